Context: an optimization exercise on an open-source flow, tuned for small area, a short achievable clock period and few clock cycles. The choices shown serve that exercise and are no tape-out recipe.
RTL that was checked went through simulation tests only; none was proved equivalent to the original.
Runs are listed by start time; runs that overlapped did not see each other's results, and the first one shown may already differ from the original design.
Not every run is shown, and edits may drop behaviour that the tests do not exercise.
Function not checked in runs 7 and 14: the RTL went through the layout flow alone.

### flow/config.mk
export PLATFORM = sky130hd
export DESIGN_NAME = dsp_mac_ex_unit
export DESIGN_NICKNAME = dsp_mac_ex_unit
export VERILOG_FILES = /design/flow/design.v
export SDC_FILE = /design/flow/constraint.sdc
export NUM_CORES = 4
export LEC_CHECK = 0
export CAP_MARGIN = 20
export CORE_MARGIN = 2
export CORE_UTILIZATION = 40
export SLEW_MARGIN = 20
### flow/constraint.sdc
create_clock -name core_clock -period 9.0 [get_ports {clk}]
set_input_delay 1.8000 -clock core_clock [delete_from_list [all_inputs] [get_ports {clk}]]
set_output_delay 1.8000 -clock core_clock [all_outputs]
set_load 0.01 [all_outputs]
### flow/design.v
module dsp_mac_ex_unit #(
   parameter int BITS_PER_CYCLE = 8,
   parameter int ACC_W          = 64
) (
   input  logic             clk,
   input  logic             rst,
   input  logic             start,
   input  logic [2:0]       op,
   input  logic [31:0]      rs1_val,
   input  logic [31:0]      rs2_val,
   input  logic [4:0]       rd_in,
   input  logic             ex_stall,
   input  logic             ex_flush,
   output logic             busy,
   output logic             result_valid,
   output logic [31:0]      result,
   output logic [4:0]       result_rd,
   output logic [ACC_W-1:0] acc_out
   , output logic           sat_flag
);
   localparam int N     = 32 / BITS_PER_CYCLE;
   localparam int CNT_W = (N > 1) ? $clog2(N) : 1;
   localparam logic [2:0] OP_MUL  = 3'b000;
   localparam logic [2:0] OP_MULH = 3'b001;
   localparam logic [2:0] OP_MAC  = 3'b010;
   localparam logic [2:0] OP_MSU  = 3'b011;
   localparam logic [2:0] OP_CLR  = 3'b100;
   localparam logic [2:0] OP_RDH  = 3'b101;
   typedef enum logic [1:0] {
      IDLE  = 2'b00,
      MUL   = 2'b01,
      WRITE = 2'b10
   } state_t;
   state_t state, state_nxt;
   logic [CNT_W-1:0] cnt;
   logic [2:0]       op_q;
   logic [4:0]       rd_q;
   logic [63:0]      mcand;
   logic [31:0]      mplier;
   logic             neg_q;
   logic [63:0]      pp;
   logic [ACC_W-1:0] acc;
   logic             accept;
   logic             last_iter;
   logic             commit;
   logic [31:0]      mag_a;
   logic [31:0]      mag_b;
   logic [63:0]      pp_sum;
   logic signed [63:0]      prod_s;
   logic signed [ACC_W-1:0] prod_x;
   logic [ACC_W-1:0] sum;
   logic [ACC_W-1:0] diff;
   logic [ACC_W-1:0] acc_new;
   logic [31:0]      res;
   logic             sat;
   localparam logic [ACC_W-1:0] SMAX = {1'b0, {(ACC_W-1){1'b1}}};
   localparam logic [ACC_W-1:0] SMIN = {1'b1, {(ACC_W-1){1'b0}}};
   assign accept    = (state == IDLE) && start && !ex_flush && !ex_stall;
   assign last_iter = (cnt == CNT_W'(N - 1));
   assign commit    = (state == WRITE) && !ex_stall && !ex_flush;
   assign mag_a  = rs1_val[31] ? (32'd0 - rs1_val) : rs1_val;
   assign mag_b  = rs2_val[31] ? (32'd0 - rs2_val) : rs2_val;
   assign pp_sum = pp + (mcand * 64'(mplier[BITS_PER_CYCLE-1:0]));
   assign prod_s = $signed(pp);
   assign prod_x = ACC_W'(prod_s);
   always_ff @(posedge clk) begin
      if (rst) begin
         state  <= IDLE;
         cnt    <= '0;
         op_q   <= '0;
         rd_q   <= '0;
         mcand  <= '0;
         mplier <= '0;
         neg_q  <= 1'b0;
         pp     <= '0;
         acc    <= '0;
      end else begin
         state <= state_nxt;
         if (ex_flush) begin
            cnt <= '0;
         end else if (accept) begin
            op_q   <= op;
            rd_q   <= rd_in;
            mcand  <= {32'd0, mag_a};
            mplier <= mag_b;
            neg_q  <= rs1_val[31] ^ rs2_val[31];
            pp     <= '0;
            cnt    <= '0;
         end else if (state == MUL) begin
            mcand  <= mcand << BITS_PER_CYCLE;
            mplier <= mplier >> BITS_PER_CYCLE;
            cnt    <= last_iter ? '0 : cnt + CNT_W'(1);
            pp     <= (last_iter && neg_q) ? (64'd0 - pp_sum) : pp_sum;
         end
         if (commit) begin
            acc <= acc_new;
         end
      end
   end
   always_comb begin
      state_nxt = state;
      if (ex_flush) begin
         state_nxt = IDLE;
      end else begin
         case (state)
            IDLE:    if (accept) state_nxt = op[2] ? WRITE : MUL;
            MUL:     if (last_iter) state_nxt = WRITE;
            WRITE:   if (!ex_stall) state_nxt = IDLE;
            default: state_nxt = IDLE;
         endcase
      end
   end
   always_comb begin
      sum     = acc + prod_x;
      diff    = acc - prod_x;
      acc_new = acc;
      sat     = 1'b0;
      case (op_q)
         OP_MAC:  acc_new = sum;
         OP_MSU:  acc_new = diff;
         OP_CLR:  acc_new = '0;
         default: acc_new = acc;
      endcase
      if ((op_q == OP_MAC) && (acc[ACC_W-1] == prod_x[ACC_W-1]) && (sum[ACC_W-1] != acc[ACC_W-1]))
         sat = 1'b1;
      if ((op_q == OP_MSU) && (acc[ACC_W-1] != prod_x[ACC_W-1]) && (diff[ACC_W-1] != acc[ACC_W-1]))
         sat = 1'b1;
      if (sat)
         acc_new = acc[ACC_W-1] ? SMIN : SMAX;
   end
   always_comb begin
      res = '0;
      if (state == WRITE) begin
         case (op_q)
            OP_MUL:         res = pp[31:0];
            OP_MULH:        res = pp[63:32];
            OP_MAC, OP_MSU: res = acc_new[31:0];
            OP_CLR:         res = acc[31:0];
            OP_RDH:         res = acc[63:32];
            default:        res = '0;
         endcase
      end
   end
   assign busy         = (state != IDLE);
   assign result_valid = (state == WRITE);
   assign result       = res;
   assign result_rd    = rd_q;
   assign acc_out      = acc;
   assign sat_flag     = (state == WRITE) && sat;
endmodule
### flow/run.sh
#!/bin/bash
# synth_recipe.tcl (not shown) runs the flow's synth.tcl, then flattens the netlist and writes it again
# the make line also repeats each setting of config.mk as NAME=value (left out here)
make -C /OpenROAD-flow-scripts/flow DESIGN_CONFIG=/design/flow/config.mk WORK_HOME=/design/flow/orfs CLKGATE_MAP_FILE= SYNTH_SCRIPT=/design/flow/synth_recipe.tcl finish
==> results.txt, run 1 <==
core area 93200 um2; proportion of layout cells with a drive suffix above 1 0.0354; DP Area 40100 um2; Post-Synthesis Cells 4910; site row count 112; post-synthesis simple-gate area fraction 0.214; most common cell after layout, fill and taps aside inv_1; 1st-pass router iterations 6; number of synthesized flops with an enable pin 0; die area 96300 um2; cells on worst reg2reg path 21; Final setup viols 0; Max Transition Viols Final 0; flip-flop and latch count after synthesis 237; clock transition at the registers of the reported paths 0.06 ns; Synth Warn # 1; Adder-Cell Fraction of Synth Area 0.288; hpwl dp 115000 um; WP data arrival 6.54 ns; CTS tree built; syn avg cell area 7.64 um2; FF-to-FF setup slack 1.25 ns; Final Skew 0.0273 ns; Detail Route Antenna Nets 0; die height 310 um; register area share after synthesis 0.126; drt initial violations 3399; setup bufs post-CTS 0; CTS Buffer Depth 3; Post-synth ARST share 0; Worst path slowest cell mux4_2; CTS H-tree depth 1; dpl ws 1.34 ns; RSZ-0062 raised after global routing no; flip-flop and latch area 4750 um2; Hold Startpoint rd_q[3]; Max Cap Viol 0; crit path kind register to output pin; total gr overflow 0; worst hold path class register to register; Compound-Gate Fraction of Synth Area 0.220; CP max stage delay 0.66 ns; highest achievable clock rate 120 MHz; CTS Buf Count 31; Reg-to-Reg Start mplier[2]; vias in the first global route 34300; antenna violations before repair 12; cts hold-fix bufs 0; DRC errors left 0; total clock sinks 237; critical path peak fanout 25; Layout Nets 5534; worst hold path cell count 2; largest family of logic cells by synthesized area adder cells; Wirelength per Cell 23.2 um; Multi-input gate area 29400 um2; fin crit period 8.34 ns; vias per cell 5.88; most frequent CP cell or3_1; Hold EP rd_q[3]; gp weighted congestion 0.986; Final Instance Area 41200 um2; Syn Std Cell Area 37500 um2; I/O pins 181; Slew @ Worst Pin 1.05 ns; PortBufs 180; Synth cell types 93; mux contribution to synthesized area 0.00527; post-CTS sizing 0; final worst path period share 0.927; Worst Path Required 7.20 ns; CP cell instances inv_1 > ha_1 > a21o_1 > or3_1 > o211ai_1 > a311o_1 > a211oi_1 > o211a_1 > o2111a_1 > or3_1 > mux4_2 > nor2_2 > buf_4 > a2111oi_0 > o21ai_0 > clkdlybuf4s50_1; Routed WL 142000 um; Worst Hold Slack 0.458 ns; first-pass GRT wire length 213000 um; nature of the critical path endpoint output pin; RR Endpoint pp[62]; largest net degree at the start of global routing 86; setup TNS 0 ns; Area Overhead vs Synth 9.70%; fill count 9514; setup slack after layout 0.655 ns; status complete, no violations; total number of vias 36000; startpoint types register; XOR/XNOR Fraction of Synth Area 0.0544; Rel. slew slack 0.302; Final Hold Viols 0; Clk Latency, worst-skew pair 0.63 ns; ys flop type dfxtp_1; Initial Utilization 0.403; most frequent cells in the layout inv_1, nand2_1, fa_1, a21oi_1, and2_1; die width 310 um; Overall Global Routing Usage 0.290; CTS root buffer clkbuf_16
worst max-delay path by stage:
| stage | from | endpoint | slack [ns] | cells past startpoint |
|---|---|---|---|---|
| finish | pp[6] | result[9] | 0.66 | 16 |
| global route | pp[8] | result[21] | 0.37 | 16 |
| CTS | pp[2] | result[9] | 0.82 | 16 |
| detailed placement | mplier[2] | pp[62] | 1.34 | 21 |
| global placement | mplier[2] | pp[62] | 1.45 | 21 |
| floorplan | mplier[0] | pp[61] | 2.34 | 24 |
critical path, delay by kind of cell (launching register included):
| family | cells | cell delay, ns |
|---|---|---|
| flip-flops | 1 | 0.45 |
| adder cells (fa/ha/maj) | 1 | 0.44 |
| buffers and inverters | 3 | 1.13 |
| multiplexers | 1 | 0.66 |
| AND/OR/NAND/NOR | 3 | 0.98 |
| AO/OA/AOI/OAI | 8 | 2.23 |
layer usage:
| layer | part of all wire | GRT usage | vias up |
|---|---|---|---|
| met2 | 0.47 | 0.473 | 1314 |
| met4 | 0.039 | 0.0982 | 4 |
| met1 | 0.43 | 0.396 | 18000 |
| met3 | 0.067 | 0.0360 | 230 |
| met5 | 0.00019 | 0 | - |
| li1 | - | - | 16400 |
state kept, by name, summed over array words and instances, names as in the netlist:
signal  flops
rd_q        5
op_q        3
neg_q       1
state       2
mplier     32
acc        64
cnt         2
mcand      64
pp         64
cell usage after synthesis, types with 41 or more instances:
library cell	count	area [um2]
inv_1	584	2190
nor2_1	308	1160
dfxtp_1	237	4740
xor2_1	42	368
ha_1	203	2540
a21o_1	43	323
o21ai_0	236	1180
and2_1	354	2210
o21bai_1	51	383
a31oi_1	41	257
a22oi_1	67	503
fa_1	412	8250
o31ai_1	48	360
a21oi_1	386	1930
a22o_1	55	482
nand2_1	519	1950
buf_1	45	169
nand3_1	105	526
xnor2_1	191	1670
nor3_1	90	450
clkbuf_1	272	1020
layout make-up:
| class | instances | area share |
|---|---|---|
| well taps | 1254 | 0.0381 |
| inverters | 585 | 0.0534 |
| flip-flops and latches | 237 | 0.115 |
| repair buffers | 228 | 0.0524 |
| diodes | 6 | 0.000365 |
| clock inverters | 12 | 0.00328 |
| multi-input cells | 3759 | 0.714 |
| clock buffers | 44 | 0.0227 |
kinds of logic after synthesis:
family | count (synthesis)
mux | 18
simple gates | 1635
flops | 237
compound gates | 1258
xor+xnor | 233
fa+ha+maj | 615
buf+inv | 914
per-stage QoR:
| stage | utilization | instances |
|---|---|---|
| after floorplan | - | 4910 |
| after global placement | 0.430 | 6063 |
| after detailed placement | 0.430 | 6063 |
| after CTS | 0.441 | 6119 |
| after global routing | 0.441 | 6121 |
| final | 0.442 | 6125 |
Testbench counts, summed over its fixed seeds: cycles 26,692.
Power of run 1 is not shown: the default activity estimate is doubtful for this run.
==> run 2: too many edits to list; what changed since run 1 <==
flow/design.v: 150 -> 2311 lines; modules unchanged: 0
  dsp_mac_ex_unit: edited, 150 -> 2311 lines, shown in part
==> module dsp_mac_ex_unit as of run 2, first 57 of 2311 lines <==
module dsp_mac_ex_unit #(
   parameter int ACC_W = 64
) (
   input  logic             clk,
   input  logic             rst,
   input  logic             start,
   input  logic [2:0]       op,
   input  logic [31:0]      rs1_val,
   input  logic [31:0]      rs2_val,
   input  logic [4:0]       rd_in,
   input  logic             ex_stall,
   input  logic             ex_flush,
   output logic             busy,
   output logic             result_valid,
   output logic [31:0]      result,
   output logic [4:0]       result_rd,
   output logic [ACC_W-1:0] acc_out
   , output logic           sat_flag
);
   localparam logic [2:0] OP_MUL  = 3'b000;
   localparam logic [2:0] OP_MULH = 3'b001;
   localparam logic [2:0] OP_MAC  = 3'b010;
   localparam logic [2:0] OP_MSU  = 3'b011;
   localparam logic [2:0] OP_CLR  = 3'b100;
   localparam logic [2:0] OP_RDH  = 3'b101;
   logic        busy_q;
   logic [2:0]  op_q;
   logic [4:0]  rd_q;
   logic [64:0] s_q;
   logic [64:0] c_q;
   logic [63:0] acc;
   logic        accept;
   logic        commit;
   assign accept = !busy_q && start && !ex_flush && !ex_stall;
   assign commit = busy_q && !ex_stall && !ex_flush;
   logic        mul_en;    
   logic        acc_en;    
   logic        msu;
   logic [32:0] a_ext;
   logic [32:0] b_ext;
   logic [15:0] one;
   logic [15:0] two;
   logic [15:0] neg;
   logic [63:0] acc_g;
   logic [64:0] cs_s;
   logic [64:0] cs_c;
   assign mul_en = !op[2];
   assign acc_en = op[2] ^ op[1];
   assign msu    = (op == OP_MSU);
   assign a_ext  = {rs1_val[31], rs1_val};
   assign b_ext  = {rs2_val, 1'b0};
   assign acc_g  = acc_en ? acc : 64'd0;
   genvar gi;
   generate
      for (gi = 0; gi < 16; gi++) begin : g_booth
         logic [2:0]  bb;
         logic [32:0] x;
==> results.txt, run 2 <==
status complete, no violations; ys flop type edfxtp_1; Ant. Diodes 0; most frequent cells in the layout a22oi_1, fa_1, xor2_1, inv_1, nand2_1; most common cell after layout, fill and taps aside a22oi_1; crit path kind register to output pin; core area 83400 um2; most common library cells after synthesis a22oi_1, fa_1, xor2_1; RSZ-0062 raised after global routing no; DP Area 36600 um2; flip-flop and latch count after synthesis 202; fin crit period 7.67 ns; Max Transition Viols Final 0; Routed WL 125000 um; post-CTS sizing 0; most frequent cell after synthesis a22oi_1; die height 294 um; Post-synth ARST share 0; Worst Hold Slack 0.467 ns; Final setup viols 0; worst hold path cell count 2; crit path buf inv count 2; proportion of layout cells with a drive suffix above 1 0.0655; number of synthesized flops with an enable pin 137; cells on worst reg2reg path 13; largest net degree at the start of global routing 77; Initial Utilization 0.403; CTS Buffer Depth 3; Most flops, register s_q; CTS Buf Count 24; Synth Warn # 1; CP Depth 14; Detail Route Antenna Nets 0; CTS root buffer clkbuf_16; CTS H-tree depth 1; die width 294 um; CP max stage delay 0.65 ns; vias in the first global route 27300; gp weighted congestion 0.963; WP data arrival 5.87 ns; total gr overflow 0; Worst path slowest cell a211oi_1; Final Skew 0.0394 ns; die area 86300 um2; drt initial violations 3308; Max Cap Viol 0; hpwl dp 97500 um; post-synth top area cell fa_1; Top Registers s_q: 65 flops, acc: 64 flops, c_q: 64 flops; Layout Nets 4251; delay-heaviest family, CP compound AO/OA/AOI/OAI gates; vias per cell 5.90; Clk Latency, worst-skew pair 0.57 ns; max reg flops 65; nature of the critical path endpoint output pin; Slew @ Worst Pin 1.17 ns; PortBufs 180; startpoint types register; area share of the largest cell type after synthesis 0.290; CP cell instances ha_1 > inv_1 > fa_1 > nand2b_1 > a21o_1 > a311oi_2 > o21ai_1 > a211oi_1 > nand3b_1 > nand3_2 > nand3_1 > nand2_1 > o21ai_0 > clkdlybuf4s50_1; final worst path period share 0.852; Synth cell types 83; setup TNS 0 ns; Area Overhead vs Synth 11.2%; highest achievable clock rate 130 MHz; Final Util 0.448; register area share after synthesis 0.161; Wirelength per Cell 26.9 um; I/O pins 181; antenna violations before repair 1; setup bufs post-CTS 0; 1st-pass router iterations 6; site row count 106; critical path peak fanout 31; Overall Global Routing Usage 0.289; Rel. slew slack 0.218; total clock sinks 202; Worst Path Required 7.20 ns; syn avg cell area 9.52 um2; first-pass GRT wire length 186000 um; cts hold-fix bufs 0; Final Instance Area 37400 um2; Syn Std Cell Area 33600 um2; CTS tree built; total number of vias 27400; clock transition at the registers of the reported paths 0.06 ns; Post-Synthesis Cells 3529; Final Hold Viols 0; Area contributors post-synth fa_1, edfxtp_1, xor2_1; DRC errors left 0; worst hold path class register to register
run 2: changes by cell type after synthesis, sizes merged, moves of 56 or more:
cell	previous run	this run
ha	203	147
o21ai	250	119
dfxtp	237	65
nor3	91	13
a22oi	67	496
inv	584	436
nand2	519	195
nor2	308	104
nand3	105	21
a21oi	387	95
xor2	42	438
and2	354	24
fa	412	486
edfxtp	0	137
run 2: kinds of logic (layout without fill, tap and decap cells):
group | after synthesis | after routing | share of synthesized area
fa+ha+maj | 634 | 634 | 0.345
flops | 202 | 202 | 0.161
buf+inv | 743 | 773 | 0.0850
compound gates | 876 | 876 | 0.184
mux | 18 | 18 | 0.00551
simple gates | 462 | 462 | 0.0645
xor+xnor | 594 | 594 | 0.155
run 2: metal layers:
layer / global-route usage / up-vias / part of all wire
met5: 0 / - / 0.00010
met4: 0.0927 / 2 / 0.037
met3: 0.0721 / 189 / 0.12
met2: 0.427 / 1628 / 0.43
met1: 0.413 / 13700 / 0.42
li1: - / 11900 / -
run 2: path summary, 6_finish.rpt:
kind / startpoint / slack (ns) / end
max reg2reg: c_q[0] / 3.81 / acc[29]
min reg2reg: acc[62] / 0.47 / acc[62]
min: acc[62] / 0.47 / acc[62]
max: c_q[0] / 1.33 / result[21]
run 2: final cells by class:
class / count / area [um2]
Multi-Input combinational cell: 2584 / 25600
Inverter: 436 / 1640
Fill cell: 7984 / 46100
Clock inverter: 11 / 90.1
Timing Repair Buffer: 293 / 2650
Clock buffer: 33 / 666
Sequential cell: 202 / 5420
Tap cell: 1080 / 1350
run 2: worst register-to-register path: cells and delay by family (launching register included):
kind                       cells  cell delay [ns]
buffers and inverters          1             0.08
adders and majority gates      2             0.58
and+or+nand+nor                4             1.29
DFF                            1             0.36
AOI/OAI and AO/OA              6             2.78
run 2: through the flow:
| step | cells | setup WS, ns |
|---|---|---|
| after detailed placement | 4595 | 0.877 |
| after global placement | 4595 | 0.967 |
| after global routing | 4639 | 1.19 |
| final | 4639 | 1.33 |
| after floorplan | 3529 | 2.16 |
| after CTS | 4639 | 1.46 |
Testbench counts for the RTL of run 2, summed over its fixed seeds: cycles 9,600.
Power of run 2 is not shown: the default activity estimate is doubtful for this run.
==> inputs of run 3 (changes only) <==
==> flow/design.v (replaced) <==
module dsp_mac_ex_unit #(
   parameter int ACC_W = 64
) (
   input  logic             clk,
   input  logic             rst,
   input  logic             start,
   input  logic [2:0]       op,
   input  logic [31:0]      rs1_val,
   input  logic [31:0]      rs2_val,
   input  logic [4:0]       rd_in,
   input  logic             ex_stall,
   input  logic             ex_flush,
   output logic             busy,
   output logic             result_valid,
   output logic [31:0]      result,
   output logic [4:0]       result_rd,
   output logic [ACC_W-1:0] acc_out
   , output logic           sat_flag
);
   localparam logic [2:0] OP_MUL  = 3'b000;
   localparam logic [2:0] OP_MULH = 3'b001;
   localparam logic [2:0] OP_MAC  = 3'b010;
   localparam logic [2:0] OP_MSU  = 3'b011;
   localparam logic [2:0] OP_CLR  = 3'b100;
   localparam logic [2:0] OP_RDH  = 3'b101;
   logic        busy_q;
   logic [2:0]  op_q;
   logic [4:0]  rd_q;
   logic [64:0] s_q;
   logic [64:0] c_q;
   logic [63:0] acc;
   logic        accept;
   logic        commit;
   assign accept = !busy_q && start && !ex_flush && !ex_stall;
   assign commit = busy_q && !ex_stall && !ex_flush;
   logic        mul_en;    
   logic        acc_en;    
   logic        msu;
   logic [32:0] a_ext;
   logic [32:0] b_ext;
   logic [15:0] one;
   logic [15:0] two;
   logic [15:0] neg;
   logic [63:0] acc_g;
   logic [64:0] cs_s;
   logic [64:0] cs_c;
   assign mul_en = !op[2];
   assign acc_en = op[2] ^ op[1];
   assign msu    = (op == OP_MSU);
   assign a_ext  = {rs1_val[31], rs1_val};
   assign b_ext  = {rs2_val, 1'b0};
   assign acc_g  = acc_en ? acc : 64'd0;
   genvar gi;
   generate
      for (gi = 0; gi < 16; gi++) begin : g_booth
         logic [2:0]  bb;
         logic [32:0] x;
         assign bb       = b_ext[2*gi+2 -: 3];
         assign one[gi]  = mul_en && (bb[1] ^ bb[0]);
         assign two[gi]  = mul_en && ((bb == 3'b100) || (bb == 3'b011));
         assign neg[gi]  = mul_en && (bb[2] ^ msu);
         assign x        = ({33{one[gi]}} & a_ext) | ({33{two[gi]}} & {a_ext[31:0], 1'b0});
      end
   endgenerate
   logic [31:0] pp0, pp1, pp2, pp3, pp4, pp5, pp6, pp7;
   logic [31:0] pp8, pp9, pp10, pp11, pp12, pp13, pp14, pp15;
   logic        ppn0, ppn1, ppn2, ppn3, ppn4, ppn5, ppn6, ppn7;
   logic        ppn8, ppn9, ppn10, ppn11, ppn12, ppn13, ppn14, ppn15;
   assign {ppn0, pp0} = {~neg[0], {32{neg[0]}}} ^ g_booth[0].x;
   assign {ppn1, pp1} = {~neg[1], {32{neg[1]}}} ^ g_booth[1].x;
   assign {ppn2, pp2} = {~neg[2], {32{neg[2]}}} ^ g_booth[2].x;
   assign {ppn3, pp3} = {~neg[3], {32{neg[3]}}} ^ g_booth[3].x;
   assign {ppn4, pp4} = {~neg[4], {32{neg[4]}}} ^ g_booth[4].x;
   assign {ppn5, pp5} = {~neg[5], {32{neg[5]}}} ^ g_booth[5].x;
   assign {ppn6, pp6} = {~neg[6], {32{neg[6]}}} ^ g_booth[6].x;
   assign {ppn7, pp7} = {~neg[7], {32{neg[7]}}} ^ g_booth[7].x;
   assign {ppn8, pp8} = {~neg[8], {32{neg[8]}}} ^ g_booth[8].x;
   assign {ppn9, pp9} = {~neg[9], {32{neg[9]}}} ^ g_booth[9].x;
   assign {ppn10, pp10} = {~neg[10], {32{neg[10]}}} ^ g_booth[10].x;
   assign {ppn11, pp11} = {~neg[11], {32{neg[11]}}} ^ g_booth[11].x;
   assign {ppn12, pp12} = {~neg[12], {32{neg[12]}}} ^ g_booth[12].x;
   assign {ppn13, pp13} = {~neg[13], {32{neg[13]}}} ^ g_booth[13].x;
   assign {ppn14, pp14} = {~neg[14], {32{neg[14]}}} ^ g_booth[14].x;
   assign {ppn15, pp15} = {~neg[15], {32{neg[15]}}} ^ g_booth[15].x;
   logic hs0;
   logic hc0;
   logic hs1;
   logic hc1;
   logic fs0;
   logic fc0;
   logic hs2;
   logic hc2;
   logic fs1;
   logic fc1;
   logic hs3;
   logic hc3;
   logic fs2;
   logic fc2;
   logic fs3;
   logic fc3;
   logic hs4;
   logic hc4;
   logic fs4;
   logic fc4;
   logic fs5;
   logic fc5;
   logic hs5;
   logic hc5;
   logic fs6;
   logic fc6;
   logic fs7;
   logic fc7;
   logic fs8;
   logic fc8;
   logic hs6;
   logic hc6;
   logic fs9;
   logic fc9;
   logic fs10;
   logic fc10;
   logic fs11;
   logic fc11;
   logic hs7;
   logic hc7;
   logic fs12;
   logic fc12;
   logic fs13;
   logic fc13;
   logic fs14;
   logic fc14;
   logic fs15;
   logic fc15;
   logic hs8;
   logic hc8;
   logic fs16;
   logic fc16;
   logic fs17;
   logic fc17;
   logic fs18;
   logic fc18;
   logic fs19;
   logic fc19;
   logic hs9;
   logic hc9;
   logic fs20;
   logic fc20;
   logic fs21;
   logic fc21;
   logic fs22;
   logic fc22;
   logic fs23;
   logic fc23;
   logic fs24;
   logic fc24;
   logic fs25;
   logic fc25;
   logic fs26;
   logic fc26;
   logic fs27;
   logic fc27;
   logic fs28;
   logic fc28;
   logic hs10;
   logic hc10;
   logic fs29;
   logic fc29;
   logic fs30;
   logic fc30;
   logic fs31;
   logic fc31;
   logic fs32;
   logic fc32;
   logic fs33;
   logic fc33;
   logic fs34;
   logic fc34;
   logic fs35;
   logic fc35;
   logic hs11;
   logic hc11;
   logic fs36;
   logic fc36;
   logic fs37;
   logic fc37;
   logic fs38;
   logic fc38;
   logic fs39;
   logic fc39;
   logic fs40;
   logic fc40;
   logic hs12;
   logic hc12;
   logic fs41;
   logic fc41;
   logic fs42;
   logic fc42;
   logic fs43;
   logic fc43;
   logic hs13;
   logic hc13;
   logic fs44;
   logic fc44;
   logic hs14;
   logic hc14;
   logic hs15;
   logic hc15;
   logic hs16;
   logic hc16;
   logic fs45;
   logic fc45;
   logic hs17;
   logic hc17;
   logic fs46;
   logic fc46;
   logic hs18;
   logic hc18;
   logic fs47;
   logic fc47;
   logic fs48;
   logic fc48;
   logic hs19;
   logic hc19;
   logic fs49;
   logic fc49;
   logic fs50;
   logic fc50;
   logic hs20;
   logic hc20;
   logic fs51;
   logic fc51;
   logic fs52;
   logic fc52;
   logic fs53;
   logic fc53;
   logic hs21;
   logic hc21;
   logic fs54;
   logic fc54;
   logic fs55;
   logic fc55;
   logic fs56;
   logic fc56;
   logic hs22;
   logic hc22;
   logic fs57;
   logic fc57;
   logic fs58;
   logic fc58;
   logic fs59;
   logic fc59;
   logic fs60;
   logic fc60;
   logic fs61;
   logic fc61;
   logic fs62;
   logic fc62;
   logic fs63;
   logic fc63;
   logic fs64;
   logic fc64;
   logic fs65;
   logic fc65;
   logic fs66;
   logic fc66;
   logic fs67;
   logic fc67;
   logic fs68;
   logic fc68;
   logic fs69;
   logic fc69;
   logic fs70;
   logic fc70;
   logic fs71;
   logic fc71;
   logic fs72;
   logic fc72;
   logic fs73;
   logic fc73;
   logic fs74;
   logic fc74;
   logic fs75;
   logic fc75;
   logic fs76;
   logic fc76;
   logic fs77;
   logic fc77;
   logic fs78;
   logic fc78;
   logic fs79;
   logic fc79;
   logic fs80;
   logic fc80;
   logic fs81;
   logic fc81;
   logic fs82;
   logic fc82;
   logic fs83;
   logic fc83;
   logic fs84;
   logic fc84;
   logic fs85;
   logic fc85;
   logic fs86;
   logic fc86;
   logic fs87;
   logic fc87;
   logic fs88;
   logic fc88;
   logic fs89;
   logic fc89;
   logic fs90;
   logic fc90;
   logic fs91;
   logic fc91;
   logic fs92;
   logic fc92;
   logic fs93;
   logic fc93;
   logic fs94;
   logic fc94;
   logic fs95;
   logic fc95;
   logic fs96;
   logic fc96;
   logic fs97;
   logic fc97;
   logic fs98;
   logic fc98;
   logic fs99;
   logic fc99;
   logic fs100;
   logic fc100;
   logic fs101;
   logic fc101;
   logic fs102;
   logic fc102;
   logic fs103;
   logic fc103;
   logic fs104;
   logic fc104;
   logic fs105;
   logic fc105;
   logic fs106;
   logic fc106;
   logic fs107;
   logic fc107;
   logic fs108;
   logic fc108;
   logic fs109;
   logic fc109;
   logic fs110;
   logic fc110;
   logic fs111;
   logic fc111;
   logic fs112;
   logic fc112;
   logic fs113;
   logic fc113;
   logic fs114;
   logic fc114;
   logic fs115;
   logic fc115;
   logic fs116;
   logic fc116;
   logic fs117;
   logic fc117;
   logic fs118;
   logic fc118;
   logic fs119;
   logic fc119;
   logic fs120;
   logic fc120;
   logic fs121;
   logic fc121;
   logic fs122;
   logic fc122;
   logic fs123;
   logic fc123;
   logic fs124;
   logic fc124;
   logic fs125;
   logic fc125;
   logic fs126;
   logic fc126;
   logic fs127;
   logic fc127;
   logic fs128;
   logic fc128;
   logic fs129;
   logic fc129;
   logic fs130;
   logic fc130;
   logic fs131;
   logic fc131;
   logic fs132;
   logic fc132;
   logic fs133;
   logic fc133;
   logic fs134;
   logic fc134;
   logic fs135;
   logic fc135;
   logic fs136;
   logic fc136;
   logic fs137;
   logic fc137;
   logic fs138;
   logic fc138;
   logic fs139;
   logic fc139;
   logic fs140;
   logic fc140;
   logic fs141;
   logic fc141;
   logic fs142;
   logic fc142;
   logic fs143;
   logic fc143;
   logic hs23;
   logic hc23;
   logic fs144;
   logic fc144;
   logic fs145;
   logic fc145;
   logic fs146;
   logic fc146;
   logic fs147;
   logic fc147;
   logic fs148;
   logic fc148;
   logic hs24;
   logic hc24;
   logic fs149;
   logic fc149;
   logic fs150;
   logic fc150;
   logic fs151;
   logic fc151;
   logic hs25;
   logic hc25;
   logic fs152;
   logic fc152;
   logic hs26;
   logic hc26;
   logic hs27;
   logic hc27;
   logic hs28;
   logic hc28;
   logic fs153;
   logic fc153;
   logic hs29;
   logic hc29;
   logic fs154;
   logic fc154;
   logic hs30;
   logic hc30;
   logic fs155;
   logic fc155;
   logic fs156;
   logic fc156;
   logic hs31;
   logic hc31;
   logic fs157;
   logic fc157;
   logic fs158;
   logic fc158;
   logic hs32;
   logic hc32;
   logic fs159;
   logic fc159;
   logic fs160;
   logic fc160;
   logic fs161;
   logic fc161;
   logic fs162;
   logic fc162;
   logic fs163;
   logic fc163;
   logic fs164;
   logic fc164;
   logic fs165;
   logic fc165;
   logic fs166;
   logic fc166;
   logic fs167;
   logic fc167;
   logic fs168;
   logic fc168;
   logic fs169;
   logic fc169;
   logic fs170;
   logic fc170;
   logic fs171;
   logic fc171;
   logic fs172;
   logic fc172;
   logic fs173;
   logic fc173;
   logic fs174;
   logic fc174;
   logic fs175;
   logic fc175;
   logic fs176;
   logic fc176;
   logic fs177;
   logic fc177;
   logic fs178;
   logic fc178;
   logic fs179;
   logic fc179;
   logic fs180;
   logic fc180;
   logic fs181;
   logic fc181;
   logic fs182;
   logic fc182;
   logic fs183;
   logic fc183;
   logic fs184;
   logic fc184;
   logic fs185;
   logic fc185;
   logic fs186;
   logic fc186;
   logic fs187;
   logic fc187;
   logic fs188;
   logic fc188;
   logic fs189;
   logic fc189;
   logic fs190;
   logic fc190;
   logic fs191;
   logic fc191;
   logic fs192;
   logic fc192;
   logic fs193;
   logic fc193;
   logic fs194;
   logic fc194;
   logic fs195;
   logic fc195;
   logic fs196;
   logic fc196;
   logic fs197;
   logic fc197;
   logic fs198;
   logic fc198;
   logic fs199;
   logic fc199;
   logic fs200;
   logic fc200;
   logic fs201;
   logic fc201;
   logic fs202;
   logic fc202;
   logic fs203;
   logic fc203;
   logic fs204;
   logic fc204;
   logic fs205;
   logic fc205;
   logic fs206;
   logic fc206;
   logic fs207;
   logic fc207;
   logic fs208;
   logic fc208;
   logic fs209;
   logic fc209;
   logic fs210;
   logic fc210;
   logic fs211;
   logic fc211;
   logic fs212;
   logic fc212;
   logic fs213;
   logic fc213;
   logic fs214;
   logic fc214;
   logic fs215;
   logic fc215;
   logic fs216;
   logic fc216;
   logic fs217;
   logic fc217;
   logic fs218;
   logic fc218;
   logic fs219;
   logic fc219;
   logic fs220;
   logic fc220;
   logic fs221;
   logic fc221;
   logic fs222;
   logic fc222;
   logic fs223;
   logic fc223;
   logic fs224;
   logic fc224;
   logic fs225;
   logic fc225;
   logic fs226;
   logic fc226;
   logic fs227;
   logic fc227;
   logic fs228;
   logic fc228;
   logic fs229;
   logic fc229;
   logic fs230;
   logic fc230;
   logic fs231;
   logic fc231;
   logic fs232;
   logic fc232;
   logic fs233;
   logic fc233;
   logic fs234;
   logic fc234;
   logic fs235;
   logic fc235;
   logic fs236;
   logic fc236;
   logic fs237;
   logic fc237;
   logic fs238;
   logic fc238;
   logic fs239;
   logic fc239;
   logic fs240;
   logic fc240;
   logic fs241;
   logic fc241;
   logic fs242;
   logic fc242;
   logic fs243;
   logic fc243;
   logic fs244;
   logic fc244;
   logic fs245;
   logic fc245;
   logic fs246;
   logic fc246;
   logic fs247;
   logic fc247;
   logic fs248;
   logic fc248;
   logic fs249;
   logic fc249;
   logic fs250;
   logic fc250;
   logic fs251;
   logic fc251;
   logic fs252;
   logic fc252;
   logic fs253;
   logic fc253;
   logic fs254;
   logic fc254;
   logic fs255;
   logic fc255;
   logic fs256;
   logic fc256;
   logic fs257;
   logic fc257;
   logic fs258;
   logic fc258;
   logic fs259;
   logic fc259;
   logic fs260;
   logic fc260;
   logic fs261;
   logic fc261;
   logic fs262;
   logic fc262;
   logic fs263;
   logic fc263;
   logic fs264;
   logic fc264;
   logic fs265;
   logic fc265;
   logic fs266;
   logic fc266;
   logic fs267;
   logic fc267;
   logic fs268;
   logic fc268;
   logic fs269;
   logic fc269;
   logic fs270;
   logic fc270;
   logic fs271;
   logic fc271;
   logic hs33;
   logic hc33;
   logic fs272;
   logic fc272;
   logic fs273;
   logic fc273;
   logic fs274;
   logic fc274;
   logic hs34;
   logic hc34;
   logic fs275;
   logic fc275;
   logic hs35;
   logic hc35;
   logic hs36;
   logic hc36;
   logic hs37;
   logic hc37;
   logic fs276;
   logic fc276;
   logic hs38;
   logic hc38;
   logic fs277;
   logic fc277;
   logic hs39;
   logic hc39;
   logic fs278;
   logic fc278;
   logic fs279;
   logic fc279;
   logic fs280;
   logic fc280;
   logic fs281;
   logic fc281;
   logic fs282;
   logic fc282;
   logic fs283;
   logic fc283;
   logic fs284;
   logic fc284;
   logic fs285;
   logic fc285;
   logic fs286;
   logic fc286;
   logic fs287;
   logic fc287;
   logic fs288;
   logic fc288;
   logic fs289;
   logic fc289;
   logic fs290;
   logic fc290;
   logic fs291;
   logic fc291;
   logic fs292;
   logic fc292;
   logic fs293;
   logic fc293;
   logic fs294;
   logic fc294;
   logic fs295;
   logic fc295;
   logic fs296;
   logic fc296;
   logic fs297;
   logic fc297;
   logic fs298;
   logic fc298;
   logic fs299;
   logic fc299;
   logic fs300;
   logic fc300;
   logic fs301;
   logic fc301;
   logic fs302;
   logic fc302;
   logic fs303;
   logic fc303;
   logic fs304;
   logic fc304;
   logic fs305;
   logic fc305;
   logic fs306;
   logic fc306;
   logic fs307;
   logic fc307;
   logic fs308;
   logic fc308;
   logic fs309;
   logic fc309;
   logic fs310;
   logic fc310;
   logic fs311;
   logic fc311;
   logic fs312;
   logic fc312;
   logic fs313;
   logic fc313;
   logic fs314;
   logic fc314;
   logic fs315;
   logic fc315;
   logic fs316;
   logic fc316;
   logic fs317;
   logic fc317;
   logic fs318;
   logic fc318;
   logic fs319;
   logic fc319;
   logic fs320;
   logic fc320;
   logic fs321;
   logic fc321;
   logic fs322;
   logic fc322;
   logic fs323;
   logic fc323;
   logic fs324;
   logic fc324;
   logic fs325;
   logic fc325;
   logic fs326;
   logic fc326;
   logic fs327;
   logic fc327;
   logic fs328;
   logic fc328;
   logic fs329;
   logic fc329;
   logic fs330;
   logic fc330;
   logic fs331;
   logic fc331;
   logic fs332;
   logic fc332;
   logic fs333;
   logic fc333;
   logic fs334;
   logic fc334;
   logic fs335;
   logic fc335;
   logic fs336;
   logic fc336;
   logic fs337;
   logic fc337;
   logic fs338;
   logic fc338;
   logic fs339;
   logic fc339;
   logic fs340;
   logic fc340;
   logic fs341;
   logic fc341;
   logic fs342;
   logic fc342;
   logic fs343;
   logic fc343;
   logic fs344;
   logic fc344;
   logic fs345;
   logic fc345;
   logic fs346;
   logic fc346;
   logic fs347;
   logic fc347;
   logic fs348;
   logic fc348;
   logic fs349;
   logic fc349;
   logic fs350;
   logic fc350;
   logic fs351;
   logic fc351;
   logic fs352;
   logic fc352;
   logic fs353;
   logic fc353;
   logic fs354;
   logic fc354;
   logic fs355;
   logic fc355;
   logic fs356;
   logic fc356;
   logic fs357;
   logic fc357;
   logic fs358;
   logic fc358;
   logic fs359;
   logic fc359;
   logic fs360;
   logic fc360;
   logic fs361;
   logic fc361;
   logic fs362;
   logic fc362;
   logic fs363;
   logic fc363;
   logic fs364;
   logic fc364;
   logic fs365;
   logic fc365;
   logic fs366;
   logic fc366;
   logic fs367;
   logic fc367;
   logic fs368;
   logic fc368;
   logic fs369;
   logic fc369;
   logic fs370;
   logic fc370;
   logic fs371;
   logic fc371;
   logic fs372;
   logic fc372;
   logic fs373;
   logic fc373;
   logic fs374;
   logic fc374;
   logic fs375;
   logic fc375;
   logic fs376;
   logic fc376;
   logic hs40;
   logic hc40;
   logic fs377;
   logic fc377;
   logic hs41;
   logic hc41;
   logic hs42;
   logic hc42;
   logic hs43;
   logic hc43;
   logic fs378;
   logic fc378;
   logic fs379;
   logic fc379;
   logic fs380;
   logic fc380;
   logic fs381;
   logic fc381;
   logic fs382;
   logic fc382;
   logic fs383;
   logic fc383;
   logic fs384;
   logic fc384;
   logic fs385;
   logic fc385;
   logic fs386;
   logic fc386;
   logic fs387;
   logic fc387;
   logic fs388;
   logic fc388;
   logic fs389;
   logic fc389;
   logic fs390;
   logic fc390;
   logic fs391;
   logic fc391;
   logic fs392;
   logic fc392;
   logic fs393;
   logic fc393;
   logic fs394;
   logic fc394;
   logic fs395;
   logic fc395;
   logic fs396;
   logic fc396;
   logic fs397;
   logic fc397;
   logic fs398;
   logic fc398;
   logic fs399;
   logic fc399;
   logic fs400;
   logic fc400;
   logic fs401;
   logic fc401;
   logic fs402;
   logic fc402;
   logic fs403;
   logic fc403;
   logic fs404;
   logic fc404;
   logic fs405;
   logic fc405;
   logic fs406;
   logic fc406;
   logic fs407;
   logic fc407;
   logic fs408;
   logic fc408;
   logic fs409;
   logic fc409;
   logic fs410;
   logic fc410;
   logic fs411;
   logic fc411;
   logic fs412;
   logic fc412;
   logic fs413;
   logic fc413;
   logic fs414;
   logic fc414;
   logic fs415;
   logic fc415;
   logic fs416;
   logic fc416;
   logic fs417;
   logic fc417;
   logic fs418;
   logic fc418;
   logic fs419;
   logic fc419;
   logic fs420;
   logic fc420;
   logic fs421;
   logic fc421;
   logic fs422;
   logic fc422;
   logic fs423;
   logic fc423;
   logic fs424;
   logic fc424;
   logic fs425;
   logic fc425;
   logic fs426;
   logic fc426;
   logic fs427;
   logic fc427;
   logic fs428;
   logic fc428;
   logic fs429;
   logic fc429;
   logic fs430;
   logic fc430;
   logic fs431;
   logic fc431;
   logic fs432;
   logic fc432;
   logic fs433;
   logic fc433;
   logic fs434;
   logic fc434;
   logic hs44;
   logic hc44;
   logic hs45;
   logic hc45;
   logic hs46;
   logic hc46;
   logic fs435;
   logic fc435;
   logic fs436;
   logic fc436;
   logic fs437;
   logic fc437;
   logic fs438;
   logic fc438;
   logic fs439;
   logic fc439;
   logic fs440;
   logic fc440;
   logic fs441;
   logic fc441;
   logic fs442;
   logic fc442;
   logic fs443;
   logic fc443;
   logic fs444;
   logic fc444;
   logic fs445;
   logic fc445;
   logic fs446;
   logic fc446;
   logic fs447;
   logic fc447;
   logic fs448;
   logic fc448;
   logic fs449;
   logic fc449;
   logic fs450;
   logic fc450;
   logic fs451;
   logic fc451;
   logic fs452;
   logic fc452;
   logic fs453;
   logic fc453;
   logic fs454;
   logic fc454;
   logic fs455;
   logic fc455;
   logic fs456;
   logic fc456;
   logic fs457;
   logic fc457;
   logic fs458;
   logic fc458;
   logic fs459;
   logic fc459;
   logic fs460;
   logic fc460;
   logic fs461;
   logic fc461;
   logic fs462;
   logic fc462;
   logic fs463;
   logic fc463;
   logic fs464;
   logic fc464;
   logic fs465;
   logic fc465;
   logic fs466;
   logic fc466;
   logic fs467;
   logic fc467;
   logic fs468;
   logic fc468;
   logic fs469;
   logic fc469;
   logic fs470;
   logic fc470;
   logic fs471;
   logic fc471;
   logic fs472;
   logic fc472;
   logic fs473;
   logic fc473;
   logic fs474;
   logic fc474;
   logic fs475;
   logic fc475;
   logic fs476;
   logic fc476;
   logic fs477;
   logic fc477;
   logic fs478;
   logic fc478;
   logic fs479;
   logic fc479;
   logic fs480;
   logic fc480;
   logic fs481;
   logic fc481;
   logic fs482;
   logic fc482;
   logic fs483;
   logic fc483;
   logic fs484;
   logic fc484;
   logic fs485;
   logic fc485;
   logic fs486;
   logic fc486;
   logic fs487;
   logic fc487;
   logic fs488;
   logic fc488;
   logic fs489;
   logic fc489;
   logic fs490;
   logic fc490;
   logic fs491;
   logic fc491;
   logic fs492;
   logic fc492;
   logic fs493;
   logic fc493;
   logic fs494;
   logic fc494;
   logic fs495;
   logic fc495;
   logic hs47;
   logic hc47;
   logic hs48;
   logic hc48;
   dsp_ha u_ha1 (.a(acc_g[22]), .b(neg[11]), .s(hs0), .co(hc0));
   dsp_ha u_ha2 (.a(acc_g[23]), .b(pp0[23]), .s(hs1), .co(hc1));
   dsp_fa u_fa1 (.a(acc_g[24]), .b(neg[12]), .c(pp0[24]), .s(fs0), .co(fc0));
   dsp_ha u_ha3 (.a(pp1[22]), .b(pp2[20]), .s(hs2), .co(hc2));
   dsp_fa u_fa2 (.a(acc_g[25]), .b(pp0[25]), .c(pp1[23]), .s(fs1), .co(fc1));
   dsp_ha u_ha4 (.a(pp2[21]), .b(pp3[19]), .s(hs3), .co(hc3));
   dsp_fa u_fa3 (.a(acc_g[26]), .b(neg[13]), .c(pp0[26]), .s(fs2), .co(fc2));
   dsp_fa u_fa4 (.a(pp1[24]), .b(pp2[22]), .c(pp3[20]), .s(fs3), .co(fc3));
   dsp_ha u_ha5 (.a(pp4[18]), .b(pp5[16]), .s(hs4), .co(hc4));
   dsp_fa u_fa5 (.a(acc_g[27]), .b(pp0[27]), .c(pp1[25]), .s(fs4), .co(fc4));
   dsp_fa u_fa6 (.a(pp2[23]), .b(pp3[21]), .c(pp4[19]), .s(fs5), .co(fc5));
   dsp_ha u_ha6 (.a(pp5[17]), .b(pp6[15]), .s(hs5), .co(hc5));
   dsp_fa u_fa7 (.a(acc_g[28]), .b(neg[14]), .c(pp0[28]), .s(fs6), .co(fc6));
   dsp_fa u_fa8 (.a(pp1[26]), .b(pp2[24]), .c(pp3[22]), .s(fs7), .co(fc7));
   dsp_fa u_fa9 (.a(pp4[20]), .b(pp5[18]), .c(pp6[16]), .s(fs8), .co(fc8));
   dsp_ha u_ha7 (.a(pp7[14]), .b(pp8[12]), .s(hs6), .co(hc6));
   dsp_fa u_fa10 (.a(acc_g[29]), .b(pp0[29]), .c(pp1[27]), .s(fs9), .co(fc9));
   dsp_fa u_fa11 (.a(pp2[25]), .b(pp3[23]), .c(pp4[21]), .s(fs10), .co(fc10));
   dsp_fa u_fa12 (.a(pp5[19]), .b(pp6[17]), .c(pp7[15]), .s(fs11), .co(fc11));
   dsp_ha u_ha8 (.a(pp8[13]), .b(pp9[11]), .s(hs7), .co(hc7));
   dsp_fa u_fa13 (.a(acc_g[30]), .b(neg[15]), .c(pp0[30]), .s(fs12), .co(fc12));
   dsp_fa u_fa14 (.a(pp1[28]), .b(pp2[26]), .c(pp3[24]), .s(fs13), .co(fc13));
   dsp_fa u_fa15 (.a(pp4[22]), .b(pp5[20]), .c(pp6[18]), .s(fs14), .co(fc14));
   dsp_fa u_fa16 (.a(pp7[16]), .b(pp8[14]), .c(pp9[12]), .s(fs15), .co(fc15));
   dsp_ha u_ha9 (.a(pp10[10]), .b(pp11[8]), .s(hs8), .co(hc8));
   dsp_fa u_fa17 (.a(acc_g[31]), .b(pp0[31]), .c(pp1[29]), .s(fs16), .co(fc16));
   dsp_fa u_fa18 (.a(pp2[27]), .b(pp3[25]), .c(pp4[23]), .s(fs17), .co(fc17));
   dsp_fa u_fa19 (.a(pp5[21]), .b(pp6[19]), .c(pp7[17]), .s(fs18), .co(fc18));
   dsp_fa u_fa20 (.a(pp8[15]), .b(pp9[13]), .c(pp10[11]), .s(fs19), .co(fc19));
   dsp_ha u_ha10 (.a(pp11[9]), .b(pp12[7]), .s(hs9), .co(hc9));
   assign fs20 = ~(acc_g[32] ^ ppn0);
   assign fc20 = acc_g[32] | ppn0;
   dsp_fa u_fa22 (.a(pp1[30]), .b(pp2[28]), .c(pp3[26]), .s(fs21), .co(fc21));
   dsp_fa u_fa23 (.a(pp4[24]), .b(pp5[22]), .c(pp6[20]), .s(fs22), .co(fc22));
   dsp_fa u_fa24 (.a(pp7[18]), .b(pp8[16]), .c(pp9[14]), .s(fs23), .co(fc23));
   dsp_fa u_fa25 (.a(pp10[12]), .b(pp11[10]), .c(pp12[8]), .s(fs24), .co(fc24));
   assign fs25 = ~(acc_g[33] ^ pp1[31]);
   assign fc25 = acc_g[33] | pp1[31];
   dsp_fa u_fa27 (.a(pp2[29]), .b(pp3[27]), .c(pp4[25]), .s(fs26), .co(fc26));
   dsp_fa u_fa28 (.a(pp5[23]), .b(pp6[21]), .c(pp7[19]), .s(fs27), .co(fc27));
   dsp_fa u_fa29 (.a(pp8[17]), .b(pp9[15]), .c(pp10[13]), .s(fs28), .co(fc28));
   dsp_ha u_ha11 (.a(pp11[11]), .b(pp12[9]), .s(hs10), .co(hc10));
   dsp_fa u_fa30 (.a(acc_g[34]), .b(ppn1), .c(pp2[30]), .s(fs29), .co(fc29));
   dsp_fa u_fa31 (.a(pp3[28]), .b(pp4[26]), .c(pp5[24]), .s(fs30), .co(fc30));
   dsp_fa u_fa32 (.a(pp6[22]), .b(pp7[20]), .c(pp8[18]), .s(fs31), .co(fc31));
   dsp_fa u_fa33 (.a(pp9[16]), .b(pp10[14]), .c(pp11[12]), .s(fs32), .co(fc32));
   assign fs33 = ~(acc_g[35] ^ pp2[31]);
   assign fc33 = acc_g[35] | pp2[31];
   dsp_fa u_fa35 (.a(pp3[29]), .b(pp4[27]), .c(pp5[25]), .s(fs34), .co(fc34));
   dsp_fa u_fa36 (.a(pp6[23]), .b(pp7[21]), .c(pp8[19]), .s(fs35), .co(fc35));
   dsp_ha u_ha12 (.a(pp9[17]), .b(pp10[15]), .s(hs11), .co(hc11));
   dsp_fa u_fa37 (.a(acc_g[36]), .b(ppn2), .c(pp3[30]), .s(fs36), .co(fc36));
   dsp_fa u_fa38 (.a(pp4[28]), .b(pp5[26]), .c(pp6[24]), .s(fs37), .co(fc37));
   dsp_fa u_fa39 (.a(pp7[22]), .b(pp8[20]), .c(pp9[18]), .s(fs38), .co(fc38));
   assign fs39 = ~(acc_g[37] ^ pp3[31]);
   assign fc39 = acc_g[37] | pp3[31];
   dsp_fa u_fa41 (.a(pp4[29]), .b(pp5[27]), .c(pp6[25]), .s(fs40), .co(fc40));
   dsp_ha u_ha13 (.a(pp7[23]), .b(pp8[21]), .s(hs12), .co(hc12));
   dsp_fa u_fa42 (.a(acc_g[38]), .b(ppn3), .c(pp4[30]), .s(fs41), .co(fc41));
   dsp_fa u_fa43 (.a(pp5[28]), .b(pp6[26]), .c(pp7[24]), .s(fs42), .co(fc42));
   assign fs43 = ~(acc_g[39] ^ pp4[31]);
   assign fc43 = acc_g[39] | pp4[31];
   dsp_ha u_ha14 (.a(pp5[29]), .b(pp6[27]), .s(hs13), .co(hc13));
   dsp_fa u_fa45 (.a(acc_g[40]), .b(ppn4), .c(pp5[30]), .s(fs44), .co(fc44));
   dsp_ha u_ha15 (.a(1'b1), .b(acc_g[41]), .s(hs14), .co(hc14));
   dsp_ha u_ha16 (.a(acc_g[14]), .b(neg[7]), .s(hs15), .co(hc15));
   dsp_ha u_ha17 (.a(acc_g[15]), .b(pp0[15]), .s(hs16), .co(hc16));
   dsp_fa u_fa46 (.a(acc_g[16]), .b(neg[8]), .c(pp0[16]), .s(fs45), .co(fc45));
   dsp_ha u_ha18 (.a(pp1[14]), .b(pp2[12]), .s(hs17), .co(hc17));
   dsp_fa u_fa47 (.a(acc_g[17]), .b(pp0[17]), .c(pp1[15]), .s(fs46), .co(fc46));
   dsp_ha u_ha19 (.a(pp2[13]), .b(pp3[11]), .s(hs18), .co(hc18));
   dsp_fa u_fa48 (.a(acc_g[18]), .b(neg[9]), .c(pp0[18]), .s(fs47), .co(fc47));
   dsp_fa u_fa49 (.a(pp1[16]), .b(pp2[14]), .c(pp3[12]), .s(fs48), .co(fc48));
   dsp_ha u_ha20 (.a(pp4[10]), .b(pp5[8]), .s(hs19), .co(hc19));
   dsp_fa u_fa50 (.a(acc_g[19]), .b(pp0[19]), .c(pp1[17]), .s(fs49), .co(fc49));
   dsp_fa u_fa51 (.a(pp2[15]), .b(pp3[13]), .c(pp4[11]), .s(fs50), .co(fc50));
   dsp_ha u_ha21 (.a(pp5[9]), .b(pp6[7]), .s(hs20), .co(hc20));
   dsp_fa u_fa52 (.a(acc_g[20]), .b(neg[10]), .c(pp0[20]), .s(fs51), .co(fc51));
   dsp_fa u_fa53 (.a(pp1[18]), .b(pp2[16]), .c(pp3[14]), .s(fs52), .co(fc52));
   dsp_fa u_fa54 (.a(pp4[12]), .b(pp5[10]), .c(pp6[8]), .s(fs53), .co(fc53));
   dsp_ha u_ha22 (.a(pp7[6]), .b(pp8[4]), .s(hs21), .co(hc21));
   dsp_fa u_fa55 (.a(acc_g[21]), .b(pp0[21]), .c(pp1[19]), .s(fs54), .co(fc54));
   dsp_fa u_fa56 (.a(pp2[17]), .b(pp3[15]), .c(pp4[13]), .s(fs55), .co(fc55));
   dsp_fa u_fa57 (.a(pp5[11]), .b(pp6[9]), .c(pp7[7]), .s(fs56), .co(fc56));
   dsp_ha u_ha23 (.a(pp8[5]), .b(pp9[3]), .s(hs22), .co(hc22));
   dsp_fa u_fa58 (.a(pp0[22]), .b(pp1[20]), .c(pp2[18]), .s(fs57), .co(fc57));
   dsp_fa u_fa59 (.a(pp3[16]), .b(pp4[14]), .c(pp5[12]), .s(fs58), .co(fc58));
   dsp_fa u_fa60 (.a(pp6[10]), .b(pp7[8]), .c(pp8[6]), .s(fs59), .co(fc59));
   dsp_fa u_fa61 (.a(pp9[4]), .b(pp10[2]), .c(pp11[0]), .s(fs60), .co(fc60));
   dsp_fa u_fa62 (.a(pp1[21]), .b(pp2[19]), .c(pp3[17]), .s(fs61), .co(fc61));
   dsp_fa u_fa63 (.a(pp4[15]), .b(pp5[13]), .c(pp6[11]), .s(fs62), .co(fc62));
   dsp_fa u_fa64 (.a(pp7[9]), .b(pp8[7]), .c(pp9[5]), .s(fs63), .co(fc63));
   dsp_fa u_fa65 (.a(pp10[3]), .b(pp11[1]), .c(hc0), .s(fs64), .co(fc64));
   dsp_fa u_fa66 (.a(pp3[18]), .b(pp4[16]), .c(pp5[14]), .s(fs65), .co(fc65));
   dsp_fa u_fa67 (.a(pp6[12]), .b(pp7[10]), .c(pp8[8]), .s(fs66), .co(fc66));
   dsp_fa u_fa68 (.a(pp9[6]), .b(pp10[4]), .c(pp11[2]), .s(fs67), .co(fc67));
   dsp_fa u_fa69 (.a(pp12[0]), .b(hc1), .c(hs2), .s(fs68), .co(fc68));
   dsp_fa u_fa70 (.a(pp4[17]), .b(pp5[15]), .c(pp6[13]), .s(fs69), .co(fc69));
   dsp_fa u_fa71 (.a(pp7[11]), .b(pp8[9]), .c(pp9[7]), .s(fs70), .co(fc70));
   dsp_fa u_fa72 (.a(pp10[5]), .b(pp11[3]), .c(pp12[1]), .s(fs71), .co(fc71));
   dsp_fa u_fa73 (.a(hc2), .b(hs3), .c(fc0), .s(fs72), .co(fc72));
   dsp_fa u_fa74 (.a(pp6[14]), .b(pp7[12]), .c(pp8[10]), .s(fs73), .co(fc73));
   dsp_fa u_fa75 (.a(pp9[8]), .b(pp10[6]), .c(pp11[4]), .s(fs74), .co(fc74));
   dsp_fa u_fa76 (.a(pp12[2]), .b(pp13[0]), .c(hc3), .s(fs75), .co(fc75));
   dsp_fa u_fa77 (.a(hs4), .b(fc1), .c(fs2), .s(fs76), .co(fc76));
   dsp_fa u_fa78 (.a(pp7[13]), .b(pp8[11]), .c(pp9[9]), .s(fs77), .co(fc77));
   dsp_fa u_fa79 (.a(pp10[7]), .b(pp11[5]), .c(pp12[3]), .s(fs78), .co(fc78));
   dsp_fa u_fa80 (.a(pp13[1]), .b(hc4), .c(hs5), .s(fs79), .co(fc79));
   dsp_fa u_fa81 (.a(fc2), .b(fc3), .c(fs4), .s(fs80), .co(fc80));
   dsp_fa u_fa82 (.a(pp9[10]), .b(pp10[8]), .c(pp11[6]), .s(fs81), .co(fc81));
   dsp_fa u_fa83 (.a(pp12[4]), .b(pp13[2]), .c(pp14[0]), .s(fs82), .co(fc82));
   dsp_fa u_fa84 (.a(hc5), .b(hs6), .c(fc4), .s(fs83), .co(fc83));
   dsp_fa u_fa85 (.a(fc5), .b(fs6), .c(fs7), .s(fs84), .co(fc84));
   dsp_fa u_fa86 (.a(pp10[9]), .b(pp11[7]), .c(pp12[5]), .s(fs85), .co(fc85));
   dsp_fa u_fa87 (.a(pp13[3]), .b(pp14[1]), .c(hc6), .s(fs86), .co(fc86));
   dsp_fa u_fa88 (.a(hs7), .b(fc6), .c(fc7), .s(fs87), .co(fc87));
   dsp_fa u_fa89 (.a(fc8), .b(fs9), .c(fs10), .s(fs88), .co(fc88));
   dsp_fa u_fa90 (.a(pp12[6]), .b(pp13[4]), .c(pp14[2]), .s(fs89), .co(fc89));
   dsp_fa u_fa91 (.a(pp15[0]), .b(hc7), .c(hs8), .s(fs90), .co(fc90));
   dsp_fa u_fa92 (.a(fc9), .b(fc10), .c(fc11), .s(fs91), .co(fc91));
   dsp_fa u_fa93 (.a(fs12), .b(fs13), .c(fs14), .s(fs92), .co(fc92));
   dsp_fa u_fa94 (.a(pp13[5]), .b(pp14[3]), .c(pp15[1]), .s(fs93), .co(fc93));
   dsp_fa u_fa95 (.a(hc8), .b(hs9), .c(fc12), .s(fs94), .co(fc94));
   dsp_fa u_fa96 (.a(fc13), .b(fc14), .c(fc15), .s(fs95), .co(fc95));
   dsp_fa u_fa97 (.a(fs16), .b(fs17), .c(fs18), .s(fs96), .co(fc96));
   dsp_fa u_fa98 (.a(pp13[6]), .b(pp14[4]), .c(pp15[2]), .s(fs97), .co(fc97));
   dsp_fa u_fa99 (.a(hc9), .b(fc16), .c(fc17), .s(fs98), .co(fc98));
   dsp_fa u_fa100 (.a(fc18), .b(fc19), .c(fs20), .s(fs99), .co(fc99));
   dsp_fa u_fa101 (.a(fs21), .b(fs22), .c(fs23), .s(fs100), .co(fc100));
   dsp_fa u_fa102 (.a(pp13[7]), .b(pp14[5]), .c(pp15[3]), .s(fs101), .co(fc101));
   dsp_fa u_fa103 (.a(hs10), .b(fc20), .c(fc21), .s(fs102), .co(fc102));
   dsp_fa u_fa104 (.a(fc22), .b(fc23), .c(fc24), .s(fs103), .co(fc103));
   dsp_fa u_fa105 (.a(fs25), .b(fs26), .c(fs27), .s(fs104), .co(fc104));
   dsp_fa u_fa106 (.a(pp12[10]), .b(pp13[8]), .c(pp14[6]), .s(fs105), .co(fc105));
   dsp_fa u_fa107 (.a(pp15[4]), .b(hc10), .c(fc25), .s(fs106), .co(fc106));
   dsp_fa u_fa108 (.a(fc26), .b(fc27), .c(fc28), .s(fs107), .co(fc107));
   dsp_fa u_fa109 (.a(fs29), .b(fs30), .c(fs31), .s(fs108), .co(fc108));
   dsp_fa u_fa110 (.a(pp11[13]), .b(pp12[11]), .c(pp13[9]), .s(fs109), .co(fc109));
   dsp_fa u_fa111 (.a(pp14[7]), .b(pp15[5]), .c(hs11), .s(fs110), .co(fc110));
   dsp_fa u_fa112 (.a(fc29), .b(fc30), .c(fc31), .s(fs111), .co(fc111));
   dsp_fa u_fa113 (.a(fc32), .b(fs33), .c(fs34), .s(fs112), .co(fc112));
   dsp_fa u_fa114 (.a(pp10[16]), .b(pp11[14]), .c(pp12[12]), .s(fs113), .co(fc113));
   dsp_fa u_fa115 (.a(pp13[10]), .b(pp14[8]), .c(pp15[6]), .s(fs114), .co(fc114));
   dsp_fa u_fa116 (.a(hc11), .b(fc33), .c(fc34), .s(fs115), .co(fc115));
   dsp_fa u_fa117 (.a(fc35), .b(fs36), .c(fs37), .s(fs116), .co(fc116));
   dsp_fa u_fa118 (.a(pp9[19]), .b(pp10[17]), .c(pp11[15]), .s(fs117), .co(fc117));
   dsp_fa u_fa119 (.a(pp12[13]), .b(pp13[11]), .c(pp14[9]), .s(fs118), .co(fc118));
   dsp_fa u_fa120 (.a(pp15[7]), .b(hs12), .c(fc36), .s(fs119), .co(fc119));
   dsp_fa u_fa121 (.a(fc37), .b(fc38), .c(fs39), .s(fs120), .co(fc120));
   dsp_fa u_fa122 (.a(pp8[22]), .b(pp9[20]), .c(pp10[18]), .s(fs121), .co(fc121));
   dsp_fa u_fa123 (.a(pp11[16]), .b(pp12[14]), .c(pp13[12]), .s(fs122), .co(fc122));
   dsp_fa u_fa124 (.a(pp14[10]), .b(pp15[8]), .c(hc12), .s(fs123), .co(fc123));
   dsp_fa u_fa125 (.a(fc39), .b(fc40), .c(fs41), .s(fs124), .co(fc124));
   dsp_fa u_fa126 (.a(pp7[25]), .b(pp8[23]), .c(pp9[21]), .s(fs125), .co(fc125));
   dsp_fa u_fa127 (.a(pp10[19]), .b(pp11[17]), .c(pp12[15]), .s(fs126), .co(fc126));
   dsp_fa u_fa128 (.a(pp13[13]), .b(pp14[11]), .c(pp15[9]), .s(fs127), .co(fc127));
   dsp_fa u_fa129 (.a(hs13), .b(fc41), .c(fc42), .s(fs128), .co(fc128));
   dsp_fa u_fa130 (.a(pp6[28]), .b(pp7[26]), .c(pp8[24]), .s(fs129), .co(fc129));
   dsp_fa u_fa131 (.a(pp9[22]), .b(pp10[20]), .c(pp11[18]), .s(fs130), .co(fc130));
   dsp_fa u_fa132 (.a(pp12[16]), .b(pp13[14]), .c(pp14[12]), .s(fs131), .co(fc131));
   dsp_fa u_fa133 (.a(pp15[10]), .b(hc13), .c(fc43), .s(fs132), .co(fc132));
   dsp_fa u_fa134 (.a(hs14), .b(pp5[31]), .c(pp6[29]), .s(fs133), .co(fc133));
   dsp_fa u_fa135 (.a(pp7[27]), .b(pp8[25]), .c(pp9[23]), .s(fs134), .co(fc134));
   dsp_fa u_fa136 (.a(pp10[21]), .b(pp11[19]), .c(pp12[17]), .s(fs135), .co(fc135));
   dsp_fa u_fa137 (.a(pp13[15]), .b(pp14[13]), .c(pp15[11]), .s(fs136), .co(fc136));
   dsp_fa u_fa138 (.a(acc_g[42]), .b(hc14), .c(ppn5), .s(fs137), .co(fc137));
   dsp_fa u_fa139 (.a(pp6[30]), .b(pp7[28]), .c(pp8[26]), .s(fs138), .co(fc138));
   dsp_fa u_fa140 (.a(pp9[24]), .b(pp10[22]), .c(pp11[20]), .s(fs139), .co(fc139));
   dsp_fa u_fa141 (.a(pp12[18]), .b(pp13[16]), .c(pp14[14]), .s(fs140), .co(fc140));
   assign fs141 = ~(acc_g[43] ^ pp6[31]);
   assign fc141 = acc_g[43] | pp6[31];
   dsp_fa u_fa143 (.a(pp7[29]), .b(pp8[27]), .c(pp9[25]), .s(fs142), .co(fc142));
   dsp_fa u_fa144 (.a(pp10[23]), .b(pp11[21]), .c(pp12[19]), .s(fs143), .co(fc143));
   dsp_ha u_ha24 (.a(pp13[17]), .b(pp14[15]), .s(hs23), .co(hc23));
   dsp_fa u_fa145 (.a(acc_g[44]), .b(ppn6), .c(pp7[30]), .s(fs144), .co(fc144));
   dsp_fa u_fa146 (.a(pp8[28]), .b(pp9[26]), .c(pp10[24]), .s(fs145), .co(fc145));
   dsp_fa u_fa147 (.a(pp11[22]), .b(pp12[20]), .c(pp13[18]), .s(fs146), .co(fc146));
   assign fs147 = ~(acc_g[45] ^ pp7[31]);
   assign fc147 = acc_g[45] | pp7[31];
   dsp_fa u_fa149 (.a(pp8[29]), .b(pp9[27]), .c(pp10[25]), .s(fs148), .co(fc148));
   dsp_ha u_ha25 (.a(pp11[23]), .b(pp12[21]), .s(hs24), .co(hc24));
   dsp_fa u_fa150 (.a(acc_g[46]), .b(ppn7), .c(pp8[30]), .s(fs149), .co(fc149));
   dsp_fa u_fa151 (.a(pp9[28]), .b(pp10[26]), .c(pp11[24]), .s(fs150), .co(fc150));
   assign fs151 = ~(acc_g[47] ^ pp8[31]);
   assign fc151 = acc_g[47] | pp8[31];
   dsp_ha u_ha26 (.a(pp9[29]), .b(pp10[27]), .s(hs25), .co(hc25));
   dsp_fa u_fa153 (.a(acc_g[48]), .b(ppn8), .c(pp9[30]), .s(fs152), .co(fc152));
   dsp_ha u_ha27 (.a(1'b1), .b(acc_g[49]), .s(hs26), .co(hc26));
   dsp_ha u_ha28 (.a(acc_g[8]), .b(neg[4]), .s(hs27), .co(hc27));
   dsp_ha u_ha29 (.a(acc_g[9]), .b(pp0[9]), .s(hs28), .co(hc28));
   dsp_fa u_fa154 (.a(acc_g[10]), .b(neg[5]), .c(pp0[10]), .s(fs153), .co(fc153));
   dsp_ha u_ha30 (.a(pp1[8]), .b(pp2[6]), .s(hs29), .co(hc29));
   dsp_fa u_fa155 (.a(acc_g[11]), .b(pp0[11]), .c(pp1[9]), .s(fs154), .co(fc154));
   dsp_ha u_ha31 (.a(pp2[7]), .b(pp3[5]), .s(hs30), .co(hc30));
   dsp_fa u_fa156 (.a(acc_g[12]), .b(neg[6]), .c(pp0[12]), .s(fs155), .co(fc155));
   dsp_fa u_fa157 (.a(pp1[10]), .b(pp2[8]), .c(pp3[6]), .s(fs156), .co(fc156));
   dsp_ha u_ha32 (.a(pp4[4]), .b(pp5[2]), .s(hs31), .co(hc31));
   dsp_fa u_fa158 (.a(acc_g[13]), .b(pp0[13]), .c(pp1[11]), .s(fs157), .co(fc157));
   dsp_fa u_fa159 (.a(pp2[9]), .b(pp3[7]), .c(pp4[5]), .s(fs158), .co(fc158));
   dsp_ha u_ha33 (.a(pp5[3]), .b(pp6[1]), .s(hs32), .co(hc32));
   dsp_fa u_fa160 (.a(pp0[14]), .b(pp1[12]), .c(pp2[10]), .s(fs159), .co(fc159));
   dsp_fa u_fa161 (.a(pp3[8]), .b(pp4[6]), .c(pp5[4]), .s(fs160), .co(fc160));
   dsp_fa u_fa162 (.a(pp6[2]), .b(pp7[0]), .c(hs15), .s(fs161), .co(fc161));
   dsp_fa u_fa163 (.a(pp1[13]), .b(pp2[11]), .c(pp3[9]), .s(fs162), .co(fc162));
   dsp_fa u_fa164 (.a(pp4[7]), .b(pp5[5]), .c(pp6[3]), .s(fs163), .co(fc163));
   dsp_fa u_fa165 (.a(pp7[1]), .b(hc15), .c(hs16), .s(fs164), .co(fc164));
   dsp_fa u_fa166 (.a(pp3[10]), .b(pp4[8]), .c(pp5[6]), .s(fs165), .co(fc165));
   dsp_fa u_fa167 (.a(pp6[4]), .b(pp7[2]), .c(pp8[0]), .s(fs166), .co(fc166));
   dsp_fa u_fa168 (.a(hc16), .b(hs17), .c(fs45), .s(fs167), .co(fc167));
   dsp_fa u_fa169 (.a(pp4[9]), .b(pp5[7]), .c(pp6[5]), .s(fs168), .co(fc168));
   dsp_fa u_fa170 (.a(pp7[3]), .b(pp8[1]), .c(hc17), .s(fs169), .co(fc169));
   dsp_fa u_fa171 (.a(hs18), .b(fc45), .c(fs46), .s(fs170), .co(fc170));
   dsp_fa u_fa172 (.a(pp6[6]), .b(pp7[4]), .c(pp8[2]), .s(fs171), .co(fc171));
   dsp_fa u_fa173 (.a(pp9[0]), .b(hc18), .c(hs19), .s(fs172), .co(fc172));
   dsp_fa u_fa174 (.a(fc46), .b(fs47), .c(fs48), .s(fs173), .co(fc173));
   dsp_fa u_fa175 (.a(pp7[5]), .b(pp8[3]), .c(pp9[1]), .s(fs174), .co(fc174));
   dsp_fa u_fa176 (.a(hc19), .b(hs20), .c(fc47), .s(fs175), .co(fc175));
   dsp_fa u_fa177 (.a(fc48), .b(fs49), .c(fs50), .s(fs176), .co(fc176));
   dsp_fa u_fa178 (.a(pp9[2]), .b(pp10[0]), .c(hc20), .s(fs177), .co(fc177));
   dsp_fa u_fa179 (.a(hs21), .b(fc49), .c(fc50), .s(fs178), .co(fc178));
   dsp_fa u_fa180 (.a(fs51), .b(fs52), .c(fs53), .s(fs179), .co(fc179));
   dsp_fa u_fa181 (.a(pp10[1]), .b(hc21), .c(hs22), .s(fs180), .co(fc180));
   dsp_fa u_fa182 (.a(fc51), .b(fc52), .c(fc53), .s(fs181), .co(fc181));
   dsp_fa u_fa183 (.a(fs54), .b(fs55), .c(fs56), .s(fs182), .co(fc182));
   dsp_fa u_fa184 (.a(hs0), .b(hc22), .c(fc54), .s(fs183), .co(fc183));
   dsp_fa u_fa185 (.a(fc55), .b(fc56), .c(fs57), .s(fs184), .co(fc184));
   dsp_fa u_fa186 (.a(fs58), .b(fs59), .c(fs60), .s(fs185), .co(fc185));
   dsp_fa u_fa187 (.a(hs1), .b(fc57), .c(fc58), .s(fs186), .co(fc186));
   dsp_fa u_fa188 (.a(fc59), .b(fc60), .c(fs61), .s(fs187), .co(fc187));
   dsp_fa u_fa189 (.a(fs62), .b(fs63), .c(fs64), .s(fs188), .co(fc188));
   dsp_fa u_fa190 (.a(fc61), .b(fc62), .c(fc63), .s(fs189), .co(fc189));
   dsp_fa u_fa191 (.a(fc64), .b(fs65), .c(fs66), .s(fs190), .co(fc190));
   dsp_fa u_fa192 (.a(fs67), .b(fs0), .c(fs68), .s(fs191), .co(fc191));
   dsp_fa u_fa193 (.a(fc65), .b(fc66), .c(fc67), .s(fs192), .co(fc192));
   dsp_fa u_fa194 (.a(fs69), .b(fs70), .c(fs71), .s(fs193), .co(fc193));
   dsp_fa u_fa195 (.a(fs1), .b(fc68), .c(fs72), .s(fs194), .co(fc194));
   dsp_fa u_fa196 (.a(fc69), .b(fc70), .c(fc71), .s(fs195), .co(fc195));
   dsp_fa u_fa197 (.a(fs73), .b(fs74), .c(fs3), .s(fs196), .co(fc196));
   dsp_fa u_fa198 (.a(fs75), .b(fc72), .c(fs76), .s(fs197), .co(fc197));
   dsp_fa u_fa199 (.a(fc73), .b(fc74), .c(fs77), .s(fs198), .co(fc198));
   dsp_fa u_fa200 (.a(fs78), .b(fs5), .c(fc75), .s(fs199), .co(fc199));
   dsp_fa u_fa201 (.a(fs79), .b(fc76), .c(fs80), .s(fs200), .co(fc200));
   dsp_fa u_fa202 (.a(fc77), .b(fc78), .c(fs81), .s(fs201), .co(fc201));
   dsp_fa u_fa203 (.a(fs82), .b(fs8), .c(fc79), .s(fs202), .co(fc202));
   dsp_fa u_fa204 (.a(fc80), .b(fs83), .c(fs84), .s(fs203), .co(fc203));
   dsp_fa u_fa205 (.a(fc81), .b(fc82), .c(fs85), .s(fs204), .co(fc204));
   dsp_fa u_fa206 (.a(fs11), .b(fs86), .c(fc83), .s(fs205), .co(fc205));
   dsp_fa u_fa207 (.a(fc84), .b(fs87), .c(fs88), .s(fs206), .co(fc206));
   dsp_fa u_fa208 (.a(fc85), .b(fs89), .c(fs15), .s(fs207), .co(fc207));
   dsp_fa u_fa209 (.a(fc86), .b(fs90), .c(fc87), .s(fs208), .co(fc208));
   dsp_fa u_fa210 (.a(fc88), .b(fs91), .c(fs92), .s(fs209), .co(fc209));
   dsp_fa u_fa211 (.a(fc89), .b(fs93), .c(fs19), .s(fs210), .co(fc210));
   dsp_fa u_fa212 (.a(fc90), .b(fc91), .c(fc92), .s(fs211), .co(fc211));
   dsp_fa u_fa213 (.a(fs94), .b(fs95), .c(fs96), .s(fs212), .co(fc212));
   dsp_fa u_fa214 (.a(fc93), .b(fs97), .c(fs24), .s(fs213), .co(fc213));
   dsp_fa u_fa215 (.a(fc94), .b(fc95), .c(fc96), .s(fs214), .co(fc214));
   dsp_fa u_fa216 (.a(fs98), .b(fs99), .c(fs100), .s(fs215), .co(fc215));
   dsp_fa u_fa217 (.a(fc97), .b(fs101), .c(fs28), .s(fs216), .co(fc216));
   dsp_fa u_fa218 (.a(fc98), .b(fc99), .c(fc100), .s(fs217), .co(fc217));
   dsp_fa u_fa219 (.a(fs102), .b(fs103), .c(fs104), .s(fs218), .co(fc218));
   dsp_fa u_fa220 (.a(fc101), .b(fs105), .c(fs32), .s(fs219), .co(fc219));
   dsp_fa u_fa221 (.a(fc102), .b(fc103), .c(fc104), .s(fs220), .co(fc220));
   dsp_fa u_fa222 (.a(fs106), .b(fs107), .c(fs108), .s(fs221), .co(fc221));
   dsp_fa u_fa223 (.a(fc105), .b(fs109), .c(fs35), .s(fs222), .co(fc222));
   dsp_fa u_fa224 (.a(fs110), .b(fc106), .c(fc107), .s(fs223), .co(fc223));
   dsp_fa u_fa225 (.a(fc108), .b(fs111), .c(fs112), .s(fs224), .co(fc224));
   dsp_fa u_fa226 (.a(fc109), .b(fs113), .c(fs114), .s(fs225), .co(fc225));
   dsp_fa u_fa227 (.a(fs38), .b(fc110), .c(fc111), .s(fs226), .co(fc226));
   dsp_fa u_fa228 (.a(fc112), .b(fs115), .c(fs116), .s(fs227), .co(fc227));
   dsp_fa u_fa229 (.a(fc113), .b(fc114), .c(fs117), .s(fs228), .co(fc228));
   dsp_fa u_fa230 (.a(fs118), .b(fs40), .c(fc115), .s(fs229), .co(fc229));
   dsp_fa u_fa231 (.a(fc116), .b(fs119), .c(fs120), .s(fs230), .co(fc230));
   dsp_fa u_fa232 (.a(fc117), .b(fc118), .c(fs121), .s(fs231), .co(fc231));
   dsp_fa u_fa233 (.a(fs122), .b(fs42), .c(fs123), .s(fs232), .co(fc232));
   dsp_fa u_fa234 (.a(fc119), .b(fc120), .c(fs124), .s(fs233), .co(fc233));
   dsp_fa u_fa235 (.a(fc121), .b(fc122), .c(fs125), .s(fs234), .co(fc234));
   dsp_fa u_fa236 (.a(fs126), .b(fs127), .c(fs43), .s(fs235), .co(fc235));
   dsp_fa u_fa237 (.a(fc123), .b(fc124), .c(fs128), .s(fs236), .co(fc236));
   dsp_fa u_fa238 (.a(fc125), .b(fc126), .c(fc127), .s(fs237), .co(fc237));
   dsp_fa u_fa239 (.a(fs129), .b(fs130), .c(fs131), .s(fs238), .co(fc238));
   dsp_fa u_fa240 (.a(fs44), .b(fc128), .c(fs132), .s(fs239), .co(fc239));
   dsp_fa u_fa241 (.a(fc129), .b(fc130), .c(fc131), .s(fs240), .co(fc240));
   dsp_fa u_fa242 (.a(fc44), .b(fs133), .c(fs134), .s(fs241), .co(fc241));
   dsp_fa u_fa243 (.a(fs135), .b(fs136), .c(fc132), .s(fs242), .co(fc242));
   dsp_fa u_fa244 (.a(pp15[12]), .b(fc133), .c(fc134), .s(fs243), .co(fc243));
   dsp_fa u_fa245 (.a(fc135), .b(fc136), .c(fs137), .s(fs244), .co(fc244));
   dsp_fa u_fa246 (.a(fs138), .b(fs139), .c(fs140), .s(fs245), .co(fc245));
   dsp_fa u_fa247 (.a(pp15[13]), .b(hs23), .c(fc137), .s(fs246), .co(fc246));
   dsp_fa u_fa248 (.a(fc138), .b(fc139), .c(fc140), .s(fs247), .co(fc247));
   dsp_fa u_fa249 (.a(fs141), .b(fs142), .c(fs143), .s(fs248), .co(fc248));
   dsp_fa u_fa250 (.a(pp14[16]), .b(pp15[14]), .c(hc23), .s(fs249), .co(fc249));
   dsp_fa u_fa251 (.a(fc141), .b(fc142), .c(fc143), .s(fs250), .co(fc250));
   dsp_fa u_fa252 (.a(fs144), .b(fs145), .c(fs146), .s(fs251), .co(fc251));
   dsp_fa u_fa253 (.a(pp13[19]), .b(pp14[17]), .c(pp15[15]), .s(fs252), .co(fc252));
   dsp_fa u_fa254 (.a(hs24), .b(fc144), .c(fc145), .s(fs253), .co(fc253));
   dsp_fa u_fa255 (.a(fc146), .b(fs147), .c(fs148), .s(fs254), .co(fc254));
   dsp_fa u_fa256 (.a(pp12[22]), .b(pp13[20]), .c(pp14[18]), .s(fs255), .co(fc255));
   dsp_fa u_fa257 (.a(pp15[16]), .b(hc24), .c(fc147), .s(fs256), .co(fc256));
   dsp_fa u_fa258 (.a(fc148), .b(fs149), .c(fs150), .s(fs257), .co(fc257));
   dsp_fa u_fa259 (.a(pp11[25]), .b(pp12[23]), .c(pp13[21]), .s(fs258), .co(fc258));
   dsp_fa u_fa260 (.a(pp14[19]), .b(pp15[17]), .c(hs25), .s(fs259), .co(fc259));
   dsp_fa u_fa261 (.a(fc149), .b(fc150), .c(fs151), .s(fs260), .co(fc260));
   dsp_fa u_fa262 (.a(pp10[28]), .b(pp11[26]), .c(pp12[24]), .s(fs261), .co(fc261));
   dsp_fa u_fa263 (.a(pp13[22]), .b(pp14[20]), .c(pp15[18]), .s(fs262), .co(fc262));
   dsp_fa u_fa264 (.a(hc25), .b(fc151), .c(fs152), .s(fs263), .co(fc263));
   dsp_fa u_fa265 (.a(hs26), .b(pp9[31]), .c(pp10[29]), .s(fs264), .co(fc264));
   dsp_fa u_fa266 (.a(pp11[27]), .b(pp12[25]), .c(pp13[23]), .s(fs265), .co(fc265));
   dsp_fa u_fa267 (.a(pp14[21]), .b(pp15[19]), .c(fc152), .s(fs266), .co(fc266));
   dsp_fa u_fa268 (.a(acc_g[50]), .b(hc26), .c(ppn9), .s(fs267), .co(fc267));
   dsp_fa u_fa269 (.a(pp10[30]), .b(pp11[28]), .c(pp12[26]), .s(fs268), .co(fc268));
   dsp_fa u_fa270 (.a(pp13[24]), .b(pp14[22]), .c(pp15[20]), .s(fs269), .co(fc269));
   assign fs270 = ~(acc_g[51] ^ pp10[31]);
   assign fc270 = acc_g[51] | pp10[31];
   dsp_fa u_fa272 (.a(pp11[29]), .b(pp12[27]), .c(pp13[25]), .s(fs271), .co(fc271));
   dsp_ha u_ha34 (.a(pp14[23]), .b(pp15[21]), .s(hs33), .co(hc33));
   dsp_fa u_fa273 (.a(acc_g[52]), .b(ppn10), .c(pp11[30]), .s(fs272), .co(fc272));
   dsp_fa u_fa274 (.a(pp12[28]), .b(pp13[26]), .c(pp14[24]), .s(fs273), .co(fc273));
   assign fs274 = ~(acc_g[53] ^ pp11[31]);
   assign fc274 = acc_g[53] | pp11[31];
   dsp_ha u_ha35 (.a(pp12[29]), .b(pp13[27]), .s(hs34), .co(hc34));
   dsp_fa u_fa276 (.a(acc_g[54]), .b(ppn11), .c(pp12[30]), .s(fs275), .co(fc275));
   dsp_ha u_ha36 (.a(1'b1), .b(acc_g[55]), .s(hs35), .co(hc35));
   dsp_ha u_ha37 (.a(acc_g[4]), .b(neg[2]), .s(hs36), .co(hc36));
   dsp_ha u_ha38 (.a(acc_g[5]), .b(pp0[5]), .s(hs37), .co(hc37));
   dsp_fa u_fa277 (.a(acc_g[6]), .b(neg[3]), .c(pp0[6]), .s(fs276), .co(fc276));
   dsp_ha u_ha39 (.a(pp1[4]), .b(pp2[2]), .s(hs38), .co(hc38));
   dsp_fa u_fa278 (.a(acc_g[7]), .b(pp0[7]), .c(pp1[5]), .s(fs277), .co(fc277));
   dsp_ha u_ha40 (.a(pp2[3]), .b(pp3[1]), .s(hs39), .co(hc39));
   dsp_fa u_fa279 (.a(pp0[8]), .b(pp1[6]), .c(pp2[4]), .s(fs278), .co(fc278));
   dsp_fa u_fa280 (.a(pp3[2]), .b(pp4[0]), .c(hs27), .s(fs279), .co(fc279));
   dsp_fa u_fa281 (.a(pp1[7]), .b(pp2[5]), .c(pp3[3]), .s(fs280), .co(fc280));
   dsp_fa u_fa282 (.a(pp4[1]), .b(hc27), .c(hs28), .s(fs281), .co(fc281));
   dsp_fa u_fa283 (.a(pp3[4]), .b(pp4[2]), .c(pp5[0]), .s(fs282), .co(fc282));
   dsp_fa u_fa284 (.a(hc28), .b(hs29), .c(fs153), .s(fs283), .co(fc283));
   dsp_fa u_fa285 (.a(pp4[3]), .b(pp5[1]), .c(hc29), .s(fs284), .co(fc284));
   dsp_fa u_fa286 (.a(hs30), .b(fc153), .c(fs154), .s(fs285), .co(fc285));
   dsp_fa u_fa287 (.a(pp6[0]), .b(hc30), .c(hs31), .s(fs286), .co(fc286));
   dsp_fa u_fa288 (.a(fc154), .b(fs155), .c(fs156), .s(fs287), .co(fc287));
   dsp_fa u_fa289 (.a(hc31), .b(hs32), .c(fc155), .s(fs288), .co(fc288));
   dsp_fa u_fa290 (.a(fc156), .b(fs157), .c(fs158), .s(fs289), .co(fc289));
   dsp_fa u_fa291 (.a(hc32), .b(fc157), .c(fc158), .s(fs290), .co(fc290));
   dsp_fa u_fa292 (.a(fs159), .b(fs160), .c(fs161), .s(fs291), .co(fc291));
   dsp_fa u_fa293 (.a(fc159), .b(fc160), .c(fs162), .s(fs292), .co(fc292));
   dsp_fa u_fa294 (.a(fs163), .b(fc161), .c(fs164), .s(fs293), .co(fc293));
   dsp_fa u_fa295 (.a(fc162), .b(fc163), .c(fs165), .s(fs294), .co(fc294));
   dsp_fa u_fa296 (.a(fs166), .b(fc164), .c(fs167), .s(fs295), .co(fc295));
   dsp_fa u_fa297 (.a(fc165), .b(fc166), .c(fs168), .s(fs296), .co(fc296));
   dsp_fa u_fa298 (.a(fs169), .b(fc167), .c(fs170), .s(fs297), .co(fc297));
   dsp_fa u_fa299 (.a(fc168), .b(fs171), .c(fc169), .s(fs298), .co(fc298));
   dsp_fa u_fa300 (.a(fs172), .b(fc170), .c(fs173), .s(fs299), .co(fc299));
   dsp_fa u_fa301 (.a(fc171), .b(fs174), .c(fc172), .s(fs300), .co(fc300));
   dsp_fa u_fa302 (.a(fc173), .b(fs175), .c(fs176), .s(fs301), .co(fc301));
   dsp_fa u_fa303 (.a(fc174), .b(fs177), .c(fc175), .s(fs302), .co(fc302));
   dsp_fa u_fa304 (.a(fc176), .b(fs178), .c(fs179), .s(fs303), .co(fc303));
   dsp_fa u_fa305 (.a(fc177), .b(fs180), .c(fc178), .s(fs304), .co(fc304));
   dsp_fa u_fa306 (.a(fc179), .b(fs181), .c(fs182), .s(fs305), .co(fc305));
   dsp_fa u_fa307 (.a(fc180), .b(fc181), .c(fc182), .s(fs306), .co(fc306));
   dsp_fa u_fa308 (.a(fs183), .b(fs184), .c(fs185), .s(fs307), .co(fc307));
   dsp_fa u_fa309 (.a(fc183), .b(fc184), .c(fc185), .s(fs308), .co(fc308));
   dsp_fa u_fa310 (.a(fs186), .b(fs187), .c(fs188), .s(fs309), .co(fc309));
   dsp_fa u_fa311 (.a(fc186), .b(fc187), .c(fs189), .s(fs310), .co(fc310));
   dsp_fa u_fa312 (.a(fc188), .b(fs190), .c(fs191), .s(fs311), .co(fc311));
   dsp_fa u_fa313 (.a(fc189), .b(fc190), .c(fs192), .s(fs312), .co(fc312));
   dsp_fa u_fa314 (.a(fs193), .b(fc191), .c(fs194), .s(fs313), .co(fc313));
   dsp_fa u_fa315 (.a(fc192), .b(fc193), .c(fs195), .s(fs314), .co(fc314));
   dsp_fa u_fa316 (.a(fs196), .b(fc194), .c(fs197), .s(fs315), .co(fc315));
   dsp_fa u_fa317 (.a(fc195), .b(fc196), .c(fs198), .s(fs316), .co(fc316));
   dsp_fa u_fa318 (.a(fs199), .b(fc197), .c(fs200), .s(fs317), .co(fc317));
   dsp_fa u_fa319 (.a(fc198), .b(fs201), .c(fc199), .s(fs318), .co(fc318));
   dsp_fa u_fa320 (.a(fs202), .b(fc200), .c(fs203), .s(fs319), .co(fc319));
   dsp_fa u_fa321 (.a(fc201), .b(fs204), .c(fc202), .s(fs320), .co(fc320));
   dsp_fa u_fa322 (.a(fs205), .b(fc203), .c(fs206), .s(fs321), .co(fc321));
   dsp_fa u_fa323 (.a(fc204), .b(fs207), .c(fc205), .s(fs322), .co(fc322));
   dsp_fa u_fa324 (.a(fs208), .b(fc206), .c(fs209), .s(fs323), .co(fc323));
   dsp_fa u_fa325 (.a(fc207), .b(fs210), .c(fc208), .s(fs324), .co(fc324));
   dsp_fa u_fa326 (.a(fc209), .b(fs211), .c(fs212), .s(fs325), .co(fc325));
   dsp_fa u_fa327 (.a(fc210), .b(fs213), .c(fc211), .s(fs326), .co(fc326));
   dsp_fa u_fa328 (.a(fc212), .b(fs214), .c(fs215), .s(fs327), .co(fc327));
   dsp_fa u_fa329 (.a(fc213), .b(fs216), .c(fc214), .s(fs328), .co(fc328));
   dsp_fa u_fa330 (.a(fc215), .b(fs217), .c(fs218), .s(fs329), .co(fc329));
   dsp_fa u_fa331 (.a(fc216), .b(fs219), .c(fc217), .s(fs330), .co(fc330));
   dsp_fa u_fa332 (.a(fc218), .b(fs220), .c(fs221), .s(fs331), .co(fc331));
   dsp_fa u_fa333 (.a(fc219), .b(fs222), .c(fc220), .s(fs332), .co(fc332));
   dsp_fa u_fa334 (.a(fs223), .b(fc221), .c(fs224), .s(fs333), .co(fc333));
   dsp_fa u_fa335 (.a(fc222), .b(fs225), .c(fc223), .s(fs334), .co(fc334));
   dsp_fa u_fa336 (.a(fs226), .b(fc224), .c(fs227), .s(fs335), .co(fc335));
   dsp_fa u_fa337 (.a(fc225), .b(fs228), .c(fc226), .s(fs336), .co(fc336));
   dsp_fa u_fa338 (.a(fs229), .b(fc227), .c(fs230), .s(fs337), .co(fc337));
   dsp_fa u_fa339 (.a(fc228), .b(fs231), .c(fs232), .s(fs338), .co(fc338));
   dsp_fa u_fa340 (.a(fc229), .b(fc230), .c(fs233), .s(fs339), .co(fc339));
   dsp_fa u_fa341 (.a(fc231), .b(fs234), .c(fs235), .s(fs340), .co(fc340));
   dsp_fa u_fa342 (.a(fc232), .b(fc233), .c(fs236), .s(fs341), .co(fc341));
   dsp_fa u_fa343 (.a(fc234), .b(fc235), .c(fs237), .s(fs342), .co(fc342));
   dsp_fa u_fa344 (.a(fs238), .b(fc236), .c(fs239), .s(fs343), .co(fc343));
   dsp_fa u_fa345 (.a(fc237), .b(fc238), .c(fs240), .s(fs344), .co(fc344));
   dsp_fa u_fa346 (.a(fs241), .b(fc239), .c(fs242), .s(fs345), .co(fc345));
   dsp_fa u_fa347 (.a(fc240), .b(fc241), .c(fs243), .s(fs346), .co(fc346));
   dsp_fa u_fa348 (.a(fs244), .b(fs245), .c(fc242), .s(fs347), .co(fc347));
   dsp_fa u_fa349 (.a(fc243), .b(fc244), .c(fc245), .s(fs348), .co(fc348));
   dsp_fa u_fa350 (.a(fs246), .b(fs247), .c(fs248), .s(fs349), .co(fc349));
   dsp_fa u_fa351 (.a(fs249), .b(fc246), .c(fc247), .s(fs350), .co(fc350));
   dsp_fa u_fa352 (.a(fc248), .b(fs250), .c(fs251), .s(fs351), .co(fc351));
   dsp_fa u_fa353 (.a(fs252), .b(fc249), .c(fc250), .s(fs352), .co(fc352));
   dsp_fa u_fa354 (.a(fc251), .b(fs253), .c(fs254), .s(fs353), .co(fc353));
   dsp_fa u_fa355 (.a(fc252), .b(fs255), .c(fc253), .s(fs354), .co(fc354));
   dsp_fa u_fa356 (.a(fc254), .b(fs256), .c(fs257), .s(fs355), .co(fc355));
   dsp_fa u_fa357 (.a(fc255), .b(fs258), .c(fs259), .s(fs356), .co(fc356));
   dsp_fa u_fa358 (.a(fc256), .b(fc257), .c(fs260), .s(fs357), .co(fc357));
   dsp_fa u_fa359 (.a(fc258), .b(fs261), .c(fs262), .s(fs358), .co(fc358));
   dsp_fa u_fa360 (.a(fc259), .b(fc260), .c(fs263), .s(fs359), .co(fc359));
   dsp_fa u_fa361 (.a(fc261), .b(fc262), .c(fs264), .s(fs360), .co(fc360));
   dsp_fa u_fa362 (.a(fs265), .b(fc263), .c(fs266), .s(fs361), .co(fc361));
   dsp_fa u_fa363 (.a(fc264), .b(fc265), .c(fs267), .s(fs362), .co(fc362));
   dsp_fa u_fa364 (.a(fs268), .b(fs269), .c(fc266), .s(fs363), .co(fc363));
   dsp_fa u_fa365 (.a(hs33), .b(fc267), .c(fc268), .s(fs364), .co(fc364));
   dsp_fa u_fa366 (.a(fc269), .b(fs270), .c(fs271), .s(fs365), .co(fc365));
   dsp_fa u_fa367 (.a(pp15[22]), .b(hc33), .c(fc270), .s(fs366), .co(fc366));
   dsp_fa u_fa368 (.a(fc271), .b(fs272), .c(fs273), .s(fs367), .co(fc367));
   dsp_fa u_fa369 (.a(pp14[25]), .b(pp15[23]), .c(hs34), .s(fs368), .co(fc368));
   dsp_fa u_fa370 (.a(fc272), .b(fc273), .c(fs274), .s(fs369), .co(fc369));
   dsp_fa u_fa371 (.a(pp13[28]), .b(pp14[26]), .c(pp15[24]), .s(fs370), .co(fc370));
   dsp_fa u_fa372 (.a(hc34), .b(fc274), .c(fs275), .s(fs371), .co(fc371));
   dsp_fa u_fa373 (.a(hs35), .b(pp12[31]), .c(pp13[29]), .s(fs372), .co(fc372));
   dsp_fa u_fa374 (.a(pp14[27]), .b(pp15[25]), .c(fc275), .s(fs373), .co(fc373));
   dsp_fa u_fa375 (.a(acc_g[56]), .b(hc35), .c(ppn12), .s(fs374), .co(fc374));
   dsp_fa u_fa376 (.a(pp13[30]), .b(pp14[28]), .c(pp15[26]), .s(fs375), .co(fc375));
   assign fs376 = ~(acc_g[57] ^ pp13[31]);
   assign fc376 = acc_g[57] | pp13[31];
   dsp_ha u_ha41 (.a(pp14[29]), .b(pp15[27]), .s(hs40), .co(hc40));
   dsp_fa u_fa378 (.a(acc_g[58]), .b(ppn13), .c(pp14[30]), .s(fs377), .co(fc377));
   dsp_ha u_ha42 (.a(1'b1), .b(acc_g[59]), .s(hs41), .co(hc41));
   dsp_ha u_ha43 (.a(acc_g[2]), .b(neg[1]), .s(hs42), .co(hc42));
   dsp_ha u_ha44 (.a(acc_g[3]), .b(pp0[3]), .s(hs43), .co(hc43));
   dsp_fa u_fa379 (.a(pp0[4]), .b(pp1[2]), .c(pp2[0]), .s(fs378), .co(fc378));
   dsp_fa u_fa380 (.a(pp1[3]), .b(pp2[1]), .c(hc36), .s(fs379), .co(fc379));
   dsp_fa u_fa381 (.a(pp3[0]), .b(hc37), .c(hs38), .s(fs380), .co(fc380));
   dsp_fa u_fa382 (.a(hc38), .b(hs39), .c(fc276), .s(fs381), .co(fc381));
   dsp_fa u_fa383 (.a(hc39), .b(fc277), .c(fs278), .s(fs382), .co(fc382));
   dsp_fa u_fa384 (.a(fc278), .b(fs280), .c(fc279), .s(fs383), .co(fc383));
   dsp_fa u_fa385 (.a(fc280), .b(fs282), .c(fc281), .s(fs384), .co(fc384));
   dsp_fa u_fa386 (.a(fc282), .b(fs284), .c(fc283), .s(fs385), .co(fc385));
   dsp_fa u_fa387 (.a(fc284), .b(fs286), .c(fc285), .s(fs386), .co(fc386));
   dsp_fa u_fa388 (.a(fc286), .b(fc287), .c(fs288), .s(fs387), .co(fc387));
   dsp_fa u_fa389 (.a(fc288), .b(fc289), .c(fs290), .s(fs388), .co(fc388));
   dsp_fa u_fa390 (.a(fc290), .b(fs292), .c(fc291), .s(fs389), .co(fc389));
   dsp_fa u_fa391 (.a(fc292), .b(fs294), .c(fc293), .s(fs390), .co(fc390));
   dsp_fa u_fa392 (.a(fc294), .b(fs296), .c(fc295), .s(fs391), .co(fc391));
   dsp_fa u_fa393 (.a(fc296), .b(fs298), .c(fc297), .s(fs392), .co(fc392));
   dsp_fa u_fa394 (.a(fc298), .b(fs300), .c(fc299), .s(fs393), .co(fc393));
   dsp_fa u_fa395 (.a(fc300), .b(fs302), .c(fc301), .s(fs394), .co(fc394));
   dsp_fa u_fa396 (.a(fc302), .b(fs304), .c(fc303), .s(fs395), .co(fc395));
   dsp_fa u_fa397 (.a(fc304), .b(fc305), .c(fs306), .s(fs396), .co(fc396));
   dsp_fa u_fa398 (.a(fc306), .b(fc307), .c(fs308), .s(fs397), .co(fc397));
   dsp_fa u_fa399 (.a(fc308), .b(fs310), .c(fc309), .s(fs398), .co(fc398));
   dsp_fa u_fa400 (.a(fc310), .b(fs312), .c(fc311), .s(fs399), .co(fc399));
   dsp_fa u_fa401 (.a(fc312), .b(fs314), .c(fc313), .s(fs400), .co(fc400));
   dsp_fa u_fa402 (.a(fc314), .b(fs316), .c(fc315), .s(fs401), .co(fc401));
   dsp_fa u_fa403 (.a(fc316), .b(fs318), .c(fc317), .s(fs402), .co(fc402));
   dsp_fa u_fa404 (.a(fc318), .b(fs320), .c(fc319), .s(fs403), .co(fc403));
   dsp_fa u_fa405 (.a(fc320), .b(fs322), .c(fc321), .s(fs404), .co(fc404));
   dsp_fa u_fa406 (.a(fc322), .b(fs324), .c(fc323), .s(fs405), .co(fc405));
   dsp_fa u_fa407 (.a(fc324), .b(fs326), .c(fc325), .s(fs406), .co(fc406));
   dsp_fa u_fa408 (.a(fc326), .b(fs328), .c(fc327), .s(fs407), .co(fc407));
   dsp_fa u_fa409 (.a(fc328), .b(fs330), .c(fc329), .s(fs408), .co(fc408));
   dsp_fa u_fa410 (.a(fc330), .b(fs332), .c(fc331), .s(fs409), .co(fc409));
   dsp_fa u_fa411 (.a(fs334), .b(fc332), .c(fc333), .s(fs410), .co(fc410));
   dsp_fa u_fa412 (.a(fc334), .b(fs336), .c(fc335), .s(fs411), .co(fc411));
   dsp_fa u_fa413 (.a(fs338), .b(fc336), .c(fc337), .s(fs412), .co(fc412));
   dsp_fa u_fa414 (.a(fs340), .b(fc338), .c(fc339), .s(fs413), .co(fc413));
   dsp_fa u_fa415 (.a(fc340), .b(fs342), .c(fc341), .s(fs414), .co(fc414));
   dsp_fa u_fa416 (.a(fc342), .b(fs344), .c(fc343), .s(fs415), .co(fc415));
   dsp_fa u_fa417 (.a(fc344), .b(fs346), .c(fs347), .s(fs416), .co(fc416));
   dsp_fa u_fa418 (.a(fc346), .b(fs348), .c(fs349), .s(fs417), .co(fc417));
   dsp_fa u_fa419 (.a(fc348), .b(fs350), .c(fc349), .s(fs418), .co(fc418));
   dsp_fa u_fa420 (.a(fc350), .b(fs352), .c(fc351), .s(fs419), .co(fc419));
   dsp_fa u_fa421 (.a(fc352), .b(fs354), .c(fc353), .s(fs420), .co(fc420));
   dsp_fa u_fa422 (.a(fs356), .b(fc354), .c(fc355), .s(fs421), .co(fc421));
   dsp_fa u_fa423 (.a(fs358), .b(fc356), .c(fc357), .s(fs422), .co(fc422));
   dsp_fa u_fa424 (.a(fc358), .b(fs360), .c(fc359), .s(fs423), .co(fc423));
   dsp_fa u_fa425 (.a(fc360), .b(fs362), .c(fc361), .s(fs424), .co(fc424));
   dsp_fa u_fa426 (.a(fc362), .b(fs364), .c(fs365), .s(fs425), .co(fc425));
   dsp_fa u_fa427 (.a(fc364), .b(fc365), .c(fs366), .s(fs426), .co(fc426));
   dsp_fa u_fa428 (.a(fs368), .b(fc366), .c(fc367), .s(fs427), .co(fc427));
   dsp_fa u_fa429 (.a(fs370), .b(fc368), .c(fc369), .s(fs428), .co(fc428));
   dsp_fa u_fa430 (.a(fc370), .b(fs372), .c(fc371), .s(fs429), .co(fc429));
   dsp_fa u_fa431 (.a(fc372), .b(fs374), .c(fs375), .s(fs430), .co(fc430));
   dsp_fa u_fa432 (.a(hs40), .b(fc374), .c(fc375), .s(fs431), .co(fc431));
   dsp_fa u_fa433 (.a(pp15[28]), .b(hc40), .c(fc376), .s(fs432), .co(fc432));
   dsp_fa u_fa434 (.a(hs41), .b(pp14[31]), .c(pp15[29]), .s(fs433), .co(fc433));
   dsp_fa u_fa435 (.a(acc_g[60]), .b(hc41), .c(ppn14), .s(fs434), .co(fc434));
   dsp_ha u_ha45 (.a(1'b1), .b(acc_g[61]), .s(hs44), .co(hc44));
   dsp_ha u_ha46 (.a(acc_g[0]), .b(neg[0]), .s(hs45), .co(hc45));
   dsp_ha u_ha47 (.a(acc_g[1]), .b(pp0[1]), .s(hs46), .co(hc46));
   dsp_fa u_fa436 (.a(pp0[2]), .b(pp1[0]), .c(hs42), .s(fs435), .co(fc435));
   dsp_fa u_fa437 (.a(pp1[1]), .b(hc42), .c(hs43), .s(fs436), .co(fc436));
   dsp_fa u_fa438 (.a(hs36), .b(hc43), .c(fs378), .s(fs437), .co(fc437));
   dsp_fa u_fa439 (.a(hs37), .b(fc378), .c(fs379), .s(fs438), .co(fc438));
   dsp_fa u_fa440 (.a(fc379), .b(fs276), .c(fs380), .s(fs439), .co(fc439));
   dsp_fa u_fa441 (.a(fs277), .b(fc380), .c(fs381), .s(fs440), .co(fc440));
   dsp_fa u_fa442 (.a(fs279), .b(fc381), .c(fs382), .s(fs441), .co(fc441));
   dsp_fa u_fa443 (.a(fs281), .b(fc382), .c(fs383), .s(fs442), .co(fc442));
   dsp_fa u_fa444 (.a(fc383), .b(fs283), .c(fs384), .s(fs443), .co(fc443));
   dsp_fa u_fa445 (.a(fs285), .b(fc384), .c(fs385), .s(fs444), .co(fc444));
   dsp_fa u_fa446 (.a(fs287), .b(fc385), .c(fs386), .s(fs445), .co(fc445));
   dsp_fa u_fa447 (.a(fs289), .b(fc386), .c(fs387), .s(fs446), .co(fc446));
   dsp_fa u_fa448 (.a(fs291), .b(fc387), .c(fs388), .s(fs447), .co(fc447));
   dsp_fa u_fa449 (.a(fs293), .b(fc388), .c(fs389), .s(fs448), .co(fc448));
   dsp_fa u_fa450 (.a(fc389), .b(fs295), .c(fs390), .s(fs449), .co(fc449));
   dsp_fa u_fa451 (.a(fs297), .b(fc390), .c(fs391), .s(fs450), .co(fc450));
   dsp_fa u_fa452 (.a(fs299), .b(fc391), .c(fs392), .s(fs451), .co(fc451));
   dsp_fa u_fa453 (.a(fs301), .b(fc392), .c(fs393), .s(fs452), .co(fc452));
   dsp_fa u_fa454 (.a(fs303), .b(fc393), .c(fs394), .s(fs453), .co(fc453));
   dsp_fa u_fa455 (.a(fs305), .b(fc394), .c(fs395), .s(fs454), .co(fc454));
   dsp_fa u_fa456 (.a(fs307), .b(fc395), .c(fs396), .s(fs455), .co(fc455));
   dsp_fa u_fa457 (.a(fs309), .b(fc396), .c(fs397), .s(fs456), .co(fc456));
   dsp_fa u_fa458 (.a(fs311), .b(fc397), .c(fs398), .s(fs457), .co(fc457));
   dsp_fa u_fa459 (.a(fc398), .b(fs313), .c(fs399), .s(fs458), .co(fc458));
   dsp_fa u_fa460 (.a(fs315), .b(fc399), .c(fs400), .s(fs459), .co(fc459));
   dsp_fa u_fa461 (.a(fs317), .b(fc400), .c(fs401), .s(fs460), .co(fc460));
   dsp_fa u_fa462 (.a(fs319), .b(fc401), .c(fs402), .s(fs461), .co(fc461));
   dsp_fa u_fa463 (.a(fs321), .b(fc402), .c(fs403), .s(fs462), .co(fc462));
   dsp_fa u_fa464 (.a(fs323), .b(fc403), .c(fs404), .s(fs463), .co(fc463));
   dsp_fa u_fa465 (.a(fs325), .b(fc404), .c(fs405), .s(fs464), .co(fc464));
   dsp_fa u_fa466 (.a(fs327), .b(fc405), .c(fs406), .s(fs465), .co(fc465));
   dsp_fa u_fa467 (.a(fs329), .b(fc406), .c(fs407), .s(fs466), .co(fc466));
   dsp_fa u_fa468 (.a(fs331), .b(fc407), .c(fs408), .s(fs467), .co(fc467));
   dsp_fa u_fa469 (.a(fs333), .b(fc408), .c(fs409), .s(fs468), .co(fc468));
   dsp_fa u_fa470 (.a(fs335), .b(fc409), .c(fs410), .s(fs469), .co(fc469));
   dsp_fa u_fa471 (.a(fs337), .b(fc410), .c(fs411), .s(fs470), .co(fc470));
   dsp_fa u_fa472 (.a(fs339), .b(fc411), .c(fs412), .s(fs471), .co(fc471));
   dsp_fa u_fa473 (.a(fs341), .b(fc412), .c(fs413), .s(fs472), .co(fc472));
   dsp_fa u_fa474 (.a(fs343), .b(fs414), .c(fc413), .s(fs473), .co(fc473));
   dsp_fa u_fa475 (.a(fs345), .b(fc414), .c(fs415), .s(fs474), .co(fc474));
   dsp_fa u_fa476 (.a(fc345), .b(fs416), .c(fc415), .s(fs475), .co(fc475));
   dsp_fa u_fa477 (.a(fc347), .b(fs417), .c(fc416), .s(fs476), .co(fc476));
   dsp_fa u_fa478 (.a(fs351), .b(fc417), .c(fs418), .s(fs477), .co(fc477));
   dsp_fa u_fa479 (.a(fs353), .b(fc418), .c(fs419), .s(fs478), .co(fc478));
   dsp_fa u_fa480 (.a(fs355), .b(fc419), .c(fs420), .s(fs479), .co(fc479));
   dsp_fa u_fa481 (.a(fs357), .b(fc420), .c(fs421), .s(fs480), .co(fc480));
   dsp_fa u_fa482 (.a(fs359), .b(fc421), .c(fs422), .s(fs481), .co(fc481));
   dsp_fa u_fa483 (.a(fs361), .b(fc422), .c(fs423), .s(fs482), .co(fc482));
   dsp_fa u_fa484 (.a(fs363), .b(fc423), .c(fs424), .s(fs483), .co(fc483));
   dsp_fa u_fa485 (.a(fc363), .b(fs425), .c(fc424), .s(fs484), .co(fc484));
   dsp_fa u_fa486 (.a(fs367), .b(fc425), .c(fs426), .s(fs485), .co(fc485));
   dsp_fa u_fa487 (.a(fs369), .b(fc426), .c(fs427), .s(fs486), .co(fc486));
   dsp_fa u_fa488 (.a(fs371), .b(fc427), .c(fs428), .s(fs487), .co(fc487));
   dsp_fa u_fa489 (.a(fs373), .b(fc428), .c(fs429), .s(fs488), .co(fc488));
   dsp_fa u_fa490 (.a(fc373), .b(fs430), .c(fc429), .s(fs489), .co(fc489));
   dsp_fa u_fa491 (.a(fs376), .b(fc430), .c(fs431), .s(fs490), .co(fc490));
   dsp_fa u_fa492 (.a(fs377), .b(fc431), .c(fs432), .s(fs491), .co(fc491));
   dsp_fa u_fa493 (.a(fc377), .b(fs433), .c(fc432), .s(fs492), .co(fc492));
   dsp_fa u_fa494 (.a(pp15[30]), .b(fc433), .c(fs434), .s(fs493), .co(fc493));
   dsp_fa u_fa495 (.a(hs44), .b(pp15[31]), .c(fc434), .s(fs494), .co(fc494));
   dsp_fa u_fa496 (.a(acc_g[62]), .b(hc44), .c(ppn15), .s(fs495), .co(fc495));
   dsp_ha u_ha48 (.a(1'b1), .b(acc_g[63]), .s(hs47), .co(hc47));
   dsp_ha u_ha49 (.a(1'b1), .b(acc_g[63]), .s(hs48), .co(hc48));
   assign cs_s = {hc47, fc495, fc494, fc493, fc492, fc491, fc490, fc489, fc488, fc487, fc486, fc485, fc484, fc483, fc482, fc481, fc480, fc479, fc478, fc477, fc476, fc475, fc474, fc473, fc472, fc471, fc470, fc469, fc468, fc467, fc466, fc465, fc464, fc463, fc462, fc461, fc460, fc459, fc458, fc457, fc456, fc455, fc454, fc453, fc452, fc451, fc450, fc449, fc448, fc447, fc446, fc445, fc444, fc443, fc442, fc441, fc440, fc439, fc438, fc437, fc436, fc435, hc46, hc45, hs45};
   assign cs_c = {hs48, hs47, fs495, fs494, fs493, fs492, fs491, fs490, fs489, fs488, fs487, fs486, fs485, fs484, fs483, fs482, fs481, fs480, fs479, fs478, fs477, fs476, fs475, fs474, fs473, fs472, fs471, fs470, fs469, fs468, fs467, fs466, fs465, fs464, fs463, fs462, fs461, fs460, fs459, fs458, fs457, fs456, fs455, fs454, fs453, fs452, fs451, fs450, fs449, fs448, fs447, fs446, fs445, fs444, fs443, fs442, fs441, fs440, fs439, fs438, fs437, fs436, fs435, hs46, pp0[0]};
   logic [64:0] sum;
   logic        sat;
   logic        hi;
   logic [63:0] acc_new;
   assign sum = s_q + c_q;
   assign sat = (op_q[2:1] == 2'b01) && (sum[64] != sum[63]);
   assign hi  = op_q[0] && !op_q[1];
   always_comb begin
      if (op_q[2])
         acc_new = 64'd0;
      else if (sat)
         acc_new = {sum[64], {63{~sum[64]}}};
      else
         acc_new = sum[63:0];
   end
   always_ff @(posedge clk) begin
      if (rst) begin
         busy_q <= 1'b0;
         acc    <= '0;
      end else begin
         if (ex_flush)
            busy_q <= 1'b0;
         else if (accept)
            busy_q <= 1'b1;
         else if (commit)
            busy_q <= 1'b0;
         if (commit && (op_q == OP_CLR || op_q == OP_MAC || op_q == OP_MSU))
            acc <= acc_new;
      end
   end
   always_ff @(posedge clk) begin
      if (!busy_q) begin
         op_q <= op;
         rd_q <= rd_in;
         s_q  <= cs_s;
         c_q  <= cs_c;
      end
   end
   assign busy         = busy_q;
   assign result_valid = busy_q;
   assign result       = hi ? sum[63:32] : (sat ? {32{~sum[64]}} : sum[31:0]);
   assign result_rd    = rd_q;
   assign acc_out      = acc;
   assign sat_flag     = busy_q && sat;
endmodule
module dsp_fa (
   input  logic a,
   input  logic b,
   input  logic c,
   output logic s,
   output logic co
);
   assign s  = a ^ b ^ c;
   assign co = (a & b) | (c & (a ^ b));
endmodule
module dsp_ha (
   input  logic a,
   input  logic b,
   output logic s,
   output logic co
);
   assign s  = a ^ b;
   assign co = a & b;
endmodule
--- a/flow/config.mk
+++ b/flow/config.mk
@@ -6,6 +6,10 @@
 export NUM_CORES = 4
 export LEC_CHECK = 0
+export ABC_CLOCK_PERIOD_IN_PS = 4000
 export CAP_MARGIN = 20
 export CORE_MARGIN = 2
 export CORE_UTILIZATION = 40
+export SETUP_SLACK_MARGIN = 4.5
 export SLEW_MARGIN = 20
+export SYNTH_HIERARCHICAL = 1
+export SYNTH_MINIMUM_KEEP_SIZE = 0
==> results.txt, run 3 <==
worst hold path class register to register; Final Skew 0.0313 ns; total number of vias 30000; CTS H-tree depth 1; Synth Warn # 7; PortBufs 180; Worst Path Required 7.20 ns; post-synth top area cell fa_1; RR Endpoint acc[46]; core area 80400 um2; site row count 104; crit path kind register to output pin; startpoint types register; status complete, no violations; CTS Buffer Depth 3; die height 289 um; Max Cap Viol 0; critical path peak fanout 6; DRC errors left 0; ys flop type edfxtp_1; 1st-pass router iterations 7; Top Registers c_q: 65 flops, s_q: 65 flops, acc: 64 flops; syn avg cell area 10.3 um2; Area contributors post-synth fa_1, xnor2_1, edfxtp_1; Detail Route Antenna Nets 0; fin crit period 6.07 ns; cells on worst reg2reg path 12; Area Overhead vs Synth 44.5%; die area 83300 um2; CTS root buffer clkbuf_16; Routed WL 151000 um; setup TNS 0 ns; cell total after placement 4180; I/O pins 181; Clk Latency, worst-skew pair 0.54 ns; CP max stage delay 0.45 ns; antenna violations before repair 2; Initial Utilization 0.403; CP cell instances ha_4 > a211oi_4 > o2111ai_2 > nor3_2 > o22ai_4 > a211oi_4 > a2111oi_4 > or3_4 > a211oi_4 > nor2_4 > buf_6 > buf_16 > buf_8 > a22oi_2 > buf_2; RSZ-0062 raised after global routing yes; Worst path slowest cell edfxtp_1; total clock sinks 203; Rel. slew slack 0.259; crit path from c_q[25]; proportion of layout cells with a drive suffix above 1 0.417; Reg-to-Reg Start c_q[25]; final worst path period share 0.675; Final setup viols 0; Post-synth ARST share 0; flip-flop and latch count after synthesis 203; highest achievable clock rate 165 MHz; drt initial violations 3877; clock transition at the registers of the reported paths 0.07 ns; hpwl dp 96100 um; most common library cells after synthesis xnor2_1, a22oi_1, fa_1; most frequent cell after synthesis xnor2_1; Layout Nets 4318; Wirelength per Cell 32.2 um; Overall Global Routing Usage 0.352; most frequent cells in the layout xnor2_1, a22oi_1, fa_2, buf_4, fa_1; register area share after synthesis 0.168; gp weighted congestion 0.966; Syn Std Cell Area 32400 um2; WP data arrival 4.27 ns; vias in the first global route 30800; total gr overflow 0; largest net degree at the start of global routing 86; non-filler instance count after layout 4679; Max Transition Viols Final 0; number of synthesized flops with an enable pin 138; most common cell after layout, fill and taps aside xnor2_1; Synth cell types 73; Critical Path End result[10]; cts hold-fix bufs 0; Slew @ Worst Pin 1.11 ns; most frequent CP cell a211oi_4; Worst Hold Slack 0.503 ns; vias per cell 6.42; nature of the critical path endpoint output pin; CTS tree built; CTS Buf Count 22; first-pass GRT wire length 215000 um; area share of the largest cell type after synthesis 0.300; Final Hold Viols 0; Post-Synthesis Cells 3156; die width 289 um; FF-to-FF setup slack 4.74 ns
run 3: cell types whose count changed after synthesis, sizes merged, moves of 32 or more:
cell    change
nand2      -35
xor2      -390
o211ai     +32
o21ai      -59
xnor2     +403
and2       +32
inv       -366
run 3: modules after synthesis (local to each module, per instance):
| module | times used | area [um2] | flip-flops and latches |
|---|---|---|---|
| dsp_mac_ex_unit | 1 | 22100 | 203 |
| dsp_ha | 49 | 12.5 | 0 |
| dsp_fa | 485 | 20.0 | 0 |
run 3: area by class of cell:
| class | instances | area (um2) |
|---|---|---|
| diodes | 2 | 5.00 |
| well taps | 1060 | 1330 |
| clock inverters | 12 | 120 |
| fillers | 6334 | 33600 |
| flip-flops and latches | 203 | 5450 |
| multi-input cells | 2597 | 30300 |
| clock buffers | 28 | 604 |
| inverters | 70 | 362 |
| repair buffers | 707 | 8650 |
run 3: worst max-delay path: cells and delay by family (launching register included):
kind                     cells  cell delay [ns]
AND/OR/NAND/NOR              3             0.81
adder cells (fa/ha/maj)      1             0.31
AO/OA/AOI/OAI                7             1.55
buffers and inverters        4             0.60
flip-flops                   1             0.45
run 3: worst min-delay path by stage:
stage / from / end / slack [ns] / depth (start not counted)
floorplan: acc[63] / acc[63] / 0.49 / 2
global placement: acc[26] / acc[26] / 0.49 / 2
detailed placement: acc[55] / acc[55] / 0.49 / 1
CTS: acc[33] / acc[33] / 0.50 / 2
global route: acc[20] / acc[20] / 0.52 / 2
finish: acc[36] / acc[36] / 0.50 / 2
run 3: layer usage:
| layer | global-route usage | part of all wire |
|---|---|---|
| met1 | 0.452 | 0.37 |
| met5 | 0 | 0.000086 |
| met2 | 0.537 | 0.43 |
| met4 | 0.190 | 0.071 |
| met3 | 0.103 | 0.12 |
run 3: cell families after synthesis:
group                    count (synthesis)  share of synthesized area
multiplexers                            15                    0.00463
AO/OA/AOI/OAI                          856                      0.192
XOR/XNOR                               607                      0.164
flip-flops                             203                      0.168
AND/OR/NAND/NOR                        451                     0.0659
other                                    1                   0.000116
adder cells (fa/ha/maj)                640                      0.360
buffers and inverters                  383                     0.0461
run 3: stage by stage:
step	worst slack, ns	area, um2	util
global placement	1.66	36500	0.454
CTS	2.99	45200	0.562
finish	2.93	46800	0.582
detailed placement	1.59	36500	0.454
floorplan	3.26	34800	-
global route	2.81	46800	0.582
run 3: repair_timing:
item,4_1_cts,5_1_grt
setup buffers,350,57
cloned,44,6
setup endpoints to repair,210,137
resized for setup,1222,224
pin swaps,442,215
Testbench counts for the RTL of run 3, summed over its fixed seeds: cycles 9,600.
Power of run 3 is not shown: the default activity estimate is doubtful for this run.
==> inputs of run 4 (changes only) <==
--- a/flow/config.mk
+++ b/flow/config.mk
@@ -6,9 +6,9 @@
 export NUM_CORES = 4
 export LEC_CHECK = 0
-export ABC_CLOCK_PERIOD_IN_PS = 4000
+export ABC_CLOCK_PERIOD_IN_PS = 5000
 export CAP_MARGIN = 20
 export CORE_MARGIN = 2
 export CORE_UTILIZATION = 40
-export SETUP_SLACK_MARGIN = 4.5
+export SETUP_SLACK_MARGIN = 3.5
 export SLEW_MARGIN = 20
 export SYNTH_HIERARCHICAL = 1
==> results.txt, run 4 <==
vias per cell 6.37; first-pass GRT wire length 202000 um; Hold Startpoint acc[0]; most common library cells after synthesis xnor2_1, a22oi_1, fa_1; Rel. slew slack 0.287; total gr overflow 0; die height 289 um; largest family of logic cells by synthesized area adder cells; site row count 104; Slew @ Worst Pin 1.07 ns; ys flop type edfxtp_1; die width 289 um; largest net degree at the start of global routing 94; Post-synth ARST share 0; RSZ-0062 raised after global routing yes; CTS Buf Count 22; vias in the first global route 29000; crit path from c_q[4]; XOR/XNOR Fraction of Synth Area 0.164; register area share after synthesis 0.168; fin crit period 5.84 ns; most frequent cells in the layout xnor2_1, a22oi_1, fa_1, buf_4, edfxtp_1; Synth cell types 73; proportion of layout cells with a drive suffix above 1 0.316; Max Transition Viols Final 0; startpoint types register; hpwl dp 90100 um; CTS Buffer Depth 3; Reg-to-Reg Start c_q[4]; area share of the largest cell type after synthesis 0.300; syn avg cell area 10.3 um2; core area 80400 um2; final worst path period share 0.649; Layout Nets 4189; Clk Latency, worst-skew pair 0.54 ns; drt initial violations 3949; Syn Std Cell Area 32400 um2; Post-Synthesis Cells 3156; Final Hold Viols 0; Top Registers c_q: 65 flops, s_q: 65 flops, acc: 64 flops; Initial Utilization 0.403; mux contribution to synthesized area 0.00463; total clock sinks 203; CTS H-tree depth 1; clock transition at the registers of the reported paths 0.06 ns; nature of the critical path endpoint output pin; PortBufs 180; Multi-input gate area 28900 um2; Final Skew 0.0264 ns; DRC errors left 0; Worst Path Required 7.20 ns; CTS root buffer clkbuf_16; Max Cap Viol 0; Overall Global Routing Usage 0.330; cts hold-fix bufs 0; Detail Route Antenna Nets 0; fill count 6734; highest achievable clock rate 171 MHz; most common cell after layout, fill and taps aside xnor2_1; WP data arrival 4.04 ns; critical path peak fanout 4; crit path kind register to output pin; flip-flop and latch count after synthesis 203; die area 83300 um2; Synth Warn # 7; Wirelength per Cell 31.1 um; Adder-Cell Fraction of Synth Area 0.360; Final setup viols 0; antenna violations before repair 6; 1st-pass router iterations 6; Area Overhead vs Synth 33.6%; setup TNS 0 ns; flip-flop and latch area 5450 um2; Routed WL 142000 um; total number of vias 29000; Compound-Gate Fraction of Synth Area 0.192; worst hold path class register to register; status complete, no violations; post-synth top area cell fa_1; Area contributors post-synth fa_1, xnor2_1, edfxtp_1; post-synthesis simple-gate area fraction 0.0659; number of synthesized flops with an enable pin 138; I/O pins 181; gp weighted congestion 0.931; CTS tree built; most frequent cell after synthesis xnor2_1
-- run 4: cell counts after synthesis --
Identical to the previous run, type by type.
-- run 4: area by class of cell --
type / instances / share of cell area
clock inverters: 12 / 0.00358
flip-flops and latches: 203 / 0.126
clock buffers: 28 / 0.0132
inverters: 70 / 0.00745
multi-input cells: 2596 / 0.667
well taps: 1060 / 0.0306
diodes: 3 / 0.000173
repair buffers: 579 / 0.152
-- run 4: routing by layer --
layer	wire [um]	global-route usage	up-vias
met1	53000	0.432	14400
met3	19500	0.118	556
met2	59300	0.479	2232
met5	115	0.00227	-
met4	9600	0.172	10
li1	-	-	11800
-- run 4: stage by stage --
step	setup slack [ns]	util	area, um2	hold slack, ns	instances
floorplan	3.25	-	33500	0.495	3162
global placement	1.72	0.444	35700	0.480	4185
detailed placement	1.69	0.445	35700	0.492	4186
CTS	3.14	0.516	41500	0.504	4479
global route	3.09	0.539	43300	0.518	4549
finish	3.16	0.539	43300	0.500	4551
-- run 4: cells by family after synthesis --
group                      Yosys count
AOI/OAI and AO/OA                  856
adders and majority gates          640
xor gates and xnor gates           607
and+or+nand+nor                    451
buffers and inverters              383
DFF                                203
muxes                               15
other                                1
-- run 4: repair_timing --
| item | CTS | global route |
|---|---|---|
| setup buffers | 208 | 59 |
| cloned | 45 | 10 |
| hold endpoints to repair | 0 | 0 |
| gates resized for setup | 705 | 327 |
| pin swaps | 228 | 238 |
| setup endpoints to repair | 135 | 91 |
-- run 4: final timing paths --
| kind | end | slack [ns] | depth (start not counted) |
|---|---|---|---|
| min reg2reg | acc[0] | 0.50 | 2 |
| max | result[19] | 3.16 | 13 |
| min | acc[0] | 0.50 | 2 |
| max reg2reg | acc[40] | 4.70 | 16 |
-- run 4: Yosys stat by module (local to each module, per instance) --
module	times used	flip-flops and latches	cells	cell area, um2
dsp_fa	485	0	1	20.0
dsp_ha	49	0	1	12.5
dsp_mac_ex_unit	1	203	2622	22100
-- run 4: worst max-delay path, cell delays in order, from the launching register on --
cell and delay, ns:
edfxtp_1 0.43, ha_4 0.33, nand2_4 0.05, or3b_4 0.37, a2111o_1 0.49, a21oi_4 0.25
o2111ai_4 0.17, buf_4 0.20, a21oi_4 0.24, nor2_4 0.08, o31ai_4 0.22, xor2_2 0.34
a2bb2oi_2 0.19, buf_2 0.15
Power of run 4 is not shown: the default activity estimate is doubtful for this run.
==> inputs of run 5 (changes only) <==
==> flow/flow/run.sh (new file) <==
#!/bin/bash
# Standard layout, with the port buffers made from a regular buffer cell and
# timing repair free to pick any equivalent cell (not only the same footprint).
export BUFFER_PORTS_ARGS="-buffer_cell sky130_fd_sc_hd__buf_4"
bash standard.sh MATCH_CELL_FOOTPRINT=0 finish > standard.log 2>&1
==> flow/standard.sh (new file) <==
#!/bin/bash
# synth_recipe.tcl (not shown) runs the flow's synth.tcl, then flattens the netlist and writes it again
# the make line also repeats each setting of config.mk as NAME=value (left out here)
make -C /OpenROAD-flow-scripts/flow DESIGN_CONFIG=/design/flow/config.mk WORK_HOME=/design/flow/orfs CLKGATE_MAP_FILE= SYNTH_SCRIPT=/design/flow/synth_recipe.tcl "${@:-finish}"
removed: flow/run.sh
==> results.txt, run 5 <==
status complete, no violations; DP Area 35000 um2; most frequent cells in the layout xnor2_1, a22oi_1, fa_1, buf_4, edfxtp_1; first-pass GRT wire length 192000 um; setup TNS 0 ns; non-filler instance count after layout 4465; Layout Nets 4106; core area 80400 um2; Final Instance Area 41100 um2; gr busiest metal met2; Area Overhead vs Synth 26.7%; Hold Startpoint acc[42]; Adder-Cell Fraction of Synth Area 0.360; Final setup viols 0; syn avg cell area 10.3 um2; GR Util met1 0.424; Routed WL 138000 um; most frequent cell after synthesis xnor2_1; clock transition at the registers of the reported paths 0.07 ns; final worst path period share 0.652; DRC errors left 0; Reg-to-Reg Start c_q[4]; vias per cell 6.41; RR Endpoint acc[29]; total number of vias 28600; PortBufs 180; GR met3 Demand/Resource 0.0882; Overall Global Routing Usage 0.312; Initial Utilization 0.403; Post-synth ARST share 0; post-synth top area cell fa_1; Worst Path Required 7.20 ns; worst hold path class register to register; drt initial violations 3742; CTS H-tree depth 1; Worst Hold Slack 0.506 ns; number of synthesized flops with an enable pin 138; Synth Warn # 7; Wirelength per Cell 30.8 um; Rel. slew slack 0.300; critical path peak fanout 20; Syn Std Cell Area 32400 um2; met2 Use GR 0.469; largest family of logic cells by synthesized area adder cells; die height 289 um; Max Cap Viol 0; CTS Buffer Depth 3; antenna violations before repair 1; crit path kind register to output pin; Hold EP acc[42]; vias in the first global route 27700; total clock sinks 203; Ant. Diodes 0; cell total after placement 4149; cts hold-fix bufs 0; Synth cell types 73; cells on worst reg2reg path 14; total gr overflow 0; register area share after synthesis 0.168; fin crit period 5.87 ns; Area contributors post-synth fa_1, xnor2_1, edfxtp_1; startpoint types register; flip-flop and latch count after synthesis 203; mux contribution to synthesized area 0.00463; largest net degree at the start of global routing 83; hpwl dp 86500 um; area share of the largest cell type after synthesis 0.300; XOR/XNOR Fraction of Synth Area 0.164; ys flop type edfxtp_1; I/O pins 181; Final Skew 0.0265 ns; Max Transition Viols Final 0; nature of the critical path endpoint output pin; most common cell after layout, fill and taps aside xnor2_1; CTS Buf Count 22; Clk Latency, worst-skew pair 0.54 ns; Post-Synthesis Cells 3156; Slew @ Worst Pin 1.05 ns; Detail Route Antenna Nets 0; 1st-pass router iterations 6; RSZ-0062 raised after global routing yes; FF-to-FF setup slack 4.72 ns; most common library cells after synthesis xnor2_1, a22oi_1, fa_1; gp weighted congestion 0.952; WP data arrival 4.07 ns; post-synthesis simple-gate area fraction 0.0659; Final Hold Viols 0; Compound-Gate Fraction of Synth Area 0.192; CTS tree built; highest achievable clock rate 170 MHz; CTS root buffer clkbuf_16; proportion of layout cells with a drive suffix above 1 0.283; Top Registers c_q: 65 flops, s_q: 65 flops, acc: 64 flops; die width 289 um; die area 83300 um2; worst hold path cell count 2; site row count 104
## run 5: cell types whose count changed in the layout (fill, tap and decap cells not counted), moves of 32 or more
cell | before | now
clkdlybuf4s50_1 | 92 | 0
a22oi_1 | 401 | 450
buf_4 | 245 | 363
fa_1 | 366 | 413
fa_2 | 120 | 73
buf_2 | 33 | 1
a22oi_2 | 99 | 50
## run 5: logic make-up after synthesis
family | count (synthesis)
AO/OA/AOI/OAI | 856
other | 1
multiplexers | 15
XOR/XNOR | 607
adder cells (fa/ha/maj) | 640
AND/OR/NAND/NOR | 451
flip-flops | 203
buffers and inverters | 383
## run 5: metrics by stage
| step | worst slack [ns] | utilization |
|---|---|---|
| after floorplan | 3.30 | - |
| after global placement | 2.22 | 0.436 |
| after detailed placement | 2.10 | 0.436 |
| after CTS | 3.21 | 0.481 |
| after global routing | 3.08 | 0.511 |
| final | 3.13 | 0.511 |
## run 5: per-module statistics from Yosys (local to each module, per instance)
module,flip-flops and latches,cells,area [um2]
dsp_mac_ex_unit,203,2622,22100
dsp_ha,0,1,12.5
dsp_fa,0,1,20.0
## run 5: layer usage
layer | vias to the layer above | wire length, um
li1 | 11600 | -
met3 | 509 | 18300
met4 | 0 | 8460
met2 | 2217 | 58400
met5 | - | 0
met1 | 14300 | 52500
## run 5: layout make-up
| type | instances | area, um2 |
|---|---|---|
| Multi-Input combinational cell | 2591 | 27900 |
| Tap cell | 1060 | 1330 |
| Clock inverter | 14 | 133 |
| Sequential cell | 203 | 5450 |
| Timing Repair Buffer | 501 | 5300 |
| Clock buffer | 26 | 608 |
| Fill cell | 6989 | 39300 |
| Inverter | 70 | 360 |
## run 5: worst max-delay path: stages (launching register included)
cell and delay, ns:
edfxtp_1 0.41, buf_4 0.16, fa_2 0.39, a21oi_2 0.17, o211ai_1 0.13, a31oi_2 0.33
o21ai_4 0.12, nand4_1 0.12, buf_4 0.15, a2111oi_4 0.09, or3_4 0.43, buf_4 0.16
nand3_4 0.10, buf_12 0.20, nand3b_1 0.22, a21oi_2 0.20, buf_4 0.14
## run 5: worst max path at each step
| stage | startpoint | endpoint | slack [ns] | cells after the start |
|---|---|---|---|---|
| finish | s_q[1] | result[5] | 3.13 | 16 |
| global route | c_q[25] | result[5] | 3.08 | 14 |
| CTS | c_q[4] | result[10] | 3.21 | 14 |
| detailed placement | op[2] | c_q[35] | 2.10 | 12 |
| global placement | op[2] | c_q[35] | 2.22 | 12 |
| floorplan | op[1] | c_q[31] | 3.30 | 12 |
## run 5: repair_timing
item / CTS / global route
setup buffers: 111 / 122
pin swaps: 81 / 135
gates resized for setup: 291 / 225
endpoints found under the setup margin: 109 / 85
endpoints found under the hold margin: 0 / 0
gates cloned: 30 / 13
Power of run 5 is not shown: the default activity estimate is doubtful for this run.
==> inputs of run 6 (changes only) <==
==> flow/flow/run.sh (replaced) <==
#!/bin/bash
# Standard layout, with the port buffers made from a regular buffer cell.
export BUFFER_PORTS_ARGS="-buffer_cell sky130_fd_sc_hd__buf_4"
bash standard.sh > standard.log 2>&1
--- a/flow/config.mk
+++ b/flow/config.mk
@@ -10,5 +10,5 @@
 export CORE_MARGIN = 2
 export CORE_UTILIZATION = 40
-export SETUP_SLACK_MARGIN = 3.5
+export SETUP_SLACK_MARGIN = 2.5
 export SLEW_MARGIN = 20
 export SYNTH_HIERARCHICAL = 1
==> results.txt, run 6 <==
status complete, no violations; vias in the first global route 26500; Post-synth ARST share 0; antenna violations before repair 1; clock transition at the registers of the reported paths 0.07 ns; total number of vias 26200; total gr overflow 0; ys flop type edfxtp_1; Worst Path Required 9.28 ns; final worst path period share 0.710; most common library cells after synthesis xnor2_1, a22oi_1, fa_1; Layout Nets 3847; Synth cell types 73; Clk Latency, worst-skew pair 0.55 ns; XOR/XNOR Fraction of Synth Area 0.164; Post-Synthesis Cells 3156; Slew @ Worst Pin 1.18 ns; Routed WL 121000 um; post-synthesis simple-gate area fraction 0.0659; worst hold path class register to register; Rel. slew slack 0.210; mux contribution to synthesized area 0.00463; Area contributors post-synth fa_1, xnor2_1, edfxtp_1; Compound-Gate Fraction of Synth Area 0.192; Synth Warn # 7; highest achievable clock rate 156 MHz; Initial Utilization 0.403; total clock sinks 203; most frequent cell after synthesis xnor2_1; Final setup viols 0; CTS Buf Count 22; register area share after synthesis 0.168; worst hold path cell count 2; CTS tree built; area share of the largest cell type after synthesis 0.300; die area 83300 um2; Final Hold Viols 0; Wirelength per Cell 28.7 um; gp weighted congestion 0.946; Max Cap Viol 0; die width 289 um; core area 80400 um2; RSZ-0062 raised after global routing no; WP data arrival 6.67 ns; Detail Route Antenna Nets 0; first-pass GRT wire length 179000 um; startpoint types input pin; flip-flop and latch area 5450 um2; CTS root buffer clkbuf_16; number of synthesized flops with an enable pin 138; CTS Buffer Depth 3; I/O pins 181; Final Skew 0.0275 ns; CP cell instances buf_4 > nand2_2 > xnor2_1 > nor2_4 > buf_4 > xnor2_1 > fa_1 > fa_1 > fa_1 > fa_1 > fa_1 > fa_1; CP max stage delay 0.65 ns; RR Endpoint acc[32]; Reg-to-Reg Start s_q[17]; Max Transition Viols Final 0; post-synth top area cell fa_1; 1st-pass router iterations 7; flip-flop and latch count after synthesis 203; Top Registers c_q: 65 flops, s_q: 65 flops, acc: 64 flops; hpwl dp 86800 um; Multi-input gate area 25800 um2; drt initial violations 3341; Adder-Cell Fraction of Synth Area 0.360; DRC errors left 0; Area Overhead vs Synth 9.57%; Hold Startpoint acc[1]; proportion of layout cells with a drive suffix above 1 0.121; FF-to-FF setup slack 4.39 ns; Worst path slowest cell nor2_4; Overall Global Routing Usage 0.287; vias per cell 6.24; most frequent cells in the layout xnor2_1, a22oi_1, fa_1, buf_4, nand2_1; die height 289 um; most common cell after layout, fill and taps aside xnor2_1; fin crit period 6.39 ns; setup TNS 0 ns; largest family of logic cells by synthesized area adder cells; critical path peak fanout 16; crit path kind input pin to register; cells on worst reg2reg path 12; most frequent CP cell fa_1; largest net degree at the start of global routing 80; site row count 104; fill count 7684; nature of the critical path endpoint register; CTS H-tree depth 1; PortBufs 180; Syn Std Cell Area 32400 um2; syn avg cell area 10.3 um2; Hold EP acc[1]
[run 6: per-stage QoR]
| stage | utilization | cell area, um2 | hold slack [ns] | worst slack [ns] | std cells |
|---|---|---|---|---|---|
| 2_1_floorplan | - | 32400 | 0.495 | 2.55 | 3162 |
| 3_3_place_gp | 0.430 | 34600 | 0.482 | 1.75 | 4151 |
| 3_5_place_dp | 0.430 | 34600 | 0.490 | 2.13 | 4151 |
| 4_1_cts | 0.440 | 35400 | 0.500 | 2.56 | 4192 |
| 5_1_grt | 0.442 | 35500 | 0.526 | 2.50 | 4207 |
| 6_report | 0.442 | 35500 | 0.502 | 2.61 | 4207 |
[run 6: Yosys stat by module, one instance, submodules excluded]
module,cells inside,copies in the design
dsp_mac_ex_unit,2622,1
dsp_fa,1,485
dsp_ha,1,49
[run 6: repair_timing]
item / 4_1_cts / 5_1_grt
setup buffers: 1 / 12
endpoints found under the setup margin: 31 / 18
hold buffers: 0 / 0
pin swaps: 1 / 2
cloned: 0 / 1
resized for setup: 6 / 5
[run 6: cell families (layout without fill, tap and decap cells)]
family | Yosys count | in the layout
and+or+nand+nor | 451 | 452
xor gates and xnor gates | 607 | 607
buffers and inverters | 383 | 366
other | 1 | 8
muxes | 15 | 15
adders and majority gates | 640 | 640
AOI/OAI and AO/OA | 856 | 856
DFF | 203 | 203
[run 6: worst max path at each step]
stage / startpoint / slack [ns] / endpoint / cells after the start
finish: op[1] / 2.61 / c_q[40] / 12
global route: op[1] / 2.50 / c_q[34] / 11
CTS: c_q[0] / 2.56 / result[10] / 13
detailed placement: op[1] / 2.13 / c_q[38] / 12
global placement: op[1] / 1.75 / c_q[26] / 12
floorplan: op[1] / 2.55 / c_q[33] / 12
[run 6: layout make-up]
cell class	instances	area share
Antenna cell	1	0.0000705
Clock buffer	28	0.0176
Clock inverter	12	0.00261
Inverter	70	0.00754
Multi-Input combinational cell	2577	0.726
Sequential cell	203	0.153
Tap cell	1060	0.0373
Timing Repair Buffer	256	0.0555
[run 6: worst max-delay path, delay by kind of cell]
family / cells / cell delay, ns
xor+xnor: 2 / 0.38
simple gates: 2 / 1.16
fa+ha+maj: 6 / 2.80
buf+inv: 2 / 0.49
[run 6: layer usage]
metal	track usage	vias to the layer above	part of all wire
li1	-	11100	-
met1	0.402	13200	0.41
met2	0.436	1755	0.44
met3	0.0784	223	0.13
met4	0.0776	0	0.029
met5	0	-	0
Power of run 6 is not shown: the default activity estimate is doubtful for this run.
==> inputs of run 7 (changes only) <==
--- a/flow/design.v
+++ b/flow/design.v
@@ -1735,5 +1735,265 @@
    logic        hi;
    logic [63:0] acc_new;
-   assign sum = s_q + c_q;
+   logic [64:0] cp_g0, cp_p0;
+   assign cp_g0 = s_q & c_q;
+   assign cp_p0 = s_q ^ c_q;
+   logic cg0; dsp_g u_g1 (.gh(cp_g0[1]), .ph(cp_p0[1]), .gl(cp_g0[0]), .g(cg0));
+   logic cg1, cpp1; dsp_gp u_gp2 (.gh(cp_g0[3]), .ph(cp_p0[3]), .gl(cp_g0[2]), .pl(cp_p0[2]), .g(cg1), .p(cpp1));
+   logic cg2, cpp2; dsp_gp u_gp3 (.gh(cp_g0[5]), .ph(cp_p0[5]), .gl(cp_g0[4]), .pl(cp_p0[4]), .g(cg2), .p(cpp2));
+   logic cg3, cpp3; dsp_gp u_gp4 (.gh(cp_g0[7]), .ph(cp_p0[7]), .gl(cp_g0[6]), .pl(cp_p0[6]), .g(cg3), .p(cpp3));
+   logic cg4, cpp4; dsp_gp u_gp5 (.gh(cp_g0[9]), .ph(cp_p0[9]), .gl(cp_g0[8]), .pl(cp_p0[8]), .g(cg4), .p(cpp4));
+   logic cg5, cpp5; dsp_gp u_gp6 (.gh(cp_g0[11]), .ph(cp_p0[11]), .gl(cp_g0[10]), .pl(cp_p0[10]), .g(cg5), .p(cpp5));
+   logic cg6, cpp6; dsp_gp u_gp7 (.gh(cp_g0[13]), .ph(cp_p0[13]), .gl(cp_g0[12]), .pl(cp_p0[12]), .g(cg6), .p(cpp6));
+   logic cg7, cpp7; dsp_gp u_gp8 (.gh(cp_g0[15]), .ph(cp_p0[15]), .gl(cp_g0[14]), .pl(cp_p0[14]), .g(cg7), .p(cpp7));
+   logic cg8, cpp8; dsp_gp u_gp9 (.gh(cp_g0[17]), .ph(cp_p0[17]), .gl(cp_g0[16]), .pl(cp_p0[16]), .g(cg8), .p(cpp8));
+   logic cg9, cpp9; dsp_gp u_gp10 (.gh(cp_g0[19]), .ph(cp_p0[19]), .gl(cp_g0[18]), .pl(cp_p0[18]), .g(cg9), .p(cpp9));
+   logic cg10, cpp10; dsp_gp u_gp11 (.gh(cp_g0[21]), .ph(cp_p0[21]), .gl(cp_g0[20]), .pl(cp_p0[20]), .g(cg10), .p(cpp10));
+   logic cg11, cpp11; dsp_gp u_gp12 (.gh(cp_g0[23]), .ph(cp_p0[23]), .gl(cp_g0[22]), .pl(cp_p0[22]), .g(cg11), .p(cpp11));
+   logic cg12, cpp12; dsp_gp u_gp13 (.gh(cp_g0[25]), .ph(cp_p0[25]), .gl(cp_g0[24]), .pl(cp_p0[24]), .g(cg12), .p(cpp12));
+   logic cg13, cpp13; dsp_gp u_gp14 (.gh(cp_g0[27]), .ph(cp_p0[27]), .gl(cp_g0[26]), .pl(cp_p0[26]), .g(cg13), .p(cpp13));
+   logic cg14, cpp14; dsp_gp u_gp15 (.gh(cp_g0[29]), .ph(cp_p0[29]), .gl(cp_g0[28]), .pl(cp_p0[28]), .g(cg14), .p(cpp14));
+   logic cg15, cpp15; dsp_gp u_gp16 (.gh(cp_g0[31]), .ph(cp_p0[31]), .gl(cp_g0[30]), .pl(cp_p0[30]), .g(cg15), .p(cpp15));
+   logic cg16, cpp16; dsp_gp u_gp17 (.gh(cp_g0[33]), .ph(cp_p0[33]), .gl(cp_g0[32]), .pl(cp_p0[32]), .g(cg16), .p(cpp16));
+   logic cg17, cpp17; dsp_gp u_gp18 (.gh(cp_g0[35]), .ph(cp_p0[35]), .gl(cp_g0[34]), .pl(cp_p0[34]), .g(cg17), .p(cpp17));
+   logic cg18, cpp18; dsp_gp u_gp19 (.gh(cp_g0[37]), .ph(cp_p0[37]), .gl(cp_g0[36]), .pl(cp_p0[36]), .g(cg18), .p(cpp18));
+   logic cg19, cpp19; dsp_gp u_gp20 (.gh(cp_g0[39]), .ph(cp_p0[39]), .gl(cp_g0[38]), .pl(cp_p0[38]), .g(cg19), .p(cpp19));
+   logic cg20, cpp20; dsp_gp u_gp21 (.gh(cp_g0[41]), .ph(cp_p0[41]), .gl(cp_g0[40]), .pl(cp_p0[40]), .g(cg20), .p(cpp20));
+   logic cg21, cpp21; dsp_gp u_gp22 (.gh(cp_g0[43]), .ph(cp_p0[43]), .gl(cp_g0[42]), .pl(cp_p0[42]), .g(cg21), .p(cpp21));
+   logic cg22, cpp22; dsp_gp u_gp23 (.gh(cp_g0[45]), .ph(cp_p0[45]), .gl(cp_g0[44]), .pl(cp_p0[44]), .g(cg22), .p(cpp22));
+   logic cg23, cpp23; dsp_gp u_gp24 (.gh(cp_g0[47]), .ph(cp_p0[47]), .gl(cp_g0[46]), .pl(cp_p0[46]), .g(cg23), .p(cpp23));
+   logic cg24, cpp24; dsp_gp u_gp25 (.gh(cp_g0[49]), .ph(cp_p0[49]), .gl(cp_g0[48]), .pl(cp_p0[48]), .g(cg24), .p(cpp24));
+   logic cg25, cpp25; dsp_gp u_gp26 (.gh(cp_g0[51]), .ph(cp_p0[51]), .gl(cp_g0[50]), .pl(cp_p0[50]), .g(cg25), .p(cpp25));
+   logic cg26, cpp26; dsp_gp u_gp27 (.gh(cp_g0[53]), .ph(cp_p0[53]), .gl(cp_g0[52]), .pl(cp_p0[52]), .g(cg26), .p(cpp26));
+   logic cg27, cpp27; dsp_gp u_gp28 (.gh(cp_g0[55]), .ph(cp_p0[55]), .gl(cp_g0[54]), .pl(cp_p0[54]), .g(cg27), .p(cpp27));
+   logic cg28, cpp28; dsp_gp u_gp29 (.gh(cp_g0[57]), .ph(cp_p0[57]), .gl(cp_g0[56]), .pl(cp_p0[56]), .g(cg28), .p(cpp28));
+   logic cg29, cpp29; dsp_gp u_gp30 (.gh(cp_g0[59]), .ph(cp_p0[59]), .gl(cp_g0[58]), .pl(cp_p0[58]), .g(cg29), .p(cpp29));
+   logic cg30, cpp30; dsp_gp u_gp31 (.gh(cp_g0[61]), .ph(cp_p0[61]), .gl(cp_g0[60]), .pl(cp_p0[60]), .g(cg30), .p(cpp30));
+   logic cg31, cpp31; dsp_gp u_gp32 (.gh(cp_g0[63]), .ph(cp_p0[63]), .gl(cp_g0[62]), .pl(cp_p0[62]), .g(cg31), .p(cpp31));
+   logic cg32; dsp_g u_g33 (.gh(cg1), .ph(cpp1), .gl(cg0), .g(cg32));
+   logic cg33, cpp33; dsp_gp u_gp34 (.gh(cg2), .ph(cpp2), .gl(cg1), .pl(cpp1), .g(cg33), .p(cpp33));
+   logic cg34, cpp34; dsp_gp u_gp35 (.gh(cg3), .ph(cpp3), .gl(cg2), .pl(cpp2), .g(cg34), .p(cpp34));
+   logic cg35, cpp35; dsp_gp u_gp36 (.gh(cg4), .ph(cpp4), .gl(cg3), .pl(cpp3), .g(cg35), .p(cpp35));
+   logic cg36, cpp36; dsp_gp u_gp37 (.gh(cg5), .ph(cpp5), .gl(cg4), .pl(cpp4), .g(cg36), .p(cpp36));
+   logic cg37, cpp37; dsp_gp u_gp38 (.gh(cg6), .ph(cpp6), .gl(cg5), .pl(cpp5), .g(cg37), .p(cpp37));
+   logic cg38, cpp38; dsp_gp u_gp39 (.gh(cg7), .ph(cpp7), .gl(cg6), .pl(cpp6), .g(cg38), .p(cpp38));
+   logic cg39, cpp39; dsp_gp u_gp40 (.gh(cg8), .ph(cpp8), .gl(cg7), .pl(cpp7), .g(cg39), .p(cpp39));
+   logic cg40, cpp40; dsp_gp u_gp41 (.gh(cg9), .ph(cpp9), .gl(cg8), .pl(cpp8), .g(cg40), .p(cpp40));
+   logic cg41, cpp41; dsp_gp u_gp42 (.gh(cg10), .ph(cpp10), .gl(cg9), .pl(cpp9), .g(cg41), .p(cpp41));
+   logic cg42, cpp42; dsp_gp u_gp43 (.gh(cg11), .ph(cpp11), .gl(cg10), .pl(cpp10), .g(cg42), .p(cpp42));
+   logic cg43, cpp43; dsp_gp u_gp44 (.gh(cg12), .ph(cpp12), .gl(cg11), .pl(cpp11), .g(cg43), .p(cpp43));
+   logic cg44, cpp44; dsp_gp u_gp45 (.gh(cg13), .ph(cpp13), .gl(cg12), .pl(cpp12), .g(cg44), .p(cpp44));
+   logic cg45, cpp45; dsp_gp u_gp46 (.gh(cg14), .ph(cpp14), .gl(cg13), .pl(cpp13), .g(cg45), .p(cpp45));
+   logic cg46, cpp46; dsp_gp u_gp47 (.gh(cg15), .ph(cpp15), .gl(cg14), .pl(cpp14), .g(cg46), .p(cpp46));
+   logic cg47, cpp47; dsp_gp u_gp48 (.gh(cg16), .ph(cpp16), .gl(cg15), .pl(cpp15), .g(cg47), .p(cpp47));
+   logic cg48, cpp48; dsp_gp u_gp49 (.gh(cg17), .ph(cpp17), .gl(cg16), .pl(cpp16), .g(cg48), .p(cpp48));
+   logic cg49, cpp49; dsp_gp u_gp50 (.gh(cg18), .ph(cpp18), .gl(cg17), .pl(cpp17), .g(cg49), .p(cpp49));
+   logic cg50, cpp50; dsp_gp u_gp51 (.gh(cg19), .ph(cpp19), .gl(cg18), .pl(cpp18), .g(cg50), .p(cpp50));
+   logic cg51, cpp51; dsp_gp u_gp52 (.gh(cg20), .ph(cpp20), .gl(cg19), .pl(cpp19), .g(cg51), .p(cpp51));
+   logic cg52, cpp52; dsp_gp u_gp53 (.gh(cg21), .ph(cpp21), .gl(cg20), .pl(cpp20), .g(cg52), .p(cpp52));
+   logic cg53, cpp53; dsp_gp u_gp54 (.gh(cg22), .ph(cpp22), .gl(cg21), .pl(cpp21), .g(cg53), .p(cpp53));
+   logic cg54, cpp54; dsp_gp u_gp55 (.gh(cg23), .ph(cpp23), .gl(cg22), .pl(cpp22), .g(cg54), .p(cpp54));
+   logic cg55, cpp55; dsp_gp u_gp56 (.gh(cg24), .ph(cpp24), .gl(cg23), .pl(cpp23), .g(cg55), .p(cpp55));
+   logic cg56, cpp56; dsp_gp u_gp57 (.gh(cg25), .ph(cpp25), .gl(cg24), .pl(cpp24), .g(cg56), .p(cpp56));
+   logic cg57, cpp57; dsp_gp u_gp58 (.gh(cg26), .ph(cpp26), .gl(cg25), .pl(cpp25), .g(cg57), .p(cpp57));
+   logic cg58, cpp58; dsp_gp u_gp59 (.gh(cg27), .ph(cpp27), .gl(cg26), .pl(cpp26), .g(cg58), .p(cpp58));
+   logic cg59, cpp59; dsp_gp u_gp60 (.gh(cg28), .ph(cpp28), .gl(cg27), .pl(cpp27), .g(cg59), .p(cpp59));
+   logic cg60, cpp60; dsp_gp u_gp61 (.gh(cg29), .ph(cpp29), .gl(cg28), .pl(cpp28), .g(cg60), .p(cpp60));
+   logic cg61, cpp61; dsp_gp u_gp62 (.gh(cg30), .ph(cpp30), .gl(cg29), .pl(cpp29), .g(cg61), .p(cpp61));
+   logic cg62, cpp62; dsp_gp u_gp63 (.gh(cg31), .ph(cpp31), .gl(cg30), .pl(cpp30), .g(cg62), .p(cpp62));
+   logic cg63; dsp_g u_g64 (.gh(cg33), .ph(cpp33), .gl(cg0), .g(cg63));
+   logic cg64; dsp_g u_g65 (.gh(cg34), .ph(cpp34), .gl(cg32), .g(cg64));
+   logic cg65, cpp65; dsp_gp u_gp66 (.gh(cg35), .ph(cpp35), .gl(cg33), .pl(cpp33), .g(cg65), .p(cpp65));
+   logic cg66, cpp66; dsp_gp u_gp67 (.gh(cg36), .ph(cpp36), .gl(cg34), .pl(cpp34), .g(cg66), .p(cpp66));
+   logic cg67, cpp67; dsp_gp u_gp68 (.gh(cg37), .ph(cpp37), .gl(cg35), .pl(cpp35), .g(cg67), .p(cpp67));
+   logic cg68, cpp68; dsp_gp u_gp69 (.gh(cg38), .ph(cpp38), .gl(cg36), .pl(cpp36), .g(cg68), .p(cpp68));
+   logic cg69, cpp69; dsp_gp u_gp70 (.gh(cg39), .ph(cpp39), .gl(cg37), .pl(cpp37), .g(cg69), .p(cpp69));
+   logic cg70, cpp70; dsp_gp u_gp71 (.gh(cg40), .ph(cpp40), .gl(cg38), .pl(cpp38), .g(cg70), .p(cpp70));
+   logic cg71, cpp71; dsp_gp u_gp72 (.gh(cg41), .ph(cpp41), .gl(cg39), .pl(cpp39), .g(cg71), .p(cpp71));
+   logic cg72, cpp72; dsp_gp u_gp73 (.gh(cg42), .ph(cpp42), .gl(cg40), .pl(cpp40), .g(cg72), .p(cpp72));
+   logic cg73, cpp73; dsp_gp u_gp74 (.gh(cg43), .ph(cpp43), .gl(cg41), .pl(cpp41), .g(cg73), .p(cpp73));
+   logic cg74, cpp74; dsp_gp u_gp75 (.gh(cg44), .ph(cpp44), .gl(cg42), .pl(cpp42), .g(cg74), .p(cpp74));
+   logic cg75, cpp75; dsp_gp u_gp76 (.gh(cg45), .ph(cpp45), .gl(cg43), .pl(cpp43), .g(cg75), .p(cpp75));
+   logic cg76, cpp76; dsp_gp u_gp77 (.gh(cg46), .ph(cpp46), .gl(cg44), .pl(cpp44), .g(cg76), .p(cpp76));
+   logic cg77, cpp77; dsp_gp u_gp78 (.gh(cg47), .ph(cpp47), .gl(cg45), .pl(cpp45), .g(cg77), .p(cpp77));
+   logic cg78, cpp78; dsp_gp u_gp79 (.gh(cg48), .ph(cpp48), .gl(cg46), .pl(cpp46), .g(cg78), .p(cpp78));
+   logic cg79, cpp79; dsp_gp u_gp80 (.gh(cg49), .ph(cpp49), .gl(cg47), .pl(cpp47), .g(cg79), .p(cpp79));
+   logic cg80, cpp80; dsp_gp u_gp81 (.gh(cg50), .ph(cpp50), .gl(cg48), .pl(cpp48), .g(cg80), .p(cpp80));
+   logic cg81, cpp81; dsp_gp u_gp82 (.gh(cg51), .ph(cpp51), .gl(cg49), .pl(cpp49), .g(cg81), .p(cpp81));
+   logic cg82, cpp82; dsp_gp u_gp83 (.gh(cg52), .ph(cpp52), .gl(cg50), .pl(cpp50), .g(cg82), .p(cpp82));
+   logic cg83, cpp83; dsp_gp u_gp84 (.gh(cg53), .ph(cpp53), .gl(cg51), .pl(cpp51), .g(cg83), .p(cpp83));
+   logic cg84, cpp84; dsp_gp u_gp85 (.gh(cg54), .ph(cpp54), .gl(cg52), .pl(cpp52), .g(cg84), .p(cpp84));
+   logic cg85, cpp85; dsp_gp u_gp86 (.gh(cg55), .ph(cpp55), .gl(cg53), .pl(cpp53), .g(cg85), .p(cpp85));
+   logic cg86, cpp86; dsp_gp u_gp87 (.gh(cg56), .ph(cpp56), .gl(cg54), .pl(cpp54), .g(cg86), .p(cpp86));
+   logic cg87, cpp87; dsp_gp u_gp88 (.gh(cg57), .ph(cpp57), .gl(cg55), .pl(cpp55), .g(cg87), .p(cpp87));
+   logic cg88, cpp88; dsp_gp u_gp89 (.gh(cg58), .ph(cpp58), .gl(cg56), .pl(cpp56), .g(cg88), .p(cpp88));
+   logic cg89, cpp89; dsp_gp u_gp90 (.gh(cg59), .ph(cpp59), .gl(cg57), .pl(cpp57), .g(cg89), .p(cpp89));
+   logic cg90, cpp90; dsp_gp u_gp91 (.gh(cg60), .ph(cpp60), .gl(cg58), .pl(cpp58), .g(cg90), .p(cpp90));
+   logic cg91, cpp91; dsp_gp u_gp92 (.gh(cg61), .ph(cpp61), .gl(cg59), .pl(cpp59), .g(cg91), .p(cpp91));
+   logic cg92, cpp92; dsp_gp u_gp93 (.gh(cg62), .ph(cpp62), .gl(cg60), .pl(cpp60), .g(cg92), .p(cpp92));
+   logic cg93; dsp_g u_g94 (.gh(cg65), .ph(cpp65), .gl(cg0), .g(cg93));
+   logic cg94; dsp_g u_g95 (.gh(cg66), .ph(cpp66), .gl(cg32), .g(cg94));
+   logic cg95; dsp_g u_g96 (.gh(cg67), .ph(cpp67), .gl(cg63), .g(cg95));
+   logic cg96; dsp_g u_g97 (.gh(cg68), .ph(cpp68), .gl(cg64), .g(cg96));
+   logic cg97, cpp97; dsp_gp u_gp98 (.gh(cg69), .ph(cpp69), .gl(cg65), .pl(cpp65), .g(cg97), .p(cpp97));
+   logic cg98, cpp98; dsp_gp u_gp99 (.gh(cg70), .ph(cpp70), .gl(cg66), .pl(cpp66), .g(cg98), .p(cpp98));
+   logic cg99, cpp99; dsp_gp u_gp100 (.gh(cg71), .ph(cpp71), .gl(cg67), .pl(cpp67), .g(cg99), .p(cpp99));
+   logic cg100, cpp100; dsp_gp u_gp101 (.gh(cg72), .ph(cpp72), .gl(cg68), .pl(cpp68), .g(cg100), .p(cpp100));
+   logic cg101, cpp101; dsp_gp u_gp102 (.gh(cg73), .ph(cpp73), .gl(cg69), .pl(cpp69), .g(cg101), .p(cpp101));
+   logic cg102, cpp102; dsp_gp u_gp103 (.gh(cg74), .ph(cpp74), .gl(cg70), .pl(cpp70), .g(cg102), .p(cpp102));
+   logic cg103, cpp103; dsp_gp u_gp104 (.gh(cg75), .ph(cpp75), .gl(cg71), .pl(cpp71), .g(cg103), .p(cpp103));
+   logic cg104, cpp104; dsp_gp u_gp105 (.gh(cg76), .ph(cpp76), .gl(cg72), .pl(cpp72), .g(cg104), .p(cpp104));
+   logic cg105, cpp105; dsp_gp u_gp106 (.gh(cg77), .ph(cpp77), .gl(cg73), .pl(cpp73), .g(cg105), .p(cpp105));
+   logic cg106, cpp106; dsp_gp u_gp107 (.gh(cg78), .ph(cpp78), .gl(cg74), .pl(cpp74), .g(cg106), .p(cpp106));
+   logic cg107, cpp107; dsp_gp u_gp108 (.gh(cg79), .ph(cpp79), .gl(cg75), .pl(cpp75), .g(cg107), .p(cpp107));
+   logic cg108, cpp108; dsp_gp u_gp109 (.gh(cg80), .ph(cpp80), .gl(cg76), .pl(cpp76), .g(cg108), .p(cpp108));
+   logic cg109, cpp109; dsp_gp u_gp110 (.gh(cg81), .ph(cpp81), .gl(cg77), .pl(cpp77), .g(cg109), .p(cpp109));
+   logic cg110, cpp110; dsp_gp u_gp111 (.gh(cg82), .ph(cpp82), .gl(cg78), .pl(cpp78), .g(cg110), .p(cpp110));
+   logic cg111, cpp111; dsp_gp u_gp112 (.gh(cg83), .ph(cpp83), .gl(cg79), .pl(cpp79), .g(cg111), .p(cpp111));
+   logic cg112, cpp112; dsp_gp u_gp113 (.gh(cg84), .ph(cpp84), .gl(cg80), .pl(cpp80), .g(cg112), .p(cpp112));
+   logic cg113, cpp113; dsp_gp u_gp114 (.gh(cg85), .ph(cpp85), .gl(cg81), .pl(cpp81), .g(cg113), .p(cpp113));
+   logic cg114, cpp114; dsp_gp u_gp115 (.gh(cg86), .ph(cpp86), .gl(cg82), .pl(cpp82), .g(cg114), .p(cpp114));
+   logic cg115, cpp115; dsp_gp u_gp116 (.gh(cg87), .ph(cpp87), .gl(cg83), .pl(cpp83), .g(cg115), .p(cpp115));
+   logic cg116, cpp116; dsp_gp u_gp117 (.gh(cg88), .ph(cpp88), .gl(cg84), .pl(cpp84), .g(cg116), .p(cpp116));
+   logic cg117, cpp117; dsp_gp u_gp118 (.gh(cg89), .ph(cpp89), .gl(cg85), .pl(cpp85), .g(cg117), .p(cpp117));
+   logic cg118, cpp118; dsp_gp u_gp119 (.gh(cg90), .ph(cpp90), .gl(cg86), .pl(cpp86), .g(cg118), .p(cpp118));
+   logic cg119, cpp119; dsp_gp u_gp120 (.gh(cg91), .ph(cpp91), .gl(cg87), .pl(cpp87), .g(cg119), .p(cpp119));
+   logic cg120, cpp120; dsp_gp u_gp121 (.gh(cg92), .ph(cpp92), .gl(cg88), .pl(cpp88), .g(cg120), .p(cpp120));
+   logic cg121; dsp_g u_g122 (.gh(cg97), .ph(cpp97), .gl(cg0), .g(cg121));
+   logic cg122; dsp_g u_g123 (.gh(cg98), .ph(cpp98), .gl(cg32), .g(cg122));
+   logic cg123; dsp_g u_g124 (.gh(cg99), .ph(cpp99), .gl(cg63), .g(cg123));
+   logic cg124; dsp_g u_g125 (.gh(cg100), .ph(cpp100), .gl(cg64), .g(cg124));
+   logic cg125; dsp_g u_g126 (.gh(cg101), .ph(cpp101), .gl(cg93), .g(cg125));
+   logic cg126; dsp_g u_g127 (.gh(cg102), .ph(cpp102), .gl(cg94), .g(cg126));
+   logic cg127; dsp_g u_g128 (.gh(cg103), .ph(cpp103), .gl(cg95), .g(cg127));
+   logic cg128; dsp_g u_g129 (.gh(cg104), .ph(cpp104), .gl(cg96), .g(cg128));
+   logic cg129, cpp129; dsp_gp u_gp130 (.gh(cg105), .ph(cpp105), .gl(cg97), .pl(cpp97), .g(cg129), .p(cpp129));
+   logic cg130, cpp130; dsp_gp u_gp131 (.gh(cg106), .ph(cpp106), .gl(cg98), .pl(cpp98), .g(cg130), .p(cpp130));
+   logic cg131, cpp131; dsp_gp u_gp132 (.gh(cg107), .ph(cpp107), .gl(cg99), .pl(cpp99), .g(cg131), .p(cpp131));
+   logic cg132, cpp132; dsp_gp u_gp133 (.gh(cg108), .ph(cpp108), .gl(cg100), .pl(cpp100), .g(cg132), .p(cpp132));
+   logic cg133, cpp133; dsp_gp u_gp134 (.gh(cg109), .ph(cpp109), .gl(cg101), .pl(cpp101), .g(cg133), .p(cpp133));
+   logic cg134, cpp134; dsp_gp u_gp135 (.gh(cg110), .ph(cpp110), .gl(cg102), .pl(cpp102), .g(cg134), .p(cpp134));
+   logic cg135, cpp135; dsp_gp u_gp136 (.gh(cg111), .ph(cpp111), .gl(cg103), .pl(cpp103), .g(cg135), .p(cpp135));
+   logic cg136, cpp136; dsp_gp u_gp137 (.gh(cg112), .ph(cpp112), .gl(cg104), .pl(cpp104), .g(cg136), .p(cpp136));
+   logic cg137, cpp137; dsp_gp u_gp138 (.gh(cg113), .ph(cpp113), .gl(cg105), .pl(cpp105), .g(cg137), .p(cpp137));
+   logic cg138, cpp138; dsp_gp u_gp139 (.gh(cg114), .ph(cpp114), .gl(cg106), .pl(cpp106), .g(cg138), .p(cpp138));
+   logic cg139, cpp139; dsp_gp u_gp140 (.gh(cg115), .ph(cpp115), .gl(cg107), .pl(cpp107), .g(cg139), .p(cpp139));
+   logic cg140, cpp140; dsp_gp u_gp141 (.gh(cg116), .ph(cpp116), .gl(cg108), .pl(cpp108), .g(cg140), .p(cpp140));
+   logic cg141, cpp141; dsp_gp u_gp142 (.gh(cg117), .ph(cpp117), .gl(cg109), .pl(cpp109), .g(cg141), .p(cpp141));
+   logic cg142, cpp142; dsp_gp u_gp143 (.gh(cg118), .ph(cpp118), .gl(cg110), .pl(cpp110), .g(cg142), .p(cpp142));
+   logic cg143, cpp143; dsp_gp u_gp144 (.gh(cg119), .ph(cpp119), .gl(cg111), .pl(cpp111), .g(cg143), .p(cpp143));
+   logic cg144, cpp144; dsp_gp u_gp145 (.gh(cg120), .ph(cpp120), .gl(cg112), .pl(cpp112), .g(cg144), .p(cpp144));
+   logic cg145; dsp_g u_g146 (.gh(cg129), .ph(cpp129), .gl(cg0), .g(cg145));
+   logic cg146; dsp_g u_g147 (.gh(cg130), .ph(cpp130), .gl(cg32), .g(cg146));
+   logic cg147; dsp_g u_g148 (.gh(cg131), .ph(cpp131), .gl(cg63), .g(cg147));
+   logic cg148; dsp_g u_g149 (.gh(cg132), .ph(cpp132), .gl(cg64), .g(cg148));
+   logic cg149; dsp_g u_g150 (.gh(cg133), .ph(cpp133), .gl(cg93), .g(cg149));
+   logic cg150; dsp_g u_g151 (.gh(cg134), .ph(cpp134), .gl(cg94), .g(cg150));
+   logic cg151; dsp_g u_g152 (.gh(cg135), .ph(cpp135), .gl(cg95), .g(cg151));
+   logic cg152; dsp_g u_g153 (.gh(cg136), .ph(cpp136), .gl(cg96), .g(cg152));
+   logic cg153; dsp_g u_g154 (.gh(cg137), .ph(cpp137), .gl(cg121), .g(cg153));
+   logic cg154; dsp_g u_g155 (.gh(cg138), .ph(cpp138), .gl(cg122), .g(cg154));
+   logic cg155; dsp_g u_g156 (.gh(cg139), .ph(cpp139), .gl(cg123), .g(cg155));
+   logic cg156; dsp_g u_g157 (.gh(cg140), .ph(cpp140), .gl(cg124), .g(cg156));
+   logic cg157; dsp_g u_g158 (.gh(cg141), .ph(cpp141), .gl(cg125), .g(cg157));
+   logic cg158; dsp_g u_g159 (.gh(cg142), .ph(cpp142), .gl(cg126), .g(cg158));
+   logic cg159; dsp_g u_g160 (.gh(cg143), .ph(cpp143), .gl(cg127), .g(cg159));
+   logic cg160; dsp_g u_g161 (.gh(cg144), .ph(cpp144), .gl(cg128), .g(cg160));
+   logic cg161; dsp_g u_g162 (.gh(cp_g0[2]), .ph(cp_p0[2]), .gl(cg0), .g(cg161));
+   logic cg162; dsp_g u_g163 (.gh(cp_g0[4]), .ph(cp_p0[4]), .gl(cg32), .g(cg162));
+   logic cg163; dsp_g u_g164 (.gh(cp_g0[6]), .ph(cp_p0[6]), .gl(cg63), .g(cg163));
+   logic cg164; dsp_g u_g165 (.gh(cp_g0[8]), .ph(cp_p0[8]), .gl(cg64), .g(cg164));
+   logic cg165; dsp_g u_g166 (.gh(cp_g0[10]), .ph(cp_p0[10]), .gl(cg93), .g(cg165));
+   logic cg166; dsp_g u_g167 (.gh(cp_g0[12]), .ph(cp_p0[12]), .gl(cg94), .g(cg166));
+   logic cg167; dsp_g u_g168 (.gh(cp_g0[14]), .ph(cp_p0[14]), .gl(cg95), .g(cg167));
+   logic cg168; dsp_g u_g169 (.gh(cp_g0[16]), .ph(cp_p0[16]), .gl(cg96), .g(cg168));
+   logic cg169; dsp_g u_g170 (.gh(cp_g0[18]), .ph(cp_p0[18]), .gl(cg121), .g(cg169));
+   logic cg170; dsp_g u_g171 (.gh(cp_g0[20]), .ph(cp_p0[20]), .gl(cg122), .g(cg170));
+   logic cg171; dsp_g u_g172 (.gh(cp_g0[22]), .ph(cp_p0[22]), .gl(cg123), .g(cg171));
+   logic cg172; dsp_g u_g173 (.gh(cp_g0[24]), .ph(cp_p0[24]), .gl(cg124), .g(cg172));
+   logic cg173; dsp_g u_g174 (.gh(cp_g0[26]), .ph(cp_p0[26]), .gl(cg125), .g(cg173));
+   logic cg174; dsp_g u_g175 (.gh(cp_g0[28]), .ph(cp_p0[28]), .gl(cg126), .g(cg174));
+   logic cg175; dsp_g u_g176 (.gh(cp_g0[30]), .ph(cp_p0[30]), .gl(cg127), .g(cg175));
+   logic cg176; dsp_g u_g177 (.gh(cp_g0[32]), .ph(cp_p0[32]), .gl(cg128), .g(cg176));
+   logic cg177; dsp_g u_g178 (.gh(cp_g0[34]), .ph(cp_p0[34]), .gl(cg145), .g(cg177));
+   logic cg178; dsp_g u_g179 (.gh(cp_g0[36]), .ph(cp_p0[36]), .gl(cg146), .g(cg178));
+   logic cg179; dsp_g u_g180 (.gh(cp_g0[38]), .ph(cp_p0[38]), .gl(cg147), .g(cg179));
+   logic cg180; dsp_g u_g181 (.gh(cp_g0[40]), .ph(cp_p0[40]), .gl(cg148), .g(cg180));
+   logic cg181; dsp_g u_g182 (.gh(cp_g0[42]), .ph(cp_p0[42]), .gl(cg149), .g(cg181));
+   logic cg182; dsp_g u_g183 (.gh(cp_g0[44]), .ph(cp_p0[44]), .gl(cg150), .g(cg182));
+   logic cg183; dsp_g u_g184 (.gh(cp_g0[46]), .ph(cp_p0[46]), .gl(cg151), .g(cg183));
+   logic cg184; dsp_g u_g185 (.gh(cp_g0[48]), .ph(cp_p0[48]), .gl(cg152), .g(cg184));
+   logic cg185; dsp_g u_g186 (.gh(cp_g0[50]), .ph(cp_p0[50]), .gl(cg153), .g(cg185));
+   logic cg186; dsp_g u_g187 (.gh(cp_g0[52]), .ph(cp_p0[52]), .gl(cg154), .g(cg186));
+   logic cg187; dsp_g u_g188 (.gh(cp_g0[54]), .ph(cp_p0[54]), .gl(cg155), .g(cg187));
+   logic cg188; dsp_g u_g189 (.gh(cp_g0[56]), .ph(cp_p0[56]), .gl(cg156), .g(cg188));
+   logic cg189; dsp_g u_g190 (.gh(cp_g0[58]), .ph(cp_p0[58]), .gl(cg157), .g(cg189));
+   logic cg190; dsp_g u_g191 (.gh(cp_g0[60]), .ph(cp_p0[60]), .gl(cg158), .g(cg190));
+   logic cg191; dsp_g u_g192 (.gh(cp_g0[62]), .ph(cp_p0[62]), .gl(cg159), .g(cg191));
+   logic cg192; dsp_g u_g193 (.gh(cp_g0[64]), .ph(cp_p0[64]), .gl(cg160), .g(cg192));
+   assign sum[0] = cp_p0[0];
+   assign sum[1] = cp_p0[1] ^ cp_g0[0];
+   assign sum[2] = cp_p0[2] ^ cg0;
+   assign sum[3] = cp_p0[3] ^ cg161;
+   assign sum[4] = cp_p0[4] ^ cg32;
+   assign sum[5] = cp_p0[5] ^ cg162;
+   assign sum[6] = cp_p0[6] ^ cg63;
+   assign sum[7] = cp_p0[7] ^ cg163;
+   assign sum[8] = cp_p0[8] ^ cg64;
+   assign sum[9] = cp_p0[9] ^ cg164;
+   assign sum[10] = cp_p0[10] ^ cg93;
+   assign sum[11] = cp_p0[11] ^ cg165;
+   assign sum[12] = cp_p0[12] ^ cg94;
+   assign sum[13] = cp_p0[13] ^ cg166;
+   assign sum[14] = cp_p0[14] ^ cg95;
+   assign sum[15] = cp_p0[15] ^ cg167;
+   assign sum[16] = cp_p0[16] ^ cg96;
+   assign sum[17] = cp_p0[17] ^ cg168;
+   assign sum[18] = cp_p0[18] ^ cg121;
+   assign sum[19] = cp_p0[19] ^ cg169;
+   assign sum[20] = cp_p0[20] ^ cg122;
+   assign sum[21] = cp_p0[21] ^ cg170;
+   assign sum[22] = cp_p0[22] ^ cg123;
+   assign sum[23] = cp_p0[23] ^ cg171;
+   assign sum[24] = cp_p0[24] ^ cg124;
+   assign sum[25] = cp_p0[25] ^ cg172;
+   assign sum[26] = cp_p0[26] ^ cg125;
+   assign sum[27] = cp_p0[27] ^ cg173;
+   assign sum[28] = cp_p0[28] ^ cg126;
+   assign sum[29] = cp_p0[29] ^ cg174;
+   assign sum[30] = cp_p0[30] ^ cg127;
+   assign sum[31] = cp_p0[31] ^ cg175;
+   assign sum[32] = cp_p0[32] ^ cg128;
+   assign sum[33] = cp_p0[33] ^ cg176;
+   assign sum[34] = cp_p0[34] ^ cg145;
+   assign sum[35] = cp_p0[35] ^ cg177;
+   assign sum[36] = cp_p0[36] ^ cg146;
+   assign sum[37] = cp_p0[37] ^ cg178;
+   assign sum[38] = cp_p0[38] ^ cg147;
+   assign sum[39] = cp_p0[39] ^ cg179;
+   assign sum[40] = cp_p0[40] ^ cg148;
+   assign sum[41] = cp_p0[41] ^ cg180;
+   assign sum[42] = cp_p0[42] ^ cg149;
+   assign sum[43] = cp_p0[43] ^ cg181;
+   assign sum[44] = cp_p0[44] ^ cg150;
+   assign sum[45] = cp_p0[45] ^ cg182;
+   assign sum[46] = cp_p0[46] ^ cg151;
+   assign sum[47] = cp_p0[47] ^ cg183;
+   assign sum[48] = cp_p0[48] ^ cg152;
+   assign sum[49] = cp_p0[49] ^ cg184;
+   assign sum[50] = cp_p0[50] ^ cg153;
+   assign sum[51] = cp_p0[51] ^ cg185;
+   assign sum[52] = cp_p0[52] ^ cg154;
+   assign sum[53] = cp_p0[53] ^ cg186;
+   assign sum[54] = cp_p0[54] ^ cg155;
+   assign sum[55] = cp_p0[55] ^ cg187;
+   assign sum[56] = cp_p0[56] ^ cg156;
+   assign sum[57] = cp_p0[57] ^ cg188;
+   assign sum[58] = cp_p0[58] ^ cg157;
+   assign sum[59] = cp_p0[59] ^ cg189;
+   assign sum[60] = cp_p0[60] ^ cg158;
+   assign sum[61] = cp_p0[61] ^ cg190;
+   assign sum[62] = cp_p0[62] ^ cg159;
+   assign sum[63] = cp_p0[63] ^ cg191;
+   assign sum[64] = cp_p0[64] ^ cg160;
    assign sat = (op_q[2:1] == 2'b01) && (sum[64] != sum[63]);
    assign hi  = op_q[0] && !op_q[1];
@@ -1786,4 +2046,23 @@
    assign co = (a & b) | (c & (a ^ b));
 endmodule
+module dsp_gp (
+   input  logic gh,
+   input  logic ph,
+   input  logic gl,
+   input  logic pl,
+   output logic g,
+   output logic p
+);
+   assign g = gh | (ph & gl);
+   assign p = ph & pl;
+endmodule
+module dsp_g (
+   input  logic gh,
+   input  logic ph,
+   input  logic gl,
+   output logic g
+);
+   assign g = gh | (ph & gl);
+endmodule
 module dsp_ha (
    input  logic a,
--- a/flow/config.mk
+++ b/flow/config.mk
@@ -10,5 +10,5 @@
 export CORE_MARGIN = 2
 export CORE_UTILIZATION = 40
-export SETUP_SLACK_MARGIN = 2.5
+export SETUP_SLACK_MARGIN = 3.0
 export SLEW_MARGIN = 20
 export SYNTH_HIERARCHICAL = 1
==> results.txt, run 7 <==
setup TNS 0 ns; Synth cell types 39; Final Skew 0.0247 ns; final worst path period share 0.665; Syn Std Cell Area 32600 um2; register area share after synthesis 0.167; Routed WL 126000 um; status complete, no violations; drt initial violations 3503; flip-flop and latch count after synthesis 203; core area 80500 um2; critical path peak fanout 49; CTS tree built; fill count 7494; fin crit period 5.98 ns; DRC errors left 0; nature of the critical path endpoint register; CTS root buffer clkbuf_16; Rel. slew slack 0.287; worst hold path class register to register; Slew @ Worst Pin 1.07 ns; 1st-pass router iterations 8; area share of the largest cell type after synthesis 0.298; Clk Latency, worst-skew pair 0.53 ns; CTS Buf Count 23; Top Registers c_q: 65 flops, s_q: 65 flops, acc: 64 flops; cts hold-fix bufs 0; syn avg cell area 10.5 um2; most common library cells after synthesis xnor2_1, a22oi_1, fa_1; site row count 104; startpoint types input pin; number of synthesized flops with an enable pin 138; largest net degree at the start of global routing 97; total clock sinks 203; gp weighted congestion 0.973; cells on worst reg2reg path 17; antenna violations before repair 1; clock transition at the registers of the reported paths 0.06 ns; Detail Route Antenna Nets 0; vias in the first global route 26800; worst hold path cell count 2; Final Hold Viols 0; Area contributors post-synth fa_1, xnor2_1, edfxtp_1; die width 289 um; Layout Nets 3886; RSZ-0062 raised after global routing yes; total number of vias 26400; Synth Warn # 7; WP data arrival 6.23 ns; most frequent cell after synthesis xnor2_1; CTS Buffer Depth 3; Post-Synthesis Cells 3106; proportion of layout cells with a drive suffix above 1 0.154; Max Cap Viol 0; CTS H-tree depth 1; ys flop type edfxtp_1; Initial Utilization 0.404; Post-synth ARST share 0; crit path kind input pin to register; total gr overflow 0; highest achievable clock rate 167 MHz; Final setup viols 0; Wirelength per Cell 29.7 um; Area Overhead vs Synth 13.3%; vias per cell 6.22; most common cell after layout, fill and taps aside xnor2_1; Max Transition Viols Final 0; Overall Global Routing Usage 0.297; PortBufs 180; hpwl dp 88500 um; Worst Path Required 9.25 ns; most frequent cells in the layout xnor2_1, a22oi_1, fa_1, buf_4, a21o_1; I/O pins 181; first-pass GRT wire length 184000 um; post-synth top area cell fa_1; die height 289 um; die area 83700 um2
-- run 7: changes by cell type after synthesis, sizes merged, moves of 19 or more --
cell / previous run / this run
a31oi: 9 / 31
clkbuf: 289 / 238
a22oi: 500 / 524
nand4: 21 / 0
nand3: 20 / 1
and2: 56 / 183
a221o: 23 / 0
o211ai: 39 / 0
buf: 24 / 66
nand2: 160 / 87
a21o: 31 / 192
nor2: 114 / 55
-- run 7: per-module statistics from Yosys, one instance, submodules excluded --
module           flops+latches  cells
dsp_fa                       0      1
dsp_g                        0      1
dsp_gp                       0      2
dsp_ha                       0      1
dsp_mac_ex_unit            203   2251
-- run 7: layout make-up --
type | count | area (um2) | share of cell area
multi-input cells | 2559 | 26400 | 0.717
flip-flops and latches | 203 | 5450 | 0.148
repair buffers | 330 | 2770 | 0.0750
well taps | 1060 | 1330 | 0.0360
clock buffers | 28 | 614 | 0.0167
inverters | 53 | 204 | 0.00553
clock inverters | 13 | 92.6 | 0.00251
diodes | 1 | 2.50 | 0.0000678
-- run 7: final timing paths --
kind,slack (ns),startpoint,endpoint
setup / recovery,3.02,op[2],c_q[25]
hold / removal,0.47,acc[49],acc[49]
setup reg to reg,5.04,s_q[5],acc[49]
hold reg to reg,0.47,acc[49],acc[49]
-- run 7: what timing repair did --
action                                  in CTS  in global routing
endpoints found under the setup margin     101                 80
endpoints found under the hold margin        0                  0
gates resized for setup                     66                 37
setup buffers                               37                 39
cloned                                      12                  0
pin swaps                                   18                 12
-- run 7: per-stage QoR --
step / hold WS (ns) / worst slack [ns] / util / std cells / area (um2)
after detailed placement: 0.463 / 2.02 / 0.431 / 4117 / 34700
after global routing: 0.490 / 2.94 / 0.458 / 4246 / 36900
after floorplan: 0.484 / 3.01 / - / 3112 / 32600
final: 0.468 / 3.02 / 0.458 / 4247 / 36900
after global placement: 0.461 / 2.07 / 0.431 / 4117 / 34700
after CTS: 0.471 / 2.96 / 0.449 / 4207 / 36200
-- run 7: worst max-delay path, stage by stage --
cell and delay [ns]:
buf_12 0.35, xor2_4 0.62, buf_4 0.41, and2_1 0.39, ha_1 0.23, fa_1 0.45, fa_1 0.45, fa_1 0.47
fa_1 0.54, fa_1 0.43
-- run 7: routing by layer --
layer | routed length (um) | GRT usage | part of all wire | vias to the layer above
met5 | 0 | 0 | 0 | -
met4 | 5540 | 0.123 | 0.044 | 0
met3 | 15200 | 0.0859 | 0.12 | 291
met2 | 55100 | 0.445 | 0.44 | 1818
met1 | 50200 | 0.400 | 0.40 | 13300
li1 | - | - | - | 11000
-- run 7: logic make-up after synthesis --
family	share of synthesized area
mux	0.00461
fa+ha+maj	0.357
compound gates	0.201
flops	0.167
simple gates	0.0588
xor+xnor	0.165
other cells	0.000115
buf+inv	0.0461
Power of run 7 is not shown: the default activity estimate is doubtful for this run.
==> inputs of run 8 (changes only) <==
==> flow/design.v: back to that of run 3 <==
--- a/flow/config.mk
+++ b/flow/config.mk
@@ -14,2 +14,3 @@
 export SYNTH_HIERARCHICAL = 1
 export SYNTH_MINIMUM_KEEP_SIZE = 0
+export TNS_END_PERCENT = 10
==> results.txt, run 8 <==
Final setup viols 0; FF-to-FF setup slack 4.84 ns; Reg-to-Reg Start s_q[0]; crit path kind register to output pin; Initial Utilization 0.403; Detail Route Antenna Nets 0; CTS tree built; clock transition at the registers of the reported paths 0.07 ns; CTS H-tree depth 1; ys flop type edfxtp_1; Final Util 0.458; Hold Startpoint acc[0]; area share of the largest cell type after synthesis 0.300; Worst Hold Slack 0.502 ns; Layout Nets 3932; total gr overflow 0; CTS Buffer Depth 3; Synth Warn # 7; total clock sinks 203; startpoint types register; Final Hold Viols 0; antenna violations before repair 1; most common library cells after synthesis xnor2_1, a22oi_1, fa_1; gp weighted congestion 0.938; Top Registers c_q: 65 flops, s_q: 65 flops, acc: 64 flops; Overall Global Routing Usage 0.296; Area Overhead vs Synth 13.6%; syn avg cell area 10.3 um2; CP max stage delay 0.51 ns; 1st-pass router iterations 9; Worst Path Required 7.20 ns; critical path peak fanout 10; CTS Buf Count 24; first-pass GRT wire length 183000 um; total number of vias 26800; fin crit period 5.97 ns; most frequent cells in the layout xnor2_1, a22oi_1, fa_1, buf_4, nand2_1; Syn Std Cell Area 32400 um2; Worst path slowest cell a2111o_1; Post-synth ARST share 0; RR Endpoint acc[29]; die height 289 um; crit path buf inv count 2; number of synthesized flops with an enable pin 138; worst hold path class register to register; most common cell after layout, fill and taps aside xnor2_1; cells on worst reg2reg path 14; Routed WL 125000 um; largest net degree at the start of global routing 98; die area 83300 um2; PortBufs 180; Post-Synthesis Cells 3156; nature of the critical path endpoint output pin; drt initial violations 3314; delay-heaviest family, CP compound AO/OA/AOI/OAI gates; register area share after synthesis 0.168; flip-flop and latch count after synthesis 203; vias in the first global route 27000; Max Transition Viols Final 0; flip-flop and latch area 5450 um2; Synth cell types 73; Final Skew 0.0456 ns; WP data arrival 4.17 ns; cell total after placement 4163; Multi-input gate area 26200 um2; Area contributors post-synth fa_1, xnor2_1, edfxtp_1; setup TNS 0 ns; I/O pins 181; Wirelength per Cell 29.0 um; die width 289 um; CTS root buffer clkbuf_16; Slew @ Worst Pin 0.951 ns; RSZ-0062 raised after global routing yes; CP cell instances ha_1 > a21oi_1 > or3b_4 > a2111o_1 > a21oi_4 > o2111ai_4 > a21o_1 > a31oi_4 > buf_12 > nand3_4 > nand2_1 > a21oi_1 > buf_4; post-synth top area cell fa_1; final worst path period share 0.664; most frequent CP cell a21oi_1; site row count 104; most frequent cell after synthesis xnor2_1; core area 80400 um2; DRC errors left 0; worst hold path cell count 2; cts hold-fix bufs 0; proportion of layout cells with a drive suffix above 1 0.163; hpwl dp 87300 um; Hold EP acc[0]; status complete, no violations; highest achievable clock rate 167 MHz; Max Cap Viol 0; non-filler instance count after layout 4294; Rel. slew slack 0.366; vias per cell 6.24; fill count 7587; Clk Latency, worst-skew pair 0.57 ns
-- run 8: layout make-up --
cell class | count | area share
inverter | 70 | 0.00727
antenna | 1 | 0.0000679
clock inverter | 14 | 0.00329
tap | 1060 | 0.0360
sequential | 203 | 0.148
timing repair buffer | 334 | 0.0748
clock buffer | 30 | 0.0183
multi-input combinational | 2582 | 0.712
-- run 8: per-module statistics from Yosys, one instance, submodules excluded --
| module | cells inside | cell area, um2 |
|---|---|---|
| dsp_fa | 1 | 20.0 |
| dsp_ha | 1 | 12.5 |
| dsp_mac_ex_unit | 2622 | 22100 |
-- run 8: kinds of logic after synthesis --
group           synth area share
compound gates             0.192
fa+ha+maj                  0.360
xor+xnor                   0.164
simple gates              0.0659
buf+inv                   0.0461
flops                      0.168
mux                      0.00463
other cells             0.000116
-- run 8: through the flow --
step	area, um2	setup slack, ns
2_1_floorplan	32500	2.98
3_3_place_gp	34700	1.75
3_5_place_dp	34700	1.67
4_1_cts	36200	2.82
5_1_grt	36800	2.94
6_report	36800	3.03
-- run 8: worst max-delay path by stage --
stage,start,to,cells after the start
floorplan,op[2],c_q[33],12
global placement,op[1],c_q[30],13
detailed placement,op[1],c_q[29],13
CTS,s_q[24],result[29],12
global route,s_q[1],result[12],13
finish,s_q[1],result[20],13
-- run 8: worst min-delay path: stages, from the launching register on --
cell and delay [ns]:
dfxtp_1 0.32, nand2_1 0.06, o211ai_1 0.07
-- run 8: metal layers --
| layer | vias to the layer above | part of all wire | track usage |
|---|---|---|---|
| met2 | 1845 | 0.43 | 0.436 |
| met3 | 296 | 0.13 | 0.0969 |
| met4 | 0 | 0.038 | 0.101 |
| li1 | 11200 | - | - |
| met1 | 13400 | 0.40 | 0.409 |
| met5 | - | 0 | 0 |
-- run 8: repair_timing --
item | 4_1_cts | 5_1_grt
setup buffers | 42 | 37
endpoints found under the setup margin | 116 | 72
pin swaps | 22 | 26
gates cloned | 5 | 2
gates resized for setup | 45 | 64
Testbench counts for the RTL of run 8, summed over its fixed seeds: cycles 9,600.
Power of run 8 is not shown: the default activity estimate is doubtful for this run.
==> inputs of run 9 (changes only) <==
--- a/flow/config.mk
+++ b/flow/config.mk
@@ -10,7 +10,6 @@
 export CORE_MARGIN = 2
 export CORE_UTILIZATION = 40
-export SETUP_SLACK_MARGIN = 3.0
+export SETUP_SLACK_MARGIN = 2.75
 export SLEW_MARGIN = 20
 export SYNTH_HIERARCHICAL = 1
 export SYNTH_MINIMUM_KEEP_SIZE = 0
-export TNS_END_PERCENT = 10
==> results.txt, run 9 <==
status complete, no violations; most frequent cells in the layout xnor2_1, a22oi_1, fa_1, buf_4, nand2_1; Final setup viols 0; cell total after placement 4158; Rel. slew slack 0.311; CTS H-tree depth 1; die area 83300 um2; Clk Latency, worst-skew pair 0.54 ns; die height 289 um; I/O pins 181; Worst Hold Slack 0.503 ns; fin crit period 6.17 ns; total number of vias 26900; core area 80400 um2; area share of the largest cell type after synthesis 0.300; Synth cell types 73; DRT met1 WL 49700 um; Synth Warn # 7; Area contributors post-synth fa_1, xnor2_1, edfxtp_1; startpoint types register; register area share after synthesis 0.168; proportion of layout cells with a drive suffix above 1 0.137; 1st-pass router iterations 7; Post-Synthesis Cells 3156; Top Registers c_q: 65 flops, s_q: 65 flops, acc: 64 flops; drt initial violations 3287; DRC errors left 0; total clock sinks 203; vias per cell 6.32; Initial Utilization 0.403; WP data arrival 4.37 ns; largest net degree at the start of global routing 76; CTS root buffer clkbuf_16; total gr overflow 0; gp weighted congestion 0.936; non-filler instance count after layout 4250; CTS tree built; RSZ-0062 raised after global routing yes; CTS Buf Count 25; crit path kind register to output pin; ys flop type edfxtp_1; Layout Nets 3889; nature of the critical path endpoint output pin; die width 289 um; most common cell after layout, fill and taps aside xnor2_1; most common library cells after synthesis xnor2_1, a22oi_1, fa_1; number of synthesized flops with an enable pin 138; hpwl dp 88000 um; Post-synth ARST share 0; setup slack after layout 2.83 ns; Area Overhead vs Synth 11.2%; final worst path period share 0.686; dpl ws 1.76 ns; Ant. Diodes 0; Wirelength per Cell 29.4 um; syn avg cell area 10.3 um2; Final Hold Viols 0; Overall Global Routing Usage 0.296; most frequent cell after synthesis xnor2_1; Max Cap Viol 0; first-pass GRT wire length 184000 um; Max Transition Viols Final 0; setup TNS 0 ns; highest achievable clock rate 162 MHz; post-synth top area cell fa_1; worst hold path class register to register; site row count 104; Slew @ Worst Pin 1.03 ns; antenna violations before repair 2; Detail Route Antenna Nets 0; metal2 WL 55200 um; clock transition at the registers of the reported paths 0.07 ns; PortBufs 180; Final Skew 0.0261 ns; CTS Buffer Depth 3; Routed met3 length 14600 um; Routed WL 125000 um; top layer in use met5; flip-flop and latch count after synthesis 203; Worst Path Required 7.20 ns; vias in the first global route 27000; Syn Std Cell Area 32400 um2; critical path peak fanout 6
run 9: final cells by class:
cell class                 count  area (um2)
inverter                      70         268
sequential                   203        5450
clock inverter                14         133
clock buffer                  31         648
multi-input combinational   2580       25900
timing repair buffer         292        2320
fill                        7613       44400
tap                         1060        1330
run 9: Yosys stat by module, one instance, submodules excluded:
module	cells inside	flip-flops and latches	cell area [um2]
dsp_mac_ex_unit	2622	203	22100
dsp_ha	1	0	12.5
dsp_fa	1	0	20.0
run 9: worst max-delay path, stage by stage, from the launching register on:
cell	delay, ns
edfxtp_1	0.40
ha_1	0.42
a21oi_1	0.28
o21ai_0	0.23
a2111oi_1	0.53
nor3_1	0.17
a32o_1	0.34
a2111o_1	0.45
a311oi_1	0.28
o21bai_1	0.15
xor2_2	0.24
a2bb2oi_1	0.20
buf_4	0.15
run 9: kinds of logic (layout without fill, tap and decap cells):
group | Yosys count | in the layout | synth area share
and+or+nand+nor | 451 | 455 | 0.0659
adders and majority gates | 640 | 640 | 0.360
DFF | 203 | 203 | 0.168
other | 1 | 7 | 0.000116
xor gates and xnor gates | 607 | 607 | 0.164
muxes | 15 | 15 | 0.00463
buffers and inverters | 383 | 407 | 0.0461
AOI/OAI and AO/OA | 856 | 856 | 0.192
run 9: per-stage QoR:
| step | utilization | area [um2] |
|---|---|---|
| floorplan | - | 32500 |
| CTS | 0.445 | 35800 |
| finish | 0.448 | 36100 |
| global route | 0.448 | 36100 |
| global placement | 0.431 | 34600 |
| detailed placement | 0.431 | 34600 |
run 9: timing repair:
| action | CTS | global route |
|---|---|---|
| setup endpoints to repair | 91 | 46 |
| setup buffers | 24 | 19 |
| resized for setup | 17 | 22 |
| hold buffers | 0 | 0 |
| gates cloned | 3 | 1 |
| pin swaps | 12 | 10 |
run 9: metal layers:
metal | GRT usage | vias to the layer above
li1 | - | 11100
met1 | 0.408 | 13600
met2 | 0.458 | 1820
met3 | 0.0644 | 321
met4 | 0.109 | 4
met5 | 0 | -
run 9: final timing paths:
| path | cells after the start | startpoint | to | slack [ns] |
|---|---|---|---|---|
| min reg2reg | 2 | acc[2] | acc[2] | 0.50 |
| max | 12 | c_q[24] | result[29] | 2.83 |
| min | 2 | acc[2] | acc[2] | 0.50 |
| max reg2reg | 12 | c_q[17] | acc[52] | 4.78 |
Power of run 9 is not shown: the default activity estimate is doubtful for this run.
==> inputs of run 10 (changes only) <==
==> flow/flow/run.sh (replaced) <==
#!/bin/bash
# Standard layout, with the port buffers made from a regular buffer cell.
export BUFFER_PORTS_ARGS="-buffer_cell sky130_fd_sc_hd__buf_2"
bash standard.sh > standard.log 2>&1
--- a/flow/config.mk
+++ b/flow/config.mk
@@ -10,5 +10,5 @@
 export CORE_MARGIN = 2
 export CORE_UTILIZATION = 40
-export SETUP_SLACK_MARGIN = 2.75
+export SETUP_SLACK_MARGIN = 3.25
 export SLEW_MARGIN = 20
 export SYNTH_HIERARCHICAL = 1
==> results.txt, run 10 <==
most common library cells after synthesis xnor2_1, a22oi_1, fa_1; proportion of layout cells with a drive suffix above 1 0.197; Clk Latency, worst-skew pair 0.54 ns; Wirelength per Cell 29.1 um; non-filler instance count after layout 4322; GR Util met1 0.409; most common cell after layout, fill and taps aside xnor2_1; CP max stage delay 0.50 ns; DRC errors left 0; die height 289 um; total gr overflow 0; gp weighted congestion 0.963; vias in the first global route 26700; dpl ws 2.02 ns; CTS root buffer clkbuf_16; GR met3 Demand/Resource 0.0798; syn avg cell area 10.3 um2; CTS H-tree depth 1; Final setup viols 0; critical path peak fanout 7; nature of the critical path endpoint output pin; first-pass GRT wire length 182000 um; Syn Std Cell Area 32400 um2; status complete, no violations; post-synth top area cell fa_1; register area share after synthesis 0.168; Rel. slew slack 0.253; fin crit period 5.89 ns; cell total after placement 4163; die width 289 um; site row count 104; total number of vias 27100; Routed WL 126000 um; clock transition at the registers of the reported paths 0.07 ns; Synth cell types 73; total clock sinks 203; RSZ-0062 raised after global routing yes; I/O pins 181; most frequent cells in the layout xnor2_1, a22oi_1, fa_1, buf_2; CTS tree built; Final Hold Viols 0; Slew @ Worst Pin 1.12 ns; largest net degree at the start of global routing 85; cts hold-fix bufs 0; Synth Warn # 7; area share of the largest cell type after synthesis 0.300; Worst Path Required 7.20 ns; worst hold path class register to register; FF-to-FF setup slack 4.63 ns; WP data arrival 4.09 ns; Post-synth ARST share 0; most frequent cell after synthesis xnor2_1; flip-flop and latch area 5450 um2; final worst path period share 0.655; Worst path slowest cell a2111o_1; CP cell instances ha_4 > nand2_2 > or3b_4 > a2111o_1 > a21oi_4 > o2111ai_4 > a21o_1 > a31oi_4 > buf_12 > buf_12 > nand3_4 > nand2_4 > a22oi_2 > buf_2; startpoint types register; antenna violations before repair 5; Overall Global Routing Usage 0.292; hpwl dp 86100 um; Multi-input gate area 27000 um2; Final Skew 0.0217 ns; highest achievable clock rate 170 MHz; setup TNS 0 ns; Area contributors post-synth fa_1, xnor2_1, edfxtp_1; CTS Buf Count 21; Area Overhead vs Synth 16.5%; CTS Buffer Depth 3; drt initial violations 3640; fill count 7382; Max Cap Viol 0; gr busiest metal met2; Post-Synthesis Cells 3156; PortBufs 180; die area 83300 um2; crit path kind register to output pin; flip-flop and latch count after synthesis 203; setup slack after layout 3.11 ns; most frequent CP cell buf_12; vias per cell 6.26; core area 80400 um2; met2 Use GR 0.435; Layout Nets 3963; Max Transition Viols Final 0; number of synthesized flops with an enable pin 138; ys flop type edfxtp_1; 1st-pass router iterations 7; Top Registers c_q: 65 flops, s_q: 65 flops, acc: 64 flops; Detail Route Antenna Nets 0; Initial Utilization 0.403
-- run 10: cell counts after synthesis --
Identical to the previous run, type by type.
-- run 10: cell type report --
cell class,count,share of cell area
repair buffers,359,0.0801
multi-input cells,2591,0.715
diodes,1,0.0000663
well taps,1060,0.0351
inverters,70,0.00719
flip-flops and latches,203,0.144
clock inverters,14,0.00391
clock buffers,24,0.0142
-- run 10: Yosys stat by module, one instance, submodules excluded --
module	cells inside	flops+latches
dsp_fa	1	0
dsp_ha	1	0
dsp_mac_ex_unit	2622	203
-- run 10: logic make-up after synthesis --
group / Yosys count / synth area share
adders and majority gates: 640 / 0.360
other: 1 / 0.000116
and+or+nand+nor: 451 / 0.0659
AOI/OAI and AO/OA: 856 / 0.192
xor gates and xnor gates: 607 / 0.164
DFF: 203 / 0.168
muxes: 15 / 0.00463
buffers and inverters: 383 / 0.0461
-- run 10: final timing paths --
check               start    endpoint  cells past startpoint
setup / recovery   s_q[4]  result[10]                     14
hold / removal    acc[45]     acc[45]                      2
setup reg to reg   s_q[4]     acc[48]                     14
hold reg to reg   acc[45]     acc[45]                      2
-- run 10: critical path, delay by kind of cell (launching register included) --
kind                     cells  cell delay [ns]
adder cells (fa/ha/maj)      1             0.33
buffers and inverters        3             0.50
AND/OR/NAND/NOR              4             0.76
flip-flops                   1             0.43
AO/OA/AOI/OAI                6             1.53
-- run 10: metrics by stage --
step / util / instance area [um2] / hold slack (ns)
after floorplan: - / 32700 / 0.495
after global placement: 0.426 / 34300 / 0.482
after detailed placement: 0.426 / 34300 / 0.495
after CTS: 0.456 / 36600 / 0.506
after global routing: 0.469 / 37800 / 0.523
final: 0.469 / 37800 / 0.503
-- run 10: metal layers --
metal / vias up / wire length (um)
li1: 11300 / -
met1: 13600 / 51000
met2: 1885 / 53700
met3: 307 / 15800
met4: 6 / 5220
met5: - / 27
-- run 10: what timing repair did --
| item | CTS | global route |
|---|---|---|
| setup buffers | 71 | 25 |
| pin swaps | 50 | 56 |
| endpoints found under the setup margin | 105 | 74 |
| gates cloned | 15 | 9 |
| gates resized for setup | 156 | 157 |
Power of run 10 is not shown: the default activity estimate is doubtful for this run.
==> inputs of run 11 (changes only) <==
==> flow/flow/run.sh (replaced) <==
#!/bin/bash
# Standard layout, with the port buffers made from a regular buffer cell.
export BUFFER_PORTS_ARGS="-buffer_cell sky130_fd_sc_hd__buf_1"
bash standard.sh > standard.log 2>&1
--- a/flow/config.mk
+++ b/flow/config.mk
@@ -10,5 +10,5 @@
 export CORE_MARGIN = 2
 export CORE_UTILIZATION = 40
-export SETUP_SLACK_MARGIN = 3.25
+export SETUP_SLACK_MARGIN = 3.0
 export SLEW_MARGIN = 20
 export SYNTH_HIERARCHICAL = 1
==> results.txt, run 11 <==
proportion of layout cells with a drive suffix above 1 0.126; CP cell instances buf_1 > inv_1 > ha_1 > nor2b_4 > a22oi_1 > xnor2_1 > fa_1 > fa_1 > fa_1 > fa_1 > fa_1 > fa_1; Final Skew 0.0396 ns; Final Hold Viols 0; drt initial violations 3477; vias per cell 6.26; die area 83300 um2; crit path kind input pin to register; ys flop type edfxtp_1; DRC errors left 0; CTS root buffer clkbuf_16; met2 Use GR 0.431; setup TNS 0 ns; die height 289 um; Max Cap Viol 0; hpwl dp 87700 um; fin crit period 6.00 ns; gp weighted congestion 0.941; post-synth top area cell fa_1; WP data arrival 6.29 ns; Clk Latency, worst-skew pair 0.57 ns; RSZ-0062 raised after global routing yes; Max Transition Viols Final 0; total gr overflow 0; CP max stage delay 0.53 ns; highest achievable clock rate 167 MHz; Layout Nets 3958; total number of vias 27000; clock transition at the registers of the reported paths 0.06 ns; Area contributors post-synth fa_1, xnor2_1, edfxtp_1; non-filler instance count after layout 4322; Overall Global Routing Usage 0.289; Routed WL 123000 um; final worst path period share 0.666; cell total after placement 4179; vias in the first global route 26500; critical path peak fanout 10; area share of the largest cell type after synthesis 0.300; total clock sinks 203; first-pass GRT wire length 181000 um; Worst path slowest cell ha_1; PortBufs 180; Post-Synthesis Cells 3156; most common library cells after synthesis xnor2_1, a22oi_1, fa_1; crit path buf inv count 2; CTS tree built; Initial Utilization 0.403; nature of the critical path endpoint register; most frequent CP cell fa_1; Area Overhead vs Synth 13.0%; most frequent cells in the layout xnor2_1, a22oi_1, fa_1, buf_1, ha_1; antenna violations before repair 7; status complete, no violations; GR Util met1 0.407; core area 80400 um2; Syn Std Cell Area 32400 um2; site row count 104; 1st-pass router iterations 6; CTS Buffer Depth 3; die width 289 um; Synth Warn # 7; most frequent cell after synthesis xnor2_1; GR met3 Demand/Resource 0.0833; Final setup viols 0; Detail Route Antenna Nets 0; delay-heaviest family, CP adder cells; worst hold path class register to register; cells on worst reg2reg path 13; Wirelength per Cell 28.4 um; Synth cell types 73; worst hold path cell count 2; Worst Hold Slack 0.504 ns; CTS Buf Count 24; Worst Path Required 9.30 ns; gr busiest metal met2; CP Depth 12; Post-synth ARST share 0; flip-flop and latch count after synthesis 203; register area share after synthesis 0.168; number of synthesized flops with an enable pin 138; I/O pins 181; CTS H-tree depth 1; Slew @ Worst Pin 1.39 ns; Rel. slew slack 0.0685; Top Registers c_q: 65 flops, s_q: 65 flops, acc: 64 flops; syn avg cell area 10.3 um2; most common cell after layout, fill and taps aside xnor2_1; largest net degree at the start of global routing 76; startpoint types input pin
==> run 11: final timing paths <==
check                                to   startpoint  slack (ns)
worst max-delay path            c_q[42]  rs2_val[11]        3.00
worst min-delay path             acc[0]       acc[0]        0.50
worst max register to register  acc[23]       c_q[4]        4.81
worst min register to register   acc[0]       acc[0]        0.50
==> run 11: per-module statistics from Yosys, one instance, submodules excluded <==
module	times used	area [um2]	flops+latches	cells
dsp_mac_ex_unit	1	22100	203	2622
dsp_ha	49	12.5	0	1
dsp_fa	485	20.0	0	1
==> run 11: cells by family after synthesis <==
| group | Yosys count | synth area share |
|---|---|---|
| adders and majority gates | 640 | 0.360 |
| AOI/OAI and AO/OA | 856 | 0.192 |
| muxes | 15 | 0.00463 |
| DFF | 203 | 0.168 |
| xor gates and xnor gates | 607 | 0.164 |
| buffers and inverters | 383 | 0.0461 |
| other | 1 | 0.000116 |
| and+or+nand+nor | 451 | 0.0659 |
==> run 11: cell type report <==
| cell class | instances | area [um2] |
|---|---|---|
| Fill cell | 7567 | 43800 |
| Multi-Input combinational cell | 2587 | 26500 |
| Sequential cell | 203 | 5450 |
| Timing Repair Buffer | 355 | 2340 |
| Tap cell | 1060 | 1330 |
| Clock buffer | 29 | 619 |
| Inverter | 70 | 268 |
| Clock inverter | 15 | 169 |
| Antenna cell | 3 | 7.51 |
==> run 11: repair_timing <==
action / in CTS / in global routing
cloned: 7 / 4
setup endpoints to repair: 96 / 81
pin swaps: 25 / 28
resized for setup: 55 / 117
setup buffers: 48 / 37
hold buffers: 0 / 0
==> run 11: layer usage <==
metal | vias up | share of wire | wire length [um]
met1 | 13500 | 0.40 | 48900
met3 | 307 | 0.14 | 16800
met4 | 6 | 0.038 | 4670
met2 | 1942 | 0.43 | 52500
li1 | 11300 | - | -
met5 | - | 0.00036 | 44
==> run 11: metrics by stage <==
| stage | worst slack, ns | area, um2 | util |
|---|---|---|---|
| after global routing | 2.93 | 36600 | 0.455 |
| after global placement | 1.99 | 34100 | 0.424 |
| after CTS | 2.94 | 35800 | 0.445 |
| final | 3.00 | 36600 | 0.455 |
| after detailed placement | 1.94 | 34100 | 0.424 |
| after floorplan | 2.98 | 32500 | - |
==> run 11: tightest hold or removal path, delay by kind of cell, from the launching register on <==
| family | cells | cell delay [ns] |
|---|---|---|
| flops | 1 | 0.32 |
| compound gates | 1 | 0.07 |
| simple gates | 1 | 0.06 |
Power of run 11 is not shown: the default activity estimate is doubtful for this run.
==> inputs of run 12 (changes only) <==
==> flow/flow/run.sh (replaced) <==
#!/bin/bash
# Standard layout, with the port buffers made from a regular buffer cell.
export BUFFER_PORTS_ARGS="-buffer_cell sky130_fd_sc_hd__buf_2"
bash standard.sh > standard.log 2>&1
==> results.txt, run 12 <==
Hold Startpoint acc[27]; die width 289 um; CTS H-tree depth 1; setup TNS 0 ns; clock transition at the registers of the reported paths 0.08 ns; total gr overflow 0; Syn Std Cell Area 32400 um2; Wirelength per Cell 29.3 um; number of synthesized flops with an enable pin 138; CTS Buf Count 23; DRC errors left 0; Reg-to-Reg Start s_q[0]; Max Cap Viol 0; worst hold path class register to register; 1st-pass router iterations 7; crit path buf inv count 1; Worst Path Required 7.20 ns; largest net degree at the start of global routing 75; site row count 104; crit path kind register to output pin; drt initial violations 3514; fill count 7628; RR Endpoint acc[40]; delay-heaviest family, CP simple AND/OR/NAND/NOR gates; ys flop type edfxtp_1; CTS tree built; flip-flop and latch count after synthesis 203; Layout Nets 3902; WP data arrival 4.14 ns; core area 80400 um2; vias in the first global route 26900; Rel. slew slack 0.176; total number of vias 26900; vias per cell 6.30; Slew @ Worst Pin 1.23 ns; Final Hold Viols 0; most frequent cells in the layout xnor2_1, a22oi_1, fa_1, buf_2, nand2_1; most frequent CP cell nor2_1; Final setup viols 0; CP cell instances ha_2 > nand2_1 > nor2_1 > nor4b_1 > and3_1 > a32o_1 > nor2_1 > o21bai_1 > xor2_1 > nor2_1 > a21oi_1 > buf_2; total clock sinks 203; Worst path slowest cell nor4b_1; syn avg cell area 10.3 um2; Routed WL 125000 um; die area 83300 um2; critical path peak fanout 6; Max Transition Viols Final 0; most frequent cell after synthesis xnor2_1; Initial Utilization 0.403; hpwl dp 85900 um; CTS root buffer clkbuf_16; Overall Global Routing Usage 0.293; Synth cell types 73; status complete, no violations; Area contributors post-synth fa_1, xnor2_1, edfxtp_1; FF-to-FF setup slack 4.79 ns; post-synth top area cell fa_1; I/O pins 181; most common cell after layout, fill and taps aside xnor2_1; Clk Latency, worst-skew pair 0.55 ns; startpoint types register; cts hold-fix bufs 0; CP max stage delay 0.66 ns; proportion of layout cells with a drive suffix above 1 0.156; die height 289 um; cells on worst reg2reg path 14; fin crit period 5.94 ns; worst hold path cell count 2; Final Skew 0.0276 ns; Area Overhead vs Synth 11.5%; Detail Route Antenna Nets 0; register area share after synthesis 0.168; Synth Warn # 7; Hold EP acc[27]; gp weighted congestion 0.930; highest achievable clock rate 168 MHz; most common library cells after synthesis xnor2_1, a22oi_1, fa_1; Top Registers c_q: 65 flops, s_q: 65 flops, acc: 64 flops; area share of the largest cell type after synthesis 0.300; first-pass GRT wire length 183000 um; nature of the critical path endpoint output pin; Post-synth ARST share 0; Post-Synthesis Cells 3156; final worst path period share 0.660; CTS Buffer Depth 3; antenna violations before repair 2; RSZ-0062 raised after global routing yes; PortBufs 180; Ant. Diodes 0
-- run 12: modules after synthesis, one instance, submodules excluded --
| module | copies in the design | cells |
|---|---|---|
| dsp_mac_ex_unit | 1 | 2622 |
| dsp_ha | 49 | 1 |
| dsp_fa | 485 | 1 |
-- run 12: logic make-up after synthesis --
family          Yosys count  share of synthesized area
compound gates          856                      0.192
fa+ha+maj               640                      0.360
xor+xnor                607                      0.164
simple gates            451                     0.0659
buf+inv                 383                     0.0461
flops                   203                      0.168
mux                      15                    0.00463
other cells               1                   0.000116
-- run 12: worst register-to-register path, delay by kind of cell (launching register included) --
kind,cells,cell delay [ns]
AO/OA/AOI/OAI,7,1.36
adder cells (fa/ha/maj),2,0.60
buffers and inverters,2,0.37
flip-flops,1,0.37
AND/OR/NAND/NOR,3,1.47
-- run 12: worst max path at each step --
stage                        from    endpoint  slack [ns]  cells after the start
after floorplan             op[2]     c_q[33]        2.98                     12
after global placement      op[1]     c_q[33]        1.75                     12
after detailed placement    op[1]     c_q[33]        1.70                     12
after CTS                   op[2]     c_q[37]        2.99                     12
after global routing       s_q[3]  result[31]        2.95                     13
final                     c_q[24]  result[13]        3.06                     12
-- run 12: per-layer routing --
metal | GRT usage | vias to the layer above | part of all wire
met1 | 0.411 | 13400 | 0.41
met4 | 0.0951 | 4 | 0.040
met5 | 0 | - | 0.00053
met2 | 0.434 | 1902 | 0.42
li1 | - | 11200 | -
met3 | 0.0854 | 330 | 0.13
-- run 12: timing repair --
item,4_1_cts,5_1_grt
endpoints found under the setup margin,114,74
endpoints found under the hold margin,0,0
pin swaps,15,19
cloned,8,3
resized for setup,55,76
setup buffers,19,32
-- run 12: cell type report --
type / instances / area (um2) / share of cell area
sequential: 203 / 5450 / 0.151
timing repair buffer: 301 / 2070 / 0.0572
multi-input combinational: 2586 / 26300 / 0.729
inverter: 70 / 268 / 0.00741
clock inverter: 12 / 98.8 / 0.00273
tap: 1060 / 1330 / 0.0367
clock buffer: 29 / 608 / 0.0168
-- run 12: through the flow --
stage	area, um2	utilization	setup WS [ns]	hold slack [ns]	instances
5_1_grt	36200	0.450	2.95	0.531	4261
3_3_place_gp	34200	0.425	1.75	0.480	4158
6_report	36200	0.450	3.06	0.500	4261
4_1_cts	35400	0.441	2.99	0.505	4226
2_1_floorplan	32500	-	2.98	0.495	3162
3_5_place_dp	34200	0.425	1.70	0.487	4158
Power of run 12 is not shown: the default activity estimate is doubtful for this run.
==> inputs of run 13 (changes only) <==
--- a/flow/config.mk
+++ b/flow/config.mk
@@ -8,4 +8,6 @@
 export ABC_CLOCK_PERIOD_IN_PS = 5000
 export CAP_MARGIN = 20
+export CELL_PAD_IN_SITES_DETAIL_PLACEMENT = 0
+export CELL_PAD_IN_SITES_GLOBAL_PLACEMENT = 0
 export CORE_MARGIN = 2
 export CORE_UTILIZATION = 40
==> results.txt, run 13 <==
largest net degree at the start of global routing 75; Syn Std Cell Area 32400 um2; Routed WL 125000 um; setup TNS 0 ns; Final Hold Viols 0; vias per cell 6.30; most frequent cells in the layout xnor2_1, a22oi_1, fa_1, buf_2, nand2_1; core area 80400 um2; highest achievable clock rate 168 MHz; total number of vias 26900; Ant. Diodes 0; number of synthesized flops with an enable pin 138; CTS Buffer Depth 3; DRC errors left 0; drt initial violations 3514; worst hold path class register to register; Max Cap Viol 0; met2 Use GR 0.434; Max Transition Viols Final 0; ys flop type edfxtp_1; Layout Nets 3902; CTS tree built; area share of the largest cell type after synthesis 0.300; startpoint types register; Worst path slowest cell nor4b_1; crit path kind register to output pin; most common library cells after synthesis xnor2_1, a22oi_1, fa_1; WP data arrival 4.14 ns; total gr overflow 0; nature of the critical path endpoint output pin; Synth Warn # 7; Final Skew 0.0276 ns; CP cell instances ha_2 > nand2_1 > nor2_1 > nor4b_1 > and3_1 > a32o_1 > nor2_1 > o21bai_1 > xor2_1 > nor2_1 > a21oi_1 > buf_2; Detail Route Antenna Nets 0; gr busiest metal met2; Wirelength per Cell 29.3 um; GR Util met1 0.411; GR met3 Demand/Resource 0.0854; flip-flop and latch count after synthesis 203; Worst Path Required 7.20 ns; Final setup viols 0; clock transition at the registers of the reported paths 0.08 ns; proportion of layout cells with a drive suffix above 1 0.156; CP max stage delay 0.66 ns; total clock sinks 203; Initial Utilization 0.403; antenna violations before repair 2; I/O pins 181; die width 289 um; most common cell after layout, fill and taps aside xnor2_1; hpwl dp 85900 um; site row count 104; CTS Buf Count 23; die area 83300 um2; flip-flop and latch area 5450 um2; post-synth top area cell fa_1; CTS root buffer clkbuf_16; final worst path period share 0.660; most frequent CP cell nor2_1; 1st-pass router iterations 7; RSZ-0062 raised after global routing yes; Clk Latency, worst-skew pair 0.55 ns; fin crit period 5.94 ns; Rel. slew slack 0.176; most frequent cell after synthesis xnor2_1; Slew @ Worst Pin 1.23 ns; DP Area 34200 um2; crit path buf inv count 1; vias in the first global route 26900; die height 289 um; register area share after synthesis 0.168; gp weighted congestion 0.930; fill count 7628; Post-synth ARST share 0; first-pass GRT wire length 183000 um; Area contributors post-synth fa_1, xnor2_1, edfxtp_1; delay-heaviest family, CP simple AND/OR/NAND/NOR gates; PortBufs 180; Top Registers c_q: 65 flops, s_q: 65 flops, acc: 64 flops; Post-Synthesis Cells 3156; CTS H-tree depth 1; status complete, no violations; critical path peak fanout 6; syn avg cell area 10.3 um2; cell total after placement 4158; Final Instance Area 36200 um2; Area Overhead vs Synth 11.5%; Overall Global Routing Usage 0.293; non-filler instance count after layout 4261; Synth cell types 73; Multi-input gate area 26300 um2
## run 13: Yosys stat by module, one instance, submodules excluded
module	times used	cells inside	cell area, um2	flip-flops and latches
dsp_mac_ex_unit	1	2622	22100	203
dsp_fa	485	1	20.0	0
dsp_ha	49	1	12.5	0
## run 13: timing repair
item | in CTS | in global routing
pin swaps | 15 | 19
hold buffers | 0 | 0
endpoints found under the setup margin | 114 | 74
setup buffers | 19 | 32
gates resized for setup | 55 | 76
gates cloned | 8 | 3
## run 13: cells by family after synthesis
family                   Yosys count  synth area share
other                              1          0.000116
XOR/XNOR                         607             0.164
AND/OR/NAND/NOR                  451            0.0659
buffers and inverters            383            0.0461
flip-flops                       203             0.168
multiplexers                      15           0.00463
adder cells (fa/ha/maj)          640             0.360
AO/OA/AOI/OAI                    856             0.192
## run 13: area by class of cell
class                           count  area share
Clock inverter                     12     0.00273
Multi-Input combinational cell   2586       0.729
Inverter                           70     0.00741
Sequential cell                   203       0.151
Clock buffer                       29      0.0168
Timing Repair Buffer              301      0.0572
Tap cell                         1060      0.0367
## run 13: metal layers
layer | part of all wire | vias to the layer above
met1 | 0.41 | 13400
met2 | 0.42 | 1902
met3 | 0.13 | 330
li1 | - | 11200
met5 | 0.00053 | -
met4 | 0.040 | 4
## run 13: worst paths after layout
kind | start | endpoint | slack (ns) | cells after the start
setup / recovery | c_q[24] | result[13] | 3.06 | 12
hold / removal | acc[27] | acc[27] | 0.50 | 2
setup reg to reg | s_q[0] | acc[40] | 4.79 | 14
hold reg to reg | acc[27] | acc[27] | 0.50 | 2
## run 13: tightest hold or removal path, stage by stage, from the launching register on
cell and delay, ns:
dfxtp_1 0.32, nand2_1 0.05, o211ai_1 0.07
## run 13: per-stage QoR
stage | hold slack, ns | worst slack (ns) | util
after global routing | 0.531 | 2.95 | 0.450
final | 0.500 | 3.06 | 0.450
after detailed placement | 0.487 | 1.70 | 0.425
after CTS | 0.505 | 2.99 | 0.441
after floorplan | 0.495 | 2.98 | -
after global placement | 0.480 | 1.75 | 0.425
Power of run 13 is not shown: the default activity estimate is doubtful for this run.
==> inputs of run 14 (changes only) <==
==> flow/design.v: back to that of run 7 <==
--- a/flow/config.mk
+++ b/flow/config.mk
@@ -8,6 +8,4 @@
 export ABC_CLOCK_PERIOD_IN_PS = 5000
 export CAP_MARGIN = 20
-export CELL_PAD_IN_SITES_DETAIL_PLACEMENT = 0
-export CELL_PAD_IN_SITES_GLOBAL_PLACEMENT = 0
 export CORE_MARGIN = 2
 export CORE_UTILIZATION = 40
==> results.txt, run 14 <==
highest achievable clock rate 168 MHz; WP data arrival 6.25 ns; startpoint types input pin; Slew @ Worst Pin 1.07 ns; CTS tree built; die width 289 um; I/O pins 181; final worst path period share 0.661; Worst Path Required 9.30 ns; mux contribution to synthesized area 0.00461; Max Transition Viols Final 0; Rel. slew slack 0.287; Post-synth ARST share 0; register area share after synthesis 0.167; Layout Nets 3883; core area 80500 um2; Area Overhead vs Synth 12.1%; Final Util 0.453; site row count 104; RSZ-0062 raised after global routing yes; vias per cell 6.36; first-pass GRT wire length 191000 um; nature of the critical path endpoint register; critical path peak fanout 33; largest net degree at the start of global routing 97; total number of vias 27000; crit path kind input pin to register; ys flop type edfxtp_1; fin crit period 5.95 ns; total clock sinks 203; number of synthesized flops with an enable pin 138; clock transition at the registers of the reported paths 0.07 ns; Adder-Cell Fraction of Synth Area 0.357; total gr overflow 0; CTS H-tree depth 1; CTS Buf Count 23; setup TNS 0 ns; CTS Buffer Depth 3; Top Registers c_q: 65 flops, s_q: 65 flops, acc: 64 flops; die height 289 um; setup slack after layout 3.05 ns; worst hold path class register to register; most frequent cell after synthesis xnor2_1; Syn Std Cell Area 32600 um2; vias in the first global route 27600; post-synthesis simple-gate area fraction 0.0588; antenna violations before repair 5; fill count 7549; gp weighted congestion 0.976; Synth cell types 39; proportion of layout cells with a drive suffix above 1 0.152; Max Cap Viol 0; Detail Route Antenna Nets 0; Final Skew 0.0489 ns; Overall Global Routing Usage 0.310; syn avg cell area 10.5 um2; die area 83700 um2; Worst Hold Slack 0.469 ns; XOR/XNOR Fraction of Synth Area 0.165; Routed WL 132000 um; Final Hold Viols 0; Wirelength per Cell 31.0 um; most common library cells after synthesis xnor2_1, a22oi_1, fa_1; Area contributors post-synth fa_1, xnor2_1, edfxtp_1; hpwl dp 89500 um; Compound-Gate Fraction of Synth Area 0.201; drt initial violations 3639; post-synth top area cell fa_1; dpl ws 1.97 ns; flip-flop and latch count after synthesis 203; most frequent cells in the layout xnor2_1, a22oi_1, fa_1, a21o_1, and2_1; Initial Utilization 0.404; Clk Latency, worst-skew pair 0.56 ns; CTS root buffer clkbuf_16; Synth Warn # 7; 1st-pass router iterations 7; most common cell after layout, fill and taps aside xnor2_1; largest family of logic cells by synthesized area adder cells; Final setup viols 0; PortBufs 180; status complete, no violations; Post-Synthesis Cells 3106; DRC errors left 0; area share of the largest cell type after synthesis 0.298
## run 14: layout make-up
type	count	area [um2]	area share
diodes	1	2.50	0.0000685
clock buffers	25	583	0.0160
clock inverters	17	214	0.00586
inverters	53	204	0.00559
multi-input cells	2558	26400	0.723
flip-flops and latches	203	5450	0.149
well taps	1060	1330	0.0363
repair buffers	328	2330	0.0639
## run 14: timing repair
| item | 4_1_cts | 5_1_grt |
|---|---|---|
| setup buffers | 48 | 12 |
| gates resized for setup | 58 | 44 |
| pin swaps | 26 | 13 |
| cloned | 9 | 1 |
| endpoints found under the setup margin | 103 | 71 |
| hold buffers | 0 | 0 |
## run 14: critical path: stages
cell and delay, ns:
buf_2 0.72, o21ai_0 0.30, xor2_1 0.22, nor2_1 0.53, ha_1 0.35, inv_1 0.07, fa_1 0.44, fa_1 0.43
fa_1 0.44, fa_1 0.52, fa_1 0.42
## run 14: logic make-up (layout without fill, tap and decap cells)
group | Yosys count | count (layout)
DFF | 203 | 203
xor gates and xnor gates | 610 | 611
other | 1 | 8
adders and majority gates | 639 | 639
muxes | 15 | 15
and+or+nand+nor | 358 | 363
AOI/OAI and AO/OA | 923 | 923
buffers and inverters | 357 | 423
## run 14: metrics by stage
stage | cell area (um2) | cells
finish | 36500 | 4245
global route | 36500 | 4244
CTS | 36100 | 4231
detailed placement | 34400 | 4132
global placement | 34400 | 4132
floorplan | 32600 | 3112
## run 14: final timing paths
check                           cells past startpoint      end  slack, ns         from
worst max-delay path                               11  c_q[34]       3.05  rs1_val[31]
worst min-delay path                                2  acc[60]       0.47      acc[60]
worst max register to register                     16   acc[6]       5.04      c_q[26]
worst min register to register                      2  acc[60]       0.47      acc[60]
## run 14: routing by layer
metal,GRT usage,up-vias,part of all wire
li1,-,11000,-
met5,0,-,0.00065
met2,0.470,2031,0.43
met1,0.404,13500,0.38
met3,0.0947,450,0.13
met4,0.145,10,0.059
## run 14: per-module statistics from Yosys, one instance, submodules excluded
module           times used  cell area (um2)  cells inside  flops+latches
dsp_ha                   49             12.5             1              0
dsp_gp                  129             13.8             2              0
dsp_g                    63             7.51             1              0
dsp_fa                  485             20.0             1              0
dsp_mac_ex_unit           1            20000          2251            203
Power of run 14 is not shown: the default activity estimate is doubtful for this run.
==> inputs of run 15 (changes only) <==
==> flow/design.v: back to that of run 3 <==
--- a/flow/config.mk
+++ b/flow/config.mk
@@ -7,9 +7,9 @@
 export LEC_CHECK = 0
 export ABC_CLOCK_PERIOD_IN_PS = 5000
-export CAP_MARGIN = 20
+export CAP_MARGIN = 5
 export CORE_MARGIN = 2
 export CORE_UTILIZATION = 40
 export SETUP_SLACK_MARGIN = 3.0
-export SLEW_MARGIN = 20
+export SLEW_MARGIN = 5
 export SYNTH_HIERARCHICAL = 1
 export SYNTH_MINIMUM_KEEP_SIZE = 0
==> results.txt, run 15 <==
status complete, no violations; Post-Synthesis Cells 3156; Clk Latency, worst-skew pair 0.55 ns; Area contributors post-synth fa_1, xnor2_1, edfxtp_1; Top Registers c_q: 65 flops, s_q: 65 flops, acc: 64 flops; Max Transition Viols Final 0; startpoint types input pin; critical path peak fanout 11; die area 83300 um2; nature of the critical path endpoint register; CTS root buffer clkbuf_16; WP data arrival 6.21 ns; cells on worst reg2reg path 14; Critical Path End c_q[37]; post-synth top area cell fa_1; setup TNS 0 ns; Reg-to-Reg Start s_q[0]; Worst Hold Slack 0.503 ns; worst hold path class register to register; Final Hold Viols 0; FF-to-FF setup slack 4.76 ns; ys flop type edfxtp_1; final worst path period share 0.658; RSZ-0062 raised after global routing yes; crit path from op[1]; Layout Nets 3902; gp weighted congestion 0.930; Area Overhead vs Synth 11.5%; antenna violations before repair 2; drt initial violations 3320; most common cell after layout, fill and taps aside xnor2_1; Slew @ Worst Pin 1.24 ns; 1st-pass router iterations 7; vias in the first global route 26900; Ant. Diodes 0; core area 80400 um2; most common library cells after synthesis xnor2_1, a22oi_1, fa_1; area share of the largest cell type after synthesis 0.300; Synth cell types 73; Initial Utilization 0.403; clock transition at the registers of the reported paths 0.07 ns; CTS tree built; Max Cap Viol 0; I/O pins 181; most frequent cell after synthesis xnor2_1; Wirelength per Cell 29.4 um; Synth Warn # 7; total number of vias 27000; DRC errors left 0; total clock sinks 203; syn avg cell area 10.3 um2; Final setup viols 0; most frequent cells in the layout xnor2_1, a22oi_1, fa_1, buf_2, nand2_1; proportion of layout cells with a drive suffix above 1 0.156; Routed WL 125000 um; fin crit period 5.93 ns; Detail Route Antenna Nets 0; site row count 104; CTS H-tree depth 1; PortBufs 180; Overall Global Routing Usage 0.293; Rel. slew slack 0.171; Worst Path Required 9.29 ns; vias per cell 6.34; Post-synth ARST share 0; CTS Buf Count 23; Final Skew 0.0286 ns; total gr overflow 0; CTS Buffer Depth 3; hpwl dp 85900 um; largest net degree at the start of global routing 75; flip-flop and latch count after synthesis 203; crit path kind input pin to register; register area share after synthesis 0.168; number of synthesized flops with an enable pin 138; die width 289 um; die height 289 um; Syn Std Cell Area 32400 um2; first-pass GRT wire length 183000 um; highest achievable clock rate 169 MHz; RR Endpoint acc[23]
run 15: changes by cell type after synthesis, moves of 23 or more:
cell	before	now
a21o_1	192	31
and2_1	183	56
nand2_1	86	158
nor2_1	47	113
clkbuf_1	238	289
o211ai_1	0	39
buf_4	31	3
a22oi_1	524	500
a31oi_1	31	7
a221o_1	0	23
run 15: routing by layer:
metal,wire (um),vias to the layer above,track usage
li1,-,11200,-
met2,53400,1960,0.434
met1,50600,13600,0.411
met5,67,-,0
met4,4660,4,0.0951
met3,16300,299,0.0854
run 15: metrics by stage:
step                       util  setup WS (ns)  instance area, um2  std cells
final                     0.450           3.07               36100       4261
after detailed placement  0.425           1.70               34200       4158
after global placement    0.425           1.75               34200       4158
after global routing      0.450           2.95               36100       4261
after floorplan               -           2.98               32500       3162
after CTS                 0.441           2.99               35400       4226
run 15: layout make-up:
class	count	area, um2
Multi-Input combinational cell	2586	26300
Fill cell	7629	44300
Inverter	70	268
Clock buffer	29	608
Clock inverter	12	98.8
Timing Repair Buffer	301	2070
Sequential cell	203	5450
Tap cell	1060	1330
run 15: repair_timing:
item | CTS | global route
hold buffers | 0 | 0
setup endpoints to repair | 114 | 74
cloned | 8 | 3
endpoints found under the hold margin | 0 | 0
pin swaps | 15 | 19
gates resized for setup | 55 | 76
setup buffers | 19 | 32
run 15: how the worst min path moves through the flow:
stage / start / slack, ns / to / depth (start not counted)
after CTS: acc[27] / 0.50 / acc[27] / 2
after global routing: acc[27] / 0.53 / acc[27] / 2
after detailed placement: acc[27] / 0.49 / acc[27] / 2
after floorplan: acc[63] / 0.49 / acc[63] / 2
final: acc[27] / 0.50 / acc[27] / 2
after global placement: acc[26] / 0.48 / acc[26] / 2
run 15: per-module statistics from Yosys, one instance, submodules excluded:
module	flops+latches	cells	times used	area, um2
dsp_fa	0	1	485	20.0
dsp_ha	0	1	49	12.5
dsp_mac_ex_unit	203	2622	1	22100
run 15: cells by family after synthesis:
kind of cell,synth area share
other cells,0.000116
compound gates,0.192
simple gates,0.0659
mux,0.00463
xor+xnor,0.164
buf+inv,0.0461
flops,0.168
fa+ha+maj,0.360
run 15: critical path, cell delays in order:
cell     delay, ns
buf_2         0.28
nand2_8       0.21
xnor2_2       0.54
nor2_4        0.09
buf_4         0.20
xnor2_1       0.15
fa_1          0.51
fa_1          0.53
fa_1          0.46
fa_1          0.45
fa_1          0.53
fa_1          0.42
Testbench counts for the RTL of run 15, summed over its fixed seeds: cycles 9,600.
Power of run 15 is not shown: the default activity estimate is doubtful for this run.
==> inputs of run 16 (changes only) <==
--- a/flow/config.mk
+++ b/flow/config.mk
@@ -7,9 +7,10 @@
 export LEC_CHECK = 0
 export ABC_CLOCK_PERIOD_IN_PS = 5000
-export CAP_MARGIN = 5
+export CAP_MARGIN = 20
 export CORE_MARGIN = 2
 export CORE_UTILIZATION = 40
+export GPL_ROUTABILITY_DRIVEN = 0
 export SETUP_SLACK_MARGIN = 3.0
-export SLEW_MARGIN = 5
+export SLEW_MARGIN = 20
 export SYNTH_HIERARCHICAL = 1
 export SYNTH_MINIMUM_KEEP_SIZE = 0
==> results.txt, run 16 <==
Clk Latency, worst-skew pair 0.55 ns; largest net degree at the start of global routing 82; total clock sinks 203; die area 83300 um2; Final Skew 0.0387 ns; syn avg cell area 10.3 um2; critical path peak fanout 27; Initial Utilization 0.403; fin crit period 6.01 ns; RSZ-0062 raised after global routing yes; Rel. slew slack 0.285; Layout Nets 3877; Routed WL 122000 um; total gr overflow 0; number of synthesized flops with an enable pin 138; CTS tree built; status complete, no violations; most frequent CP cell fa_1; CTS root buffer clkbuf_16; worst hold path class register to register; die height 289 um; startpoint types input pin; highest achievable clock rate 167 MHz; most frequent cell after synthesis xnor2_1; most common cell after layout, fill and taps aside xnor2_1; CP max stage delay 0.65 ns; CP cell instances clkbuf_8 > xor2_4 > buf_4 > and2_1 > ha_1 > fa_1 > fa_1 > fa_1 > fa_1 > fa_1; DRC errors left 0; CTS Buffer Depth 3; Max Cap Viol 0; Final setup viols 0; proportion of layout cells with a drive suffix above 1 0.145; ys flop type edfxtp_1; Synth Warn # 7; CTS Buf Count 23; vias per cell 6.32; hpwl dp 84900 um; area share of the largest cell type after synthesis 0.300; PortBufs 180; antenna violations before repair 2; clock transition at the registers of the reported paths 0.07 ns; WP data arrival 6.28 ns; Syn Std Cell Area 32400 um2; site row count 104; Top Registers c_q: 65 flops, s_q: 65 flops, acc: 64 flops; drt initial violations 3250; flip-flop and latch count after synthesis 203; Area contributors post-synth fa_1, xnor2_1, edfxtp_1; Wirelength per Cell 28.9 um; post-synth top area cell fa_1; vias in the first global route 26500; Worst Path Required 9.27 ns; Synth cell types 73; die width 289 um; Detail Route Antenna Nets 0; Post-synth ARST share 0; Overall Global Routing Usage 0.288; nature of the critical path endpoint register; 1st-pass router iterations 6; most common library cells after synthesis xnor2_1, a22oi_1, fa_1; crit path kind input pin to register; CTS H-tree depth 1; Max Transition Viols Final 0; first-pass GRT wire length 179000 um; Area Overhead vs Synth 10.8%; core area 80400 um2; Final Hold Viols 0; Worst Hold Slack 0.499 ns; Post-Synthesis Cells 3156; Worst path slowest cell xor2_4; I/O pins 181; final worst path period share 0.667; total number of vias 26800; register area share after synthesis 0.168; Slew @ Worst Pin 1.07 ns; most frequent cells in the layout xnor2_1, a22oi_1, fa_1, buf_2, nand2_1; setup TNS 0 ns
## run 16: cell types whose count changed in the layout (fill, tap and decap cells not counted), moves of 3 or more
cell	change
buf_4	-29
xnor2_1	+5
a22oi_2	-4
xnor2_2	-4
buf_6	+9
a21oi_1	+3
nand2_2	-6
a22oi_1	+4
nand2_1	+6
ha_1	-4
ha_4	+4
## run 16: area by class of cell
| cell class | count | area [um2] |
|---|---|---|
| antenna | 1 | 2.50 |
| clock buffer | 29 | 628 |
| clock inverter | 12 | 96.3 |
| fill | 7636 | 44500 |
| inverter | 70 | 268 |
| multi-input combinational | 2584 | 26200 |
| sequential | 203 | 5450 |
| tap | 1060 | 1330 |
| timing repair buffer | 278 | 1890 |
## run 16: what timing repair did
action                                  CTS  global route
endpoints found under the setup margin  108            65
setup buffers                            18             9
hold buffers                              0             0
gates cloned                              8             0
pin swaps                                16            12
resized for setup                        47            75
endpoints found under the hold margin     0             0
## run 16: critical path, delay by kind of cell
family | cells | cell delay, ns
adders and majority gates | 6 | 2.67
and+or+nand+nor | 1 | 0.34
xor gates and xnor gates | 1 | 0.65
buffers and inverters | 2 | 0.80
## run 16: Yosys stat by module (local to each module, per instance)
| module | cell area (um2) | cells inside |
|---|---|---|
| dsp_fa | 20.0 | 1 |
| dsp_ha | 12.5 | 1 |
| dsp_mac_ex_unit | 22100 | 2622 |
## run 16: through the flow
step | std cells | util | cell area, um2 | setup slack, ns
finish | 4237 | 0.446 | 35900 | 2.99
global route | 4236 | 0.446 | 35900 | 2.95
floorplan | 3162 | - | 32500 | 2.98
CTS | 4226 | 0.441 | 35400 | 2.97
detailed placement | 4159 | 0.425 | 34200 | 1.86
global placement | 4159 | 0.425 | 34200 | 1.87
## run 16: worst paths after layout
kind / startpoint / to / slack (ns) / cells after the start
max reg2reg: s_q[0] / acc[46] / 4.70 / 14
max: op[2] / c_q[24] / 2.99 / 10
min: acc[0] / acc[0] / 0.50 / 2
min reg2reg: acc[0] / acc[0] / 0.50 / 2
## run 16: logic make-up (layout without fill, tap and decap cells)
family | after synthesis | count (layout) | synth area share
adders and majority gates | 640 | 640 | 0.360
DFF | 203 | 203 | 0.168
muxes | 15 | 15 | 0.00463
buffers and inverters | 383 | 389 | 0.0461
and+or+nand+nor | 451 | 459 | 0.0659
other | 1 | 8 | 0.000116
AOI/OAI and AO/OA | 856 | 856 | 0.192
xor gates and xnor gates | 607 | 607 | 0.164
## run 16: routing by layer
layer	global-route usage	routed length (um)	part of all wire
met5	0	19	0.00016
met1	0.401	49200	0.40
met3	0.0745	15100	0.12
met4	0.0948	5020	0.041
met2	0.436	53000	0.43
Power of run 16 is not shown: the default activity estimate is doubtful for this run.

==> port drivers added, routing unchanged <==
Ports are ideal in the flow. The routed layouts listed here were re-timed in OpenROAD.
Step 1 sets driving cells, clkbuf_16 on the clock port and buf_2 on the other inputs (assumed; they add their load-dependent delay and slew).
Step 2 times the ports against the registers' clock, not the clock port: input delays grow and output delays shrink by t, the midpoint of the rising clock arrivals with the driver on.
Three values: ideal, step 1, step 2; two values: the first two.
| run | t, ns | slack for setup (ns) | hold slack, ns | latest minus earliest clock arrival (ns) | worst register clock-pin slew, ns |
|---|---|---|---|---|---|
| run 1 | 0.686 | 0.655 / 0.591 / 1.253 | 0.458 / 0.458 / 0.458 | 0.028 / 0.028 | 0.07 / 0.07 |
| run 2 | 0.607 | 1.330 / 1.272 / 0.840 | 0.467 / 0.467 / 0.467 | 0.041 / 0.042 | 0.07 / 0.07 |
| run 3 | 0.593 | 2.927 / 2.862 / 2.643 | 0.503 / 0.503 / 0.503 | 0.031 / 0.031 | 0.07 / 0.07 |
| run 4 | 0.585 | 3.156 / 3.102 / 2.726 | 0.500 / 0.500 / 0.500 | 0.027 / 0.027 | 0.07 / 0.07 |
| run 5 | 0.589 | 3.134 / 3.077 / 2.726 | 0.506 / 0.506 / 0.506 | 0.027 / 0.027 | 0.08 / 0.08 |
| run 6 | 0.587 | 2.607 / 2.597 / 2.043 | 0.502 / 0.502 / 0.502 | 0.029 / 0.029 | 0.08 / 0.08 |
| run 7 | 0.572 | 3.015 / 3.004 / 2.432 | 0.468 / 0.468 / 0.468 | 0.025 / 0.026 | 0.07 / 0.07 |
| run 8 | 0.603 | 3.027 / 2.967 / 2.489 | 0.502 / 0.502 / 0.502 | 0.046 / 0.045 | 0.07 / 0.07 |
| run 9 | 0.588 | 2.829 / 2.768 / 2.264 | 0.503 / 0.503 / 0.503 | 0.026 / 0.026 | 0.07 / 0.07 |
| run 10 | 0.587 | 3.107 / 3.054 / 2.561 | 0.503 / 0.503 / 0.503 | 0.022 / 0.022 | 0.07 / 0.07 |
| run 11 | 0.595 | 3.005 / 3.002 / 2.430 | 0.504 / 0.504 / 0.504 | 0.040 / 0.039 | 0.07 / 0.07 |
| run 12 | 0.583 | 3.058 / 3.008 / 2.493 | 0.500 / 0.500 / 0.500 | 0.027 / 0.027 | 0.08 / 0.08 |
| run 13 | 0.583 | 3.058 / 3.008 / 2.493 | 0.500 / 0.500 / 0.500 | 0.027 / 0.027 | 0.08 / 0.08 |
| run 14 | 0.585 | 3.049 / 3.011 / 2.480 | 0.469 / 0.469 / 0.469 | 0.050 / 0.050 | 0.07 / 0.07 |
| run 15 | 0.583 | 3.075 / 3.033 / 2.507 | 0.503 / 0.503 / 0.503 | 0.029 / 0.029 | 0.07 / 0.07 |
| run 16 | 0.583 | 2.994 / 2.963 / 2.422 | 0.499 / 0.499 / 0.499 | 0.039 / 0.039 | 0.07 / 0.07 |
After both steps setup and hold are still met in every run listed. For run 7, which loses most, drivers alone change the setup slack by -0.011 ns; drivers and shift together by -0.583 ns.
